This design comes from an exercise in tuning for small area, a short achievable clock period and few clock cycles per item on the open sky130 flow, not from production work. In this exercise RTL edits were held to simulation tests only and were not proved equivalent to the original. Runs are listed by start time; runs that overlapped did not see each other's results, and the first one shown may already differ from the original design. Not every run is shown, and edits may drop behaviour that the tests do not exercise.

==> design.v <==
package sclg_pkg;
  localparam int unsigned VAL_W    = 31;
  localparam int unsigned MUL_W    = 16;
  localparam int unsigned PROD_W   = VAL_W + MUL_W;
  localparam logic [31:0] MOD_ONE      = 32'd2147483563;
  localparam logic [31:0] MOD_TWO      = 32'd2147483399;
  localparam logic [15:0] MUL_ONE      = 16'd40014;
  localparam logic [15:0] MUL_TWO      = 16'd40692;
  localparam logic [7:0]  FOLD_ONE     = 8'd85;
  localparam logic [7:0]  FOLD_TWO     = 8'd249;
  localparam logic [30:0] WRAP_SPAN    = 31'd2147483562;
  localparam logic [30:0] SECOND_RESET = 31'd123456789;
  localparam int unsigned DEF_TABLE_SIZE = 32;
  typedef struct packed {
    logic [VAL_W-1:0] g1;
    logic [VAL_W-1:0] g2;
  } gen_pair_t;
endpackage
import sclg_pkg::*;
module sclg_lcg_pair (
  input  logic                clk_i,
  input  sclg_pkg::gen_pair_t x_i,
  output sclg_pkg::gen_pair_t y_o
);
  logic [PROD_W-1:0] prod1_q, prod2_q;
  logic [31:0]       sum1, sum2;
  logic [31:0]       red1, red2;
  always_ff @(posedge clk_i) begin
    prod1_q <= PROD_W'(x_i.g1) * PROD_W'(MUL_ONE);
    prod2_q <= PROD_W'(x_i.g2) * PROD_W'(MUL_TWO);
  end
  always_comb begin
    sum1 = 32'(prod1_q[VAL_W-1:0])
         + 32'(prod1_q[PROD_W-1:VAL_W]) * 32'(FOLD_ONE);
    sum2 = 32'(prod2_q[VAL_W-1:0])
         + 32'(prod2_q[PROD_W-1:VAL_W]) * 32'(FOLD_TWO);
    red1 = (sum1 >= MOD_ONE) ? sum1 - MOD_ONE : sum1;
    red2 = (sum2 >= MOD_TWO) ? sum2 - MOD_TWO : sum2;
    y_o.g1 = red1[VAL_W-1:0];
    y_o.g2 = red2[VAL_W-1:0];
  end
endmodule
import sclg_pkg::*;
module shuffled_combined_lcg_generator #(
  parameter int unsigned TABLE_SIZE = sclg_pkg::DEF_TABLE_SIZE
) (
  input  logic        clk_i,
  input  logic        rst_ni,
  input  logic        s_axis_tvalid,
  output logic        s_axis_tready,
  input  logic [31:0] s_axis_tdata,    
  input  logic        s_axis_tuser,    
  output logic        m_axis_tvalid,
  input  logic        m_axis_tready,
  output logic [31:0] m_axis_tdata     
);
  localparam int unsigned IW      = $clog2(TABLE_SIZE);
  localparam int unsigned CW      = $clog2(TABLE_SIZE + 8);
  localparam int unsigned DIVISOR = 1 + int'(WRAP_SPAN) / TABLE_SIZE;
  localparam logic [2:0] ST_IDLE     = 3'd0;
  localparam logic [2:0] ST_SEED_MUL = 3'd1;
  localparam logic [2:0] ST_SEED_RED = 3'd2;
  localparam logic [2:0] ST_SEED_IDX = 3'd3;
  localparam logic [2:0] ST_DRAW_MUL = 3'd4;
  localparam logic [2:0] ST_DRAW_RED = 3'd5;
  localparam logic [2:0] ST_DONE     = 3'd6;
  logic [2:0]       state_q, state_d;
  logic [VAL_W-1:0] g1_q, g1_d;
  logic [VAL_W-1:0] g2_q, g2_d;
  logic [VAL_W-1:0] last_q, last_d;
  logic [CW-1:0]    cnt_q, cnt_d;
  logic [IW-1:0]    idx_q, idx_d;
  logic             out_valid_q, out_valid_d;
  logic [VAL_W-1:0] out_data_q, out_data_d;
  sclg_pkg::gen_pair_t        lcg_in, lcg_out;
  logic             in_fire, need_seed, out_load;
  logic [VAL_W-1:0] seed_sat;
  logic signed [32:0] diff, wrap_val;
  logic [VAL_W-1:0] mem [TABLE_SIZE];
  logic [VAL_W-1:0] rd_q;
  logic             mem_we;
  logic [IW-1:0]    mem_waddr;
  logic [VAL_W-1:0] mem_wdata;
  assign lcg_in.g1 = g1_q;
  assign lcg_in.g2 = g2_q;
  sclg_lcg_pair u_lcg_pair (
    .clk_i (clk_i),
    .x_i   (lcg_in),
    .y_o   (lcg_out)
  );
  always_ff @(posedge clk_i) begin
    if (mem_we) begin
      mem[mem_waddr] <= mem_wdata;
    end
    rd_q <= mem[idx_q];
  end
  assign s_axis_tready = (state_q == ST_IDLE);
  assign in_fire       = s_axis_tvalid && s_axis_tready;
  assign need_seed     = s_axis_tuser || (g1_q == '0);
  always_comb begin
    if (!s_axis_tuser || s_axis_tdata[VAL_W-1:0] == '0) begin
      seed_sat = VAL_W'(1);
    end else if (s_axis_tdata[VAL_W-1:0] > WRAP_SPAN) begin
      seed_sat = WRAP_SPAN;
    end else begin
      seed_sat = s_axis_tdata[VAL_W-1:0];
    end
  end
  always_comb begin
    diff = $signed({2'b00, rd_q}) - $signed({2'b00, lcg_out.g2});
    if (diff < 33'sd1) begin
      wrap_val = diff + $signed({2'b00, WRAP_SPAN});
    end else begin
      wrap_val = diff;
    end
  end
  always_comb begin
    idx_d = '0;
    for (int k = 1; k < int'(TABLE_SIZE); k++) begin
      if ({2'b00, last_q} >= 33'(k) * 33'(DIVISOR)) begin
        idx_d = IW'(k);
      end
    end
  end
  always_comb begin
    state_d     = state_q;
    g1_d        = g1_q;
    g2_d        = g2_q;
    last_d      = last_q;
    cnt_d       = cnt_q;
    out_valid_d = out_valid_q;
    out_data_d  = out_data_q;
    mem_we      = 1'b0;
    mem_waddr   = idx_q;
    mem_wdata   = lcg_out.g1;
    out_load    = 1'b0;
    if (m_axis_tready) begin
      out_valid_d = 1'b0;
    end
    case (state_q)
      ST_IDLE: begin
        if (in_fire) begin
          if (need_seed) begin
            g1_d    = seed_sat;
            g2_d    = seed_sat;
            cnt_d   = CW'(TABLE_SIZE + 7);
            state_d = ST_SEED_MUL;
          end else begin
            state_d = ST_DRAW_RED;
          end
        end
      end
      ST_SEED_MUL: begin
        state_d = ST_SEED_RED;
      end
      ST_SEED_RED: begin
        g1_d = lcg_out.g1;
        if (cnt_q < CW'(TABLE_SIZE)) begin
          mem_we    = 1'b1;
          mem_waddr = cnt_q[IW-1:0];
        end
        if (cnt_q == '0) begin
          last_d  = lcg_out.g1;
          state_d = ST_SEED_IDX;
        end else begin
          cnt_d   = cnt_q - CW'(1);
          state_d = ST_SEED_MUL;
        end
      end
      ST_SEED_IDX: begin
        state_d = ST_DRAW_MUL;
      end
      ST_DRAW_MUL: begin
        state_d = ST_DRAW_RED;
      end
      ST_DRAW_RED: begin
        g1_d    = lcg_out.g1;
        g2_d    = lcg_out.g2;
        mem_we  = 1'b1;
        last_d  = wrap_val[VAL_W-1:0];
        state_d = ST_DONE;
      end
      ST_DONE: begin
        if (!out_valid_q || m_axis_tready) begin
          out_load    = 1'b1;
          out_valid_d = 1'b1;
          out_data_d  = last_q;
          state_d     = ST_IDLE;
        end
      end
      default: begin
        state_d = ST_IDLE;
      end
    endcase
  end
  always_ff @(posedge clk_i or negedge rst_ni) begin
    if (!rst_ni) begin
      state_q     <= ST_IDLE;
      g1_q        <= '0;
      g2_q        <= SECOND_RESET;
      out_valid_q <= 1'b0;
    end else begin
      state_q     <= state_d;
      g1_q        <= g1_d;
      g2_q        <= g2_d;
      out_valid_q <= out_valid_d;
    end
  end
  always_ff @(posedge clk_i) begin
    last_q     <= last_d;
    cnt_q      <= cnt_d;
    idx_q      <= idx_d;
    out_data_q <= out_data_d;
  end
  assign m_axis_tvalid = out_valid_q;
  assign m_axis_tdata  = {1'b0, out_data_q};
endmodule
==> run.sh <==
#!/bin/bash
# synth_recipe.tcl (not shown) runs the flow's synth.tcl, then flattens the netlist and writes it again
# the make line also repeats each setting of config.mk as NAME=value (left out here)
make -C /OpenROAD-flow-scripts/flow DESIGN_CONFIG=/design/flow/config.mk WORK_HOME=/design/flow/orfs CLKGATE_MAP_FILE= SYNTH_SCRIPT=/design/flow/synth_recipe.tcl finish
==> config.mk <==
export PLATFORM = sky130hd
export DESIGN_NAME = shuffled_combined_lcg_generator
export DESIGN_NICKNAME = shuffled_combined_lcg_generator
export VERILOG_FILES = /design/flow/design.v
export SDC_FILE = /design/flow/constraint.sdc
export NUM_CORES = 4
export LEC_CHECK = 0
export CAP_MARGIN = 20
export CORE_MARGIN = 2
export CORE_UTILIZATION = 40
export SLEW_MARGIN = 20
==> constraint.sdc <==
create_clock -name core_clock -period 12.0 [get_ports {clk_i}]
set_input_delay 2.4000 -clock core_clock [delete_from_list [all_inputs] [get_ports {clk_i}]]
set_output_delay 2.4000 -clock core_clock [all_outputs]
set_load 0.01 [all_outputs]
==> run summary, run 1 <==
The path type of the worst setup path is reg2reg. Counting cells, the worst reg-to-reg path comes to 40. The post-placement cell area came out at 77320 sq um. The worst hold path stage count is 0. The cell type contributing the most total cell area after synthesis is edfxtp_1. The count of filler cells inserted in the layout is between 15000 and 20000. Among all cell types in the netlist, the one instantiated most often is edfxtp_1.

The last weighted congestion value of the routability-driven placer is a little under 1. The effective utilization at floorplan came out at between 40% and 50%. The number of levels the H-tree was split into came out at 4. STA puts the critical path data arrival time at approximately 12000 ps. The final critical-path share of the clock period came out at 93.99%. The clock transition at the registers of the reported paths came out at about 60 ps. The final non-filler cell area is ~82000 sq um.

The maximum count of clock buffers along a single path is 3. The worst relative slew slack is a little under a quarter. Setup repair after global routing left no endpoint under its margin. The worst slack at placement is 709.1 ps. In the post-synthesis netlist, the biggest area contributors are edfxtp_1 (43%), fa_1 (12%), mux4_2 (9.5%), ha_1 (8.4%), dfxtp_1 (3.5%).

The number of search-and-repair iterations in the first detailed-routing pass came out at 5. Summing the areas of all fa, ha and maj instances in the mapped netlist gives 20.63% of the synthesized area. The total wire length after detailed routing came out at between 150000 and 200000 um. The largest driver fanout on the critical path is 11. The die covers ~190000 sq um. The number of top-level design ports is 71. By count the netlist is led by edfxtp_1 (1060), inv_1 (626), ha_1 (494). Across the whole layout, storage elements account for roughly 36000 sq um.

The portion of the post-synthesis area used by sequential elements came out at just under 50%. The TritonCTS sink count came out at approximately 1300. The critical path buffer and inverter count came out at 5. The first global-routing pass estimated a little under 300000 um of wire. Cells with a size suffix above 1 make up between 10% and 20% of the layout. The flop and latch count out of synthesis came out at between 1000 and 1500. The vias per cell is 5.595. The number of port buffers came out at 68. The share of cell area taken by muxes after synthesis came out at 10.22%. The half-perimeter wire length of the detailed placement result is 138200 um. The count of standard-cell rows came out at around 160.

The post-CTS resize count is 0. The number of antenna violations at the first check in global routing came out at 16. The flow ran to the end and the layout has no timing, DRC or antenna violations. The post-synthesis average cell area is 14.05 sq um.

The startpoint of the lowest-slack hold path is last_q[9]. The count of final max-slew check failures is 0. The pin slew with the least headroom to its limit came out at between 1000 and 1500 ps. The nature of the critical path startpoint is a flop. The tool flagged a number of max-cap violations equal to 0. The number of nets in the layout came out at 6311. The count of hold-fix buffers inserted at cts came out at 0. The register-to-register path setup slack is 720 ps.

The worst setup path is captured at a flop. For the finished layout, the period the worst path requires is between 10000 and 15000 ps. In the post-route analysis, the smallest setup slack over all paths is between 700 and 800 ps.

Summing the areas of all xor and xnor instances in the mapped netlist gives under 10% of the synthesized area. The detailed-route via count is about 44000. The cell sitting at the root of the clock tree is a clkbuf_16. The share of flip-flops with an asynchronous set or reset is 5.267%. The count of flip-flops with a built-in enable after synthesis came out at between 1000 and 1500.

Among the stages of the critical path, the cell type that occurs most often is inv_1. The synthesized cell area is around 73000 sq um. After synthesis, the largest family of logic cells by area is adder cells. The largest individual stage delay along the critical path comes from the cell or4_4.

The die boundary height is 431.9 um. The total negative setup slack is 0 ps. The multi-input logic area is approximately 35000 sq um. In this run the biggest area consumer among cell types represents approximately 43% of the synthesized area. The number of buffers inserted by post-CTS setup repair came out at 0.

TritonCTS built the clock tree. The path with the worst hold slack has its endpoint at out_data_q[9]. The number of violations reported at the end of detailed-routing iteration 0 is between 4000 and 5000. After detailed routing, the average wire length per cell comes to 25.32 um. The total global routing overflow came out at 0. The signed area change from the synthesized netlist to the final layout is 11.54%. The number of endpoints with negative hold slack in the final report was 0.

Entering global routing, the biggest net connects around 120 pins. The number of distinct library cells after synthesis is about 120. The remaining design rule violation count came out at 0.

The post-layout instance count excluding filler cells is slightly below 8000. Once detail routing completed, the nets flagged for antenna violations numbered 0. The worst register-to-register path begins at u_lcg_pair.prod2_q[32].

The path class of the tightest hold or removal check is reg2reg. In this run the critical register-to-register path is captured at last_q[5]. The number of buffers created by CTS is between 100 and 150.

The data required time at the worst endpoint is approximately 12000 ps. The upper clock frequency limit is just under 0.09 GHz. The via count of the first global-routing pass is 45230. The overall global routing resource usage came out at a little over a fifth. The area fraction in compound gates after synthesis is approximately 7.3%. The maximum clock skew at final layout is between 50 and 60 ps.

The delay of the slowest cell on the worst path came out at slightly below 600 ps. The synthesized netlist devotes under 10% of its cell area to simple gates. Among all flip-flop cells after synthesis, the most frequent one is edfxtp_1. The count of yosys warnings during synthesis is 2. Setup violations remaining at the end of the flow were counted as 0. Counting tap cells, the placed design contains a total of approximately 7600 instances.

The area of the core is about 180000 sq um. The gate count of the mapped netlist came out at 5214. The insertion delay of the later-clocked pin in the worst-skew pair is approximately 790 ps. The chip width came out at 431.9 um. Grouping stages by cell kind, the critical path spends the most delay in simple AND/OR/NAND/NOR gates.
==> worst register-to-register path: cells and delay by family (launching register included) <==
family	cells	cell delay [ps]
compound gates	14	3130
xor+xnor	2	450
fa+ha+maj	6	2760
buf+inv	5	550
flops	1	480
simple gates	13	3630
==> registers in the layout (all words and copies together) (netlist names), 6 cells and up <==
name	cells
out_data_q	31
u_lcg_pair.prod2_q	45
g1_q	31
mem	992
g2_q	31
u_lcg_pair.prod1_q	46
rd_q	31
cnt_q	6
last_q	31
==> worst max-delay path by stage <==
stage | endpoint | cells after the start | startpoint | slack, ps
5_1_grt | last_q[5] | 39 | u_lcg_pair.prod2_q[44] | 40
2_1_floorplan | last_q[19] | 40 | u_lcg_pair.prod2_q[35] | 2550
3_3_place_gp | last_q[5] | 37 | u_lcg_pair.prod2_q[39] | 840
3_5_place_dp | last_q[5] | 37 | u_lcg_pair.prod2_q[39] | 710
4_1_cts | last_q[5] | 37 | u_lcg_pair.prod2_q[39] | 620
6_report | last_q[5] | 40 | u_lcg_pair.prod2_q[32] | 720
==> stage by stage <==
stage / hold slack (ps) / utilization [%]
2_1_floorplan: 400.3 / -
3_3_place_gp: 453.1 / 42.37
3_5_place_dp: 463.8 / 42.37
4_1_cts: 466.9 / 44.69
5_1_grt: 490.1 / 44.75
6_report: 470.2 / 44.77
==> final cells by class <==
cell class	count	area share [%]
clock inverter	71	0.8898
tap	2385	3.653
clock buffer	168	4.299
antenna	22	0.06739
sequential	1253	44.14
inverter	626	2.876
multi-input combinational	3169	42.38
timing repair buffer	153	1.688
==> logic make-up after synthesis <==
family | count (synthesis)
XOR/XNOR | 196
AND/OR/NAND/NOR | 879
flip-flops | 1253
other | 1
multiplexers | 356
buffers and inverters | 792
AO/OA/AOI/OAI | 796
adder cells (fa/ha/maj) | 941
==> metal layers <==
metal / share of wire, % / up-vias / global-route usage (%)
li1: - / 19540 / -
met1: 41 / 22660 / 28.42
met3: 5.7 / 321 / 2.972
met4: 4.2 / 0 / 8.397
met5: 0 / - / 0
met2: 49 / 1380 / 36.26
==> cell usage in the layout (no fill, tap or decap), drive strengths merged, types with 30 or more instances in the layout <==
cell type,instances
a211oi,37
a21o,65
a21oi,199
a31oi,38
and2,31
and3,32
buf,85
clkbuf,169
clkdlybuf4s50,67
clkinv,63
dfrtp,50
dfxtp,127
edfxtp,1060
fa,445
ha,494
inv,629
mux2,35
mux4,310
nand2,201
nand2b,39
nand3,89
nand4,39
nor2,221
nor3,72
nor4,30
o211ai,37
o21a,32
o21ai,175
xnor2,120
xor2,72
Testbench counts, summed over its fixed seeds: cycles 34,302, items 9,600.
Power of run 1 is left out: the tool's default activity adds up to more than one toggle a clock period on the data nets, which glitch-free logic cannot reach.
==> run 2, diff against run 1 <==
==> design.v (replaced) <==
package sclg_pkg;
  localparam int unsigned VAL_W    = 31;
  localparam int unsigned MUL_W    = 16;
  localparam int unsigned PROD_W   = VAL_W + MUL_W;
  localparam logic [31:0] MOD_ONE      = 32'd2147483563;
  localparam logic [31:0] MOD_TWO      = 32'd2147483399;
  localparam logic [15:0] MUL_ONE      = 16'd40014;
  localparam logic [15:0] MUL_TWO      = 16'd40692;
  localparam logic [7:0]  FOLD_ONE     = 8'd85;
  localparam logic [7:0]  FOLD_TWO     = 8'd249;
  localparam logic [30:0] WRAP_SPAN    = 31'd2147483562;
  localparam int unsigned DEF_TABLE_SIZE = 32;
endpackage
import sclg_pkg::*;
module sclg_lcg_pair (
  input  logic [VAL_W-1:0] g1_i,
  input  logic [VAL_W-1:0] g2_i,
  output logic [VAL_W-1:0] g1_o,
  output logic [VAL_W-1:0] g2_o
);
  logic [PROD_W-1:0] prod1, prod2;
  logic [31:0]       sum1, sum2;
  logic [31:0]       red1, red2;
  always_comb begin
    prod1 = PROD_W'(g1_i) * PROD_W'(MUL_ONE);
    prod2 = PROD_W'(g2_i) * PROD_W'(MUL_TWO);
    sum1 = 32'(prod1[VAL_W-1:0])
         + 32'(prod1[PROD_W-1:VAL_W]) * 32'(FOLD_ONE);
    sum2 = 32'(prod2[VAL_W-1:0])
         + 32'(prod2[PROD_W-1:VAL_W]) * 32'(FOLD_TWO);
    red1 = (sum1 >= MOD_ONE) ? sum1 - MOD_ONE : sum1;
    red2 = (sum2 >= MOD_TWO) ? sum2 - MOD_TWO : sum2;
    g1_o = red1[VAL_W-1:0];
    g2_o = red2[VAL_W-1:0];
  end
endmodule
import sclg_pkg::*;
module shuffled_combined_lcg_generator #(
  parameter int unsigned TABLE_SIZE = sclg_pkg::DEF_TABLE_SIZE
) (
  input  logic        clk_i,
  input  logic        rst_ni,
  input  logic        s_axis_tvalid,
  output logic        s_axis_tready,
  input  logic [31:0] s_axis_tdata,    
  input  logic        s_axis_tuser,    
  output logic        m_axis_tvalid,
  input  logic        m_axis_tready,
  output logic [31:0] m_axis_tdata     
);
  localparam int unsigned IW = $clog2(TABLE_SIZE);
  localparam int unsigned CW = $clog2(TABLE_SIZE + 9);
  logic             in_v_q, in_cmd_q;
  logic [VAL_W-1:0] in_seed_q;          
  logic             seeded_q;
  logic             seeding_q;
  logic [CW-1:0]    cnt_q;
  logic [VAL_W-1:0] g1_q, g2_q;         
  logic [IW-1:0]    idx_q;
  logic [VAL_W-1:0] tbl_q [TABLE_SIZE];
  logic             o0_v_q, o1_v_q;
  logic [VAL_W-1:0] o0_q, o1_q;
  logic [VAL_W-1:0] g1_step, g2_step;
  logic [VAL_W-1:0] rd, res, seed_sat;
  logic [IW-1:0]    res_idx, seed_idx;
  logic             in_fire, start_seed, draw_go, out_space, pop;
  sclg_lcg_pair u_lcg_pair (
    .g1_i (g1_q),
    .g2_i (g2_q),
    .g1_o (g1_step),
    .g2_o (g2_step)
  );
  function automatic logic [IW-1:0] tbl_index(input logic [VAL_W-1:0] v);
    logic [4:0] t;
    logic       inc;
    logic [5:0] lsum;
    t    = v[30:26];
    lsum = {1'b0, v[5:1]} + {1'b0, t};
    inc  = (&v[25:6]) && (lsum >= 6'd31) && (t != 5'd31);
    tbl_index = t + {4'd0, inc};
  endfunction
  assign rd = tbl_q[idx_q];
  always_comb begin
    logic [VAL_W-1:0] d0, d1;
    d0  = rd - g2_q;
    d1  = rd - g2_q + WRAP_SPAN;
    res = (rd <= g2_q) ? d1 : d0;
  end
  assign res_idx  = tbl_index(res);
  assign seed_idx = tbl_index(g1_q);
  always_comb begin
    if (s_axis_tdata[VAL_W-1:0] == '0 || !s_axis_tuser) begin
      seed_sat = VAL_W'(1);
    end else if (s_axis_tdata[VAL_W-1:0] > WRAP_SPAN) begin
      seed_sat = WRAP_SPAN;
    end else begin
      seed_sat = s_axis_tdata[VAL_W-1:0];
    end
  end
  assign out_space     = !(o0_v_q && o1_v_q);
  assign start_seed    = in_v_q && !seeding_q && (in_cmd_q || !seeded_q);
  assign draw_go       = in_v_q && !seeding_q && !in_cmd_q && seeded_q && out_space;
  assign s_axis_tready = !in_v_q || draw_go;
  assign in_fire       = s_axis_tvalid && s_axis_tready;
  assign pop           = o0_v_q && m_axis_tready;
  always_ff @(posedge clk_i or negedge rst_ni) begin
    if (!rst_ni) begin
      in_v_q    <= 1'b0;
      in_cmd_q  <= 1'b0;
      seeded_q  <= 1'b0;
      seeding_q <= 1'b0;
      o0_v_q    <= 1'b0;
      o1_v_q    <= 1'b0;
    end else begin
      if (in_fire) begin
        in_v_q   <= 1'b1;
        in_cmd_q <= s_axis_tuser;
      end else if (draw_go) begin
        in_v_q   <= 1'b0;
      end else if (start_seed) begin
        in_cmd_q <= 1'b0;
      end
      if (start_seed) begin
        seeded_q  <= 1'b1;
        seeding_q <= 1'b1;
      end else if (seeding_q && cnt_q == '0) begin
        seeding_q <= 1'b0;
      end
      if (o1_v_q) begin
        if (pop) o1_v_q <= 1'b0;
      end else if (o0_v_q) begin
        if (draw_go && !pop) o1_v_q <= 1'b1;
        if (pop && !draw_go) o0_v_q <= 1'b0;
      end else begin
        if (draw_go) o0_v_q <= 1'b1;
      end
    end
  end
  always_ff @(posedge clk_i) begin
    if (in_fire) in_seed_q <= seed_sat;
    if (start_seed) begin
      g1_q  <= in_seed_q;
      g2_q  <= in_seed_q;
      cnt_q <= CW'(TABLE_SIZE + 8);
    end else if (seeding_q) begin
      g1_q <= g1_step;
      if (cnt_q == CW'(TABLE_SIZE + 8)) g2_q <= g2_step;
      if (cnt_q == '0) idx_q <= seed_idx;
      else cnt_q <= cnt_q - CW'(1);
    end else if (draw_go) begin
      g1_q  <= g1_step;
      g2_q  <= g2_step;
      idx_q <= res_idx;
    end
    for (int r = 0; r < int'(TABLE_SIZE); r++) begin
      if ((draw_go && idx_q == IW'(r)) ||
          (seeding_q && cnt_q == CW'(r))) begin
        tbl_q[r] <= g1_q;
      end
    end
    if (o1_v_q) begin
      if (pop) o0_q <= o1_q;
    end else if (o0_v_q) begin
      if (pop) o0_q <= res;
      else     o1_q <= res;
    end else begin
      o0_q <= res;
    end
  end
  assign m_axis_tvalid = o0_v_q;
  assign m_axis_tdata  = {1'b0, o0_q};
endmodule
==> run summary, run 2 <==
Status: complete, but fails checks (was finished clean). The violated checks flagged are setup timing. The number of top-level design ports is 71 (unchanged). The count of endpoints failing setup in the final report is 7 (was 0).

The category of the worst setup path capture point was a flop (unchanged). Top library cells by usage in the layout, fill and taps aside: edfxtp_1 (1152), buf_4 (817), inv_1 (688) (was edfxtp_1 (1060), inv_1 (620), ha_1 (494)). The insertion delay of the later-clocked pin in the worst-skew pair is 790 ps (about the same). The total negative setup slack is -350.8 ps (was 0 ps). The synthesized cell area was 69170 sq um (was 73240 sq um).

The register cell area after layout is 34860 sq um (was 36060 sq um). The number of nets in the layout came out at 7232 (was 6311). The final critical-path share of the clock period is 100.7% (was 93.99%).

The worst relative slew slack is 19.48% (was 23.62%). The multi-input logic area is 33990 sq um (was 34630 sq um). The register-to-register path setup slack came out at -80 ps (was 720 ps). The die boundary height was 419.8 um (was 431.9 um). The portion of the post-synthesis area used by sequential elements came out at 50.41% (was 49.21%). The critical path buffer and inverter count was 12 (was 5). The share of flip-flops with an asynchronous set or reset is 0.5155% (was 5.267%). The via count of the first global-routing pass came out at 48830 (was 45230). The area of the core was 171700 sq um (was 182500 sq um).

The first-pass GRT wire length came to 334000 um (was 297100 um). The remaining design rule violation count is 0 (unchanged). The number of endpoints with negative hold slack in the final report came out at 0 (unchanged). The number of distinct library cells after synthesis came out at 109 (was 115). The number of levels the H-tree was split into came to 3 (was 4). The final period demand of the worst path was 12080 ps (was 11280 ps). Setup repair after global routing missed its margin: true (was false).

The family with the most delay on the worst path is adder cells (was simple AND/OR/NAND/NOR gates). The CTS tree is done (unchanged). The top-area cell type share of the netlist area came out at 50.01% (was 43.46%).

The chip width came out at 419.8 um (was 431.9 um). The count of flip-flops with a built-in enable after synthesis is 1152 (was 1060). The final critical-path setup slack is -81.62 ps (was 721.4 ps). The nature of the critical path startpoint is a flop (unchanged).

The signed area change from the synthesized netlist to the final layout was 24.12% (was 11.54%). The count of hold-fix buffers inserted at cts is 0 (unchanged). The largest register by flop count is tbl_q (was mem). The clock transition at the registers of the reported paths came out at 70 ps (was 60 ps).

The flop and latch count out of synthesis came to 1164 (was 1253). The count of standard-cell rows is 152 (was 157). The cell with the most instances after synthesis is edfxtp_1 (unchanged).

The data required time at the worst endpoint came to 12450 ps (was 12480 ps). The maximum number of pins on one net before global-route repair is 76 (was 119). The number of violations reported at the end of detailed-routing iteration 0 came out at 6307 (was 4091). The count of max-cap constraint violations came out at 0 (unchanged).

The overall global routing resource usage is 26.12% (was 21.60%). The count of filler cells inserted in the layout came out at 14680 (was 16150). The fraction of final layout cells with drive strength greater than 1 came out at 24.00% (was 14.25%). The cell type contributing the most total cell area after synthesis is edfxtp_1 (unchanged). The cell chosen for the clock root is clkbuf_16 (unchanged). The flip-flop count of the largest register, all copies and words added came to 992 (unchanged).

The TritonCTS sink count was 1164 (was 1253). The last weighted congestion value of the routability-driven placer is 0.9090 (was 0.9638). The post-synthesis average cell area came out at 12.92 sq um (was 14.05 sq um). The arrival time of the worst setup path came out at 12530 ps (was 11760 ps). The count of yosys warnings during synthesis is 3 (was 2). Most common library cells after synthesis: edfxtp_1 (1152), inv_1 (727), ha_1 (507) (was edfxtp_1 (1060), inv_1 (626), ha_1 (494)). The count of final max-slew check failures came out at 0 (unchanged). The vias per cell was 5.684 (was 5.595). The number of buffers created by CTS came out at 116 (was 132).

The total global routing overflow came to 0 (unchanged). The upper clock frequency limit came to 0.08277 GHz (was 0.08866 GHz). The effective utilization at floorplan is 40.28% (was 40.13%). The pin slew with the least headroom to its limit is 1203 ps (was 1142 ps). The largest driver fanout on the critical path came out at 5 (was 11).

The gate count of the mapped netlist is 5354 (was 5214). The half-perimeter wire length of the detailed placement result came out at 156900 um (was 138200 um). The total wire length after detailed routing is 233000 um (was 198700 um).

Cell types occupying the most area after synthesis: edfxtp_1 (50%), fa_1 (13%), ha_1 (9.2%), inv_1 (3.9%), a22oi_1 (3.1%) (was edfxtp_1 (43%), fa_1 (12%), mux4_2 (9.5%), ha_1 (8.4%), dfxtp_1 (3.5%)). The path type of the worst setup path is reg2reg (unchanged). The detailed-route via count came to 49160 (was 43910). The count of antenna-violating nets left after detailed routing came out at 0 (unchanged). The number of port buffers came to 68 (unchanged).

The final hold slack came to 475.3 ps (was 470.2 ps). The utilization after layout is 49.99% (was 44.77%). The class of the most critical hold timing path is reg2reg (unchanged). The cell type with the highest occurrence count on the critical path is fa_1 (was inv_1).

The number of antenna violations at the first check in global routing came out at 9 (was 16). The maximum count of clock buffers along a single path came out at 3 (unchanged). The dominant register cell in the synthesized netlist is edfxtp_1 (unchanged). The most common cell after layout, fill and taps aside is edfxtp_1 (unchanged).

The cell with the largest stage delay on the worst path was fa_1 (was or4_4). The detailed-route wire length per cell is 26.94 um (was 25.32 um). The delay of the slowest cell on the worst path is 560 ps (was 580 ps). The maximum clock skew at final layout came out at 110.4 ps (was 52.87 ps). The full die area came out at 176300 sq um (was 186500 sq um). The number of search-and-repair iterations in the first detailed-routing pass came out at 8 (was 5).
## run 2: changes by cell type after synthesis, sizes merged, moves of 71 or more
cell | before | now
inv | 626 | 727
a22o | 0 | 71
edfxtp | 1060 | 1152
a22oi | 20 | 282
mux4 | 310 | 0
dfxtp | 127 | 6
## run 2: final cells by class
class                   count  share of cell area [%]
well taps                2310                   3.367
flip-flops and latches   1164                   40.61
repair buffers            948                   8.968
inverters                 728                   3.189
diodes                      1                0.002915
clock inverters            64                  0.7564
clock buffers             145                   3.508
multi-input cells        3289                   39.60
## run 2: worst paths after layout
path	from	end	cells after the start
worst min-delay path	seeded_q	seeded_q	1
max in group asynchronous	rst_ni	o1_v_q	1
worst max register to register	g2_q[10]	g2_q[27]	46
worst max-delay path	g2_q[10]	g2_q[27]	46
min in group asynchronous	rst_ni	seeding_q	1
worst min register to register	seeded_q	seeded_q	1
## run 2: cells by family (layout without fill, tap and decap cells)
logic type                 count (synthesis)  after routing  share of synthesized area [%]
AOI/OAI and AO/OA                       1129           1129                          11.94
xor gates and xnor gates                 247            247                          3.139
adders and majority gates                948            948                          21.94
buffers and inverters                    901           1885                          4.951
DFF                                     1164           1164                          50.41
muxes                                     39             39                         0.6277
other                                      1              2                       0.005422
and+or+nand+nor                          925            925                          6.999
## run 2: timing repair
| item | 4_1_cts | 5_1_grt |
|---|---|---|
| gates resized for setup | 215 | 236 |
| cloned | 1 | 2 |
| setup buffers | 101 | 43 |
| hold endpoints to repair | 0 | 0 |
| endpoints found under the setup margin | 62 | 62 |
| pin swaps | 197 | 175 |
## run 2: per-layer routing
metal  part of all wire [%]  up-vias  global-route usage, %
met2                     46     2394                  41.17
met4                    4.4        6                  10.06
li1                       -    21520                      -
met1                     41    24830                  36.09
met3                    9.1      415                  4.335
met5                  0.019        -                      0
## run 2: per-stage QoR
| step | worst slack (ps) | cell area [sq um] | std cells |
|---|---|---|---|
| 4_1_cts | -16.36 | 84230 | 8605 |
| 6_report | -81.62 | 85850 | 8649 |
| 3_3_place_gp | -583.6 | 78670 | 8295 |
| 2_1_floorplan | 53.60 | 69230 | 5354 |
| 5_1_grt | -432.4 | 85850 | 8649 |
| 3_5_place_dp | -695.7 | 78670 | 8295 |
## run 2: worst reg2reg max path: cells and delay by family (launching register included)
kind | cells | cell delay (ps)
xor+xnor | 2 | 390
compound gates | 11 | 2540
flops | 1 | 520
fa+ha+maj | 12 | 5120
simple gates | 9 | 1890
buf+inv | 12 | 1370
Testbench counts for the RTL of run 2, summed over its fixed seeds: cycles 12,430, items 9,600.
Power of run 2 is left out for the same reason.
==> run 3, diff against run 2 <==
==> design.v (replaced) <==
package sclg_pkg;
  localparam int unsigned VAL_W    = 31;
  localparam int unsigned LAZY_W   = 35;    
  localparam logic [31:0] MOD_ONE      = 32'd2147483563;
  localparam logic [31:0] MOD_TWO      = 32'd2147483399;
  localparam logic [7:0]  FOLD_ONE     = 8'd85;
  localparam logic [7:0]  FOLD_TWO     = 8'd249;
  localparam logic [30:0] WRAP_SPAN    = 31'd2147483562;
  localparam int unsigned DEF_TABLE_SIZE = 32;
endpackage
module sclg_step_one (
  input  logic [34:0] x,
  output logic [34:0] y
);
  logic [30:0] tb0;
  assign tb0 = ({31{x[3:0] == 4'd1}} & 31'd40014)
    | ({31{x[3:0] == 4'd2}} & 31'd80028)
    | ({31{x[3:0] == 4'd3}} & 31'd120042)
    | ({31{x[3:0] == 4'd4}} & 31'd160056)
    | ({31{x[3:0] == 4'd5}} & 31'd200070)
    | ({31{x[3:0] == 4'd6}} & 31'd240084)
    | ({31{x[3:0] == 4'd7}} & 31'd280098)
    | ({31{x[3:0] == 4'd8}} & 31'd320112)
    | ({31{x[3:0] == 4'd9}} & 31'd360126)
    | ({31{x[3:0] == 4'd10}} & 31'd400140)
    | ({31{x[3:0] == 4'd11}} & 31'd440154)
    | ({31{x[3:0] == 4'd12}} & 31'd480168)
    | ({31{x[3:0] == 4'd13}} & 31'd520182)
    | ({31{x[3:0] == 4'd14}} & 31'd560196)
    | ({31{x[3:0] == 4'd15}} & 31'd600210);
  logic [30:0] tb1;
  assign tb1 = ({31{x[7:4] == 4'd1}} & 31'd640224)
    | ({31{x[7:4] == 4'd2}} & 31'd1280448)
    | ({31{x[7:4] == 4'd3}} & 31'd1920672)
    | ({31{x[7:4] == 4'd4}} & 31'd2560896)
    | ({31{x[7:4] == 4'd5}} & 31'd3201120)
    | ({31{x[7:4] == 4'd6}} & 31'd3841344)
    | ({31{x[7:4] == 4'd7}} & 31'd4481568)
    | ({31{x[7:4] == 4'd8}} & 31'd5121792)
    | ({31{x[7:4] == 4'd9}} & 31'd5762016)
    | ({31{x[7:4] == 4'd10}} & 31'd6402240)
    | ({31{x[7:4] == 4'd11}} & 31'd7042464)
    | ({31{x[7:4] == 4'd12}} & 31'd7682688)
    | ({31{x[7:4] == 4'd13}} & 31'd8322912)
    | ({31{x[7:4] == 4'd14}} & 31'd8963136)
    | ({31{x[7:4] == 4'd15}} & 31'd9603360);
  logic [30:0] tb2;
  assign tb2 = ({31{x[11:8] == 4'd1}} & 31'd10243584)
    | ({31{x[11:8] == 4'd2}} & 31'd20487168)
    | ({31{x[11:8] == 4'd3}} & 31'd30730752)
    | ({31{x[11:8] == 4'd4}} & 31'd40974336)
    | ({31{x[11:8] == 4'd5}} & 31'd51217920)
    | ({31{x[11:8] == 4'd6}} & 31'd61461504)
    | ({31{x[11:8] == 4'd7}} & 31'd71705088)
    | ({31{x[11:8] == 4'd8}} & 31'd81948672)
    | ({31{x[11:8] == 4'd9}} & 31'd92192256)
    | ({31{x[11:8] == 4'd10}} & 31'd102435840)
    | ({31{x[11:8] == 4'd11}} & 31'd112679424)
    | ({31{x[11:8] == 4'd12}} & 31'd122923008)
    | ({31{x[11:8] == 4'd13}} & 31'd133166592)
    | ({31{x[11:8] == 4'd14}} & 31'd143410176)
    | ({31{x[11:8] == 4'd15}} & 31'd153653760);
  logic [30:0] tb3;
  assign tb3 = ({31{x[15:12] == 4'd1}} & 31'd163897344)
    | ({31{x[15:12] == 4'd2}} & 31'd327794688)
    | ({31{x[15:12] == 4'd3}} & 31'd491692032)
    | ({31{x[15:12] == 4'd4}} & 31'd655589376)
    | ({31{x[15:12] == 4'd5}} & 31'd819486720)
    | ({31{x[15:12] == 4'd6}} & 31'd983384064)
    | ({31{x[15:12] == 4'd7}} & 31'd1147281408)
    | ({31{x[15:12] == 4'd8}} & 31'd1311178752)
    | ({31{x[15:12] == 4'd9}} & 31'd1475076096)
    | ({31{x[15:12] == 4'd10}} & 31'd1638973440)
    | ({31{x[15:12] == 4'd11}} & 31'd1802870784)
    | ({31{x[15:12] == 4'd12}} & 31'd1966768128)
    | ({31{x[15:12] == 4'd13}} & 31'd2130665472)
    | ({31{x[15:12] == 4'd14}} & 31'd147079253)
    | ({31{x[15:12] == 4'd15}} & 31'd310976597);
  logic [30:0] tb4;
  assign tb4 = ({31{x[19:16] == 4'd1}} & 31'd474873941)
    | ({31{x[19:16] == 4'd2}} & 31'd949747882)
    | ({31{x[19:16] == 4'd3}} & 31'd1424621823)
    | ({31{x[19:16] == 4'd4}} & 31'd1899495764)
    | ({31{x[19:16] == 4'd5}} & 31'd226886142)
    | ({31{x[19:16] == 4'd6}} & 31'd701760083)
    | ({31{x[19:16] == 4'd7}} & 31'd1176634024)
    | ({31{x[19:16] == 4'd8}} & 31'd1651507965)
    | ({31{x[19:16] == 4'd9}} & 31'd2126381906)
    | ({31{x[19:16] == 4'd10}} & 31'd453772284)
    | ({31{x[19:16] == 4'd11}} & 31'd928646225)
    | ({31{x[19:16] == 4'd12}} & 31'd1403520166)
    | ({31{x[19:16] == 4'd13}} & 31'd1878394107)
    | ({31{x[19:16] == 4'd14}} & 31'd205784485)
    | ({31{x[19:16] == 4'd15}} & 31'd680658426);
  logic [30:0] tb5;
  assign tb5 = ({31{x[23:20] == 4'd1}} & 31'd1155532367)
    | ({31{x[23:20] == 4'd2}} & 31'd163581171)
    | ({31{x[23:20] == 4'd3}} & 31'd1319113538)
    | ({31{x[23:20] == 4'd4}} & 31'd327162342)
    | ({31{x[23:20] == 4'd5}} & 31'd1482694709)
    | ({31{x[23:20] == 4'd6}} & 31'd490743513)
    | ({31{x[23:20] == 4'd7}} & 31'd1646275880)
    | ({31{x[23:20] == 4'd8}} & 31'd654324684)
    | ({31{x[23:20] == 4'd9}} & 31'd1809857051)
    | ({31{x[23:20] == 4'd10}} & 31'd817905855)
    | ({31{x[23:20] == 4'd11}} & 31'd1973438222)
    | ({31{x[23:20] == 4'd12}} & 31'd981487026)
    | ({31{x[23:20] == 4'd13}} & 31'd2137019393)
    | ({31{x[23:20] == 4'd14}} & 31'd1145068197)
    | ({31{x[23:20] == 4'd15}} & 31'd153117001);
  logic [30:0] tb6;
  assign tb6 = ({31{x[27:24] == 4'd1}} & 31'd1308649368)
    | ({31{x[27:24] == 4'd2}} & 31'd469815173)
    | ({31{x[27:24] == 4'd3}} & 31'd1778464541)
    | ({31{x[27:24] == 4'd4}} & 31'd939630346)
    | ({31{x[27:24] == 4'd5}} & 31'd100796151)
    | ({31{x[27:24] == 4'd6}} & 31'd1409445519)
    | ({31{x[27:24] == 4'd7}} & 31'd570611324)
    | ({31{x[27:24] == 4'd8}} & 31'd1879260692)
    | ({31{x[27:24] == 4'd9}} & 31'd1040426497)
    | ({31{x[27:24] == 4'd10}} & 31'd201592302)
    | ({31{x[27:24] == 4'd11}} & 31'd1510241670)
    | ({31{x[27:24] == 4'd12}} & 31'd671407475)
    | ({31{x[27:24] == 4'd13}} & 31'd1980056843)
    | ({31{x[27:24] == 4'd14}} & 31'd1141222648)
    | ({31{x[27:24] == 4'd15}} & 31'd302388453);
  logic [30:0] tb7;
  assign tb7 = ({31{x[31:28] == 4'd1}} & 31'd1611037821)
    | ({31{x[31:28] == 4'd2}} & 31'd1074592079)
    | ({31{x[31:28] == 4'd3}} & 31'd538146337)
    | ({31{x[31:28] == 4'd4}} & 31'd1700595)
    | ({31{x[31:28] == 4'd5}} & 31'd1612738416)
    | ({31{x[31:28] == 4'd6}} & 31'd1076292674)
    | ({31{x[31:28] == 4'd7}} & 31'd539846932)
    | ({31{x[31:28] == 4'd8}} & 31'd3401190)
    | ({31{x[31:28] == 4'd9}} & 31'd1614439011)
    | ({31{x[31:28] == 4'd10}} & 31'd1077993269)
    | ({31{x[31:28] == 4'd11}} & 31'd541547527)
    | ({31{x[31:28] == 4'd12}} & 31'd5101785)
    | ({31{x[31:28] == 4'd13}} & 31'd1616139606)
    | ({31{x[31:28] == 4'd14}} & 31'd1079693864)
    | ({31{x[31:28] == 4'd15}} & 31'd543248122);
  logic [30:0] tb8;
  assign tb8 = ({31{x[34:32] == 3'd1}} & 31'd6802380)
    | ({31{x[34:32] == 3'd2}} & 31'd13604760)
    | ({31{x[34:32] == 3'd3}} & 31'd20407140)
    | ({31{x[34:32] == 3'd4}} & 31'd27209520)
    | ({31{x[34:32] == 3'd5}} & 31'd34011900)
    | ({31{x[34:32] == 3'd6}} & 31'd40814280)
    | ({31{x[34:32] == 3'd7}} & 31'd47616660);
  wire s1 = tb0[0] ^ tb1[0] ^ tb2[0];
  wire k2 = (tb0[0] & tb1[0]) | (tb0[0] & tb2[0]) | (tb1[0] & tb2[0]);
  wire s3 = tb3[0] ^ tb4[0];
  wire k4 = tb3[0] & tb4[0];
  wire s5 = tb0[1] ^ tb1[1] ^ tb2[1];
  wire k6 = (tb0[1] & tb1[1]) | (tb0[1] & tb2[1]) | (tb1[1] & tb2[1]);
  wire s7 = tb3[1] ^ tb4[1] ^ tb5[1];
  wire k8 = (tb3[1] & tb4[1]) | (tb3[1] & tb5[1]) | (tb4[1] & tb5[1]);
  wire s9 = tb6[1] ^ tb7[1];
  wire k10 = tb6[1] & tb7[1];
  wire s11 = tb0[2] ^ tb1[2] ^ tb2[2];
  wire k12 = (tb0[2] & tb1[2]) | (tb0[2] & tb2[2]) | (tb1[2] & tb2[2]);
  wire s13 = tb3[2] ^ tb4[2] ^ tb5[2];
  wire k14 = (tb3[2] & tb4[2]) | (tb3[2] & tb5[2]) | (tb4[2] & tb5[2]);
  wire s15 = tb6[2] ^ tb7[2] ^ tb8[2];
  wire k16 = (tb6[2] & tb7[2]) | (tb6[2] & tb8[2]) | (tb7[2] & tb8[2]);
  wire s17 = tb0[3] ^ tb1[3] ^ tb2[3];
  wire k18 = (tb0[3] & tb1[3]) | (tb0[3] & tb2[3]) | (tb1[3] & tb2[3]);
  wire s19 = tb3[3] ^ tb4[3] ^ tb5[3];
  wire k20 = (tb3[3] & tb4[3]) | (tb3[3] & tb5[3]) | (tb4[3] & tb5[3]);
  wire s21 = tb6[3] ^ tb7[3] ^ tb8[3];
  wire k22 = (tb6[3] & tb7[3]) | (tb6[3] & tb8[3]) | (tb7[3] & tb8[3]);
  wire s23 = tb0[4] ^ tb1[4] ^ tb2[4];
  wire k24 = (tb0[4] & tb1[4]) | (tb0[4] & tb2[4]) | (tb1[4] & tb2[4]);
  wire s25 = tb3[4] ^ tb4[4] ^ tb5[4];
  wire k26 = (tb3[4] & tb4[4]) | (tb3[4] & tb5[4]) | (tb4[4] & tb5[4]);
  wire s27 = tb6[4] ^ tb7[4] ^ tb8[4];
  wire k28 = (tb6[4] & tb7[4]) | (tb6[4] & tb8[4]) | (tb7[4] & tb8[4]);
  wire s29 = tb0[5] ^ tb1[5] ^ tb2[5];
  wire k30 = (tb0[5] & tb1[5]) | (tb0[5] & tb2[5]) | (tb1[5] & tb2[5]);
  wire s31 = tb3[5] ^ tb4[5] ^ tb5[5];
  wire k32 = (tb3[5] & tb4[5]) | (tb3[5] & tb5[5]) | (tb4[5] & tb5[5]);
  wire s33 = tb6[5] ^ tb7[5] ^ tb8[5];
  wire k34 = (tb6[5] & tb7[5]) | (tb6[5] & tb8[5]) | (tb7[5] & tb8[5]);
  wire s35 = tb0[6] ^ tb1[6] ^ tb2[6];
  wire k36 = (tb0[6] & tb1[6]) | (tb0[6] & tb2[6]) | (tb1[6] & tb2[6]);
  wire s37 = tb3[6] ^ tb4[6] ^ tb5[6];
  wire k38 = (tb3[6] & tb4[6]) | (tb3[6] & tb5[6]) | (tb4[6] & tb5[6]);
  wire s39 = tb6[6] ^ tb7[6] ^ tb8[6];
  wire k40 = (tb6[6] & tb7[6]) | (tb6[6] & tb8[6]) | (tb7[6] & tb8[6]);
  wire s41 = tb0[7] ^ tb1[7] ^ tb2[7];
  wire k42 = (tb0[7] & tb1[7]) | (tb0[7] & tb2[7]) | (tb1[7] & tb2[7]);
  wire s43 = tb3[7] ^ tb4[7] ^ tb5[7];
  wire k44 = (tb3[7] & tb4[7]) | (tb3[7] & tb5[7]) | (tb4[7] & tb5[7]);
  wire s45 = tb6[7] ^ tb7[7] ^ tb8[7];
  wire k46 = (tb6[7] & tb7[7]) | (tb6[7] & tb8[7]) | (tb7[7] & tb8[7]);
  wire s47 = tb0[8] ^ tb1[8] ^ tb2[8];
  wire k48 = (tb0[8] & tb1[8]) | (tb0[8] & tb2[8]) | (tb1[8] & tb2[8]);
  wire s49 = tb3[8] ^ tb4[8] ^ tb5[8];
  wire k50 = (tb3[8] & tb4[8]) | (tb3[8] & tb5[8]) | (tb4[8] & tb5[8]);
  wire s51 = tb6[8] ^ tb7[8] ^ tb8[8];
  wire k52 = (tb6[8] & tb7[8]) | (tb6[8] & tb8[8]) | (tb7[8] & tb8[8]);
  wire s53 = tb0[9] ^ tb1[9] ^ tb2[9];
  wire k54 = (tb0[9] & tb1[9]) | (tb0[9] & tb2[9]) | (tb1[9] & tb2[9]);
  wire s55 = tb3[9] ^ tb4[9] ^ tb5[9];
  wire k56 = (tb3[9] & tb4[9]) | (tb3[9] & tb5[9]) | (tb4[9] & tb5[9]);
  wire s57 = tb6[9] ^ tb7[9] ^ tb8[9];
  wire k58 = (tb6[9] & tb7[9]) | (tb6[9] & tb8[9]) | (tb7[9] & tb8[9]);
  wire s59 = tb0[10] ^ tb1[10] ^ tb2[10];
  wire k60 = (tb0[10] & tb1[10]) | (tb0[10] & tb2[10]) | (tb1[10] & tb2[10]);
  wire s61 = tb3[10] ^ tb4[10] ^ tb5[10];
  wire k62 = (tb3[10] & tb4[10]) | (tb3[10] & tb5[10]) | (tb4[10] & tb5[10]);
  wire s63 = tb6[10] ^ tb7[10] ^ tb8[10];
  wire k64 = (tb6[10] & tb7[10]) | (tb6[10] & tb8[10]) | (tb7[10] & tb8[10]);
  wire s65 = tb0[11] ^ tb1[11] ^ tb2[11];
  wire k66 = (tb0[11] & tb1[11]) | (tb0[11] & tb2[11]) | (tb1[11] & tb2[11]);
  wire s67 = tb3[11] ^ tb4[11] ^ tb5[11];
  wire k68 = (tb3[11] & tb4[11]) | (tb3[11] & tb5[11]) | (tb4[11] & tb5[11]);
  wire s69 = tb6[11] ^ tb7[11] ^ tb8[11];
  wire k70 = (tb6[11] & tb7[11]) | (tb6[11] & tb8[11]) | (tb7[11] & tb8[11]);
  wire s71 = tb0[12] ^ tb1[12] ^ tb2[12];
  wire k72 = (tb0[12] & tb1[12]) | (tb0[12] & tb2[12]) | (tb1[12] & tb2[12]);
  wire s73 = tb3[12] ^ tb4[12] ^ tb5[12];
  wire k74 = (tb3[12] & tb4[12]) | (tb3[12] & tb5[12]) | (tb4[12] & tb5[12]);
  wire s75 = tb6[12] ^ tb7[12] ^ tb8[12];
  wire k76 = (tb6[12] & tb7[12]) | (tb6[12] & tb8[12]) | (tb7[12] & tb8[12]);
  wire s77 = tb0[13] ^ tb1[13] ^ tb2[13];
  wire k78 = (tb0[13] & tb1[13]) | (tb0[13] & tb2[13]) | (tb1[13] & tb2[13]);
  wire s79 = tb3[13] ^ tb4[13] ^ tb5[13];
  wire k80 = (tb3[13] & tb4[13]) | (tb3[13] & tb5[13]) | (tb4[13] & tb5[13]);
  wire s81 = tb6[13] ^ tb7[13] ^ tb8[13];
  wire k82 = (tb6[13] & tb7[13]) | (tb6[13] & tb8[13]) | (tb7[13] & tb8[13]);
  wire s83 = tb0[14] ^ tb1[14] ^ tb2[14];
  wire k84 = (tb0[14] & tb1[14]) | (tb0[14] & tb2[14]) | (tb1[14] & tb2[14]);
  wire s85 = tb3[14] ^ tb4[14] ^ tb5[14];
  wire k86 = (tb3[14] & tb4[14]) | (tb3[14] & tb5[14]) | (tb4[14] & tb5[14]);
  wire s87 = tb6[14] ^ tb7[14] ^ tb8[14];
  wire k88 = (tb6[14] & tb7[14]) | (tb6[14] & tb8[14]) | (tb7[14] & tb8[14]);
  wire s89 = tb0[15] ^ tb1[15] ^ tb2[15];
  wire k90 = (tb0[15] & tb1[15]) | (tb0[15] & tb2[15]) | (tb1[15] & tb2[15]);
  wire s91 = tb3[15] ^ tb4[15] ^ tb5[15];
  wire k92 = (tb3[15] & tb4[15]) | (tb3[15] & tb5[15]) | (tb4[15] & tb5[15]);
  wire s93 = tb6[15] ^ tb7[15] ^ tb8[15];
  wire k94 = (tb6[15] & tb7[15]) | (tb6[15] & tb8[15]) | (tb7[15] & tb8[15]);
  wire s95 = tb0[16] ^ tb1[16] ^ tb2[16];
  wire k96 = (tb0[16] & tb1[16]) | (tb0[16] & tb2[16]) | (tb1[16] & tb2[16]);
  wire s97 = tb3[16] ^ tb4[16] ^ tb5[16];
  wire k98 = (tb3[16] & tb4[16]) | (tb3[16] & tb5[16]) | (tb4[16] & tb5[16]);
  wire s99 = tb6[16] ^ tb7[16] ^ tb8[16];
  wire k100 = (tb6[16] & tb7[16]) | (tb6[16] & tb8[16]) | (tb7[16] & tb8[16]);
  wire s101 = tb0[17] ^ tb1[17] ^ tb2[17];
  wire k102 = (tb0[17] & tb1[17]) | (tb0[17] & tb2[17]) | (tb1[17] & tb2[17]);
  wire s103 = tb3[17] ^ tb4[17] ^ tb5[17];
  wire k104 = (tb3[17] & tb4[17]) | (tb3[17] & tb5[17]) | (tb4[17] & tb5[17]);
  wire s105 = tb6[17] ^ tb7[17] ^ tb8[17];
  wire k106 = (tb6[17] & tb7[17]) | (tb6[17] & tb8[17]) | (tb7[17] & tb8[17]);
  wire s107 = tb0[18] ^ tb1[18] ^ tb2[18];
  wire k108 = (tb0[18] & tb1[18]) | (tb0[18] & tb2[18]) | (tb1[18] & tb2[18]);
  wire s109 = tb3[18] ^ tb4[18] ^ tb5[18];
  wire k110 = (tb3[18] & tb4[18]) | (tb3[18] & tb5[18]) | (tb4[18] & tb5[18]);
  wire s111 = tb6[18] ^ tb7[18] ^ tb8[18];
  wire k112 = (tb6[18] & tb7[18]) | (tb6[18] & tb8[18]) | (tb7[18] & tb8[18]);
  wire s113 = tb0[19] ^ tb1[19] ^ tb2[19];
  wire k114 = (tb0[19] & tb1[19]) | (tb0[19] & tb2[19]) | (tb1[19] & tb2[19]);
  wire s115 = tb3[19] ^ tb4[19] ^ tb5[19];
  wire k116 = (tb3[19] & tb4[19]) | (tb3[19] & tb5[19]) | (tb4[19] & tb5[19]);
  wire s117 = tb6[19] ^ tb7[19] ^ tb8[19];
  wire k118 = (tb6[19] & tb7[19]) | (tb6[19] & tb8[19]) | (tb7[19] & tb8[19]);
  wire s119 = tb0[20] ^ tb1[20] ^ tb2[20];
  wire k120 = (tb0[20] & tb1[20]) | (tb0[20] & tb2[20]) | (tb1[20] & tb2[20]);
  wire s121 = tb3[20] ^ tb4[20] ^ tb5[20];
  wire k122 = (tb3[20] & tb4[20]) | (tb3[20] & tb5[20]) | (tb4[20] & tb5[20]);
  wire s123 = tb6[20] ^ tb7[20] ^ tb8[20];
  wire k124 = (tb6[20] & tb7[20]) | (tb6[20] & tb8[20]) | (tb7[20] & tb8[20]);
  wire s125 = tb0[21] ^ tb1[21] ^ tb2[21];
  wire k126 = (tb0[21] & tb1[21]) | (tb0[21] & tb2[21]) | (tb1[21] & tb2[21]);
  wire s127 = tb3[21] ^ tb4[21] ^ tb5[21];
  wire k128 = (tb3[21] & tb4[21]) | (tb3[21] & tb5[21]) | (tb4[21] & tb5[21]);
  wire s129 = tb6[21] ^ tb7[21] ^ tb8[21];
  wire k130 = (tb6[21] & tb7[21]) | (tb6[21] & tb8[21]) | (tb7[21] & tb8[21]);
  wire s131 = tb0[22] ^ tb1[22] ^ tb2[22];
  wire k132 = (tb0[22] & tb1[22]) | (tb0[22] & tb2[22]) | (tb1[22] & tb2[22]);
  wire s133 = tb3[22] ^ tb4[22] ^ tb5[22];
  wire k134 = (tb3[22] & tb4[22]) | (tb3[22] & tb5[22]) | (tb4[22] & tb5[22]);
  wire s135 = tb6[22] ^ tb7[22] ^ tb8[22];
  wire k136 = (tb6[22] & tb7[22]) | (tb6[22] & tb8[22]) | (tb7[22] & tb8[22]);
  wire s137 = tb0[23] ^ tb1[23] ^ tb2[23];
  wire k138 = (tb0[23] & tb1[23]) | (tb0[23] & tb2[23]) | (tb1[23] & tb2[23]);
  wire s139 = tb3[23] ^ tb4[23] ^ tb5[23];
  wire k140 = (tb3[23] & tb4[23]) | (tb3[23] & tb5[23]) | (tb4[23] & tb5[23]);
  wire s141 = tb6[23] ^ tb7[23] ^ tb8[23];
  wire k142 = (tb6[23] & tb7[23]) | (tb6[23] & tb8[23]) | (tb7[23] & tb8[23]);
  wire s143 = tb0[24] ^ tb1[24] ^ tb2[24];
  wire k144 = (tb0[24] & tb1[24]) | (tb0[24] & tb2[24]) | (tb1[24] & tb2[24]);
  wire s145 = tb3[24] ^ tb4[24] ^ tb5[24];
  wire k146 = (tb3[24] & tb4[24]) | (tb3[24] & tb5[24]) | (tb4[24] & tb5[24]);
  wire s147 = tb6[24] ^ tb7[24] ^ tb8[24];
  wire k148 = (tb6[24] & tb7[24]) | (tb6[24] & tb8[24]) | (tb7[24] & tb8[24]);
  wire s149 = tb0[25] ^ tb1[25] ^ tb2[25];
  wire k150 = (tb0[25] & tb1[25]) | (tb0[25] & tb2[25]) | (tb1[25] & tb2[25]);
  wire s151 = tb3[25] ^ tb4[25] ^ tb5[25];
  wire k152 = (tb3[25] & tb4[25]) | (tb3[25] & tb5[25]) | (tb4[25] & tb5[25]);
  wire s153 = tb6[25] ^ tb7[25] ^ tb8[25];
  wire k154 = (tb6[25] & tb7[25]) | (tb6[25] & tb8[25]) | (tb7[25] & tb8[25]);
  wire s155 = tb0[26] ^ tb1[26] ^ tb2[26];
  wire k156 = (tb0[26] & tb1[26]) | (tb0[26] & tb2[26]) | (tb1[26] & tb2[26]);
  wire s157 = tb3[26] ^ tb4[26] ^ tb5[26];
  wire k158 = (tb3[26] & tb4[26]) | (tb3[26] & tb5[26]) | (tb4[26] & tb5[26]);
  wire s159 = tb6[26] ^ tb7[26] ^ tb8[26];
  wire k160 = (tb6[26] & tb7[26]) | (tb6[26] & tb8[26]) | (tb7[26] & tb8[26]);
  wire s161 = tb0[27] ^ tb1[27] ^ tb2[27];
  wire k162 = (tb0[27] & tb1[27]) | (tb0[27] & tb2[27]) | (tb1[27] & tb2[27]);
  wire s163 = tb3[27] ^ tb4[27] ^ tb5[27];
  wire k164 = (tb3[27] & tb4[27]) | (tb3[27] & tb5[27]) | (tb4[27] & tb5[27]);
  wire s165 = tb6[27] ^ tb7[27] ^ tb8[27];
  wire k166 = (tb6[27] & tb7[27]) | (tb6[27] & tb8[27]) | (tb7[27] & tb8[27]);
  wire s167 = tb0[28] ^ tb1[28] ^ tb2[28];
  wire k168 = (tb0[28] & tb1[28]) | (tb0[28] & tb2[28]) | (tb1[28] & tb2[28]);
  wire s169 = tb3[28] ^ tb4[28] ^ tb5[28];
  wire k170 = (tb3[28] & tb4[28]) | (tb3[28] & tb5[28]) | (tb4[28] & tb5[28]);
  wire s171 = tb6[28] ^ tb7[28] ^ tb8[28];
  wire k172 = (tb6[28] & tb7[28]) | (tb6[28] & tb8[28]) | (tb7[28] & tb8[28]);
  wire s173 = tb0[29] ^ tb1[29] ^ tb2[29];
  wire k174 = (tb0[29] & tb1[29]) | (tb0[29] & tb2[29]) | (tb1[29] & tb2[29]);
  wire s175 = tb3[29] ^ tb4[29] ^ tb5[29];
  wire k176 = (tb3[29] & tb4[29]) | (tb3[29] & tb5[29]) | (tb4[29] & tb5[29]);
  wire s177 = tb6[29] ^ tb7[29] ^ tb8[29];
  wire k178 = (tb6[29] & tb7[29]) | (tb6[29] & tb8[29]) | (tb7[29] & tb8[29]);
  wire s179 = tb0[30] ^ tb1[30] ^ tb2[30];
  wire k180 = (tb0[30] & tb1[30]) | (tb0[30] & tb2[30]) | (tb1[30] & tb2[30]);
  wire s181 = tb3[30] ^ tb4[30] ^ tb5[30];
  wire k182 = (tb3[30] & tb4[30]) | (tb3[30] & tb5[30]) | (tb4[30] & tb5[30]);
  wire s183 = tb6[30] ^ tb7[30] ^ tb8[30];
  wire k184 = (tb6[30] & tb7[30]) | (tb6[30] & tb8[30]) | (tb7[30] & tb8[30]);
  wire s185 = tb5[0] ^ tb6[0] ^ tb7[0];
  wire k186 = (tb5[0] & tb6[0]) | (tb5[0] & tb7[0]) | (tb6[0] & tb7[0]);
  wire s187 = tb8[1] ^ s5 ^ s7;
  wire k188 = (tb8[1] & s5) | (tb8[1] & s7) | (s5 & s7);
  wire s189 = s9 ^ k2;
  wire k190 = s9 & k2;
  wire s191 = s11 ^ s13 ^ s15;
  wire k192 = (s11 & s13) | (s11 & s15) | (s13 & s15);
  wire s193 = k6 ^ k8 ^ k10;
  wire k194 = (k6 & k8) | (k6 & k10) | (k8 & k10);
  wire s195 = s17 ^ s19 ^ s21;
  wire k196 = (s17 & s19) | (s17 & s21) | (s19 & s21);
  wire s197 = k12 ^ k14 ^ k16;
  wire k198 = (k12 & k14) | (k12 & k16) | (k14 & k16);
  wire s199 = s23 ^ s25 ^ s27;
  wire k200 = (s23 & s25) | (s23 & s27) | (s25 & s27);
  wire s201 = k18 ^ k20 ^ k22;
  wire k202 = (k18 & k20) | (k18 & k22) | (k20 & k22);
  wire s203 = s29 ^ s31 ^ s33;
  wire k204 = (s29 & s31) | (s29 & s33) | (s31 & s33);
  wire s205 = k24 ^ k26 ^ k28;
  wire k206 = (k24 & k26) | (k24 & k28) | (k26 & k28);
  wire s207 = s35 ^ s37 ^ s39;
  wire k208 = (s35 & s37) | (s35 & s39) | (s37 & s39);
  wire s209 = k30 ^ k32 ^ k34;
  wire k210 = (k30 & k32) | (k30 & k34) | (k32 & k34);
  wire s211 = s41 ^ s43 ^ s45;
  wire k212 = (s41 & s43) | (s41 & s45) | (s43 & s45);
  wire s213 = k36 ^ k38 ^ k40;
  wire k214 = (k36 & k38) | (k36 & k40) | (k38 & k40);
  wire s215 = s47 ^ s49 ^ s51;
  wire k216 = (s47 & s49) | (s47 & s51) | (s49 & s51);
  wire s217 = k42 ^ k44 ^ k46;
  wire k218 = (k42 & k44) | (k42 & k46) | (k44 & k46);
  wire s219 = s53 ^ s55 ^ s57;
  wire k220 = (s53 & s55) | (s53 & s57) | (s55 & s57);
  wire s221 = k48 ^ k50 ^ k52;
  wire k222 = (k48 & k50) | (k48 & k52) | (k50 & k52);
  wire s223 = s59 ^ s61 ^ s63;
  wire k224 = (s59 & s61) | (s59 & s63) | (s61 & s63);
  wire s225 = k54 ^ k56 ^ k58;
  wire k226 = (k54 & k56) | (k54 & k58) | (k56 & k58);
  wire s227 = s65 ^ s67 ^ s69;
  wire k228 = (s65 & s67) | (s65 & s69) | (s67 & s69);
  wire s229 = k60 ^ k62 ^ k64;
  wire k230 = (k60 & k62) | (k60 & k64) | (k62 & k64);
  wire s231 = s71 ^ s73 ^ s75;
  wire k232 = (s71 & s73) | (s71 & s75) | (s73 & s75);
  wire s233 = k66 ^ k68 ^ k70;
  wire k234 = (k66 & k68) | (k66 & k70) | (k68 & k70);
  wire s235 = s77 ^ s79 ^ s81;
  wire k236 = (s77 & s79) | (s77 & s81) | (s79 & s81);
  wire s237 = k72 ^ k74 ^ k76;
  wire k238 = (k72 & k74) | (k72 & k76) | (k74 & k76);
  wire s239 = s83 ^ s85 ^ s87;
  wire k240 = (s83 & s85) | (s83 & s87) | (s85 & s87);
  wire s241 = k78 ^ k80 ^ k82;
  wire k242 = (k78 & k80) | (k78 & k82) | (k80 & k82);
  wire s243 = s89 ^ s91 ^ s93;
  wire k244 = (s89 & s91) | (s89 & s93) | (s91 & s93);
  wire s245 = k84 ^ k86 ^ k88;
  wire k246 = (k84 & k86) | (k84 & k88) | (k86 & k88);
  wire s247 = s95 ^ s97 ^ s99;
  wire k248 = (s95 & s97) | (s95 & s99) | (s97 & s99);
  wire s249 = k90 ^ k92 ^ k94;
  wire k250 = (k90 & k92) | (k90 & k94) | (k92 & k94);
  wire s251 = s101 ^ s103 ^ s105;
  wire k252 = (s101 & s103) | (s101 & s105) | (s103 & s105);
  wire s253 = k96 ^ k98 ^ k100;
  wire k254 = (k96 & k98) | (k96 & k100) | (k98 & k100);
  wire s255 = s107 ^ s109 ^ s111;
  wire k256 = (s107 & s109) | (s107 & s111) | (s109 & s111);
  wire s257 = k102 ^ k104 ^ k106;
  wire k258 = (k102 & k104) | (k102 & k106) | (k104 & k106);
  wire s259 = s113 ^ s115 ^ s117;
  wire k260 = (s113 & s115) | (s113 & s117) | (s115 & s117);
  wire s261 = k108 ^ k110 ^ k112;
  wire k262 = (k108 & k110) | (k108 & k112) | (k110 & k112);
  wire s263 = s119 ^ s121 ^ s123;
  wire k264 = (s119 & s121) | (s119 & s123) | (s121 & s123);
  wire s265 = k114 ^ k116 ^ k118;
  wire k266 = (k114 & k116) | (k114 & k118) | (k116 & k118);
  wire s267 = s125 ^ s127 ^ s129;
  wire k268 = (s125 & s127) | (s125 & s129) | (s127 & s129);
  wire s269 = k120 ^ k122 ^ k124;
  wire k270 = (k120 & k122) | (k120 & k124) | (k122 & k124);
  wire s271 = s131 ^ s133 ^ s135;
  wire k272 = (s131 & s133) | (s131 & s135) | (s133 & s135);
  wire s273 = k126 ^ k128 ^ k130;
  wire k274 = (k126 & k128) | (k126 & k130) | (k128 & k130);
  wire s275 = s137 ^ s139 ^ s141;
  wire k276 = (s137 & s139) | (s137 & s141) | (s139 & s141);
  wire s277 = k132 ^ k134 ^ k136;
  wire k278 = (k132 & k134) | (k132 & k136) | (k134 & k136);
  wire s279 = s143 ^ s145 ^ s147;
  wire k280 = (s143 & s145) | (s143 & s147) | (s145 & s147);
  wire s281 = k138 ^ k140 ^ k142;
  wire k282 = (k138 & k140) | (k138 & k142) | (k140 & k142);
  wire s283 = s149 ^ s151 ^ s153;
  wire k284 = (s149 & s151) | (s149 & s153) | (s151 & s153);
  wire s285 = k144 ^ k146 ^ k148;
  wire k286 = (k144 & k146) | (k144 & k148) | (k146 & k148);
  wire s287 = s155 ^ s157 ^ s159;
  wire k288 = (s155 & s157) | (s155 & s159) | (s157 & s159);
  wire s289 = k150 ^ k152 ^ k154;
  wire k290 = (k150 & k152) | (k150 & k154) | (k152 & k154);
  wire s291 = s161 ^ s163 ^ s165;
  wire k292 = (s161 & s163) | (s161 & s165) | (s163 & s165);
  wire s293 = k156 ^ k158 ^ k160;
  wire k294 = (k156 & k158) | (k156 & k160) | (k158 & k160);
  wire s295 = s167 ^ s169 ^ s171;
  wire k296 = (s167 & s169) | (s167 & s171) | (s169 & s171);
  wire s297 = k162 ^ k164 ^ k166;
  wire k298 = (k162 & k164) | (k162 & k166) | (k164 & k166);
  wire s299 = s173 ^ s175 ^ s177;
  wire k300 = (s173 & s175) | (s173 & s177) | (s175 & s177);
  wire s301 = k168 ^ k170 ^ k172;
  wire k302 = (k168 & k170) | (k168 & k172) | (k170 & k172);
  wire s303 = s179 ^ s181 ^ s183;
  wire k304 = (s179 & s181) | (s179 & s183) | (s181 & s183);
  wire s305 = k174 ^ k176 ^ k178;
  wire k306 = (k174 & k176) | (k174 & k178) | (k176 & k178);
  wire s307 = k180 ^ k182;
  wire k308 = k180 & k182;
  wire s309 = tb8[0] ^ s1;
  wire k310 = tb8[0] & s1;
  wire s311 = k4 ^ s187 ^ s189;
  wire k312 = (k4 & s187) | (k4 & s189) | (s187 & s189);
  wire s313 = s191 ^ s193 ^ k188;
  wire k314 = (s191 & s193) | (s191 & k188) | (s193 & k188);
  wire s315 = s195 ^ s197 ^ k192;
  wire k316 = (s195 & s197) | (s195 & k192) | (s197 & k192);
  wire s317 = s199 ^ s201 ^ k196;
  wire k318 = (s199 & s201) | (s199 & k196) | (s201 & k196);
  wire s319 = s203 ^ s205 ^ k200;
  wire k320 = (s203 & s205) | (s203 & k200) | (s205 & k200);
  wire s321 = s207 ^ s209 ^ k204;
  wire k322 = (s207 & s209) | (s207 & k204) | (s209 & k204);
  wire s323 = s211 ^ s213 ^ k208;
  wire k324 = (s211 & s213) | (s211 & k208) | (s213 & k208);
  wire s325 = s215 ^ s217 ^ k212;
  wire k326 = (s215 & s217) | (s215 & k212) | (s217 & k212);
  wire s327 = s219 ^ s221 ^ k216;
  wire k328 = (s219 & s221) | (s219 & k216) | (s221 & k216);
  wire s329 = s223 ^ s225 ^ k220;
  wire k330 = (s223 & s225) | (s223 & k220) | (s225 & k220);
  wire s331 = s227 ^ s229 ^ k224;
  wire k332 = (s227 & s229) | (s227 & k224) | (s229 & k224);
  wire s333 = s231 ^ s233 ^ k228;
  wire k334 = (s231 & s233) | (s231 & k228) | (s233 & k228);
  wire s335 = s235 ^ s237 ^ k232;
  wire k336 = (s235 & s237) | (s235 & k232) | (s237 & k232);
  wire s337 = s239 ^ s241 ^ k236;
  wire k338 = (s239 & s241) | (s239 & k236) | (s241 & k236);
  wire s339 = s243 ^ s245 ^ k240;
  wire k340 = (s243 & s245) | (s243 & k240) | (s245 & k240);
  wire s341 = s247 ^ s249 ^ k244;
  wire k342 = (s247 & s249) | (s247 & k244) | (s249 & k244);
  wire s343 = s251 ^ s253 ^ k248;
  wire k344 = (s251 & s253) | (s251 & k248) | (s253 & k248);
  wire s345 = s255 ^ s257 ^ k252;
  wire k346 = (s255 & s257) | (s255 & k252) | (s257 & k252);
  wire s347 = s259 ^ s261 ^ k256;
  wire k348 = (s259 & s261) | (s259 & k256) | (s261 & k256);
  wire s349 = s263 ^ s265 ^ k260;
  wire k350 = (s263 & s265) | (s263 & k260) | (s265 & k260);
  wire s351 = s267 ^ s269 ^ k264;
  wire k352 = (s267 & s269) | (s267 & k264) | (s269 & k264);
  wire s353 = s271 ^ s273 ^ k268;
  wire k354 = (s271 & s273) | (s271 & k268) | (s273 & k268);
  wire s355 = s275 ^ s277 ^ k272;
  wire k356 = (s275 & s277) | (s275 & k272) | (s277 & k272);
  wire s357 = s279 ^ s281 ^ k276;
  wire k358 = (s279 & s281) | (s279 & k276) | (s281 & k276);
  wire s359 = s283 ^ s285 ^ k280;
  wire k360 = (s283 & s285) | (s283 & k280) | (s285 & k280);
  wire s361 = s287 ^ s289 ^ k284;
  wire k362 = (s287 & s289) | (s287 & k284) | (s289 & k284);
  wire s363 = s291 ^ s293 ^ k288;
  wire k364 = (s291 & s293) | (s291 & k288) | (s293 & k288);
  wire s365 = s295 ^ s297 ^ k292;
  wire k366 = (s295 & s297) | (s295 & k292) | (s297 & k292);
  wire s367 = s299 ^ s301 ^ k296;
  wire k368 = (s299 & s301) | (s299 & k296) | (s301 & k296);
  wire s369 = s303 ^ s305 ^ k300;
  wire k370 = (s303 & s305) | (s303 & k300) | (s305 & k300);
  wire s371 = k184 ^ s307 ^ k304;
  wire k372 = (k184 & s307) | (k184 & k304) | (s307 & k304);
  wire s373 = s3 ^ s185;
  wire k374 = s3 & s185;
  wire s375 = k186 ^ s311 ^ k310;
  wire k376 = (k186 & s311) | (k186 & k310) | (s311 & k310);
  wire s377 = k190 ^ s313 ^ k312;
  wire k378 = (k190 & s313) | (k190 & k312) | (s313 & k312);
  wire s379 = k194 ^ s315 ^ k314;
  wire k380 = (k194 & s315) | (k194 & k314) | (s315 & k314);
  wire s381 = k198 ^ s317 ^ k316;
  wire k382 = (k198 & s317) | (k198 & k316) | (s317 & k316);
  wire s383 = k202 ^ s319 ^ k318;
  wire k384 = (k202 & s319) | (k202 & k318) | (s319 & k318);
  wire s385 = k206 ^ s321 ^ k320;
  wire k386 = (k206 & s321) | (k206 & k320) | (s321 & k320);
  wire s387 = k210 ^ s323 ^ k322;
  wire k388 = (k210 & s323) | (k210 & k322) | (s323 & k322);
  wire s389 = k214 ^ s325 ^ k324;
  wire k390 = (k214 & s325) | (k214 & k324) | (s325 & k324);
  wire s391 = k218 ^ s327 ^ k326;
  wire k392 = (k218 & s327) | (k218 & k326) | (s327 & k326);
  wire s393 = k222 ^ s329 ^ k328;
  wire k394 = (k222 & s329) | (k222 & k328) | (s329 & k328);
  wire s395 = k226 ^ s331 ^ k330;
  wire k396 = (k226 & s331) | (k226 & k330) | (s331 & k330);
  wire s397 = k230 ^ s333 ^ k332;
  wire k398 = (k230 & s333) | (k230 & k332) | (s333 & k332);
  wire s399 = k234 ^ s335 ^ k334;
  wire k400 = (k234 & s335) | (k234 & k334) | (s335 & k334);
  wire s401 = k238 ^ s337 ^ k336;
  wire k402 = (k238 & s337) | (k238 & k336) | (s337 & k336);
  wire s403 = k242 ^ s339 ^ k338;
  wire k404 = (k242 & s339) | (k242 & k338) | (s339 & k338);
  wire s405 = k246 ^ s341 ^ k340;
  wire k406 = (k246 & s341) | (k246 & k340) | (s341 & k340);
  wire s407 = k250 ^ s343 ^ k342;
  wire k408 = (k250 & s343) | (k250 & k342) | (s343 & k342);
  wire s409 = k254 ^ s345 ^ k344;
  wire k410 = (k254 & s345) | (k254 & k344) | (s345 & k344);
  wire s411 = k258 ^ s347 ^ k346;
  wire k412 = (k258 & s347) | (k258 & k346) | (s347 & k346);
  wire s413 = k262 ^ s349 ^ k348;
  wire k414 = (k262 & s349) | (k262 & k348) | (s349 & k348);
  wire s415 = k266 ^ s351 ^ k350;
  wire k416 = (k266 & s351) | (k266 & k350) | (s351 & k350);
  wire s417 = k270 ^ s353 ^ k352;
  wire k418 = (k270 & s353) | (k270 & k352) | (s353 & k352);
  wire s419 = k274 ^ s355 ^ k354;
  wire k420 = (k274 & s355) | (k274 & k354) | (s355 & k354);
  wire s421 = k278 ^ s357 ^ k356;
  wire k422 = (k278 & s357) | (k278 & k356) | (s357 & k356);
  wire s423 = k282 ^ s359 ^ k358;
  wire k424 = (k282 & s359) | (k282 & k358) | (s359 & k358);
  wire s425 = k286 ^ s361 ^ k360;
  wire k426 = (k286 & s361) | (k286 & k360) | (s361 & k360);
  wire s427 = k290 ^ s363 ^ k362;
  wire k428 = (k290 & s363) | (k290 & k362) | (s363 & k362);
  wire s429 = k294 ^ s365 ^ k364;
  wire k430 = (k294 & s365) | (k294 & k364) | (s365 & k364);
  wire s431 = k298 ^ s367 ^ k366;
  wire k432 = (k298 & s367) | (k298 & k366) | (s367 & k366);
  wire s433 = k302 ^ s369 ^ k368;
  wire k434 = (k302 & s369) | (k302 & k368) | (s369 & k368);
  wire s435 = k306 ^ s371 ^ k370;
  wire k436 = (k306 & s371) | (k306 & k370) | (s371 & k370);
  wire s437 = k308 ^ k372;
  wire k438 = k308 & k372;
  logic [34:0] rs, rc;
  assign rs = {1'b0, k438, s437, s435, s433, s431, s429, s427, s425, s423, s421, s419, s417, s415, s413, s411, s409, s407, s405, s403, s401, s399, s397, s395, s393, s391, s389, s387, s385, s383, s381, s379, s377, s375, s309};
  assign rc = {1'b0, 1'b0, k436, k434, k432, k430, k428, k426, k424, k422, k420, k418, k416, k414, k412, k410, k408, k406, k404, k402, k400, k398, k396, k394, k392, k390, k388, k386, k384, k382, k380, k378, k376, k374, s373};
  assign y = rs + rc;
endmodule
module sclg_step_two (
  input  logic [34:0] x,
  output logic [34:0] y
);
  logic [30:0] tb0;
  assign tb0 = ({31{x[3:0] == 4'd1}} & 31'd40692)
    | ({31{x[3:0] == 4'd2}} & 31'd81384)
    | ({31{x[3:0] == 4'd3}} & 31'd122076)
    | ({31{x[3:0] == 4'd4}} & 31'd162768)
    | ({31{x[3:0] == 4'd5}} & 31'd203460)
    | ({31{x[3:0] == 4'd6}} & 31'd244152)
    | ({31{x[3:0] == 4'd7}} & 31'd284844)
    | ({31{x[3:0] == 4'd8}} & 31'd325536)
    | ({31{x[3:0] == 4'd9}} & 31'd366228)
    | ({31{x[3:0] == 4'd10}} & 31'd406920)
    | ({31{x[3:0] == 4'd11}} & 31'd447612)
    | ({31{x[3:0] == 4'd12}} & 31'd488304)
    | ({31{x[3:0] == 4'd13}} & 31'd528996)
    | ({31{x[3:0] == 4'd14}} & 31'd569688)
    | ({31{x[3:0] == 4'd15}} & 31'd610380);
  logic [30:0] tb1;
  assign tb1 = ({31{x[7:4] == 4'd1}} & 31'd651072)
    | ({31{x[7:4] == 4'd2}} & 31'd1302144)
    | ({31{x[7:4] == 4'd3}} & 31'd1953216)
    | ({31{x[7:4] == 4'd4}} & 31'd2604288)
    | ({31{x[7:4] == 4'd5}} & 31'd3255360)
    | ({31{x[7:4] == 4'd6}} & 31'd3906432)
    | ({31{x[7:4] == 4'd7}} & 31'd4557504)
    | ({31{x[7:4] == 4'd8}} & 31'd5208576)
    | ({31{x[7:4] == 4'd9}} & 31'd5859648)
    | ({31{x[7:4] == 4'd10}} & 31'd6510720)
    | ({31{x[7:4] == 4'd11}} & 31'd7161792)
    | ({31{x[7:4] == 4'd12}} & 31'd7812864)
    | ({31{x[7:4] == 4'd13}} & 31'd8463936)
    | ({31{x[7:4] == 4'd14}} & 31'd9115008)
    | ({31{x[7:4] == 4'd15}} & 31'd9766080);
  logic [30:0] tb2;
  assign tb2 = ({31{x[11:8] == 4'd1}} & 31'd10417152)
    | ({31{x[11:8] == 4'd2}} & 31'd20834304)
    | ({31{x[11:8] == 4'd3}} & 31'd31251456)
    | ({31{x[11:8] == 4'd4}} & 31'd41668608)
    | ({31{x[11:8] == 4'd5}} & 31'd52085760)
    | ({31{x[11:8] == 4'd6}} & 31'd62502912)
    | ({31{x[11:8] == 4'd7}} & 31'd72920064)
    | ({31{x[11:8] == 4'd8}} & 31'd83337216)
    | ({31{x[11:8] == 4'd9}} & 31'd93754368)
    | ({31{x[11:8] == 4'd10}} & 31'd104171520)
    | ({31{x[11:8] == 4'd11}} & 31'd114588672)
    | ({31{x[11:8] == 4'd12}} & 31'd125005824)
    | ({31{x[11:8] == 4'd13}} & 31'd135422976)
    | ({31{x[11:8] == 4'd14}} & 31'd145840128)
    | ({31{x[11:8] == 4'd15}} & 31'd156257280);
  logic [30:0] tb3;
  assign tb3 = ({31{x[15:12] == 4'd1}} & 31'd166674432)
    | ({31{x[15:12] == 4'd2}} & 31'd333348864)
    | ({31{x[15:12] == 4'd3}} & 31'd500023296)
    | ({31{x[15:12] == 4'd4}} & 31'd666697728)
    | ({31{x[15:12] == 4'd5}} & 31'd833372160)
    | ({31{x[15:12] == 4'd6}} & 31'd1000046592)
    | ({31{x[15:12] == 4'd7}} & 31'd1166721024)
    | ({31{x[15:12] == 4'd8}} & 31'd1333395456)
    | ({31{x[15:12] == 4'd9}} & 31'd1500069888)
    | ({31{x[15:12] == 4'd10}} & 31'd1666744320)
    | ({31{x[15:12] == 4'd11}} & 31'd1833418752)
    | ({31{x[15:12] == 4'd12}} & 31'd2000093184)
    | ({31{x[15:12] == 4'd13}} & 31'd19284217)
    | ({31{x[15:12] == 4'd14}} & 31'd185958649)
    | ({31{x[15:12] == 4'd15}} & 31'd352633081);
  logic [30:0] tb4;
  assign tb4 = ({31{x[19:16] == 4'd1}} & 31'd519307513)
    | ({31{x[19:16] == 4'd2}} & 31'd1038615026)
    | ({31{x[19:16] == 4'd3}} & 31'd1557922539)
    | ({31{x[19:16] == 4'd4}} & 31'd2077230052)
    | ({31{x[19:16] == 4'd5}} & 31'd449054166)
    | ({31{x[19:16] == 4'd6}} & 31'd968361679)
    | ({31{x[19:16] == 4'd7}} & 31'd1487669192)
    | ({31{x[19:16] == 4'd8}} & 31'd2006976705)
    | ({31{x[19:16] == 4'd9}} & 31'd378800819)
    | ({31{x[19:16] == 4'd10}} & 31'd898108332)
    | ({31{x[19:16] == 4'd11}} & 31'd1417415845)
    | ({31{x[19:16] == 4'd12}} & 31'd1936723358)
    | ({31{x[19:16] == 4'd13}} & 31'd308547472)
    | ({31{x[19:16] == 4'd14}} & 31'd827854985)
    | ({31{x[19:16] == 4'd15}} & 31'd1347162498);
  logic [30:0] tb5;
  assign tb5 = ({31{x[23:20] == 4'd1}} & 31'd1866470011)
    | ({31{x[23:20] == 4'd2}} & 31'd1585456623)
    | ({31{x[23:20] == 4'd3}} & 31'd1304443235)
    | ({31{x[23:20] == 4'd4}} & 31'd1023429847)
    | ({31{x[23:20] == 4'd5}} & 31'd742416459)
    | ({31{x[23:20] == 4'd6}} & 31'd461403071)
    | ({31{x[23:20] == 4'd7}} & 31'd180389683)
    | ({31{x[23:20] == 4'd8}} & 31'd2046859694)
    | ({31{x[23:20] == 4'd9}} & 31'd1765846306)
    | ({31{x[23:20] == 4'd10}} & 31'd1484832918)
    | ({31{x[23:20] == 4'd11}} & 31'd1203819530)
    | ({31{x[23:20] == 4'd12}} & 31'd922806142)
    | ({31{x[23:20] == 4'd13}} & 31'd641792754)
    | ({31{x[23:20] == 4'd14}} & 31'd360779366)
    | ({31{x[23:20] == 4'd15}} & 31'd79765978);
  logic [30:0] tb6;
  assign tb6 = ({31{x[27:24] == 4'd1}} & 31'd1946235989)
    | ({31{x[27:24] == 4'd2}} & 31'd1744988579)
    | ({31{x[27:24] == 4'd3}} & 31'd1543741169)
    | ({31{x[27:24] == 4'd4}} & 31'd1342493759)
    | ({31{x[27:24] == 4'd5}} & 31'd1141246349)
    | ({31{x[27:24] == 4'd6}} & 31'd939998939)
    | ({31{x[27:24] == 4'd7}} & 31'd738751529)
    | ({31{x[27:24] == 4'd8}} & 31'd537504119)
    | ({31{x[27:24] == 4'd9}} & 31'd336256709)
    | ({31{x[27:24] == 4'd10}} & 31'd135009299)
    | ({31{x[27:24] == 4'd11}} & 31'd2081245288)
    | ({31{x[27:24] == 4'd12}} & 31'd1879997878)
    | ({31{x[27:24] == 4'd13}} & 31'd1678750468)
    | ({31{x[27:24] == 4'd14}} & 31'd1477503058)
    | ({31{x[27:24] == 4'd15}} & 31'd1276255648);
  logic [30:0] tb7;
  assign tb7 = ({31{x[31:28] == 4'd1}} & 31'd1075008238)
    | ({31{x[31:28] == 4'd2}} & 31'd2533077)
    | ({31{x[31:28] == 4'd3}} & 31'd1077541315)
    | ({31{x[31:28] == 4'd4}} & 31'd5066154)
    | ({31{x[31:28] == 4'd5}} & 31'd1080074392)
    | ({31{x[31:28] == 4'd6}} & 31'd7599231)
    | ({31{x[31:28] == 4'd7}} & 31'd1082607469)
    | ({31{x[31:28] == 4'd8}} & 31'd10132308)
    | ({31{x[31:28] == 4'd9}} & 31'd1085140546)
    | ({31{x[31:28] == 4'd10}} & 31'd12665385)
    | ({31{x[31:28] == 4'd11}} & 31'd1087673623)
    | ({31{x[31:28] == 4'd12}} & 31'd15198462)
    | ({31{x[31:28] == 4'd13}} & 31'd1090206700)
    | ({31{x[31:28] == 4'd14}} & 31'd17731539)
    | ({31{x[31:28] == 4'd15}} & 31'd1092739777);
  logic [30:0] tb8;
  assign tb8 = ({31{x[34:32] == 3'd1}} & 31'd20264616)
    | ({31{x[34:32] == 3'd2}} & 31'd40529232)
    | ({31{x[34:32] == 3'd3}} & 31'd60793848)
    | ({31{x[34:32] == 3'd4}} & 31'd81058464)
    | ({31{x[34:32] == 3'd5}} & 31'd101323080)
    | ({31{x[34:32] == 3'd6}} & 31'd121587696)
    | ({31{x[34:32] == 3'd7}} & 31'd141852312);
  wire s1 = tb0[0] ^ tb1[0] ^ tb2[0];
  wire k2 = (tb0[0] & tb1[0]) | (tb0[0] & tb2[0]) | (tb1[0] & tb2[0]);
  wire s3 = tb3[0] ^ tb4[0];
  wire k4 = tb3[0] & tb4[0];
  wire s5 = tb0[1] ^ tb1[1] ^ tb2[1];
  wire k6 = (tb0[1] & tb1[1]) | (tb0[1] & tb2[1]) | (tb1[1] & tb2[1]);
  wire s7 = tb3[1] ^ tb4[1] ^ tb5[1];
  wire k8 = (tb3[1] & tb4[1]) | (tb3[1] & tb5[1]) | (tb4[1] & tb5[1]);
  wire s9 = tb6[1] ^ tb7[1];
  wire k10 = tb6[1] & tb7[1];
  wire s11 = tb0[2] ^ tb1[2] ^ tb2[2];
  wire k12 = (tb0[2] & tb1[2]) | (tb0[2] & tb2[2]) | (tb1[2] & tb2[2]);
  wire s13 = tb3[2] ^ tb4[2] ^ tb5[2];
  wire k14 = (tb3[2] & tb4[2]) | (tb3[2] & tb5[2]) | (tb4[2] & tb5[2]);
  wire s15 = tb6[2] ^ tb7[2] ^ tb8[2];
  wire k16 = (tb6[2] & tb7[2]) | (tb6[2] & tb8[2]) | (tb7[2] & tb8[2]);
  wire s17 = tb0[3] ^ tb1[3] ^ tb2[3];
  wire k18 = (tb0[3] & tb1[3]) | (tb0[3] & tb2[3]) | (tb1[3] & tb2[3]);
  wire s19 = tb3[3] ^ tb4[3] ^ tb5[3];
  wire k20 = (tb3[3] & tb4[3]) | (tb3[3] & tb5[3]) | (tb4[3] & tb5[3]);
  wire s21 = tb6[3] ^ tb7[3] ^ tb8[3];
  wire k22 = (tb6[3] & tb7[3]) | (tb6[3] & tb8[3]) | (tb7[3] & tb8[3]);
  wire s23 = tb0[4] ^ tb1[4] ^ tb2[4];
  wire k24 = (tb0[4] & tb1[4]) | (tb0[4] & tb2[4]) | (tb1[4] & tb2[4]);
  wire s25 = tb3[4] ^ tb4[4] ^ tb5[4];
  wire k26 = (tb3[4] & tb4[4]) | (tb3[4] & tb5[4]) | (tb4[4] & tb5[4]);
  wire s27 = tb6[4] ^ tb7[4] ^ tb8[4];
  wire k28 = (tb6[4] & tb7[4]) | (tb6[4] & tb8[4]) | (tb7[4] & tb8[4]);
  wire s29 = tb0[5] ^ tb1[5] ^ tb2[5];
  wire k30 = (tb0[5] & tb1[5]) | (tb0[5] & tb2[5]) | (tb1[5] & tb2[5]);
  wire s31 = tb3[5] ^ tb4[5] ^ tb5[5];
  wire k32 = (tb3[5] & tb4[5]) | (tb3[5] & tb5[5]) | (tb4[5] & tb5[5]);
  wire s33 = tb6[5] ^ tb7[5] ^ tb8[5];
  wire k34 = (tb6[5] & tb7[5]) | (tb6[5] & tb8[5]) | (tb7[5] & tb8[5]);
  wire s35 = tb0[6] ^ tb1[6] ^ tb2[6];
  wire k36 = (tb0[6] & tb1[6]) | (tb0[6] & tb2[6]) | (tb1[6] & tb2[6]);
  wire s37 = tb3[6] ^ tb4[6] ^ tb5[6];
  wire k38 = (tb3[6] & tb4[6]) | (tb3[6] & tb5[6]) | (tb4[6] & tb5[6]);
  wire s39 = tb6[6] ^ tb7[6] ^ tb8[6];
  wire k40 = (tb6[6] & tb7[6]) | (tb6[6] & tb8[6]) | (tb7[6] & tb8[6]);
  wire s41 = tb0[7] ^ tb1[7] ^ tb2[7];
  wire k42 = (tb0[7] & tb1[7]) | (tb0[7] & tb2[7]) | (tb1[7] & tb2[7]);
  wire s43 = tb3[7] ^ tb4[7] ^ tb5[7];
  wire k44 = (tb3[7] & tb4[7]) | (tb3[7] & tb5[7]) | (tb4[7] & tb5[7]);
  wire s45 = tb6[7] ^ tb7[7] ^ tb8[7];
  wire k46 = (tb6[7] & tb7[7]) | (tb6[7] & tb8[7]) | (tb7[7] & tb8[7]);
  wire s47 = tb0[8] ^ tb1[8] ^ tb2[8];
  wire k48 = (tb0[8] & tb1[8]) | (tb0[8] & tb2[8]) | (tb1[8] & tb2[8]);
  wire s49 = tb3[8] ^ tb4[8] ^ tb5[8];
  wire k50 = (tb3[8] & tb4[8]) | (tb3[8] & tb5[8]) | (tb4[8] & tb5[8]);
  wire s51 = tb6[8] ^ tb7[8] ^ tb8[8];
  wire k52 = (tb6[8] & tb7[8]) | (tb6[8] & tb8[8]) | (tb7[8] & tb8[8]);
  wire s53 = tb0[9] ^ tb1[9] ^ tb2[9];
  wire k54 = (tb0[9] & tb1[9]) | (tb0[9] & tb2[9]) | (tb1[9] & tb2[9]);
  wire s55 = tb3[9] ^ tb4[9] ^ tb5[9];
  wire k56 = (tb3[9] & tb4[9]) | (tb3[9] & tb5[9]) | (tb4[9] & tb5[9]);
  wire s57 = tb6[9] ^ tb7[9] ^ tb8[9];
  wire k58 = (tb6[9] & tb7[9]) | (tb6[9] & tb8[9]) | (tb7[9] & tb8[9]);
  wire s59 = tb0[10] ^ tb1[10] ^ tb2[10];
  wire k60 = (tb0[10] & tb1[10]) | (tb0[10] & tb2[10]) | (tb1[10] & tb2[10]);
  wire s61 = tb3[10] ^ tb4[10] ^ tb5[10];
  wire k62 = (tb3[10] & tb4[10]) | (tb3[10] & tb5[10]) | (tb4[10] & tb5[10]);
  wire s63 = tb6[10] ^ tb7[10] ^ tb8[10];
  wire k64 = (tb6[10] & tb7[10]) | (tb6[10] & tb8[10]) | (tb7[10] & tb8[10]);
  wire s65 = tb0[11] ^ tb1[11] ^ tb2[11];
  wire k66 = (tb0[11] & tb1[11]) | (tb0[11] & tb2[11]) | (tb1[11] & tb2[11]);
  wire s67 = tb3[11] ^ tb4[11] ^ tb5[11];
  wire k68 = (tb3[11] & tb4[11]) | (tb3[11] & tb5[11]) | (tb4[11] & tb5[11]);
  wire s69 = tb6[11] ^ tb7[11] ^ tb8[11];
  wire k70 = (tb6[11] & tb7[11]) | (tb6[11] & tb8[11]) | (tb7[11] & tb8[11]);
  wire s71 = tb0[12] ^ tb1[12] ^ tb2[12];
  wire k72 = (tb0[12] & tb1[12]) | (tb0[12] & tb2[12]) | (tb1[12] & tb2[12]);
  wire s73 = tb3[12] ^ tb4[12] ^ tb5[12];
  wire k74 = (tb3[12] & tb4[12]) | (tb3[12] & tb5[12]) | (tb4[12] & tb5[12]);
  wire s75 = tb6[12] ^ tb7[12] ^ tb8[12];
  wire k76 = (tb6[12] & tb7[12]) | (tb6[12] & tb8[12]) | (tb7[12] & tb8[12]);
  wire s77 = tb0[13] ^ tb1[13] ^ tb2[13];
  wire k78 = (tb0[13] & tb1[13]) | (tb0[13] & tb2[13]) | (tb1[13] & tb2[13]);
  wire s79 = tb3[13] ^ tb4[13] ^ tb5[13];
  wire k80 = (tb3[13] & tb4[13]) | (tb3[13] & tb5[13]) | (tb4[13] & tb5[13]);
  wire s81 = tb6[13] ^ tb7[13] ^ tb8[13];
  wire k82 = (tb6[13] & tb7[13]) | (tb6[13] & tb8[13]) | (tb7[13] & tb8[13]);
  wire s83 = tb0[14] ^ tb1[14] ^ tb2[14];
  wire k84 = (tb0[14] & tb1[14]) | (tb0[14] & tb2[14]) | (tb1[14] & tb2[14]);
  wire s85 = tb3[14] ^ tb4[14] ^ tb5[14];
  wire k86 = (tb3[14] & tb4[14]) | (tb3[14] & tb5[14]) | (tb4[14] & tb5[14]);
  wire s87 = tb6[14] ^ tb7[14] ^ tb8[14];
  wire k88 = (tb6[14] & tb7[14]) | (tb6[14] & tb8[14]) | (tb7[14] & tb8[14]);
  wire s89 = tb0[15] ^ tb1[15] ^ tb2[15];
  wire k90 = (tb0[15] & tb1[15]) | (tb0[15] & tb2[15]) | (tb1[15] & tb2[15]);
  wire s91 = tb3[15] ^ tb4[15] ^ tb5[15];
  wire k92 = (tb3[15] & tb4[15]) | (tb3[15] & tb5[15]) | (tb4[15] & tb5[15]);
  wire s93 = tb6[15] ^ tb7[15] ^ tb8[15];
  wire k94 = (tb6[15] & tb7[15]) | (tb6[15] & tb8[15]) | (tb7[15] & tb8[15]);
  wire s95 = tb0[16] ^ tb1[16] ^ tb2[16];
  wire k96 = (tb0[16] & tb1[16]) | (tb0[16] & tb2[16]) | (tb1[16] & tb2[16]);
  wire s97 = tb3[16] ^ tb4[16] ^ tb5[16];
  wire k98 = (tb3[16] & tb4[16]) | (tb3[16] & tb5[16]) | (tb4[16] & tb5[16]);
  wire s99 = tb6[16] ^ tb7[16] ^ tb8[16];
  wire k100 = (tb6[16] & tb7[16]) | (tb6[16] & tb8[16]) | (tb7[16] & tb8[16]);
  wire s101 = tb0[17] ^ tb1[17] ^ tb2[17];
  wire k102 = (tb0[17] & tb1[17]) | (tb0[17] & tb2[17]) | (tb1[17] & tb2[17]);
  wire s103 = tb3[17] ^ tb4[17] ^ tb5[17];
  wire k104 = (tb3[17] & tb4[17]) | (tb3[17] & tb5[17]) | (tb4[17] & tb5[17]);
  wire s105 = tb6[17] ^ tb7[17] ^ tb8[17];
  wire k106 = (tb6[17] & tb7[17]) | (tb6[17] & tb8[17]) | (tb7[17] & tb8[17]);
  wire s107 = tb0[18] ^ tb1[18] ^ tb2[18];
  wire k108 = (tb0[18] & tb1[18]) | (tb0[18] & tb2[18]) | (tb1[18] & tb2[18]);
  wire s109 = tb3[18] ^ tb4[18] ^ tb5[18];
  wire k110 = (tb3[18] & tb4[18]) | (tb3[18] & tb5[18]) | (tb4[18] & tb5[18]);
  wire s111 = tb6[18] ^ tb7[18] ^ tb8[18];
  wire k112 = (tb6[18] & tb7[18]) | (tb6[18] & tb8[18]) | (tb7[18] & tb8[18]);
  wire s113 = tb0[19] ^ tb1[19] ^ tb2[19];
  wire k114 = (tb0[19] & tb1[19]) | (tb0[19] & tb2[19]) | (tb1[19] & tb2[19]);
  wire s115 = tb3[19] ^ tb4[19] ^ tb5[19];
  wire k116 = (tb3[19] & tb4[19]) | (tb3[19] & tb5[19]) | (tb4[19] & tb5[19]);
  wire s117 = tb6[19] ^ tb7[19] ^ tb8[19];
  wire k118 = (tb6[19] & tb7[19]) | (tb6[19] & tb8[19]) | (tb7[19] & tb8[19]);
  wire s119 = tb0[20] ^ tb1[20] ^ tb2[20];
  wire k120 = (tb0[20] & tb1[20]) | (tb0[20] & tb2[20]) | (tb1[20] & tb2[20]);
  wire s121 = tb3[20] ^ tb4[20] ^ tb5[20];
  wire k122 = (tb3[20] & tb4[20]) | (tb3[20] & tb5[20]) | (tb4[20] & tb5[20]);
  wire s123 = tb6[20] ^ tb7[20] ^ tb8[20];
  wire k124 = (tb6[20] & tb7[20]) | (tb6[20] & tb8[20]) | (tb7[20] & tb8[20]);
  wire s125 = tb0[21] ^ tb1[21] ^ tb2[21];
  wire k126 = (tb0[21] & tb1[21]) | (tb0[21] & tb2[21]) | (tb1[21] & tb2[21]);
  wire s127 = tb3[21] ^ tb4[21] ^ tb5[21];
  wire k128 = (tb3[21] & tb4[21]) | (tb3[21] & tb5[21]) | (tb4[21] & tb5[21]);
  wire s129 = tb6[21] ^ tb7[21] ^ tb8[21];
  wire k130 = (tb6[21] & tb7[21]) | (tb6[21] & tb8[21]) | (tb7[21] & tb8[21]);
  wire s131 = tb0[22] ^ tb1[22] ^ tb2[22];
  wire k132 = (tb0[22] & tb1[22]) | (tb0[22] & tb2[22]) | (tb1[22] & tb2[22]);
  wire s133 = tb3[22] ^ tb4[22] ^ tb5[22];
  wire k134 = (tb3[22] & tb4[22]) | (tb3[22] & tb5[22]) | (tb4[22] & tb5[22]);
  wire s135 = tb6[22] ^ tb7[22] ^ tb8[22];
  wire k136 = (tb6[22] & tb7[22]) | (tb6[22] & tb8[22]) | (tb7[22] & tb8[22]);
  wire s137 = tb0[23] ^ tb1[23] ^ tb2[23];
  wire k138 = (tb0[23] & tb1[23]) | (tb0[23] & tb2[23]) | (tb1[23] & tb2[23]);
  wire s139 = tb3[23] ^ tb4[23] ^ tb5[23];
  wire k140 = (tb3[23] & tb4[23]) | (tb3[23] & tb5[23]) | (tb4[23] & tb5[23]);
  wire s141 = tb6[23] ^ tb7[23] ^ tb8[23];
  wire k142 = (tb6[23] & tb7[23]) | (tb6[23] & tb8[23]) | (tb7[23] & tb8[23]);
  wire s143 = tb0[24] ^ tb1[24] ^ tb2[24];
  wire k144 = (tb0[24] & tb1[24]) | (tb0[24] & tb2[24]) | (tb1[24] & tb2[24]);
  wire s145 = tb3[24] ^ tb4[24] ^ tb5[24];
  wire k146 = (tb3[24] & tb4[24]) | (tb3[24] & tb5[24]) | (tb4[24] & tb5[24]);
  wire s147 = tb6[24] ^ tb7[24] ^ tb8[24];
  wire k148 = (tb6[24] & tb7[24]) | (tb6[24] & tb8[24]) | (tb7[24] & tb8[24]);
  wire s149 = tb0[25] ^ tb1[25] ^ tb2[25];
  wire k150 = (tb0[25] & tb1[25]) | (tb0[25] & tb2[25]) | (tb1[25] & tb2[25]);
  wire s151 = tb3[25] ^ tb4[25] ^ tb5[25];
  wire k152 = (tb3[25] & tb4[25]) | (tb3[25] & tb5[25]) | (tb4[25] & tb5[25]);
  wire s153 = tb6[25] ^ tb7[25] ^ tb8[25];
  wire k154 = (tb6[25] & tb7[25]) | (tb6[25] & tb8[25]) | (tb7[25] & tb8[25]);
  wire s155 = tb0[26] ^ tb1[26] ^ tb2[26];
  wire k156 = (tb0[26] & tb1[26]) | (tb0[26] & tb2[26]) | (tb1[26] & tb2[26]);
  wire s157 = tb3[26] ^ tb4[26] ^ tb5[26];
  wire k158 = (tb3[26] & tb4[26]) | (tb3[26] & tb5[26]) | (tb4[26] & tb5[26]);
  wire s159 = tb6[26] ^ tb7[26] ^ tb8[26];
  wire k160 = (tb6[26] & tb7[26]) | (tb6[26] & tb8[26]) | (tb7[26] & tb8[26]);
  wire s161 = tb0[27] ^ tb1[27] ^ tb2[27];
  wire k162 = (tb0[27] & tb1[27]) | (tb0[27] & tb2[27]) | (tb1[27] & tb2[27]);
  wire s163 = tb3[27] ^ tb4[27] ^ tb5[27];
  wire k164 = (tb3[27] & tb4[27]) | (tb3[27] & tb5[27]) | (tb4[27] & tb5[27]);
  wire s165 = tb6[27] ^ tb7[27] ^ tb8[27];
  wire k166 = (tb6[27] & tb7[27]) | (tb6[27] & tb8[27]) | (tb7[27] & tb8[27]);
  wire s167 = tb0[28] ^ tb1[28] ^ tb2[28];
  wire k168 = (tb0[28] & tb1[28]) | (tb0[28] & tb2[28]) | (tb1[28] & tb2[28]);
  wire s169 = tb3[28] ^ tb4[28] ^ tb5[28];
  wire k170 = (tb3[28] & tb4[28]) | (tb3[28] & tb5[28]) | (tb4[28] & tb5[28]);
  wire s171 = tb6[28] ^ tb7[28] ^ tb8[28];
  wire k172 = (tb6[28] & tb7[28]) | (tb6[28] & tb8[28]) | (tb7[28] & tb8[28]);
  wire s173 = tb0[29] ^ tb1[29] ^ tb2[29];
  wire k174 = (tb0[29] & tb1[29]) | (tb0[29] & tb2[29]) | (tb1[29] & tb2[29]);
  wire s175 = tb3[29] ^ tb4[29] ^ tb5[29];
  wire k176 = (tb3[29] & tb4[29]) | (tb3[29] & tb5[29]) | (tb4[29] & tb5[29]);
  wire s177 = tb6[29] ^ tb7[29] ^ tb8[29];
  wire k178 = (tb6[29] & tb7[29]) | (tb6[29] & tb8[29]) | (tb7[29] & tb8[29]);
  wire s179 = tb0[30] ^ tb1[30] ^ tb2[30];
  wire k180 = (tb0[30] & tb1[30]) | (tb0[30] & tb2[30]) | (tb1[30] & tb2[30]);
  wire s181 = tb3[30] ^ tb4[30] ^ tb5[30];
  wire k182 = (tb3[30] & tb4[30]) | (tb3[30] & tb5[30]) | (tb4[30] & tb5[30]);
  wire s183 = tb6[30] ^ tb7[30] ^ tb8[30];
  wire k184 = (tb6[30] & tb7[30]) | (tb6[30] & tb8[30]) | (tb7[30] & tb8[30]);
  wire s185 = tb5[0] ^ tb6[0] ^ tb7[0];
  wire k186 = (tb5[0] & tb6[0]) | (tb5[0] & tb7[0]) | (tb6[0] & tb7[0]);
  wire s187 = tb8[1] ^ s5 ^ s7;
  wire k188 = (tb8[1] & s5) | (tb8[1] & s7) | (s5 & s7);
  wire s189 = s9 ^ k2;
  wire k190 = s9 & k2;
  wire s191 = s11 ^ s13 ^ s15;
  wire k192 = (s11 & s13) | (s11 & s15) | (s13 & s15);
  wire s193 = k6 ^ k8 ^ k10;
  wire k194 = (k6 & k8) | (k6 & k10) | (k8 & k10);
  wire s195 = s17 ^ s19 ^ s21;
  wire k196 = (s17 & s19) | (s17 & s21) | (s19 & s21);
  wire s197 = k12 ^ k14 ^ k16;
  wire k198 = (k12 & k14) | (k12 & k16) | (k14 & k16);
  wire s199 = s23 ^ s25 ^ s27;
  wire k200 = (s23 & s25) | (s23 & s27) | (s25 & s27);
  wire s201 = k18 ^ k20 ^ k22;
  wire k202 = (k18 & k20) | (k18 & k22) | (k20 & k22);
  wire s203 = s29 ^ s31 ^ s33;
  wire k204 = (s29 & s31) | (s29 & s33) | (s31 & s33);
  wire s205 = k24 ^ k26 ^ k28;
  wire k206 = (k24 & k26) | (k24 & k28) | (k26 & k28);
  wire s207 = s35 ^ s37 ^ s39;
  wire k208 = (s35 & s37) | (s35 & s39) | (s37 & s39);
  wire s209 = k30 ^ k32 ^ k34;
  wire k210 = (k30 & k32) | (k30 & k34) | (k32 & k34);
  wire s211 = s41 ^ s43 ^ s45;
  wire k212 = (s41 & s43) | (s41 & s45) | (s43 & s45);
  wire s213 = k36 ^ k38 ^ k40;
  wire k214 = (k36 & k38) | (k36 & k40) | (k38 & k40);
  wire s215 = s47 ^ s49 ^ s51;
  wire k216 = (s47 & s49) | (s47 & s51) | (s49 & s51);
  wire s217 = k42 ^ k44 ^ k46;
  wire k218 = (k42 & k44) | (k42 & k46) | (k44 & k46);
  wire s219 = s53 ^ s55 ^ s57;
  wire k220 = (s53 & s55) | (s53 & s57) | (s55 & s57);
  wire s221 = k48 ^ k50 ^ k52;
  wire k222 = (k48 & k50) | (k48 & k52) | (k50 & k52);
  wire s223 = s59 ^ s61 ^ s63;
  wire k224 = (s59 & s61) | (s59 & s63) | (s61 & s63);
  wire s225 = k54 ^ k56 ^ k58;
  wire k226 = (k54 & k56) | (k54 & k58) | (k56 & k58);
  wire s227 = s65 ^ s67 ^ s69;
  wire k228 = (s65 & s67) | (s65 & s69) | (s67 & s69);
  wire s229 = k60 ^ k62 ^ k64;
  wire k230 = (k60 & k62) | (k60 & k64) | (k62 & k64);
  wire s231 = s71 ^ s73 ^ s75;
  wire k232 = (s71 & s73) | (s71 & s75) | (s73 & s75);
  wire s233 = k66 ^ k68 ^ k70;
  wire k234 = (k66 & k68) | (k66 & k70) | (k68 & k70);
  wire s235 = s77 ^ s79 ^ s81;
  wire k236 = (s77 & s79) | (s77 & s81) | (s79 & s81);
  wire s237 = k72 ^ k74 ^ k76;
  wire k238 = (k72 & k74) | (k72 & k76) | (k74 & k76);
  wire s239 = s83 ^ s85 ^ s87;
  wire k240 = (s83 & s85) | (s83 & s87) | (s85 & s87);
  wire s241 = k78 ^ k80 ^ k82;
  wire k242 = (k78 & k80) | (k78 & k82) | (k80 & k82);
  wire s243 = s89 ^ s91 ^ s93;
  wire k244 = (s89 & s91) | (s89 & s93) | (s91 & s93);
  wire s245 = k84 ^ k86 ^ k88;
  wire k246 = (k84 & k86) | (k84 & k88) | (k86 & k88);
  wire s247 = s95 ^ s97 ^ s99;
  wire k248 = (s95 & s97) | (s95 & s99) | (s97 & s99);
  wire s249 = k90 ^ k92 ^ k94;
  wire k250 = (k90 & k92) | (k90 & k94) | (k92 & k94);
  wire s251 = s101 ^ s103 ^ s105;
  wire k252 = (s101 & s103) | (s101 & s105) | (s103 & s105);
  wire s253 = k96 ^ k98 ^ k100;
  wire k254 = (k96 & k98) | (k96 & k100) | (k98 & k100);
  wire s255 = s107 ^ s109 ^ s111;
  wire k256 = (s107 & s109) | (s107 & s111) | (s109 & s111);
  wire s257 = k102 ^ k104 ^ k106;
  wire k258 = (k102 & k104) | (k102 & k106) | (k104 & k106);
  wire s259 = s113 ^ s115 ^ s117;
  wire k260 = (s113 & s115) | (s113 & s117) | (s115 & s117);
  wire s261 = k108 ^ k110 ^ k112;
  wire k262 = (k108 & k110) | (k108 & k112) | (k110 & k112);
  wire s263 = s119 ^ s121 ^ s123;
  wire k264 = (s119 & s121) | (s119 & s123) | (s121 & s123);
  wire s265 = k114 ^ k116 ^ k118;
  wire k266 = (k114 & k116) | (k114 & k118) | (k116 & k118);
  wire s267 = s125 ^ s127 ^ s129;
  wire k268 = (s125 & s127) | (s125 & s129) | (s127 & s129);
  wire s269 = k120 ^ k122 ^ k124;
  wire k270 = (k120 & k122) | (k120 & k124) | (k122 & k124);
  wire s271 = s131 ^ s133 ^ s135;
  wire k272 = (s131 & s133) | (s131 & s135) | (s133 & s135);
  wire s273 = k126 ^ k128 ^ k130;
  wire k274 = (k126 & k128) | (k126 & k130) | (k128 & k130);
  wire s275 = s137 ^ s139 ^ s141;
  wire k276 = (s137 & s139) | (s137 & s141) | (s139 & s141);
  wire s277 = k132 ^ k134 ^ k136;
  wire k278 = (k132 & k134) | (k132 & k136) | (k134 & k136);
  wire s279 = s143 ^ s145 ^ s147;
  wire k280 = (s143 & s145) | (s143 & s147) | (s145 & s147);
  wire s281 = k138 ^ k140 ^ k142;
  wire k282 = (k138 & k140) | (k138 & k142) | (k140 & k142);
  wire s283 = s149 ^ s151 ^ s153;
  wire k284 = (s149 & s151) | (s149 & s153) | (s151 & s153);
  wire s285 = k144 ^ k146 ^ k148;
  wire k286 = (k144 & k146) | (k144 & k148) | (k146 & k148);
  wire s287 = s155 ^ s157 ^ s159;
  wire k288 = (s155 & s157) | (s155 & s159) | (s157 & s159);
  wire s289 = k150 ^ k152 ^ k154;
  wire k290 = (k150 & k152) | (k150 & k154) | (k152 & k154);
  wire s291 = s161 ^ s163 ^ s165;
  wire k292 = (s161 & s163) | (s161 & s165) | (s163 & s165);
  wire s293 = k156 ^ k158 ^ k160;
  wire k294 = (k156 & k158) | (k156 & k160) | (k158 & k160);
  wire s295 = s167 ^ s169 ^ s171;
  wire k296 = (s167 & s169) | (s167 & s171) | (s169 & s171);
  wire s297 = k162 ^ k164 ^ k166;
  wire k298 = (k162 & k164) | (k162 & k166) | (k164 & k166);
  wire s299 = s173 ^ s175 ^ s177;
  wire k300 = (s173 & s175) | (s173 & s177) | (s175 & s177);
  wire s301 = k168 ^ k170 ^ k172;
  wire k302 = (k168 & k170) | (k168 & k172) | (k170 & k172);
  wire s303 = s179 ^ s181 ^ s183;
  wire k304 = (s179 & s181) | (s179 & s183) | (s181 & s183);
  wire s305 = k174 ^ k176 ^ k178;
  wire k306 = (k174 & k176) | (k174 & k178) | (k176 & k178);
  wire s307 = k180 ^ k182;
  wire k308 = k180 & k182;
  wire s309 = tb8[0] ^ s1;
  wire k310 = tb8[0] & s1;
  wire s311 = k4 ^ s187 ^ s189;
  wire k312 = (k4 & s187) | (k4 & s189) | (s187 & s189);
  wire s313 = s191 ^ s193 ^ k188;
  wire k314 = (s191 & s193) | (s191 & k188) | (s193 & k188);
  wire s315 = s195 ^ s197 ^ k192;
  wire k316 = (s195 & s197) | (s195 & k192) | (s197 & k192);
  wire s317 = s199 ^ s201 ^ k196;
  wire k318 = (s199 & s201) | (s199 & k196) | (s201 & k196);
  wire s319 = s203 ^ s205 ^ k200;
  wire k320 = (s203 & s205) | (s203 & k200) | (s205 & k200);
  wire s321 = s207 ^ s209 ^ k204;
  wire k322 = (s207 & s209) | (s207 & k204) | (s209 & k204);
  wire s323 = s211 ^ s213 ^ k208;
  wire k324 = (s211 & s213) | (s211 & k208) | (s213 & k208);
  wire s325 = s215 ^ s217 ^ k212;
  wire k326 = (s215 & s217) | (s215 & k212) | (s217 & k212);
  wire s327 = s219 ^ s221 ^ k216;
  wire k328 = (s219 & s221) | (s219 & k216) | (s221 & k216);
  wire s329 = s223 ^ s225 ^ k220;
  wire k330 = (s223 & s225) | (s223 & k220) | (s225 & k220);
  wire s331 = s227 ^ s229 ^ k224;
  wire k332 = (s227 & s229) | (s227 & k224) | (s229 & k224);
  wire s333 = s231 ^ s233 ^ k228;
  wire k334 = (s231 & s233) | (s231 & k228) | (s233 & k228);
  wire s335 = s235 ^ s237 ^ k232;
  wire k336 = (s235 & s237) | (s235 & k232) | (s237 & k232);
  wire s337 = s239 ^ s241 ^ k236;
  wire k338 = (s239 & s241) | (s239 & k236) | (s241 & k236);
  wire s339 = s243 ^ s245 ^ k240;
  wire k340 = (s243 & s245) | (s243 & k240) | (s245 & k240);
  wire s341 = s247 ^ s249 ^ k244;
  wire k342 = (s247 & s249) | (s247 & k244) | (s249 & k244);
  wire s343 = s251 ^ s253 ^ k248;
  wire k344 = (s251 & s253) | (s251 & k248) | (s253 & k248);
  wire s345 = s255 ^ s257 ^ k252;
  wire k346 = (s255 & s257) | (s255 & k252) | (s257 & k252);
  wire s347 = s259 ^ s261 ^ k256;
  wire k348 = (s259 & s261) | (s259 & k256) | (s261 & k256);
  wire s349 = s263 ^ s265 ^ k260;
  wire k350 = (s263 & s265) | (s263 & k260) | (s265 & k260);
  wire s351 = s267 ^ s269 ^ k264;
  wire k352 = (s267 & s269) | (s267 & k264) | (s269 & k264);
  wire s353 = s271 ^ s273 ^ k268;
  wire k354 = (s271 & s273) | (s271 & k268) | (s273 & k268);
  wire s355 = s275 ^ s277 ^ k272;
  wire k356 = (s275 & s277) | (s275 & k272) | (s277 & k272);
  wire s357 = s279 ^ s281 ^ k276;
  wire k358 = (s279 & s281) | (s279 & k276) | (s281 & k276);
  wire s359 = s283 ^ s285 ^ k280;
  wire k360 = (s283 & s285) | (s283 & k280) | (s285 & k280);
  wire s361 = s287 ^ s289 ^ k284;
  wire k362 = (s287 & s289) | (s287 & k284) | (s289 & k284);
  wire s363 = s291 ^ s293 ^ k288;
  wire k364 = (s291 & s293) | (s291 & k288) | (s293 & k288);
  wire s365 = s295 ^ s297 ^ k292;
  wire k366 = (s295 & s297) | (s295 & k292) | (s297 & k292);
  wire s367 = s299 ^ s301 ^ k296;
  wire k368 = (s299 & s301) | (s299 & k296) | (s301 & k296);
  wire s369 = s303 ^ s305 ^ k300;
  wire k370 = (s303 & s305) | (s303 & k300) | (s305 & k300);
  wire s371 = k184 ^ s307 ^ k304;
  wire k372 = (k184 & s307) | (k184 & k304) | (s307 & k304);
  wire s373 = s3 ^ s185;
  wire k374 = s3 & s185;
  wire s375 = k186 ^ s311 ^ k310;
  wire k376 = (k186 & s311) | (k186 & k310) | (s311 & k310);
  wire s377 = k190 ^ s313 ^ k312;
  wire k378 = (k190 & s313) | (k190 & k312) | (s313 & k312);
  wire s379 = k194 ^ s315 ^ k314;
  wire k380 = (k194 & s315) | (k194 & k314) | (s315 & k314);
  wire s381 = k198 ^ s317 ^ k316;
  wire k382 = (k198 & s317) | (k198 & k316) | (s317 & k316);
  wire s383 = k202 ^ s319 ^ k318;
  wire k384 = (k202 & s319) | (k202 & k318) | (s319 & k318);
  wire s385 = k206 ^ s321 ^ k320;
  wire k386 = (k206 & s321) | (k206 & k320) | (s321 & k320);
  wire s387 = k210 ^ s323 ^ k322;
  wire k388 = (k210 & s323) | (k210 & k322) | (s323 & k322);
  wire s389 = k214 ^ s325 ^ k324;
  wire k390 = (k214 & s325) | (k214 & k324) | (s325 & k324);
  wire s391 = k218 ^ s327 ^ k326;
  wire k392 = (k218 & s327) | (k218 & k326) | (s327 & k326);
  wire s393 = k222 ^ s329 ^ k328;
  wire k394 = (k222 & s329) | (k222 & k328) | (s329 & k328);
  wire s395 = k226 ^ s331 ^ k330;
  wire k396 = (k226 & s331) | (k226 & k330) | (s331 & k330);
  wire s397 = k230 ^ s333 ^ k332;
  wire k398 = (k230 & s333) | (k230 & k332) | (s333 & k332);
  wire s399 = k234 ^ s335 ^ k334;
  wire k400 = (k234 & s335) | (k234 & k334) | (s335 & k334);
  wire s401 = k238 ^ s337 ^ k336;
  wire k402 = (k238 & s337) | (k238 & k336) | (s337 & k336);
  wire s403 = k242 ^ s339 ^ k338;
  wire k404 = (k242 & s339) | (k242 & k338) | (s339 & k338);
  wire s405 = k246 ^ s341 ^ k340;
  wire k406 = (k246 & s341) | (k246 & k340) | (s341 & k340);
  wire s407 = k250 ^ s343 ^ k342;
  wire k408 = (k250 & s343) | (k250 & k342) | (s343 & k342);
  wire s409 = k254 ^ s345 ^ k344;
  wire k410 = (k254 & s345) | (k254 & k344) | (s345 & k344);
  wire s411 = k258 ^ s347 ^ k346;
  wire k412 = (k258 & s347) | (k258 & k346) | (s347 & k346);
  wire s413 = k262 ^ s349 ^ k348;
  wire k414 = (k262 & s349) | (k262 & k348) | (s349 & k348);
  wire s415 = k266 ^ s351 ^ k350;
  wire k416 = (k266 & s351) | (k266 & k350) | (s351 & k350);
  wire s417 = k270 ^ s353 ^ k352;
  wire k418 = (k270 & s353) | (k270 & k352) | (s353 & k352);
  wire s419 = k274 ^ s355 ^ k354;
  wire k420 = (k274 & s355) | (k274 & k354) | (s355 & k354);
  wire s421 = k278 ^ s357 ^ k356;
  wire k422 = (k278 & s357) | (k278 & k356) | (s357 & k356);
  wire s423 = k282 ^ s359 ^ k358;
  wire k424 = (k282 & s359) | (k282 & k358) | (s359 & k358);
  wire s425 = k286 ^ s361 ^ k360;
  wire k426 = (k286 & s361) | (k286 & k360) | (s361 & k360);
  wire s427 = k290 ^ s363 ^ k362;
  wire k428 = (k290 & s363) | (k290 & k362) | (s363 & k362);
  wire s429 = k294 ^ s365 ^ k364;
  wire k430 = (k294 & s365) | (k294 & k364) | (s365 & k364);
  wire s431 = k298 ^ s367 ^ k366;
  wire k432 = (k298 & s367) | (k298 & k366) | (s367 & k366);
  wire s433 = k302 ^ s369 ^ k368;
  wire k434 = (k302 & s369) | (k302 & k368) | (s369 & k368);
  wire s435 = k306 ^ s371 ^ k370;
  wire k436 = (k306 & s371) | (k306 & k370) | (s371 & k370);
  wire s437 = k308 ^ k372;
  wire k438 = k308 & k372;
  logic [34:0] rs, rc;
  assign rs = {1'b0, k438, s437, s435, s433, s431, s429, s427, s425, s423, s421, s419, s417, s415, s413, s411, s409, s407, s405, s403, s401, s399, s397, s395, s393, s391, s389, s387, s385, s383, s381, s379, s377, s375, s309};
  assign rc = {1'b0, 1'b0, k436, k434, k432, k430, k428, k426, k424, k422, k420, k418, k416, k414, k412, k410, k408, k406, k404, k402, k400, k398, k396, k394, k392, k390, k388, k386, k384, k382, k380, k378, k376, k374, s373};
  assign y = rs + rc;
endmodule
import sclg_pkg::*;
module shuffled_combined_lcg_generator #(
  parameter int unsigned TABLE_SIZE = sclg_pkg::DEF_TABLE_SIZE
) (
  input  logic        clk_i,
  input  logic        rst_ni,
  input  logic        s_axis_tvalid,
  output logic        s_axis_tready,
  input  logic [31:0] s_axis_tdata,    
  input  logic        s_axis_tuser,    
  output logic        m_axis_tvalid,
  input  logic        m_axis_tready,
  output logic [31:0] m_axis_tdata     
);
  localparam int unsigned IW = $clog2(TABLE_SIZE);
  localparam int unsigned CW = $clog2(TABLE_SIZE + 9);
  logic              in_v_q;            
  logic              seeded_q;
  logic              seeding_q;
  logic [CW-1:0]     cnt_q;
  logic [LAZY_W-1:0] g1_q, g2_q;        
  logic [VAL_W-1:0]  g2x_q;             
  logic [IW-1:0]     idx_q;
  logic [VAL_W-1:0]  tbl_q [TABLE_SIZE];
  logic              o0_v_q, o1_v_q;
  logic [VAL_W-1:0]  o0_q, o1_q;
  logic [LAZY_W-1:0] g1_step, g2_step;
  logic [VAL_W-1:0]  g1x, g2x, rd, res, seed_sat;
  logic [IW-1:0]     res_idx, seed_idx;
  logic              in_fire, seed_start, draw_go, out_space, pop;
  logic              g1_adv, g2_adv;
  sclg_step_one u_step_one (.x(g1_q), .y(g1_step));
  sclg_step_two u_step_two (.x(g2_q), .y(g2_step));
  function automatic logic [VAL_W-1:0] reduce(input logic [LAZY_W-1:0] v,
                                               input logic [7:0] fold);
    logic [31:0] t, u;
    t = {1'b0, v[30:0]} + 32'(v[LAZY_W-1:31]) * 32'(fold);
    u = {1'b0, v[30:0]} + (32'(v[LAZY_W-1:31]) + 32'd1) * 32'(fold);
    reduce = u[31] ? u[30:0] : t[30:0];
  endfunction
  assign g1x = reduce(g1_q, FOLD_ONE);
  assign g2x = reduce(g2_q, FOLD_TWO);
  function automatic logic [IW-1:0] tbl_index(input logic [VAL_W-1:0] v);
    logic [4:0] t;
    logic       inc;
    logic [5:0] lsum;
    t    = v[30:26];
    lsum = {1'b0, v[5:1]} + {1'b0, t};
    inc  = (&v[25:6]) && (lsum >= 6'd31) && (t != 5'd31);
    tbl_index = t + {4'd0, inc};
  endfunction
  assign rd = tbl_q[idx_q];
  always_comb begin
    logic [VAL_W-1:0] d0, d1;
    d0  = rd - g2x_q;
    d1  = rd - g2x_q + WRAP_SPAN;
    res = (rd <= g2x_q) ? d1 : d0;
  end
  assign res_idx  = tbl_index(res);
  assign seed_idx = tbl_index(g1x);
  always_comb begin
    if (s_axis_tdata[VAL_W-1:0] == '0 || !s_axis_tuser) begin
      seed_sat = VAL_W'(1);
    end else if (s_axis_tdata[VAL_W-1:0] > WRAP_SPAN) begin
      seed_sat = WRAP_SPAN;
    end else begin
      seed_sat = s_axis_tdata[VAL_W-1:0];
    end
  end
  assign out_space     = !(o0_v_q && o1_v_q);
  assign draw_go       = in_v_q && !seeding_q && out_space;
  assign s_axis_tready = !in_v_q || draw_go;
  assign in_fire       = s_axis_tvalid && s_axis_tready;
  assign seed_start    = in_fire && (s_axis_tuser || !seeded_q);
  assign pop           = o0_v_q && m_axis_tready;
  assign g1_adv        = draw_go || seeding_q;
  assign g2_adv        = draw_go || (seeding_q && cnt_q >= CW'(TABLE_SIZE + 7));
  always_ff @(posedge clk_i or negedge rst_ni) begin
    if (!rst_ni) begin
      in_v_q    <= 1'b0;
      seeded_q  <= 1'b0;
      seeding_q <= 1'b0;
      o0_v_q    <= 1'b0;
      o1_v_q    <= 1'b0;
    end else begin
      if (in_fire) begin
        in_v_q <= 1'b1;
      end else if (draw_go) begin
        in_v_q <= 1'b0;
      end
      if (seed_start) begin
        seeded_q  <= 1'b1;
        seeding_q <= 1'b1;
      end else if (seeding_q && cnt_q == '0) begin
        seeding_q <= 1'b0;
      end
      if (o1_v_q) begin
        if (pop) o1_v_q <= 1'b0;
      end else if (o0_v_q) begin
        if (draw_go && !pop) o1_v_q <= 1'b1;
        if (pop && !draw_go) o0_v_q <= 1'b0;
      end else begin
        if (draw_go) o0_v_q <= 1'b1;
      end
    end
  end
  always_ff @(posedge clk_i) begin
    if (seed_start) begin
      g1_q  <= LAZY_W'(seed_sat);
      g2_q  <= LAZY_W'(seed_sat);
      cnt_q <= CW'(TABLE_SIZE + 8);
    end else begin
      if (g1_adv) g1_q <= g1_step;
      if (g2_adv) begin
        g2_q  <= g2_step;
        g2x_q <= g2x;
      end
      if (seeding_q) begin
        if (cnt_q == '0) idx_q <= seed_idx;
        else cnt_q <= cnt_q - CW'(1);
      end else if (draw_go) begin
        idx_q <= res_idx;
      end
    end
    for (int r = 0; r < int'(TABLE_SIZE); r++) begin
      if ((draw_go && idx_q == IW'(r)) ||
          (seeding_q && cnt_q == CW'(r))) begin
        tbl_q[r] <= g1x;
      end
    end
    if (o1_v_q) begin
      if (pop) o0_q <= o1_q;
    end else if (o0_v_q) begin
      if (pop) o0_q <= res;
      else     o1_q <= res;
    end else begin
      o0_q <= res;
    end
  end
  assign m_axis_tvalid = o0_v_q;
  assign m_axis_tdata  = {1'b0, o0_q};
endmodule
==> run summary, run 3 <==
Status: finished clean (was complete, but fails checks). The count of endpoints failing setup in the final report came out at 0 (was 7). The upper clock frequency limit is 0.09260 GHz (was 0.08277 GHz). The largest driver fanout on the critical path is 14 (was 5).

The dominant register cell in the synthesized netlist was edfxtp_1 (unchanged). The effective utilization at floorplan is 40.17% (was 40.28%). The cell with the most instances after synthesis is edfxtp_1 (unchanged). The arrival time of the worst setup path was 11410 ps (was 12530 ps). The total negative setup slack is 0 ps (was -350.8 ps).

The flip-flop count of the largest register, all copies and words added is 992 (unchanged). The number of nets in the layout is 6275 (was 7232). The maximum number of pins on one net before global-route repair is 65 (was 76). The number of buffers created by CTS was 115 (was 116).

The cell chosen for the clock root is clkbuf_16 (unchanged). The number of top-level design ports is 71 (unchanged). The count of filler cells inserted in the layout came out at 14980 (was 14680). The data required time at the worst endpoint was 12610 ps (was 12450 ps).

The number of levels the H-tree was split into is 3 (unchanged). The number of violations reported at the end of detailed-routing iteration 0 came out at 6196 (was 6307). In the final layout, the registers with the most flip-flops are tbl_q: 992 flops, g1_q: 34 flops, g2_q: 34 flops. The insertion delay of the later-clocked pin in the worst-skew pair came out at 780 ps (was 790 ps). The total global routing overflow is 0 (unchanged). The most common cell after layout, fill and taps aside was edfxtp_1 (unchanged).

The number of distinct library cells after synthesis came out at 93 (was 109). The top-area cell type share of the netlist area is 52.37% (was 50.01%). The remaining design rule violation count came to 0 (unchanged). The flop and latch count out of synthesis is 1169 (was 1164). The utilization after layout is 45.21% (was 49.99%). The worst relative slew slack is 19.81% (was 19.48%). The register-to-register path setup slack is 1200 ps (was -80 ps). The last weighted congestion value of the routability-driven placer is 0.9494 (was 0.9090). The path type of the worst setup path was reg2reg (unchanged). The post-synthesis average cell area is 11.97 sq um (was 12.92 sq um). The chip width came out at 410.4 um (was 419.8 um). The number of antenna violations at the first check in global routing is 3 (was 9). The clock transition at the registers of the reported paths is 70 ps (about the same).

The overall global routing resource usage is 26.01% (was 26.12%). The delay of the slowest cell on the worst path is 920 ps (was 560 ps). The nature of the critical path startpoint is a flop (unchanged). The final critical-path share of the clock period was 89.99% (was 100.7%).

The full die area came out at 168400 sq um (was 176300 sq um). The count of final max-slew check failures came out at 0 (unchanged). Top library cells by usage in the layout, fill and taps aside: edfxtp_1 (1152), inv_1 (558), nand2_1 (383) (was edfxtp_1 (1152), buf_4 (817), inv_1 (688)). The count of max-cap constraint violations is 0 (unchanged).

The cell type contributing the most total cell area after synthesis is edfxtp_1 (unchanged). The length in cells of the worst reg-to-reg path is 40 (was 46). The timing startpoint of the critical path is idx_q[4] (was g2_q[10]).

The vias per cell came out at 5.916 (was 5.684). The half-perimeter wire length of the detailed placement result is 150500 um (was 156900 um). Cell types occupying the most area after synthesis: edfxtp_1 (52%), fa_1 (9.2%), ha_1 (6.2%), a22oi_1 (3.5%), inv_1 (3.2%) (was edfxtp_1 (50%), fa_1 (13%), ha_1 (9.2%), inv_1 (3.9%), a22oi_1 (3.1%)). The cell with the largest stage delay on the worst path was nor4_2 (was fa_1). The endpoint of the most critical setup path is idx_q[4] (was g2_q[27]). The detailed-route via count came to 46750 (was 49160). The count of antenna-violating nets left after detailed routing came out at 0 (unchanged). The number of buffers inserted by post-CTS setup repair came out at 0 (was 101). The largest register by flop count was tbl_q (unchanged). Most common library cells after synthesis: edfxtp_1 (1152), inv_1 (558), nand2_1 (383) (was edfxtp_1 (1152), inv_1 (727), ha_1 (507)). Setup repair after global routing missed its margin: false (was true). The number of endpoints with negative hold slack in the final report came to 0 (unchanged). The die boundary height came out at 410.4 um (was 419.8 um). The TritonCTS sink count is 1169 (was 1164). The final period demand of the worst path was 10800 ps (was 12080 ps). The pin slew with the least headroom to its limit is 1193 ps (was 1203 ps).

The portion of the post-synthesis area used by sequential elements is 52.92% (was 50.41%). The total wire length after detailed routing came out at 221100 um (was 233000 um). The fraction of final layout cells with drive strength greater than 1 is 9.139% (was 24.00%). The maximum count of clock buffers along a single path came to 3 (unchanged). The count of hold-fix buffers inserted at cts was 0 (unchanged). The count of standard-cell rows came out at 149 (was 152). The via count of the first global-routing pass came out at 45380 (was 48830). The area of the core came to 164400 sq um (was 171700 sq um). The post-CTS resize count came out at 0 (was 215). The gate count of the mapped netlist came out at 5519 (was 5354). The CTS tree is done (unchanged). The final hold slack came out at 455.4 ps (was 475.3 ps). The signed area change from the synthesized netlist to the final layout is 12.55% (was 24.12%). The destination of the worst register-to-register timing path was idx_q[4] (was g2_q[27]). The detailed-route wire length per cell was 27.97 um (was 26.94 um). The count of yosys warnings during synthesis was 2 (was 3). The maximum clock skew at final layout is 68.36 ps (was 110.4 ps). The first-pass GRT wire length is 318700 um (was 334000 um).

The critical register-to-register path startpoint was idx_q[4] (was g2_q[10]). The number of search-and-repair iterations in the first detailed-routing pass is 9 (was 8). The number of port buffers is 68 (unchanged).

The category of the worst setup path capture point is a flop (unchanged). The share of flip-flops with an asynchronous set or reset came out at 0.4277% (was 0.5155%). The count of flip-flops with a built-in enable after synthesis was 1152 (unchanged). The class of the most critical hold timing path is reg2reg (unchanged).

The synthesized cell area is 66050 sq um (was 69170 sq um).
## run 3: worst max-delay path, delay by kind of cell (launching register included)
kind                       cells  cell delay, ps
AOI/OAI and AO/OA              9            1890
and+or+nand+nor               22            5830
buffers and inverters          3             490
DFF                            1             610
adders and majority gates      5            1600
xor gates and xnor gates       1             170
## run 3: through the flow
step	setup WS, ps	std cells	area (sq um)
finish	1201	7902	74340
global route	396.1	7902	74340
CTS	1281	7899	74300
detailed placement	1301	7680	70620
global placement	1303	7679	70580
floorplan	3190	5519	66050
## run 3: metal layers
| metal | share of wire [%] | routed length (um) | track usage [%] |
|---|---|---|---|
| met1 | 40 | 88370 | 35.82 |
| met2 | 46 | 102500 | 41.82 |
| met3 | 10 | 22370 | 4.421 |
| met4 | 3.5 | 7840 | 8.392 |
| met5 | 0 | 0 | 0 |
## run 3: cell families after synthesis
family                   Yosys count  synth area share [%]
AO/OA/AOI/OAI                   1321                 13.71
adder cells (fa/ha/maj)          629                 15.35
flip-flops                      1169                 52.92
XOR/XNOR                         250                 3.338
other                              1              0.005677
multiplexers                      37                0.6175
AND/OR/NAND/NOR                 1270                 9.236
buffers and inverters            842                 4.809
## run 3: area by class of cell
class	count	area, sq um	area share [%]
diodes	1	2.502	0.003366
clock inverters	75	620.6	0.8348
repair buffers	248	2092	2.814
flip-flops and latches	1169	34960	47.02
inverters	568	2132	2.868
clock buffers	144	3058	4.113
well taps	2189	2739	3.684
multi-input cells	3508	28740	38.66
## run 3: worst min-delay path by stage
stage	startpoint	slack [ps]	depth (start not counted)	to
floorplan	seeded_q	430	1	seeded_q
global placement	seeded_q	450	1	seeded_q
detailed placement	seeded_q	450	1	seeded_q
CTS	seeded_q	460	1	seeded_q
global route	seeded_q	470	1	seeded_q
finish	seeded_q	460	1	seeded_q
Testbench counts for the RTL of run 3, summed over its fixed seeds: cycles 12,363, items 9,600.
Power of run 3 is not shown: the default activity estimate is doubtful for this run.
==> run 4, diff against run 3 <==
--- a/config.mk
+++ b/config.mk
@@ -8,4 +8,5 @@
 export CAP_MARGIN = 20
 export CORE_MARGIN = 2
 export CORE_UTILIZATION = 40
+export SETUP_SLACK_MARGIN = 5
 export SLEW_MARGIN = 20
==> run summary, run 4 <==
Status: finished clean (unchanged). Cell types occupying the most area after synthesis: edfxtp_1 (52%), fa_1 (9.2%), ha_1 (6.2%), a22oi_1 (3.5%), inv_1 (3.2%) (unchanged). The TritonCTS sink count was 1169 (unchanged). The register cell area after layout is 34970 sq um (was 34960 sq um). The via count of the first global-routing pass is 46270 (was 45380). The count of final max-slew check failures is 0 (unchanged). The startpoint of the lowest-slack hold path is seeded_q (unchanged). The final period demand of the worst path came out at 8972 ps (was 10800 ps). The destination of the worst register-to-register timing path was idx_q[4] (unchanged). The number of buffers created by CTS came to 114 (was 115). The detailed-route via count came out at 48380 (was 46750). The critical register-to-register path startpoint is idx_q[0] (was idx_q[4]). The maximum number of pins on one net before global-route repair came out at 66 (was 65). The endpoint with the worst hold slack is seeded_q (unchanged). The count of antenna-violating nets left after detailed routing came out at 0 (unchanged).

The gate count of the mapped netlist came out at 5519 (unchanged). The synthesized cell area is 66050 sq um (unchanged). The number of antenna violations at the first check in global routing is 7 (was 3). The full die area was 168400 sq um (unchanged). The category of the worst setup path capture point was a flop (unchanged).

The half-perimeter wire length of the detailed placement result came to 148400 um (was 150500 um). The number of nets in the layout came out at 6518 (was 6275). The upper clock frequency limit is 0.1115 GHz (was 0.09260 GHz). The number of levels the H-tree was split into came out at 3 (unchanged). The final critical-path share of the clock period is 74.76% (was 89.99%). The cell type contributing the most total cell area after synthesis is edfxtp_1 (unchanged). The maximum count of clock buffers along a single path was 3 (unchanged). Most common library cells after synthesis: edfxtp_1 (1152), inv_1 (558), nand2_1 (383) (unchanged). Top library cells by usage in the layout, fill and taps aside: edfxtp_1 (1152), inv_1 (549), nand2_1 (373) (was edfxtp_1 (1152), inv_1 (558), nand2_1 (383)). The number of endpoints with negative hold slack in the final report is 0 (unchanged). The flop and latch count out of synthesis came out at 1169 (unchanged).

The number of distinct library cells after synthesis is 93 (unchanged). The nature of the critical path startpoint is a flop (unchanged). The count of standard-cell rows came out at 149 (unchanged).

The path type of the worst setup path is reg2reg (unchanged). The count of endpoints failing setup in the final report came out at 0 (unchanged). The post-synthesis average cell area came out at 11.97 sq um (unchanged). The CTS tree is done (unchanged).

The die boundary height came out at 410.4 um (unchanged). The most common cell after layout, fill and taps aside is edfxtp_1 (unchanged). The class of the most critical hold timing path was reg2reg (unchanged). The count of max-cap constraint violations came out at 0 (unchanged).

The worst hold path stage count came out at 1 (unchanged). The number of port buffers came out at 68 (unchanged). The data required time at the worst endpoint was 12600 ps (was 12610 ps).

The remaining design rule violation count is 0 (unchanged). The count of hold-fix buffers inserted at cts is 0 (unchanged). Setup repair after global routing missed its margin: true (was false).

The fraction of final layout cells with drive strength greater than 1 is 16.76% (was 9.139%). The cell with the largest stage delay on the worst path is or4_4 (was nor4_2). Biggest regs: tbl_q: 992 flops, g1_q: 34 flops, g2_q: 34 flops (unchanged). The total negative setup slack is 0 ps (unchanged).

The maximum clock skew at final layout was 63.00 ps (was 68.36 ps). The total wire length after detailed routing is 228500 um (was 221100 um). The number of top-level design ports was 71 (unchanged). The cell type with the highest occurrence count on the critical path is ha_4. The length in cells of the worst reg-to-reg path is 44 (was 40). The detailed-route wire length per cell is 28.08 um (was 27.97 um). The overall global routing resource usage came to 26.60% (was 26.01%). The first-pass GRT wire length came out at 325900 um (was 318700 um).

The pin slew with the least headroom to its limit came to 1093 ps (was 1193 ps). The insertion delay of the later-clocked pin in the worst-skew pair came to 780 ps (about the same). The count of yosys warnings during synthesis came to 2 (unchanged). The largest register by flop count is tbl_q (unchanged).

The signed area change from the synthesized netlist to the final layout is 19.07% (was 12.55%). The delay of the slowest cell on the worst path is 540 ps (was 920 ps). The flip-flop count of the largest register, all copies and words added is 992 (unchanged). The top-area cell type share of the netlist area came out at 52.37% (unchanged). The count of filler cells inserted in the layout came out at 14630 (was 14980).

The dominant register cell in the synthesized netlist is edfxtp_1 (unchanged). The cell with the most instances after synthesis is edfxtp_1 (unchanged). The arrival time of the worst setup path is 9570 ps (was 11410 ps). The effective utilization at floorplan came to 40.17% (unchanged). The total global routing overflow is 0 (unchanged). The last weighted congestion value of the routability-driven placer was 0.9273 (was 0.9494).

The vias per cell was 5.946 (was 5.916). The number of violations reported at the end of detailed-routing iteration 0 came out at 6479 (was 6196). The multi-input logic area came out at 30650 sq um (was 28740 sq um). The clock transition at the registers of the reported paths is 70 ps (about the same). The number of diodes added for antenna fixing is 0 (was 1). The worst relative slew slack was 27.15% (was 19.81%). The share of flip-flops with an asynchronous set or reset is 0.4277% (unchanged). The portion of the post-synthesis area used by sequential elements is 52.92% (unchanged). The number of search-and-repair iterations in the first detailed-routing pass is 6 (was 9). The area of the core is 164400 sq um (unchanged).

The largest driver fanout on the critical path was 6 (was 14). The cell chosen for the clock root is clkbuf_16 (unchanged). The register-to-register path setup slack came out at 3030 ps (was 1200 ps). The count of flip-flops with a built-in enable after synthesis is 1152 (unchanged).

The chip width came out at 410.4 um (unchanged).
==> run 4: cell count changes in the layout (fill, tap and decap cells not counted), sizes merged <==
cell / before / now
clkinvlp: 1 / 15
inv: 562 / 556
or3: 23 / 24
bufinv: 7 / 5
clkinv: 73 / 61
diode: 1 / 0
buf: 180 / 420
==> run 4: cell families after synthesis <==
family	count (synthesis)	share of synthesized area (%)
AO/OA/AOI/OAI	1321	13.71
XOR/XNOR	250	3.338
adder cells (fa/ha/maj)	629	15.35
buffers and inverters	842	4.809
flip-flops	1169	52.92
multiplexers	37	0.6175
other	1	0.005677
AND/OR/NAND/NOR	1270	9.236
==> run 4: cell type report <==
type,count,area share (%)
well taps,2189,3.482
multi-input cells,3509,38.97
repair buffers,491,5.807
inverters,568,2.759
flip-flops and latches,1169,44.46
clock buffers,141,3.810
clock inverters,69,0.7175
==> run 4: timing repair <==
action                                  in CTS  in global routing
endpoints found under the setup margin      49                 22
setup buffers                              205                 52
gates resized for setup                    301                121
pin swaps                                  132                109
cloned                                       1                  3
==> run 4: critical path: cells and delay by family, from the launching register on <==
family	cells	cell delay (ps)
fa+ha+maj	6	1410
flops	1	430
simple gates	17	3760
compound gates	13	1950
buf+inv	6	850
xor+xnor	2	330
==> run 4: per-layer routing <==
layer | GRT usage (%) | wire [um] | up-vias | part of all wire (%)
li1 | - | - | 20960 | -
met1 | 36.45 | 89700 | 24270 | 39
met2 | 42.69 | 105900 | 2714 | 46
met3 | 5.034 | 24500 | 424 | 11
met4 | 8.348 | 8403 | 2 | 3.7
met5 | 0 | 15 | - | 0.0066
==> run 4: worst max-delay path by stage <==
stage                     startpoint  endpoint  slack, ps  cells past startpoint
after floorplan             idx_q[4]  idx_q[4]       4070                     42
after global placement      idx_q[4]  idx_q[4]       1590                     40
after detailed placement    idx_q[4]  idx_q[4]       1490                     40
after CTS                   idx_q[3]  idx_q[4]       3040                     44
after global routing        idx_q[0]  idx_q[4]       2760                     42
final                       idx_q[0]  idx_q[4]       3030                     44
==> run 4: through the flow <==
stage | instance area [sq um] | utilization [%] | setup WS [ps] | hold slack, ps | std cells
floorplan | 66570 | - | 4067 | 428.8 | 5519
global placement | 70650 | 42.97 | 1587 | 444.7 | 7663
detailed placement | 70700 | 43.00 | 1495 | 456.7 | 7664
CTS | 77540 | 47.15 | 3040 | 471.0 | 8080
global route | 78650 | 47.83 | 2755 | 497.8 | 8136
finish | 78650 | 47.83 | 3028 | 471.8 | 8136
Power of run 4 is not shown: the default activity estimate is doubtful for this run.
==> run 5, diff against run 4 <==
--- a/design.v
+++ b/design.v
@@ -1196,43 +1196,98 @@
   logic [CW-1:0]     cnt_q;
   logic [LAZY_W-1:0] g1_q, g2_q;        
   logic [VAL_W-1:0]  g2x_q;             
-  logic [IW-1:0]     idx_q;
+  logic [TABLE_SIZE-1:0] idx_q;         
   logic [VAL_W-1:0]  tbl_q [TABLE_SIZE];
   logic              o0_v_q, o1_v_q;
+  logic              rdy_q;             
   logic [VAL_W-1:0]  o0_q, o1_q;
   logic [LAZY_W-1:0] g1_step, g2_step;
   logic [VAL_W-1:0]  g1x, g2x, rd, res, seed_sat;
-  logic [IW-1:0]     res_idx, seed_idx;
+  logic [VAL_W-1:0]  d0, d1, p0, p1;
+  logic              gt;
+  logic [TABLE_SIZE-1:0] res_idx, seed_idx;
   logic              in_fire, seed_start, draw_go, out_space, pop;
   logic              g1_adv, g2_adv;
   sclg_step_one u_step_one (.x(g1_q), .y(g1_step));
   sclg_step_two u_step_two (.x(g2_q), .y(g2_step));
   function automatic logic [VAL_W-1:0] reduce(input logic [LAZY_W-1:0] v,
                                                input logic [7:0] fold);
+    logic [11:0] k0, k1;
     logic [31:0] t, u;
-    t = {1'b0, v[30:0]} + 32'(v[LAZY_W-1:31]) * 32'(fold);
-    u = {1'b0, v[30:0]} + (32'(v[LAZY_W-1:31]) + 32'd1) * 32'(fold);
+    k0 = '0;
+    k1 = '0;
+    for (int h = 0; h < 16; h++) begin
+      k0 = k0 | ({12{v[LAZY_W-1:31] == 4'(h)}} & 12'(h * fold));
+      k1 = k1 | ({12{v[LAZY_W-1:31] == 4'(h)}} & 12'((h + 1) * fold));
+    end
+    t = {1'b0, v[30:0]} + 32'(k0);
+    u = {1'b0, v[30:0]} + 32'(k1);
     reduce = u[31] ? u[30:0] : t[30:0];
   endfunction
   assign g1x = reduce(g1_q, FOLD_ONE);
   assign g2x = reduce(g2_q, FOLD_TWO);
-  function automatic logic [IW-1:0] tbl_index(input logic [VAL_W-1:0] v);
-    logic [4:0] t;
-    logic       inc;
-    logic [5:0] lsum;
-    t    = v[30:26];
-    lsum = {1'b0, v[5:1]} + {1'b0, t};
-    inc  = (&v[25:6]) && (lsum >= 6'd31) && (t != 5'd31);
-    tbl_index = t + {4'd0, inc};
+  function automatic logic [TABLE_SIZE-1:0] tbl_index(input logic [VAL_W-1:0] v);
+    logic [TABLE_SIZE-1:0] dec, up;
+    logic                  ones;
+    ones = &v[25:6];
+    for (int k = 0; k < int'(TABLE_SIZE); k++) begin
+      dec[k] = (v[30:26] == 5'(k));
+      up[k]  = ones && (k != int'(TABLE_SIZE) - 1) && (v[5:1] >= 5'(31 - k));
+    end
+    for (int k = 0; k < int'(TABLE_SIZE); k++) begin
+      tbl_index[k] = (dec[k] && !up[k]) || (k > 0 && dec[(k + TABLE_SIZE - 1) % TABLE_SIZE] && up[(k + TABLE_SIZE - 1) % TABLE_SIZE]);
+    end
+  endfunction
+  function automatic logic [TABLE_SIZE-1:0] sum_index(input logic [VAL_W-1:0] a,
+                                                      input logic [VAL_W-1:0] b,
+                                                      input logic [VAL_W:0]   c);
+    logic [4:0]            t0, t1;
+    logic [19:0]           e0, e1, ah, bh;
+    logic                  ones0, ones1, ones;
+    logic [4:0]            lo;
+    logic [TABLE_SIZE-1:0] up, dec0, dec1, oh0, oh1;
+    t0 = a[30:26] + b[30:26];
+    t1 = t0 + 5'd1;
+    ah = a[25:6];
+    bh = b[25:6];
+    e0 = ~(ah ^ bh);
+    ones0 = (e0[0] == 1'b0);
+    ones1 = (e0[0] == 1'b1);
+    for (int i = 0; i < 19; i++) begin
+      if (e0[i + 1] != ((ah[i] & bh[i]) | (ah[i] & e0[i]) | (bh[i] & e0[i]))) begin
+        ones0 = 1'b0;
+        ones1 = 1'b0;
+      end
+    end
+    ones = c[6] ? ones1 : ones0;
+    lo   = a[5:1] + b[5:1] + {4'd0, c[1]};
+    for (int k = 0; k < int'(TABLE_SIZE); k++) begin
+      up[k]   = ones && (k != int'(TABLE_SIZE) - 1) && (lo >= 5'(31 - k));
+      dec0[k] = (t0 == 5'(k));
+      dec1[k] = (t1 == 5'(k));
+    end
+    for (int k = 0; k < int'(TABLE_SIZE); k++) begin
+      oh0[k] = (dec0[k] && !up[k]) || (k > 0 && dec0[(k + TABLE_SIZE - 1) % TABLE_SIZE] && up[(k + TABLE_SIZE - 1) % TABLE_SIZE]);
+      oh1[k] = (dec1[k] && !up[k]) || (k > 0 && dec1[(k + TABLE_SIZE - 1) % TABLE_SIZE] && up[(k + TABLE_SIZE - 1) % TABLE_SIZE]);
+    end
+    sum_index = c[26] ? oh1 : oh0;
   endfunction
-  assign rd = tbl_q[idx_q];
   always_comb begin
-    logic [VAL_W-1:0] d0, d1;
-    d0  = rd - g2x_q;
-    d1  = rd - g2x_q + WRAP_SPAN;
-    res = (rd <= g2x_q) ? d1 : d0;
+    rd = '0;
+    for (int r = 0; r < int'(TABLE_SIZE); r++) begin
+      rd = rd | (tbl_q[r] & {VAL_W{idx_q[r]}});
+    end
   end
-  assign res_idx  = tbl_index(res);
+  assign p0 = ~g2x_q;
+  assign p1 = WRAP_SPAN - g2x_q;
+  logic [VAL_W:0] c0, c1, cg;
+  logic [VAL_W-1:0] sg;
+  sclg_add #(.W(VAL_W)) u_add0 (.a(rd), .b(p0), .ci(1'b1), .s(d0), .c(c0));
+  sclg_add #(.W(VAL_W)) u_add1 (.a(rd), .b(p1), .ci(1'b0), .s(d1), .c(c1));
+  sclg_add #(.W(VAL_W)) u_addg (.a(rd), .b(p0), .ci(1'b0), .s(sg), .c(cg));
+  assign gt  = cg[VAL_W];           
+  assign res = gt ? d0 : d1;
+  assign res_idx = gt ? sum_index(rd, p0, c0) : sum_index(rd, p1, c1);
   assign seed_idx = tbl_index(g1x);
   always_comb begin
     if (s_axis_tdata[VAL_W-1:0] == '0 || !s_axis_tuser) begin
@@ -1245,12 +1300,27 @@
   end
   assign out_space     = !(o0_v_q && o1_v_q);
   assign draw_go       = in_v_q && !seeding_q && out_space;
-  assign s_axis_tready = !in_v_q || draw_go;
-  assign in_fire       = s_axis_tvalid && s_axis_tready;
+  assign s_axis_tready = rdy_q;         
+  assign in_fire       = s_axis_tvalid && rdy_q;
   assign seed_start    = in_fire && (s_axis_tuser || !seeded_q);
   assign pop           = o0_v_q && m_axis_tready;
   assign g1_adv        = draw_go || seeding_q;
   assign g2_adv        = draw_go || (seeding_q && cnt_q >= CW'(TABLE_SIZE + 7));
+  logic in_v_d, seeding_d, o0_v_d, o1_v_d;
+  always_comb begin
+    in_v_d    = in_fire || (in_v_q && !draw_go);
+    seeding_d = seed_start || (seeding_q && cnt_q != '0);
+    o0_v_d    = o0_v_q;
+    o1_v_d    = o1_v_q;
+    if (o1_v_q) begin
+      if (pop) o1_v_d = 1'b0;
+    end else if (o0_v_q) begin
+      if (draw_go && !pop) o1_v_d = 1'b1;
+      if (pop && !draw_go) o0_v_d = 1'b0;
+    end else begin
+      if (draw_go) o0_v_d = 1'b1;
+    end
+  end
   always_ff @(posedge clk_i or negedge rst_ni) begin
     if (!rst_ni) begin
       in_v_q    <= 1'b0;
@@ -1258,26 +1328,14 @@
       seeding_q <= 1'b0;
       o0_v_q    <= 1'b0;
       o1_v_q    <= 1'b0;
+      rdy_q     <= 1'b1;
     end else begin
-      if (in_fire) begin
-        in_v_q <= 1'b1;
-      end else if (draw_go) begin
-        in_v_q <= 1'b0;
-      end
-      if (seed_start) begin
-        seeded_q  <= 1'b1;
-        seeding_q <= 1'b1;
-      end else if (seeding_q && cnt_q == '0) begin
-        seeding_q <= 1'b0;
-      end
-      if (o1_v_q) begin
-        if (pop) o1_v_q <= 1'b0;
-      end else if (o0_v_q) begin
-        if (draw_go && !pop) o1_v_q <= 1'b1;
-        if (pop && !draw_go) o0_v_q <= 1'b0;
-      end else begin
-        if (draw_go) o0_v_q <= 1'b1;
-      end
+      in_v_q    <= in_v_d;
+      seeding_q <= seeding_d;
+      o0_v_q    <= o0_v_d;
+      o1_v_q    <= o1_v_d;
+      rdy_q     <= !in_v_d || (!seeding_d && !(o0_v_d && o1_v_d));
+      if (seed_start) seeded_q <= 1'b1;
     end
   end
   always_ff @(posedge clk_i) begin
@@ -1299,7 +1357,7 @@
       end
     end
     for (int r = 0; r < int'(TABLE_SIZE); r++) begin
-      if ((draw_go && idx_q == IW'(r)) ||
+      if ((draw_go && idx_q[r]) ||
           (seeding_q && cnt_q == CW'(r))) begin
         tbl_q[r] <= g1x;
       end
@@ -1316,3 +1374,33 @@
   assign m_axis_tvalid = o0_v_q;
   assign m_axis_tdata  = {1'b0, o0_q};
 endmodule
+module sclg_add #(
+  parameter int unsigned W = 31
+) (
+  input  logic [W-1:0] a,
+  input  logic [W-1:0] b,
+  input  logic         ci,
+  output logic [W-1:0] s,
+  output logic [W:0]   c
+);
+  localparam int unsigned LV = $clog2(W + 1);
+  logic [W:0] g [LV+1];
+  logic [W:0] p [LV+1];
+  always_comb begin
+    g[0] = {a & b, ci};
+    p[0] = {a ^ b, 1'b0};
+    for (int l = 0; l < int'(LV); l++) begin
+      for (int i = 0; i <= int'(W); i++) begin
+        if (i >= (1 << l)) begin
+          g[l + 1][i] = g[l][i] | (p[l][i] & g[l][i - (1 << l)]);
+          p[l + 1][i] = p[l][i] & p[l][i - (1 << l)];
+        end else begin
+          g[l + 1][i] = g[l][i];
+          p[l + 1][i] = p[l][i];
+        end
+      end
+    end
+    c = g[LV];
+    s = a ^ b ^ c[W-1:0];
+  end
+endmodule
--- a/config.mk
+++ b/config.mk
@@ -7,6 +7,6 @@
 export LEC_CHECK = 0
 export CAP_MARGIN = 20
 export CORE_MARGIN = 2
-export CORE_UTILIZATION = 40
+export CORE_UTILIZATION = 55
 export SETUP_SLACK_MARGIN = 5
 export SLEW_MARGIN = 20
==> run summary, run 5 <==
The remaining design rule violation count came out at 0 (unchanged). The post-placement cell area is 74620 sq um (was 70700 sq um). The count of hold-fix buffers inserted at cts is 0 (unchanged).

The top-area cell type share of the netlist area came out at 49.60% (was 52.37%). The die boundary height came out at 364.3 um (was 410.4 um). The most used routing layer is met2 (unchanged). The CTS tree was done (unchanged). The last weighted congestion value of the routability-driven placer came out at 0.9742 (was 0.9273). The share of flip-flops with an asynchronous set or reset came to 0.5013% (was 0.4277%). The dominant register cell in the synthesized netlist is edfxtp_1 (unchanged).

The count of endpoints failing setup in the final report is 0 (unchanged). The number of port buffers is 68 (unchanged). The cell type contributing the most total cell area after synthesis is edfxtp_1 (unchanged). The number of top-level design ports is 71 (unchanged). The maximum clock skew at final layout came to 104.1 ps (was 63.00 ps). The area of the core is 129200 sq um (was 164400 sq um). Cell types occupying the most area after synthesis: edfxtp_1 (50%), fa_1 (8.4%), ha_1 (5.7%), a22oi_1 (4.5%), inv_1 (2.9%) (was edfxtp_1 (52%), fa_1 (9.2%), ha_1 (6.2%), a22oi_1 (3.5%), inv_1 (3.2%)). The data required time at the worst endpoint is 12440 ps (was 12600 ps). The met3 track utilization from global routing came out at 6.682% (was 5.034%). The detailed-route wire length per cell is 30.83 um (was 28.08 um).

The chip width is 364.3 um (was 410.4 um). The gate count of the mapped netlist is 6343 (was 5519). The flip-flop count of the largest register, all copies and words added was 992 (unchanged). The TritonCTS sink count came out at 1197 (was 1169). The maximum count of clock buffers along a single path came to 3 (unchanged). The final non-filler cell area is 79870 sq um (was 78650 sq um). The via count of the first global-routing pass came to 52310 (was 46270). The final critical-path share of the clock period is 57.47% (was 74.76%). The half-perimeter wire length of the detailed placement result was 168900 um (was 148400 um). The endpoint of the most critical setup path is idx_q[4] (unchanged). Setup repair after global routing missed its margin: true (unchanged).

The post-synthesis average cell area is 11.25 sq um (was 11.97 sq um). Biggest regs: tbl_q: 992 flops, g1_q: 34 flops, g2_q: 34 flops (unchanged). The timing startpoint of the critical path is idx_q[28] (was idx_q[0]).

The number of distinct library cells after synthesis came to 95 (was 93). The number of levels the H-tree was split into is 3 (unchanged). The signed area change from the synthesized netlist to the final layout was 11.89% (was 19.07%). The count of antenna-violating nets left after detailed routing came out at 0 (unchanged). The nature of the critical path startpoint is a flop (unchanged). The effective utilization at floorplan came out at 55.27% (was 40.17%). Top library cells by usage in the layout, fill and taps aside: edfxtp_1 (1179), inv_1 (531), nand2_1 (463) (was edfxtp_1 (1152), inv_1 (549), nand2_1 (373)). The met1 track demand over resource in global routing was 50.92% (was 36.45%). The portion of the post-synthesis area used by sequential elements came out at 50.14% (was 52.92%). The final period demand of the worst path was 6896 ps (was 8972 ps). The number of violations reported at the end of detailed-routing iteration 0 is 7359 (was 6479). The most common cell after layout, fill and taps aside is edfxtp_1 (unchanged). Most common library cells after synthesis: edfxtp_1 (1179), inv_1 (545), nand2_1 (465) (was edfxtp_1 (1152), inv_1 (558), nand2_1 (383)).

The fraction of final layout cells with drive strength greater than 1 is 10.08% (was 16.76%). The count of yosys warnings during synthesis was 5 (was 2). The cell with the most instances after synthesis is edfxtp_1 (unchanged). The number of buffers created by CTS was 120 (was 114). The critical register-to-register path startpoint was idx_q[28] (was idx_q[0]). The synthesized cell area came out at 71390 sq um (was 66050 sq um). The maximum number of pins on one net before global-route repair was 74 (was 66). The insertion delay of the later-clocked pin in the worst-skew pair came out at 800 ps (was 780 ps). The category of the worst setup path capture point was a flop (unchanged). The flop and latch count out of synthesis came out at 1197 (was 1169). The worst relative slew slack was 21.42% (was 27.15%). The path type of the worst setup path is reg2reg (unchanged). The count of final max-slew check failures came out at 0 (unchanged). The arrival time of the worst setup path is 7330 ps (was 9570 ps).

The met2 capacity usage during global routing is 59.93% (was 42.69%). The count of standard-cell rows came out at 132 (was 149). The number of nets in the layout came out at 7115 (was 6518). The upper clock frequency limit is 0.1450 GHz (was 0.1115 GHz). The clock transition at the registers of the reported paths is 60 ps (was 70 ps).

The overall global routing resource usage came out at 38.16% (was 26.60%). The class of the most critical hold timing path is reg2reg (unchanged). The number of search-and-repair iterations in the first detailed-routing pass came out at 8 (was 6). The full die area is 132700 sq um (was 168400 sq um).

The number of antenna violations at the first check in global routing came out at 4 (was 7). The detailed-route via count came out at 55010 (was 48380). The largest driver fanout on the critical path is 25 (was 6). The vias per cell came out at 6.627 (was 5.946). The register-to-register path setup slack came to 5100 ps (was 3030 ps). The cell chosen for the clock root is clkbuf_16 (unchanged). The count of filler cells inserted in the layout came out at 10560 (was 14630). The total global routing overflow is 0 (unchanged). The total wire length after detailed routing is 255900 um (was 228500 um). The length in cells of the worst reg-to-reg path came out at 18 (was 44).

The first-pass GRT wire length is 363100 um (was 325900 um). The total negative setup slack is 0 ps (unchanged). Status: finished clean (unchanged). The count of flip-flops with a built-in enable after synthesis is 1179 (was 1152). The count of max-cap constraint violations came to 0 (unchanged).

The largest register by flop count was tbl_q (unchanged). The number of endpoints with negative hold slack in the final report was 0 (unchanged). The destination of the worst register-to-register timing path is idx_q[4] (unchanged). The pin slew with the least headroom to its limit came out at 1170 ps (was 1093 ps).
[run 5: cell count changes after synthesis, moves of 29 or more]
cell | before | now
a22oi_1 | 306 | 432
o21ai_0 | 267 | 353
nand2_1 | 383 | 465
nor2_1 | 322 | 399
a21oi_1 | 229 | 300
clkbuf_1 | 231 | 290
nor3_1 | 60 | 115
o22ai_1 | 16 | 58
nand3_1 | 114 | 146
xnor2_1 | 158 | 189
xor2_1 | 91 | 122
a222oi_1 | 31 | 2
[run 5: layout make-up]
cell class                 count  area, sq um  share of cell area (%)
multi-input combinational   4260        33130                   41.48
timing repair buffer         324         2764                   3.460
antenna                        1        2.502                0.003133
clock inverter                72        744.5                  0.9320
sequential                  1197        35800                   44.82
inverter                     552         2108                   2.639
clock buffer                 152         3144                   3.937
tap                         1742         2180                   2.729
[run 5: worst max-delay path, cell delays in order, from the launching register on]
cell and delay (ps):
edfxtp_1 650, buf_4 460, a22oi_1 280, nand4_1 130, or4_1 840, ha_1 330, inv_1 120, fa_1 460
nor4b_2 410, nand4_1 240, nor4_4 560, and2_2 410, nand2_1 340, nor2_1 310, nand2_1 110, a22oi_1 190
o22ai_1 140, o22ai_1 460, o211ai_1 140
[run 5: layer usage]
metal,vias to the layer above,wire (um),share of wire (%)
met4,4,15930,6.2
met3,657,25850,10
met2,3263,116900,46
met5,-,23,0.0090
li1,23660,-,-
met1,27430,97230,38
[run 5: kinds of logic (layout without fill, tap and decap cells)]
group / Yosys count / after routing / share of synthesized area (%)
compound gates: 1708 / 1709 / 15.96
fa+ha+maj: 627 / 627 / 14.13
other cells: 1 / 2 / 0.005253
flops: 1197 / 1197 / 50.14
mux: 54 / 54 / 0.8343
simple gates: 1555 / 1555 / 10.33
xor+xnor: 314 / 314 / 3.893
buf+inv: 887 / 1100 / 4.703
[run 5: metrics by stage]
step	utilization, %	cells	hold slack, ps	setup WS [ps]
after floorplan	-	6343	458.0	5549
after global placement	57.77	7976	529.7	3739
after detailed placement	57.77	7976	535.8	3622
after CTS	61.12	8229	549.6	4907
after global routing	61.84	8299	558.4	4839
final	61.84	8300	547.6	5104
[run 5: what timing repair did]
action,4_1_cts,5_1_grt
gates resized for setup,44,76
pin swaps,2,10
setup buffers,28,67
cloned,1,0
endpoints found under the setup margin,47,34
[run 5: worst min path at each step]
| stage | startpoint | endpoint | cells after the start |
|---|---|---|---|
| after floorplan | seeded_q | seeded_q | 1 |
| after global placement | o1_q[17] | o0_q[17] | 1 |
| after detailed placement | o1_q[14] | o0_q[14] | 1 |
| after CTS | o1_q[14] | o0_q[14] | 1 |
| after global routing | o1_q[23] | o0_q[23] | 1 |
| final | o1_q[14] | o0_q[14] | 1 |
Testbench counts for the RTL of run 5, summed over its fixed seeds: cycles 12,363, items 9,600.
Power of run 5 is not shown: the default activity estimate is doubtful for this run.
==> run 6, diff against run 5 <==
==> flow/run.sh (new file) <==
#!/bin/bash
# Own flow: the standard layout (standard synthesis unchanged), with the
# resizer allowed to change a cell's footprint when it repairs timing, and
# a setup margin so that it keeps repairing below the clock period.
# make's full output goes to standard.log; ORFS writes each step's log
# under orfs/logs/.
set -euo pipefail
bash standard.sh MATCH_CELL_FOOTPRINT=0 SETUP_SLACK_MARGIN=6.5 finish > standard.log 2>&1
==> standard.sh (new file) <==
#!/bin/bash
# synth_recipe.tcl (not shown) runs the flow's synth.tcl, then flattens the netlist and writes it again
# the make line also repeats each setting of config.mk as NAME=value (left out here)
make -C /OpenROAD-flow-scripts/flow DESIGN_CONFIG=/design/flow/config.mk WORK_HOME=/design/flow/orfs CLKGATE_MAP_FILE= SYNTH_SCRIPT=/design/flow/synth_recipe.tcl "${@:-finish}"
removed: run.sh
==> run summary, run 6 <==
Status: finished clean (unchanged). The cell with the largest stage delay on the worst path was fa_1 (was or4_1). Biggest regs: tbl_q: 992 flops, g1_q: 34 flops, g2_q: 34 flops (unchanged).

The total wire length after detailed routing came out at 263900 um (was 255900 um). The upper clock frequency limit came to 0.1524 GHz (was 0.1450 GHz). The family with the most delay on the worst path is compound AO/OA/AOI/OAI gates (was simple AND/OR/NAND/NOR gates).

The gate count of the mapped netlist was 6343 (unchanged). The delay of the slowest cell on the worst path came out at 580 ps (was 840 ps). The area of the core came out at 129200 sq um (unchanged).

The endpoint with the worst hold slack is o0_q[2] (was o0_q[14]). The TritonCTS sink count was 1197 (unchanged). Top library cells by usage in the layout, fill and taps aside: edfxtp_1 (1179), inv_1 (508), nand2_1 (438) (was edfxtp_1 (1179), inv_1 (531), nand2_1 (463)). The total global routing overflow was 0 (unchanged). The half-perimeter wire length of the detailed placement result came to 168500 um (was 168900 um). The number of port buffers is 68 (unchanged). The final critical-path setup slack is 5439 ps (was 5104 ps).

The vias per cell came out at 6.615 (was 6.627). The register-to-register path setup slack came out at 5440 ps (was 5100 ps). The final period demand of the worst path came out at 6561 ps (was 6896 ps).

The fraction of final layout cells with drive strength greater than 1 came out at 18.89% (was 10.08%). The number of levels the H-tree was split into is 3 (unchanged). The count of max-cap constraint violations is 0 (unchanged). Most common library cells after synthesis: edfxtp_1 (1179), inv_1 (545), nand2_1 (465) (unchanged). The flip-flop count of the largest register, all copies and words added came out at 992 (unchanged).

The overall global routing resource usage came out at 39.10% (was 38.16%). The largest register by flop count was tbl_q (unchanged). The number of search-and-repair iterations in the first detailed-routing pass is 8 (unchanged). The insertion delay of the later-clocked pin in the worst-skew pair is 800 ps (about the same). The CTS tree is done (unchanged).

The data required time at the worst endpoint was 12500 ps (was 12440 ps). The number of top-level design ports is 71 (unchanged). The count of standard-cell rows is 132 (unchanged). The count of yosys warnings during synthesis came out at 5 (unchanged). The signed area change from the synthesized netlist to the final layout was 18.56% (was 11.89%).

The total negative setup slack is 0 ps (unchanged). The count of hold-fix buffers inserted at cts came out at 0 (unchanged). The cell chosen for the clock root was clkbuf_16 (unchanged). The number of violations reported at the end of detailed-routing iteration 0 is 7582 (was 7359). The path type of the worst setup path is reg2reg (unchanged). The critical path buffer and inverter count came out at 7 (was 2).

The post-synthesis average cell area came out at 11.25 sq um (unchanged). The effective utilization at floorplan is 55.27% (unchanged). The count of flip-flops with a built-in enable after synthesis came out at 1179 (unchanged). The nature of the critical path startpoint is a flop (unchanged). The count of final max-slew check failures is 0 (unchanged).

The number of nets in the layout is 7352 (was 7115). The synthesized cell area is 71390 sq um (unchanged). The number of endpoints with negative hold slack in the final report is 0 (unchanged). The remaining design rule violation count came to 0 (unchanged). The worst relative slew slack came out at 26.17% (was 21.42%).

The count of endpoints failing setup in the final report came out at 0 (unchanged). The portion of the post-synthesis area used by sequential elements came out at 50.14% (unchanged). The flop and latch count out of synthesis came to 1197 (unchanged).

The cell type with the highest occurrence count on the critical path is fa_1. The worst slack at placement is 4464 ps (was 3622 ps). The most common cell after layout, fill and taps aside was edfxtp_1 (unchanged). The pin slew with the least headroom to its limit was 1097 ps (was 1170 ps). The via count of the first global-routing pass is 53080 (was 52310). The clock transition at the registers of the reported paths came out at 70 ps (was 60 ps). Setup repair after global routing missed its margin: true (unchanged). The critical register-to-register path startpoint is g2_q[27] (was idx_q[28]). The share of flip-flops with an asynchronous set or reset is 0.5013% (unchanged). The count of antenna-violating nets left after detailed routing came to 0 (unchanged). The full die area was 132700 sq um (unchanged). The maximum count of clock buffers along a single path came out at 3 (unchanged).

The startpoint of the lowest-slack hold path is o1_q[2] (was o1_q[14]). The length in cells of the worst reg-to-reg path came out at 26 (was 18). The class of the most critical hold timing path was reg2reg (unchanged). The category of the worst setup path capture point is a flop (unchanged). The final critical-path share of the clock period came out at 54.67% (was 57.47%). The dominant register cell in the synthesized netlist is edfxtp_1 (unchanged).

The chip width was 364.3 um (unchanged). The number of distinct library cells after synthesis was 95 (unchanged). The top-area cell type share of the netlist area is 49.60% (unchanged).

The detailed-route via count is 56490 (was 55010). The maximum number of pins on one net before global-route repair came to 74 (unchanged). The largest driver fanout on the critical path is 6 (was 25). Cell types occupying the most area after synthesis: edfxtp_1 (50%), fa_1 (8.4%), ha_1 (5.7%), a22oi_1 (4.5%), inv_1 (2.9%) (unchanged). The number of antenna violations at the first check in global routing was 5 (was 4). The destination of the worst register-to-register timing path is g2_q[29] (was idx_q[4]). The first-pass GRT wire length is 370800 um (was 363100 um).

The worst hold path stage count came to 1 (unchanged). The maximum clock skew at final layout came out at 99.72 ps (was 104.1 ps). The cell type contributing the most total cell area after synthesis is edfxtp_1 (unchanged). The arrival time of the worst setup path came to 7060 ps (was 7330 ps). The last weighted congestion value of the routability-driven placer is 0.9957 (was 0.9742).

The number of buffers created by CTS was 121 (was 120). The cell with the most instances after synthesis is edfxtp_1 (unchanged). The detailed-route wire length per cell came out at 30.90 um (was 30.83 um). The die boundary height is 364.3 um (unchanged).
## run 6: repair_timing
action,4_1_cts,5_1_grt
setup endpoints to repair,224,87
gates resized for setup,347,278
setup buffers,215,102
gates cloned,7,9
pin swaps,106,118
## run 6: area by class of cell
class	instances	area, sq um
well taps	1742	2180
flip-flops and latches	1197	35810
clock inverters	87	909.6
inverters	552	2165
multi-input cells	4263	35360
fillers	10130	44520
repair inverters	5	25.02
clock buffers	141	3103
repair buffers	552	5089
diodes	1	2.502
## run 6: logic make-up (layout without fill, tap and decap cells)
group	count (synthesis)	in the layout	synth area share (%)
adders and majority gates	627	627	14.13
xor gates and xnor gates	314	314	3.893
muxes	54	54	0.8343
DFF	1197	1197	50.14
and+or+nand+nor	1555	1559	10.33
other	1	2	0.005253
AOI/OAI and AO/OA	1708	1708	15.96
buffers and inverters	887	1337	4.703
## run 6: worst max path at each step
stage	end	start	cells past startpoint	slack, ps
2_1_floorplan	g1_q[33]	g1_q[29]	23	6200
3_3_place_gp	idx_q[12]	idx_q[22]	18	4480
3_5_place_dp	idx_q[12]	idx_q[22]	18	4460
4_1_cts	g2_q[30]	g2_q[27]	23	5520
5_1_grt	g2_q[32]	g2_q[27]	25	5230
6_report	g2_q[29]	g2_q[27]	26	5440
## run 6: per-layer routing
layer	global-route usage, %	up-vias	part of all wire, %
met3	6.888	780	11
met5	0	-	0.0049
met2	60.42	3598	45
met4	22.59	2	7.1
met1	52.22	27910	37
li1	-	24200	-
## run 6: metrics by stage
step | instances | instance area [sq um] | util, % | hold WS [ps]
after global routing | 8539 | 84640 | 65.53 | 518.7
after CTS | 8426 | 82510 | 63.88 | 506.9
after detailed placement | 7976 | 75270 | 58.28 | 533.8
after global placement | 7976 | 75260 | 58.28 | 530.5
final | 8540 | 84640 | 65.53 | 504.3
after floorplan | 6343 | 72260 | - | 458.0
## run 6: worst register-to-register path: stages, from the launching register on
cell      delay (ps)
edfxtp_1         410
buf_12           170
buf_12           140
buf_4            140
nor2_4           170
buf_6            140
nor2_4            40
xnor2_2          140
fa_1             580
inv_2             50
fa_1             520
inv_2             40
fa_1             470
inv_1             50
fa_1             510
ha_4             220
a21oi_2          130
nor2b_1           60
a311o_2          360
a211oi_4         330
o21ai_2          130
a221o_2          420
a41o_4           300
o41ai_4          350
o21ba_2          220
xor2_2           170
o21ai_1           70
Power of run 6 is not shown: the default activity estimate is doubtful for this run.
==> run 7, diff against run 6 <==
--- a/design.v
+++ b/design.v
@@ -1280,12 +1280,10 @@
   end
   assign p0 = ~g2x_q;
   assign p1 = WRAP_SPAN - g2x_q;
-  logic [VAL_W:0] c0, c1, cg;
-  logic [VAL_W-1:0] sg;
+  logic [VAL_W:0] c0, c1;
   sclg_add #(.W(VAL_W)) u_add0 (.a(rd), .b(p0), .ci(1'b1), .s(d0), .c(c0));
   sclg_add #(.W(VAL_W)) u_add1 (.a(rd), .b(p1), .ci(1'b0), .s(d1), .c(c1));
-  sclg_add #(.W(VAL_W)) u_addg (.a(rd), .b(p0), .ci(1'b0), .s(sg), .c(cg));
-  assign gt  = cg[VAL_W];           
+  assign gt  = c0[VAL_W] && (rd != g2x_q);   
   assign res = gt ? d0 : d1;
   assign res_idx = gt ? sum_index(rd, p0, c0) : sum_index(rd, p1, c1);
   assign seed_idx = tbl_index(g1x);
==> run.sh (new file) <==
#!/bin/bash
# synth_recipe.tcl (not shown) runs the flow's synth.tcl, then flattens the netlist and writes it again
# the make line also repeats each setting of config.mk as NAME=value (left out here)
make -C /OpenROAD-flow-scripts/flow DESIGN_CONFIG=/design/flow/config.mk WORK_HOME=/design/flow/orfs CLKGATE_MAP_FILE= SYNTH_SCRIPT=/design/flow/synth_recipe.tcl finish
removed: flow/run.sh
removed: standard.sh
==> run summary, run 7 <==
The nature of the critical path startpoint is a flop (unchanged). The largest driver fanout on the critical path came out at 65 (was 6). The data required time at the worst endpoint is 12420 ps (was 12500 ps). The most common cell after layout, fill and taps aside is edfxtp_1 (unchanged). The number of levels the H-tree was split into came out at 3 (unchanged). The maximum number of pins on one net before global-route repair is 71 (was 74). The vias per cell is 6.712 (was 6.615).

The count of antenna-violating nets left after detailed routing is 0 (unchanged). The first-pass GRT wire length came out at 368700 um (was 370800 um). The maximum count of clock buffers along a single path is 3 (unchanged). The cell type contributing the most total cell area after synthesis is edfxtp_1 (unchanged). The pin slew with the least headroom to its limit came out at 1136 ps (was 1097 ps). The count of yosys warnings during synthesis came out at 5 (unchanged). The worst relative slew slack came out at 24.18% (was 26.17%). The top-area cell type share of the netlist area came to 49.01% (was 49.60%). The half-perimeter wire length of the detailed placement result is 172300 um (was 168500 um). The number of antenna violations at the first check in global routing is 5 (unchanged). The largest register by flop count is tbl_q (unchanged). The number of nets in the layout came out at 7108 (was 7352). The category of the worst setup path capture point was a flop (unchanged). The TritonCTS sink count came out at 1197 (unchanged). The overall global routing resource usage was 37.99% (was 39.10%). The count of hold-fix buffers inserted at cts came out at 0 (unchanged). The final period demand of the worst path was 7027 ps (was 6561 ps). The signed area change from the synthesized netlist to the final layout is 10.09% (was 18.56%). The number of buffers created by CTS is 120 (was 121). The number of distinct library cells after synthesis came out at 108 (was 95). The area of the core came out at 130000 sq um (was 129200 sq um). The total negative setup slack is 0 ps (unchanged). The count of final max-slew check failures is 0 (unchanged). The flop and latch count out of synthesis is 1197 (unchanged). The detailed-route via count is 55670 (was 56490). The fraction of final layout cells with drive strength greater than 1 is 8.593% (was 18.89%). The cell with the most instances after synthesis is edfxtp_1 (unchanged). The portion of the post-synthesis area used by sequential elements came out at 49.56% (was 50.14%).

The insertion delay of the later-clocked pin in the worst-skew pair is 800 ps (about the same). Cell types occupying the most area after synthesis: edfxtp_1 (49%), fa_1 (8.3%), ha_1 (5.5%), a22oi_1 (4.3%), inv_1 (2.8%) (was edfxtp_1 (50%), fa_1 (8.4%), ha_1 (5.7%), a22oi_1 (4.5%), inv_1 (2.9%)). The number of port buffers is 68 (unchanged).

The effective utilization at floorplan is 55.57% (was 55.27%). The count of max-cap constraint violations came out at 0 (unchanged). The register cell area after layout is 35800 sq um (was 35810 sq um).

The multi-input logic area came to 33420 sq um (was 35360 sq um). The synthesized cell area is 72230 sq um (was 71390 sq um). The upper clock frequency limit is 0.1423 GHz (was 0.1524 GHz). The maximum clock skew at final layout came out at 113.7 ps (was 99.72 ps). Biggest regs: tbl_q: 992 flops, g1_q: 34 flops, g2_q: 34 flops (unchanged).

The number of top-level design ports is 71 (unchanged). The total global routing overflow was 0 (unchanged). The arrival time of the worst setup path came to 7450 ps (was 7060 ps). The final critical-path share of the clock period came out at 58.56% (was 54.67%). The class of the most critical hold timing path is reg2reg (unchanged).

The dominant register cell in the synthesized netlist is edfxtp_1 (unchanged). The via count of the first global-routing pass is 52220 (was 53080). The count of endpoints failing setup in the final report is 0 (unchanged). The CTS tree is done (unchanged).

The number of endpoints with negative hold slack in the final report is 0 (unchanged). The count of standard-cell rows came to 132 (unchanged). The chip width came to 366.4 um (was 364.3 um). The total wire length after detailed routing came to 260200 um (was 263900 um). The last weighted congestion value of the routability-driven placer came out at 0.9759 (was 0.9957). The number of diodes added for antenna fixing is 0 (was 1). The die boundary height is 366.4 um (was 364.3 um).

The detailed-route wire length per cell was 31.37 um (was 30.90 um). The clock transition at the registers of the reported paths is 60 ps (was 70 ps). The count of flip-flops with a built-in enable after synthesis came out at 1179 (unchanged). The number of search-and-repair iterations in the first detailed-routing pass came out at 8 (unchanged).

Setup repair after global routing missed its margin: true (unchanged). The remaining design rule violation count came out at 0 (unchanged). Top library cells by usage in the layout, fill and taps aside: edfxtp_1 (1179), inv_1 (530), nand2_1 (460) (was edfxtp_1 (1179), inv_1 (508), nand2_1 (438)). The count of filler cells inserted in the layout came out at 10740 (was 10130). The flip-flop count of the largest register, all copies and words added came out at 992 (unchanged). Most common library cells after synthesis: edfxtp_1 (1179), inv_1 (533), nand2_1 (463) (was edfxtp_1 (1179), inv_1 (545), nand2_1 (465)). The cell chosen for the clock root is clkbuf_16 (unchanged). The post-synthesis average cell area came to 11.24 sq um (was 11.25 sq um). Status: finished clean (unchanged). The number of violations reported at the end of detailed-routing iteration 0 is 8217 (was 7582). The full die area is 134200 sq um (was 132700 sq um).

The path type of the worst setup path is reg2reg (unchanged). The gate count of the mapped netlist came out at 6428 (was 6343). The share of flip-flops with an asynchronous set or reset is 0.5013% (unchanged).
## run 7: changes by cell type in the layout (fill, tap and decap cells not counted), moves of 29 or more
cell     change
o21ai_1     -36
fa_2        -29
nor2_1      +31
a21oi_1     +62
buf_4      -205
fa_1        +29
a21oi_2     -31
buf_6       -47
o21ai_0     +31
nand3_1     +36
ha_1        +51
ha_4        -36
nor3_1      +31
## run 7: area by class of cell
type                            instances  area share, %
Inverter                              546          2.593
Timing Repair Buffer                  260          2.785
Sequential cell                      1197          45.02
Multi-Input combinational cell       4327          42.03
Tap cell                             1742          2.741
Clock inverter                         74         0.9141
Clock buffer                          148          3.921
## run 7: path summary, 6_finish.rpt
path	startpoint	end	cells past startpoint	slack (ps)
worst max register to register	idx_q[3]	idx_q[2]	16	4970
max in group asynchronous	rst_ni	rdy_q	1	9600
worst max-delay path	idx_q[3]	idx_q[2]	16	4970
min in group asynchronous	rst_ni	seeded_q	1	2030
worst min register to register	o1_q[8]	o0_q[8]	2	520
worst min-delay path	o1_q[8]	o0_q[8]	2	520
## run 7: what timing repair did
action	in CTS	in global routing
endpoints found under the setup margin	34	43
setup buffers	9	25
pin swaps	1	2
gates cloned	0	0
gates resized for setup	14	32
## run 7: layer usage
metal	track usage, %	share of wire, %	vias up
li1	-	-	23940
met1	52.29	38	27510
met2	59.64	45	3579
met3	5.530	10	644
met4	18.08	5.9	0
met5	0	0	-
## run 7: kinds of logic after synthesis
logic type | Yosys count | synth area share (%)
AOI/OAI and AO/OA | 1728 | 16.49
xor gates and xnor gates | 313 | 3.837
adders and majority gates | 621 | 13.87
buffers and inverters | 904 | 4.774
DFF | 1197 | 49.56
muxes | 45 | 0.6773
other | 1 | 0.005192
and+or+nand+nor | 1619 | 10.79
## run 7: worst max-delay path, cell delays in order (launching register included)
cell and delay (ps):
edfxtp_1 730, buf_4 480, a221oi_1 330, nand3_1 110, or4_1 770, ha_1 620, o211ai_1 220, o21ai_2 310
a311oi_2 210, o31ai_1 680, a31o_2 320, a41o_2 200, buf_4 550, nor3_1 120, a311oi_1 690, a311o_1 260
o311ai_1 100
## run 7: stage by stage
stage	hold WS [ps]	utilization (%)	instances	area, sq um	worst slack, ps
3_3_place_gp	498.8	57.80	8036	75130	4314
5_1_grt	530.5	61.18	8294	79520	4859
3_5_place_dp	504.4	57.82	8037	75150	4267
2_1_floorplan	458.0	-	6428	72230	5763
6_report	520.6	61.18	8294	79520	4973
4_1_cts	520.1	60.89	8268	79150	4956
Testbench counts for the RTL of run 7, summed over its fixed seeds: cycles 12,363, items 9,600.
Power of run 7 is not shown: the default activity estimate is doubtful for this run.
==> run 8, diff against run 7 <==
--- a/design.v
+++ b/design.v
@@ -1198,15 +1198,14 @@
   logic [VAL_W-1:0]  g2x_q;             
   logic [TABLE_SIZE-1:0] idx_q;         
   logic [VAL_W-1:0]  tbl_q [TABLE_SIZE];
-  logic              o0_v_q, o1_v_q;
-  logic              rdy_q;             
-  logic [VAL_W-1:0]  o0_q, o1_q;
+  logic              o_v_q;
+  logic [VAL_W-1:0]  o_q;
   logic [LAZY_W-1:0] g1_step, g2_step;
   logic [VAL_W-1:0]  g1x, g2x, rd, res, seed_sat;
   logic [VAL_W-1:0]  d0, d1, p0, p1;
   logic              gt;
   logic [TABLE_SIZE-1:0] res_idx, seed_idx;
-  logic              in_fire, seed_start, draw_go, out_space, pop;
+  logic              in_fire, seed_start, draw_go, out_space;
   logic              g1_adv, g2_adv;
   sclg_step_one u_step_one (.x(g1_q), .y(g1_step));
   sclg_step_two u_step_two (.x(g2_q), .y(g2_step));
@@ -1296,43 +1295,23 @@
       seed_sat = s_axis_tdata[VAL_W-1:0];
     end
   end
-  assign out_space     = !(o0_v_q && o1_v_q);
+  assign out_space     = !o_v_q || m_axis_tready;
   assign draw_go       = in_v_q && !seeding_q && out_space;
-  assign s_axis_tready = rdy_q;         
-  assign in_fire       = s_axis_tvalid && rdy_q;
+  assign s_axis_tready = !in_v_q || draw_go;
+  assign in_fire       = s_axis_tvalid && s_axis_tready;
   assign seed_start    = in_fire && (s_axis_tuser || !seeded_q);
-  assign pop           = o0_v_q && m_axis_tready;
   assign g1_adv        = draw_go || seeding_q;
   assign g2_adv        = draw_go || (seeding_q && cnt_q >= CW'(TABLE_SIZE + 7));
-  logic in_v_d, seeding_d, o0_v_d, o1_v_d;
-  always_comb begin
-    in_v_d    = in_fire || (in_v_q && !draw_go);
-    seeding_d = seed_start || (seeding_q && cnt_q != '0);
-    o0_v_d    = o0_v_q;
-    o1_v_d    = o1_v_q;
-    if (o1_v_q) begin
-      if (pop) o1_v_d = 1'b0;
-    end else if (o0_v_q) begin
-      if (draw_go && !pop) o1_v_d = 1'b1;
-      if (pop && !draw_go) o0_v_d = 1'b0;
-    end else begin
-      if (draw_go) o0_v_d = 1'b1;
-    end
-  end
   always_ff @(posedge clk_i or negedge rst_ni) begin
     if (!rst_ni) begin
       in_v_q    <= 1'b0;
       seeded_q  <= 1'b0;
       seeding_q <= 1'b0;
-      o0_v_q    <= 1'b0;
-      o1_v_q    <= 1'b0;
-      rdy_q     <= 1'b1;
+      o_v_q     <= 1'b0;
     end else begin
-      in_v_q    <= in_v_d;
-      seeding_q <= seeding_d;
-      o0_v_q    <= o0_v_d;
-      o1_v_q    <= o1_v_d;
-      rdy_q     <= !in_v_d || (!seeding_d && !(o0_v_d && o1_v_d));
+      in_v_q    <= in_fire || (in_v_q && !draw_go);
+      seeding_q <= seed_start || (seeding_q && cnt_q != '0);
+      o_v_q     <= draw_go || (o_v_q && !m_axis_tready);
       if (seed_start) seeded_q <= 1'b1;
     end
   end
@@ -1360,17 +1339,10 @@
         tbl_q[r] <= g1x;
       end
     end
-    if (o1_v_q) begin
-      if (pop) o0_q <= o1_q;
-    end else if (o0_v_q) begin
-      if (pop) o0_q <= res;
-      else     o1_q <= res;
-    end else begin
-      o0_q <= res;
-    end
+    if (draw_go) o_q <= res;
   end
-  assign m_axis_tvalid = o0_v_q;
-  assign m_axis_tdata  = {1'b0, o0_q};
+  assign m_axis_tvalid = o_v_q;
+  assign m_axis_tdata  = {1'b0, o_q};
 endmodule
 module sclg_add #(
   parameter int unsigned W = 31
==> run summary, run 8 <==
The last weighted congestion value of the routability-driven placer is 0.9835 (was 0.9759). The worst relative slew slack came out at 21.38% (was 24.18%). The via count of the first global-routing pass is 50670 (was 52220). The post-placement cell area came out at 73410 sq um (was 75150 sq um). The class of the most critical hold timing path is reg2reg (unchanged). The signed area change from the synthesized netlist to the final layout came to 10.42% (was 10.09%). The most used routing layer is met2 (unchanged). The number of violations reported at the end of detailed-routing iteration 0 came out at 7495 (was 8217). The chip width is 362.0 um (was 366.4 um).

Cell breakdown of the critical path: clkdlybuf4s50_1 -> inv_1 -> a21oi_4 -> buf_6 -> nand2b_1 -> clkdlybuf4s50_1 (was buf_4 -> a221oi_1 -> nand3_1 -> or4_1 -> ha_1 -> o211ai_1 -> o21ai_2 -> a311oi_2 -> o31ai_1 -> a31o_2 -> a41o_2 -> buf_4 -> nor3_1 -> a311oi_1 -> a311o_1 -> o311ai_1). The timing startpoint of the critical path is m_axis_tready (was idx_q[3]). The met3 track utilization from global routing came out at 5.957% (was 5.530%). The final critical-path share of the clock period is 57.02% (was 58.56%).

The maximum count of clock buffers along a single path came out at 3 (unchanged). The final non-filler cell area came out at 77830 sq um (was 79520 sq um). The number of search-and-repair iterations in the first detailed-routing pass came out at 8 (unchanged). The number of buffers created by CTS is 115 (was 120). The clock transition at the registers of the reported paths is 60 ps (about the same). The number of port buffers is 68 (unchanged). The count of hold-fix buffers inserted at cts came out at 0 (unchanged). The TritonCTS sink count came out at 1164 (was 1197). The fraction of final layout cells with drive strength greater than 1 is 8.196% (was 8.593%).

The insertion delay of the later-clocked pin in the worst-skew pair is 790 ps (was 800 ps). The total wire length after detailed routing was 250300 um (was 260200 um). The category of the worst setup path capture point is an output port (was flop). The full die area is 131000 sq um (was 134200 sq um).

The count of standard-cell rows is 131 (was 132). The detailed-route wire length per cell is 30.88 um (was 31.37 um). The count of final max-slew check failures is 0 (unchanged). The area of the core came out at 127400 sq um (was 130000 sq um). The count of antenna-violating nets left after detailed routing is 0 (unchanged). The synthesized cell area came out at 70480 sq um (was 72230 sq um). The cell with the most instances after synthesis was edfxtp_1 (unchanged).

The share of flip-flops with an asynchronous set or reset came to 0.3436% (was 0.5013%). The cell type with the highest occurrence count on the critical path was clkdlybuf4s50_1 (was buf_4). Status: finished clean (unchanged). The family with the most delay on the worst path is buffers and inverters (was compound AO/OA/AOI/OAI gates).

The length in cells of the worst reg-to-reg path is 18 (was 16). The number of distinct library cells after synthesis is 96 (was 108). The delay of the slowest cell on the worst path came out at 590 ps (was 770 ps).

The count of flip-flops with a built-in enable after synthesis is 1148 (was 1179). The critical path buffer and inverter count was 4 (was 2). The nature of the critical path startpoint was an input port (was flop). The data required time at the worst endpoint came out at 9600 ps (was 12420 ps). Setup repair after global routing missed its margin: false (was true). The count of max-cap constraint violations came out at 0 (unchanged).

The number of nets in the layout is 6995 (was 7108). The CTS tree is done (unchanged). The final period demand of the worst path came out at 6842 ps (was 7027 ps).

The flip-flop count of the largest register, all copies and words added came out at 992 (unchanged). The upper clock frequency limit is 0.1462 GHz (was 0.1423 GHz). The half-perimeter wire length of the detailed placement result came to 163500 um (was 172300 um). Top library cells by usage in the layout, fill and taps aside: edfxtp_1 (1148), inv_1 (523), nand2_1 (465) (was edfxtp_1 (1179), inv_1 (530), nand2_1 (460)). The count of yosys warnings during synthesis came out at 5 (unchanged). The maximum clock skew at final layout is 83.63 ps (was 113.7 ps).

The overall global routing resource usage is 37.78% (was 37.99%). The maximum number of pins on one net before global-route repair is 68 (was 71). The dominant register cell in the synthesized netlist is edfxtp_1 (unchanged). The portion of the post-synthesis area used by sequential elements came to 49.39% (was 49.56%). The met1 track demand over resource in global routing came to 52.24% (was 52.29%).

The path length in cells of the critical path is 6 (was 16). The number of levels the H-tree was split into is 3 (unchanged). The met2 capacity usage during global routing was 59.69% (was 59.64%). Most common library cells after synthesis: edfxtp_1 (1148), inv_1 (529), nand2_1 (467) (was edfxtp_1 (1179), inv_1 (533), nand2_1 (463)). Biggest regs: tbl_q: 992 flops, g1_q: 34 flops, g2_q: 34 flops (unchanged). The effective utilization at floorplan came out at 55.34% (was 55.57%).

The number of top-level design ports is 71 (unchanged). The remaining design rule violation count is 0 (unchanged). The die boundary height is 362.0 um (was 366.4 um). The number of endpoints with negative hold slack in the final report came out at 0 (unchanged).

The arrival time of the worst setup path came out at 4440 ps (was 7450 ps). The gate count of the mapped netlist came out at 6302 (was 6428). The vias per cell is 6.683 (was 6.712). The critical register-to-register path startpoint was idx_q[24] (was idx_q[3]). The pin slew with the least headroom to its limit is 1167 ps (was 1136 ps). The total negative setup slack is 0 ps (unchanged). The post-layout instance count excluding filler cells came out at 8105 (was 8294). The first-pass GRT wire length is 356800 um (was 368700 um). The flop and latch count out of synthesis came out at 1164 (was 1197).

The final hold slack is 474.0 ps (was 520.6 ps). The register-to-register path setup slack came to 5170 ps (was 4970 ps). The path type of the worst setup path was in2out (was reg2reg). The cell count after placement came to 7830 (was 8037). The post-synthesis average cell area is 11.18 sq um (was 11.24 sq um).

The largest driver fanout on the critical path is 67 (was 65). The cell with the largest stage delay on the worst path is clkdlybuf4s50_1 (was or4_1). The endpoint of the most critical setup path is s_axis_tready (was idx_q[2]). The cell chosen for the clock root is clkbuf_16 (unchanged). The detailed-route via count is 54170 (was 55670).

The number of antenna violations at the first check in global routing came out at 4 (was 5). The largest register by flop count is tbl_q (unchanged). Cell types occupying the most area after synthesis: edfxtp_1 (49%), fa_1 (8.5%), ha_1 (5.6%), a22oi_1 (4.6%), inv_1 (2.8%) (was edfxtp_1 (49%), fa_1 (8.3%), ha_1 (5.5%), a22oi_1 (4.3%), inv_1 (2.8%)). The destination of the worst register-to-register timing path is idx_q[11] (was idx_q[2]). The count of endpoints failing setup in the final report is 0 (unchanged).

The top-area cell type share of the netlist area came out at 48.91% (was 49.01%). The cell type contributing the most total cell area after synthesis is edfxtp_1 (unchanged). The total global routing overflow came out at 0 (unchanged).

The most common cell after layout, fill and taps aside is edfxtp_1 (unchanged).
-- run 8: cell types whose count changed after synthesis, moves of 13 or more --
cell and delta:
a21oi_1 -40, a311oi_1 -15, mux2_2 -24, a221oi_1 +18, nand4_1 +13, xor2_1 +13, nor3_1 -29, o22ai_1 +15
edfxtp_1 -31, o21ai_0 +16
-- run 8: what timing repair did --
item,in CTS,in global routing
setup buffers,22,36
endpoints found under the setup margin,27,27
pin swaps,0,3
gates resized for setup,19,33
-- run 8: final cells by class --
cell class              instances  area [sq um]
fillers                     10440         49530
flip-flops and latches       1164         34820
multi-input cells            4245         32870
clock buffers                 145          2990
repair buffers                282          2338
well taps                    1662          2079
inverters                     536          2031
clock inverters                70         704.4
diodes                          1         2.502
-- run 8: how the worst min path moves through the flow --
stage | start | endpoint | slack [ps] | cells past startpoint
6_report | seeded_q | seeded_q | 470 | 1
5_1_grt | seeded_q | seeded_q | 490 | 1
4_1_cts | seeded_q | seeded_q | 470 | 1
3_5_place_dp | seeded_q | seeded_q | 460 | 1
3_3_place_gp | seeded_q | seeded_q | 440 | 1
2_1_floorplan | seeded_q | seeded_q | 430 | 1
-- run 8: routing by layer --
metal / wire length, um / part of all wire (%) / vias up
li1: - / - / 23420
met1: 96730 / 39 / 26960
met2: 114700 / 46 / 3268
met3: 26920 / 11 / 517
met4: 11940 / 4.8 / 2
met5: 12 / 0.0048 / -
-- run 8: stage by stage --
stage	worst slack, ps	utilization [%]
floorplan	5790	-
global placement	4327	57.64
detailed placement	4309	57.64
CTS	4992	60.75
global route	4995	61.11
finish	5158	61.11
-- run 8: cell families after synthesis --
group                    Yosys count  share of synthesized area [%]
AO/OA/AOI/OAI                   1677                          16.30
XOR/XNOR                         327                          4.106
adder cells (fa/ha/maj)          614                          14.10
buffers and inverters            894                          4.843
flip-flops                      1164                          49.39
multiplexers                      30                         0.4438
other                              2                        0.01066
AND/OR/NAND/NOR                 1594                          10.81
Testbench counts for the RTL of run 8, summed over its fixed seeds: cycles 12,363, items 9,600.
Power of run 8 is left out: the tool's default activity adds up to more than one toggle a clock period on the data nets, which glitch-free logic cannot reach.
==> run 9, diff against run 8 <==
--- a/config.mk
+++ b/config.mk
@@ -8,5 +8,6 @@
 export CAP_MARGIN = 20
 export CORE_MARGIN = 2
 export CORE_UTILIZATION = 55
+export CTS_BUF_LIST = sky130_fd_sc_hd__clkbuf_8
 export SETUP_SLACK_MARGIN = 5
 export SLEW_MARGIN = 20
==> run summary, run 9 <==
The via count of the first global-routing pass is 51230 (was 50670). The insertion delay of the later-clocked pin in the worst-skew pair is 960 ps (was 790 ps). The number of endpoints with negative hold slack in the final report came out at 0 (unchanged). The number of violations reported at the end of detailed-routing iteration 0 is 7345 (was 7495). The worst relative slew slack came out at 22.78% (was 21.38%).

The largest register by flop count is tbl_q (unchanged). The signed area change from the synthesized netlist to the final layout is 10.21% (was 10.42%). The share of flip-flops with an asynchronous set or reset came out at 0.3436% (unchanged). The final period demand of the worst path came out at 6901 ps (was 6842 ps).

The final critical-path setup slack is 5099 ps (was 5158 ps). The destination of the worst register-to-register timing path is idx_q[17] (was idx_q[11]). The final critical-path share of the clock period is 57.51% (was 57.02%). The data required time at the worst endpoint came to 12600 ps (was 9600 ps). The total global routing overflow is 0 (unchanged). Cell types occupying the most area after synthesis: edfxtp_1 (49%), fa_1 (8.5%), ha_1 (5.6%), a22oi_1 (4.6%), inv_1 (2.8%) (unchanged). The count of antenna-violating nets left after detailed routing came out at 0 (unchanged). The total negative setup slack came out at 0 ps (unchanged). The upper clock frequency limit is 0.1449 GHz (was 0.1462 GHz). The number of antenna violations at the first check in global routing is 5 (was 4). The count of max-cap constraint violations is 0 (unchanged). The area of the core is 127400 sq um (unchanged). The multi-input logic area is 32860 sq um (was 32870 sq um).

The timing startpoint of the critical path is idx_q[14] (was m_axis_tready). The number of buffers created by CTS is 185 (was 115). The maximum count of clock buffers along a single path is 3 (unchanged).

The arrival time of the worst setup path is 7500 ps (was 4440 ps). The number of nets in the layout is 7058 (was 6995). The synthesized cell area is 70480 sq um (unchanged). The count of flip-flops with a built-in enable after synthesis came to 1148 (unchanged).

The length in cells of the worst reg-to-reg path came out at 17 (was 18). The count of filler cells inserted in the layout came out at 10560 (was 10440). The nature of the critical path startpoint is a flop (was input port). The startpoint of the lowest-slack hold path is seeded_q (unchanged). The count of yosys warnings during synthesis came to 5 (unchanged). Top library cells by usage in the layout, fill and taps aside: edfxtp_1 (1148), inv_1 (574), nand2_1 (465) (was edfxtp_1 (1148), inv_1 (523), nand2_1 (465)). The remaining design rule violation count came out at 0 (unchanged). The count of standard-cell rows is 131 (unchanged). The flip-flop count of the largest register, all copies and words added is 992 (unchanged).

The clock transition at the registers of the reported paths is 60 ps (about the same). The register cell area after layout was 34820 sq um (unchanged). The cell with the most instances after synthesis is edfxtp_1 (unchanged). The number of levels the H-tree was split into came out at 4 (was 3). Most common library cells after synthesis: edfxtp_1 (1148), inv_1 (529), nand2_1 (467) (unchanged).

The dominant register cell in the synthesized netlist is edfxtp_1 (unchanged). The first-pass GRT wire length came to 357900 um (was 356800 um). The chip width is 362.0 um (unchanged). The count of final max-slew check failures was 0 (unchanged). The number of port buffers came out at 68 (unchanged). The die boundary height came out at 362.0 um (unchanged). The total wire length after detailed routing came out at 251300 um (was 250300 um).

The flop and latch count out of synthesis is 1164 (unchanged). The number of distinct library cells after synthesis came out at 96 (unchanged). The post-synthesis average cell area is 11.18 sq um (unchanged). The top-area cell type share of the netlist area was 48.91% (unchanged). The gate count of the mapped netlist came out at 6302 (unchanged). Status: finished clean (unchanged). The most common cell after layout, fill and taps aside is edfxtp_1 (unchanged). The class of the most critical hold timing path is reg2reg (unchanged). The detailed-route via count was 54540 (was 54170). Biggest regs: tbl_q: 992 flops, g1_q: 34 flops, g2_q: 34 flops (unchanged). The critical register-to-register path startpoint is idx_q[14] (was idx_q[24]). The count of endpoints failing setup in the final report came out at 0 (unchanged).

The fraction of final layout cells with drive strength greater than 1 is 9.160% (was 8.196%). The count of hold-fix buffers inserted at cts came to 0 (unchanged). The path type of the worst setup path is reg2reg (was in2out). The portion of the post-synthesis area used by sequential elements came out at 49.39% (unchanged).

The CTS tree is done (unchanged). The full die area is 131000 sq um (unchanged). The category of the worst setup path capture point is a flop (was output port).

The pin slew with the least headroom to its limit came out at 1157 ps (was 1167 ps). The maximum clock skew at final layout came out at 83.07 ps (was 83.63 ps). The worst slack at placement came to 4309 ps (unchanged). The cell type contributing the most total cell area after synthesis was edfxtp_1 (unchanged).

The endpoint with the worst hold slack is seeded_q (unchanged). The vias per cell was 6.632 (was 6.683). The last weighted congestion value of the routability-driven placer came out at 0.9835 (unchanged). The maximum number of pins on one net before global-route repair was 68 (unchanged). The largest driver fanout on the critical path is 24 (was 67).

The register-to-register path setup slack is 5100 ps (was 5170 ps). The half-perimeter wire length of the detailed placement result came out at 163500 um (unchanged). The overall global routing resource usage was 37.98% (was 37.78%). The worst hold path stage count is 1 (unchanged).

Setup repair after global routing missed its margin: true (was false). The detailed-route wire length per cell is 30.56 um (was 30.88 um). The TritonCTS sink count is 1164 (unchanged). The effective utilization at floorplan came out at 55.34% (unchanged).

The number of search-and-repair iterations in the first detailed-routing pass is 6 (was 8). The number of top-level design ports came out at 71 (unchanged). The cell chosen for the clock root is clkbuf_8 (was clkbuf_16).
-- run 9: worst max-delay path, stage by stage, from the launching register on --
cell      delay, ps
edfxtp_1        690
buf_4           450
a22o_1          290
a221oi_1        230
nand3_1         180
or4_1           840
ha_1            570
nand4_1         290
nor4_1          420
o311ai_0        330
a31oi_1         290
o21ai_1         140
a21oi_1         160
buf_4           270
nor2_1          290
a221oi_1        580
or3_1           300
o311ai_0        200
-- run 9: worst max-delay path by stage --
stage,endpoint,slack [ps],cells past startpoint
floorplan,g1_q[31],5790,22
global placement,g1_q[31],4330,19
detailed placement,g2_q[30],4310,18
CTS,g1_q[31],5000,18
global route,idx_q[17],4940,17
finish,idx_q[17],5100,17
-- run 9: timing repair --
action                     4_1_cts  5_1_grt
setup buffers                   24       26
hold endpoints to repair         0        0
setup endpoints to repair       27       23
resized for setup               20       31
pin swaps                        0        3
-- run 9: final cells by class --
class                      count  share of cell area, %
antenna                        1               0.003221
clock buffer                 187                  3.313
clock inverter               154                  1.303
inverter                     536                  2.614
multi-input combinational   4245                  42.30
sequential                  1164                  44.82
tap                         1662                  2.677
timing repair buffer         275                  2.969
-- run 9: cell families after synthesis --
family	count (synthesis)	synth area share [%]
flops	1164	49.39
compound gates	1677	16.30
xor+xnor	327	4.106
simple gates	1594	10.81
mux	30	0.4438
fa+ha+maj	614	14.10
other cells	2	0.01066
buf+inv	894	4.843
-- run 9: per-stage QoR --
stage                     area (sq um)  util [%]  hold WS, ps  std cells
after floorplan                  70490         -        428.8       6303
after global placement           73410     57.64        444.7       7830
after detailed placement         73410     57.64        457.1       7830
after CTS                        77280     60.68        473.4       8195
after global routing             77680     61.00        494.6       8224
final                            77680     61.00        471.7       8224
-- run 9: layer usage --
metal  part of all wire, %  routed length (um)  up-vias  track usage [%]
met4                   5.3               13340        4            17.62
met3                    11               27950      547            7.233
met5                0.0095                  24        -                0
li1                      -                   -    23580                -
met2                    45              113300     3334            58.74
met1                    38               96720    27080            52.10
Power of run 9 is left out for the same reason.

separate check: timing with driven ports:
The results above use ideal ports. As a check the final layouts listed here were re-extracted and re-timed, cells and wires unchanged.
Step 1: set_driving_cell puts a clkbuf_16 on clk_i and a buf_2 on each other input, an assumption about the parent block.
Step 2 also shifts input and output timing later by t, the mid clock arrival at the registers, as if the neighbouring blocks saw the same clock.
Three values: ideal, step 1, step 2; two values: the first two.
| run | t (ns) | setup WS [ns] | latest minus earliest clock arrival (ns) | slew at the worst register clock pin (ns) | worst data-port slew with drivers (ns) |
|---|---|---|---|---|---|
| run 1 | 0.837 | 0.721 / 0.721 / 0.721 | 0.062 / 0.063 | 0.07 / 0.07 | 0.21 |
| run 2 | 0.818 | -0.082 / -0.082 / -0.082 | 0.111 / 0.111 | 0.07 / 0.07 | 0.13 |
| run 3 | 0.825 | 1.201 / 1.201 / 1.201 | 0.074 / 0.074 | 0.07 / 0.07 | 0.04 |
| run 4 | 0.834 | 3.028 / 3.028 / 3.028 | 0.063 / 0.063 | 0.07 / 0.07 | 0.15 |
| run 5 | 0.827 | 5.104 / 5.104 / 5.104 | 0.105 / 0.104 | 0.08 / 0.08 | 0.04 |
| run 6 | 0.835 | 5.439 / 5.439 / 5.439 | 0.102 / 0.102 | 0.08 / 0.08 | 0.04 |
| run 7 | 0.826 | 4.973 / 4.973 / 4.973 | 0.115 / 0.115 | 0.07 / 0.07 | 0.04 |
| run 8 | 0.827 | 5.158 / 5.126 / 5.126 | 0.085 / 0.085 | 0.07 / 0.07 | 0.04 |
| run 9 | 1.002 | 5.099 / 5.099 / 5.099 | 0.086 / 0.085 | 0.09 / 0.09 | 0.04 |
The setup slack of run 8, which loses most, moves by -0.032 ns with the drivers and by -0.032 ns with both steps.
